This is an optimization exercise on Yosys and OpenROAD, whose aim is small area, a short achievable clock period and few clock cycles per item, not a production implementation. Where RTL was checked, it was by simulation tests only, not by an equivalence proof against the original. Order is by start time. A run may have started before the one above it ended, and the first run may already hold edits. Not every run is shown, and edits may drop behaviour that the tests do not exercise. For runs 2 to 4, 7, 8 and 16, only the layout was checked, not whether the RTL still works. Power figures rest on the tool's default switching activity, not on a simulated workload.

==> flow/design.v <==
`default_nettype none
package rau_pkg;
    localparam int OPERAND_WIDTH_DEF = 16;
    localparam int ACTION_WIDTH = 3;
    localparam logic [ACTION_WIDTH-1:0] ACT_ADD = 3'd0;
    localparam logic [ACTION_WIDTH-1:0] ACT_SUB = 3'd1;
    localparam logic [ACTION_WIDTH-1:0] ACT_MUL = 3'd2;
    localparam logic [ACTION_WIDTH-1:0] ACT_DIV = 3'd3;
    localparam logic [ACTION_WIDTH-1:0] ACT_INC = 3'd4;
    localparam logic [ACTION_WIDTH-1:0] ACT_DEC = 3'd5;
    typedef enum logic [3:0] {
        ST_IDLE,
        ST_MUL0,
        ST_MUL1,
        ST_MUL2,
        ST_FORM,
        ST_GCD,
        ST_DIVN,
        ST_DIVD,
        ST_OUT
    } rau_state_t;
endpackage
`default_nettype wire
`default_nettype none
module rau_divider #(
    parameter int W = 33
) (
    input  wire logic         aclk,
    input  wire logic         aresetn,
    input  wire logic         start,
    input  wire logic [W-1:0] dividend,
    input  wire logic [W-1:0] divisor,
    output logic              done,
    output logic [W-1:0]      quotient
);
    localparam int CW = $clog2(W + 1);
    logic [W-1:0]  rem_reg, rem_next;
    logic [W-1:0]  quo_reg, quo_next;
    logic [W-1:0]  dvs_reg, dvs_next;
    logic [CW-1:0] cnt_reg, cnt_next;
    logic          busy_reg, busy_next;
    logic          done_reg, done_next;
    logic [W:0]    trial;
    always_comb begin
        rem_next  = rem_reg;
        quo_next  = quo_reg;
        dvs_next  = dvs_reg;
        cnt_next  = cnt_reg;
        busy_next = busy_reg;
        done_next = 1'b0;
        trial     = {rem_reg, quo_reg[W-1]} - {1'b0, dvs_reg};
        if (start) begin
            rem_next  = '0;
            quo_next  = dividend;
            dvs_next  = divisor;
            cnt_next  = CW'(W);
            busy_next = 1'b1;
        end else if (busy_reg) begin
            if (trial[W]) begin
                rem_next = {rem_reg[W-2:0], quo_reg[W-1]};
                quo_next = {quo_reg[W-2:0], 1'b0};
            end else begin
                rem_next = trial[W-1:0];
                quo_next = {quo_reg[W-2:0], 1'b1};
            end
            cnt_next = cnt_reg - 1'b1;
            if (cnt_reg == CW'(1)) begin
                busy_next = 1'b0;
                done_next = 1'b1;
            end
        end
    end
    always_ff @(posedge aclk) begin
        if (!aresetn) begin
            busy_reg <= 1'b0;
            done_reg <= 1'b0;
            cnt_reg  <= '0;
        end else begin
            busy_reg <= busy_next;
            done_reg <= done_next;
            cnt_reg  <= cnt_next;
        end
        rem_reg <= rem_next;
        quo_reg <= quo_next;
        dvs_reg <= dvs_next;
    end
    assign done     = done_reg;
    assign quotient = quo_reg;
endmodule
`default_nettype wire
`default_nettype none
import rau_pkg::*;
module rational_arithmetic_unit #(
    parameter int OPERAND_WIDTH = rau_pkg::OPERAND_WIDTH_DEF
) (
    input  wire logic                       aclk,
    input  wire logic                       aresetn,
    input  wire logic                       s_valid,
    output logic                            s_ready,
    input  wire logic [rau_pkg::ACTION_WIDTH-1:0] s_action,
    input  wire logic signed [OPERAND_WIDTH-1:0] s_first_numerator,
    input  wire logic signed [OPERAND_WIDTH-1:0] s_first_denominator,
    input  wire logic signed [OPERAND_WIDTH-1:0] s_second_numerator,
    input  wire logic signed [OPERAND_WIDTH-1:0] s_second_denominator,
    output logic                            m_valid,
    input  wire logic                       m_ready,
    output logic signed [2*OPERAND_WIDTH:0] m_result_numerator,
    output logic signed [2*OPERAND_WIDTH:0] m_result_denominator,
    output logic                            m_zero_over_zero
);
    localparam int OW = OPERAND_WIDTH;
    localparam int RW = 2 * OPERAND_WIDTH + 1;
    localparam int SW = $clog2(RW + 1);
    rau_pkg::rau_state_t state_reg, state_next;
    logic [ACTION_WIDTH-1:0] act_reg, act_next;
    logic signed [OW-1:0] n1_reg, n1_next, d1_reg, d1_next;
    logic signed [OW-1:0] n2_reg, n2_next, d2_reg, d2_next;
    logic signed [RW-1:0] p0_reg, p0_next, p1_reg, p1_next, p2_reg, p2_next;
    logic signed [RW-1:0] num_reg, num_next, den_reg, den_next;
    logic [RW-1:0] ga_reg, ga_next, gb_reg, gb_next;
    logic [SW-1:0] sh_reg, sh_next;
    logic [RW-1:0] qn_reg, qn_next;
    logic          zoz_reg, zoz_next;
    logic signed [RW-1:0] rn_reg, rn_next, rd_reg, rd_next;
    logic signed [OW-1:0]   ma, mb;
    logic signed [2*OW-1:0] mfull;
    logic signed [RW-1:0]   mprod;
    assign mfull = ma * mb;
    assign mprod = RW'(mfull);
    logic [RW-1:0] num_mag, den_mag, gdiff;
    assign num_mag = num_reg[RW-1] ? RW'(-num_reg) : RW'(num_reg);
    assign den_mag = den_reg[RW-1] ? RW'(-den_reg) : RW'(den_reg);
    assign gdiff   = (ga_reg > gb_reg) ? ga_reg - gb_reg : gb_reg - ga_reg;
    logic          div_start, div_done;
    logic [RW-1:0] div_dividend, div_divisor, div_q;
    rau_divider #(.W(RW)) u_div (
        .aclk     (aclk),
        .aresetn  (aresetn),
        .start    (div_start),
        .dividend (div_dividend),
        .divisor  (div_divisor),
        .done     (div_done),
        .quotient (div_q)
    );
    assign div_divisor = (ga_reg | gb_reg) << sh_reg;
    always_comb begin
        state_next = state_reg;
        act_next = act_reg;
        n1_next = n1_reg; d1_next = d1_reg; n2_next = n2_reg; d2_next = d2_reg;
        p0_next = p0_reg; p1_next = p1_reg; p2_next = p2_reg;
        num_next = num_reg; den_next = den_reg;
        ga_next = ga_reg; gb_next = gb_reg; sh_next = sh_reg;
        qn_next = qn_reg; zoz_next = zoz_reg; rn_next = rn_reg; rd_next = rd_reg;
        ma = n1_reg; mb = d2_reg;
        div_start = 1'b0;
        div_dividend = num_mag;
        s_ready = 1'b0;
        m_valid = 1'b0;
        case (state_reg)
            ST_IDLE: begin
                s_ready = 1'b1;
                if (s_valid) begin
                    act_next = s_action;
                    n1_next = s_first_numerator;  d1_next = s_first_denominator;
                    n2_next = s_second_numerator; d2_next = s_second_denominator;
                    state_next = ST_MUL0;
                end
            end
            ST_MUL0: begin
                ma = n1_reg;
                mb = (act_reg == ACT_MUL) ? n2_reg : d2_reg;
                p0_next = mprod;
                state_next = ST_MUL1;
            end
            ST_MUL1: begin
                ma = n2_reg; mb = d1_reg;
                p1_next = mprod;
                state_next = ST_MUL2;
            end
            ST_MUL2: begin
                ma = d1_reg; mb = d2_reg;
                p2_next = mprod;
                state_next = ST_FORM;
            end
            ST_FORM: begin
                zoz_next = 1'b0;
                state_next = ST_GCD;
                case (act_reg)
                    ACT_ADD: begin num_next = p0_reg + p1_reg; den_next = p2_reg; end
                    ACT_SUB: begin num_next = p0_reg - p1_reg; den_next = p2_reg; end
                    ACT_MUL: begin num_next = p0_reg; den_next = p2_reg; end
                    ACT_DIV: begin num_next = p0_reg; den_next = p1_reg; end
                    ACT_INC: begin
                        num_next = RW'(n1_reg) + RW'(d1_reg); den_next = RW'(d1_reg);
                    end
                    ACT_DEC: begin
                        num_next = RW'(n1_reg) - RW'(d1_reg); den_next = RW'(d1_reg);
                    end
                    default: begin
                        rn_next = '0; rd_next = '0;
                        state_next = ST_OUT;
                    end
                endcase
                sh_next = '0;
                ga_next = '0; gb_next = '0;
            end
            ST_GCD: begin
                if (ga_reg == '0 && gb_reg == '0 && sh_reg == '0 &&
                    (num_mag != '0 || den_mag != '0) && !zoz_reg) begin
                    ga_next = num_mag; gb_next = den_mag;
                    zoz_next = 1'b1;  
                end else if (!zoz_reg) begin
                    rn_next = '0; rd_next = '0; zoz_next = 1'b1;
                    state_next = ST_OUT;
                end else if (ga_reg == '0 || gb_reg == '0) begin
                    ga_next = ga_reg | gb_reg;
                    zoz_next = 1'b0;
                    div_start = 1'b1;
                    state_next = ST_DIVN;
                end else if (!ga_reg[0] && !gb_reg[0]) begin
                    ga_next = ga_reg >> 1; gb_next = gb_reg >> 1;
                    sh_next = sh_reg + 1'b1;
                end else if (!ga_reg[0]) begin
                    ga_next = ga_reg >> 1;
                end else if (!gb_reg[0]) begin
                    gb_next = gb_reg >> 1;
                end else begin
                    ga_next = gdiff;
                    gb_next = (ga_reg < gb_reg) ? ga_reg : gb_reg;
                end
            end
            ST_DIVN: begin
                div_dividend = num_mag;
                if (div_done) begin
                    qn_next = div_q;
                    state_next = ST_DIVD;
                    div_start = 1'b1;
                    div_dividend = den_mag;
                end
            end
            ST_DIVD: begin
                div_dividend = den_mag;
                if (div_done) begin
                    rn_next = num_reg[RW-1] ? RW'(-qn_reg) : RW'(qn_reg);
                    rd_next = den_reg[RW-1] ? RW'(-div_q) : RW'(div_q);
                    state_next = ST_OUT;
                end
            end
            ST_OUT: begin
                m_valid = 1'b1;
                if (m_ready) state_next = ST_IDLE;
            end
            default: state_next = ST_IDLE;
        endcase
    end
    always_ff @(posedge aclk) begin
        if (!aresetn) begin
            state_reg <= ST_IDLE;
        end else begin
            state_reg <= state_next;
        end
        act_reg <= act_next;
        n1_reg <= n1_next; d1_reg <= d1_next; n2_reg <= n2_next; d2_reg <= d2_next;
        p0_reg <= p0_next; p1_reg <= p1_next; p2_reg <= p2_next;
        num_reg <= num_next; den_reg <= den_next;
        ga_reg <= ga_next; gb_reg <= gb_next; sh_reg <= sh_next;
        qn_reg <= qn_next; zoz_reg <= zoz_next; rn_reg <= rn_next; rd_reg <= rd_next;
    end
    assign m_result_numerator   = rn_reg;
    assign m_result_denominator = rd_reg;
    assign m_zero_over_zero     = zoz_reg & (state_reg == ST_OUT);
endmodule
`default_nettype wire
==> flow/run.sh <==
#!/bin/bash
# synth_recipe.tcl (not shown) runs the flow's synth.tcl, then flattens the netlist and writes it again
# the make line also repeats each setting of config.mk as NAME=value (left out here)
make -C /OpenROAD-flow-scripts/flow DESIGN_CONFIG=/design/flow/config.mk WORK_HOME=/design/flow/orfs CLKGATE_MAP_FILE= SYNTH_SCRIPT=/design/flow/synth_recipe.tcl finish
==> flow/config.mk <==
export PLATFORM = sky130hd
export DESIGN_NAME = rational_arithmetic_unit
export DESIGN_NICKNAME = rational_arithmetic_unit
export VERILOG_FILES = /design/flow/design.v
export SDC_FILE = /design/flow/constraint.sdc
export NUM_CORES = 4
export LEC_CHECK = 0
export CAP_MARGIN = 20
export CORE_MARGIN = 2
export CORE_UTILIZATION = 40
export SLEW_MARGIN = 20
==> flow/constraint.sdc <==
create_clock -name core_clock -period 10.0 [get_ports {aclk}]
set_input_delay 2.0000 -clock core_clock [delete_from_list [all_inputs] [get_ports {aclk}]]
set_output_delay 2.0000 -clock core_clock [all_outputs]
set_load 0.01 [all_outputs]
==> results of run 1 <==
placed cells by master, fill, tap and decap left out, drive strengths merged, types with 56 or more instances in the layout:
| cell | synthesis | layout |
|---|---|---|
| o31ai | 56 | 56 |
| clkdlybuf4s50 | 0 | 139 |
| nor2 | 468 | 468 |
| edfxtp | 466 | 466 |
| a21o | 60 | 60 |
| o21ai | 275 | 275 |
| nand2 | 461 | 461 |
| a21oi | 342 | 342 |
| buf | 37 | 74 |
| xor2 | 127 | 127 |
| a211oi | 60 | 60 |
| nor3 | 90 | 90 |
| or3 | 69 | 69 |
| ha | 286 | 286 |
| fa | 268 | 268 |
| xnor2 | 154 | 154 |
| clkbuf | 204 | 68 |
| mux2i | 151 | 151 |
| inv | 531 | 534 |
worst max-delay path, cell delays in order (launching register included):
cell and delay [ps]:
sky130_fd_sc_hd__dfxtp_1 600, sky130_fd_sc_hd__clkinv_1 370, sky130_fd_sc_hd__nor4_2 500, sky130_fd_sc_hd__buf_4 650
sky130_fd_sc_hd__and2_1 240, sky130_fd_sc_hd__a221o_1 370, sky130_fd_sc_hd__nand2_1 140, sky130_fd_sc_hd__fa_1 520
sky130_fd_sc_hd__fa_1 510, sky130_fd_sc_hd__fa_1 510, sky130_fd_sc_hd__inv_1 60, sky130_fd_sc_hd__fa_1 490
sky130_fd_sc_hd__fa_1 500, sky130_fd_sc_hd__inv_1 50, sky130_fd_sc_hd__fa_1 480, sky130_fd_sc_hd__inv_1 40
sky130_fd_sc_hd__ha_1 350, sky130_fd_sc_hd__a211o_1 350, sky130_fd_sc_hd__a2111o_1 450, sky130_fd_sc_hd__nand3_1 90
sky130_fd_sc_hd__o211ai_1 280, sky130_fd_sc_hd__a21o_1 300, sky130_fd_sc_hd__o41ai_1 490, sky130_fd_sc_hd__o21a_1 260
sky130_fd_sc_hd__a21boi_0 400
metrics by stage:
| step | cell area, um2 | hold WS, ps | setup slack (ps) |
|---|---|---|---|
| after floorplan | 45200 | 426 | 259 |
| after global placement | 48200 | 476 | 960 |
| after detailed placement | 48200 | 465 | 816 |
| after CTS | 50200 | 480 | 796 |
| after global routing | 50200 | 490 | 223 |
| final | 50200 | 476 | 655 |
worst max-delay path by stage:
stage	start	to	slack, ps	cells after the start
after floorplan	num_reg[5]	rd_reg[0]	260	13
after global placement	state_reg[1]	p0_reg[30]	960	26
after detailed placement	state_reg[1]	p1_reg[30]	820	26
after CTS	state_reg[1]	p1_reg[30]	800	26
after global routing	state_reg[1]	p1_reg[28]	220	24
final	state_reg[1]	p1_reg[28]	660	24
layout make-up:
cell class	count	area (um2)	area share, %
antenna	3	7.51	0.0150
clock inverter	41	505	1.01
sequential	511	14900	29.7
clock buffer	68	1520	3.03
timing repair buffer	213	1950	3.88
inverter	533	2000	3.99
multi-input combinational	3578	27400	54.7
tap	1500	1880	3.74
cell families (layout without fill, tap and decap cells):
family                   Yosys count  after routing  share of synthesized area [%]
AO/OA/AOI/OAI                   1136           1136                           16.1
XOR/XNOR                         281            281                           5.45
adder cells (fa/ha/maj)          554            554                           19.8
buffers and inverters            774            855                           6.53
flip-flops                       511            511                           33.0
multiplexers                     188            188                           4.67
other                              0              3                              0
AND/OR/NAND/NOR                 1419           1419                           14.5
cell usage after synthesis (all sizes together) (12+ instances only):
cell    count  area [um2]
and2       30         188
a21oi     342        1730
o21ai     275        1380
nor4       49         313
nand4      14        87.6
nor2      468        1760
o21bai     41         308
or4        27         210
a221o      30         300
nor2b      38         238
clkbuf    204         766
o31ai      56         425
xnor2     154        1350
nand2     461        1730
o21a       26         195
or3        69         447
ha        286        3580
a22oi      19         143
a211oi     60         450
o211ai     30         225
mux2       21         236
nor3       90         455
fa        268        5370
nand3b     14         105
mux2i     151        1510
dfxtp      45         901
mux4       16         360
and3       16         100
a21o       60         450
a31oi      32         200
o41ai      24         229
a21boi     12        90.1
or2        17         106
buf        37         180
xor2      127        1110
edfxtp    466       14000
o221ai     13         114
nand3      50         250
nand2b     47         294
a221oi     32         280
inv       531        1990
per-layer routing:
layer	wire length (um)	share of wire, %
met2	66800	47
met3	9710	6.8
met1	60100	42
met4	6520	4.6
met5	13	0.0091
==> flow_metrics.py, run 1 <==
metrics = {
    "outcome": {
        "outcome": "complete, no violations",
    },
    "floorplan": {
        "design.die.area_um2": 116000,
        "die_width_um": 340,
        "fp.dieH_um": 340,
        "io-pin-count": 140,
        "coreArea_um2": 112000,
        "placementRows": 123,
        "starting_utilization_of_the_core_area_pct": 40.2,
    },
    "global_routing": {
        "gr-usage-met3_pct": 3.60,
        "number_of_antenna_violations_at_the_first_check_in_global_routing": 5,
        "grt_overflow": 0,
        "grt_met2_usage_pct": 40.4,
        "gr-max-usage-layer": "met2",
        "first_global_vias": 36000,
        "grt_use_total_pct": 24.4,
        "grt_max_degree": 79,
        "grtUsageMet1_pct": 32.0,
        "global_route_wire_length_before_repair_um": 219000,
    },
    "clock_tree": {
        "cts_hold_buffers": 0,
        "cts_setup_buffers": 0,
        "numCtsBuffers": 59,
        "h-tree-depth": 2,
        "clock-sinks": 511,
        "post_cts.resized_instances": 0,
        "cts_tree": "built",
        "clockRootBuffer": "sky130_fd_sc_hd__clkbuf_16",
        "clk_pin_slew_ps": 60,
        "max-clock-path-buffers": 3,
        "worst_skew_late_latency_ps": 710,
    },
    "synth": {
        "dominantRegCellSynth": "sky130_fd_sc_hd__edfxtp_1",
        "synth_warnings": 2,
        "count_of_flip_flops_with_a_built_in_enable_after_synthesis": 466,
        "mappedNetlistArea_um2": 45100,
        "post_synth.cell_area_avg_um2": 9.28,
        "netlist-cell-type-count": 86,
        "synthesis.instances": 4863,
        "postSynth.asyncResetShare_pct": 0,
        "synth_fp_nets": 5488,
        "ys_seq_area_share_pct": 33.0,
        "postSynthRegisterBits": 511,
    },
    "timing": {
        "tightest_pin_transition_ps": 1180,
        "report.final.hold_viol_count": 0,
        "final.setup.tns_ps": 0,
        "timing_max_transition_violations_final": 0,
        "min_period_ps": 9340,
        "setup_violations_final": 0,
        "finClkSkew_ps": 66.3,
        "timing.fmax_mhz": 107,
        "rsz_0062_raised_after_global_routing": "no",
        "slew-limit-headroom_pct": 21.5,
        "part_of_the_cycle_the_worst_path_needs_pct": 93.4,
    },
    "critical_path": {
        "ff2ff_setup_slack_ps": 660,
        "critical_path_fanout_max": 48,
        "cp.arrival_ps": 9750,
        "timing_worst_setup_path_type": "reg -> reg",
        "regToRegEndpoint": "p1_reg[28]",
        "critical_path.startpoint_type": "flip-flop",
        "critical_path_data_required_time_ps": 10410,
        "cp-end-kind": "flip-flop",
        "worstReg2RegStart": "state_reg[1]",
        "rr_worst_depth": 24,
    },
    "run": {
        "maxCapViolCount": 0,
    },
    "finish": {
        "num-fill-cells": 10800,
        "finalNetCount": 5521,
        "drive_above_1_share_pct": 5.38,
        "syn2layout_area_growth_pct": 11.2,
        "postLayoutCoreUtil_pct": 44.7,
        "layout.cells.non_filler": 6447,
    },
    "place": {
        "place.port_buffers": 139,
        "place.gp.congestion": 0.989,
        "dpl.hpwl_um": 113000,
        "place_inst": 6335,
    },
    "hold_path": {
        "hp-start": "u_div.quo_reg[0]",
        "min_delay_path_depth": 0,
        "worstHoldPathType": "reg -> reg",
        "hold_path_end": "qn_reg[0]",
    },
    "route": {
        "count_of_vias_placed_by_the_detailed_router": 36500,
        "drt.antenna.violating_nets": 0,
        "routedWlPerCell_um": 22.2,
        "drtPass1Iterations": 6,
        "drcViolationCount": 0,
        "finalWirelength_um": 143000,
        "first_iter_violations": 3702,
        "via_per_inst": 5.66,
    },
}
Testbench counts, summed over its fixed seeds: cycles 176,397, items 1,500.
Power of run 1 is not shown: default switching activity piles up to over one toggle a cycle in this logic, so the estimate is an artifact.
==> run 2: changes to the inputs <==
==> flow/design.v (replaced) <==
`default_nettype none
package rau_pkg;
    localparam int OPERAND_WIDTH_DEF = 16;
    localparam int ACTION_WIDTH = 3;
    localparam logic [ACTION_WIDTH-1:0] ACT_ADD = 3'd0;
    localparam logic [ACTION_WIDTH-1:0] ACT_SUB = 3'd1;
    localparam logic [ACTION_WIDTH-1:0] ACT_MUL = 3'd2;
    localparam logic [ACTION_WIDTH-1:0] ACT_DIV = 3'd3;
    localparam logic [ACTION_WIDTH-1:0] ACT_INC = 3'd4;
    localparam logic [ACTION_WIDTH-1:0] ACT_DEC = 3'd5;
endpackage
`default_nettype wire
`default_nettype none
import rau_pkg::*;
module rational_arithmetic_unit #(
    parameter int OPERAND_WIDTH = rau_pkg::OPERAND_WIDTH_DEF
) (
    input  wire logic                       aclk,
    input  wire logic                       aresetn,
    input  wire logic                       s_valid,
    output logic                            s_ready,
    input  wire logic [rau_pkg::ACTION_WIDTH-1:0] s_action,
    input  wire logic signed [OPERAND_WIDTH-1:0] s_first_numerator,
    input  wire logic signed [OPERAND_WIDTH-1:0] s_first_denominator,
    input  wire logic signed [OPERAND_WIDTH-1:0] s_second_numerator,
    input  wire logic signed [OPERAND_WIDTH-1:0] s_second_denominator,
    output logic                            m_valid,
    input  wire logic                       m_ready,
    output logic signed [2*OPERAND_WIDTH:0] m_result_numerator,
    output logic signed [2*OPERAND_WIDTH:0] m_result_denominator,
    output logic                            m_zero_over_zero
);
    localparam int OW = OPERAND_WIDTH;    
    localparam int NW = 2 * OW + 1;       
    localparam int DW = 2 * OW;           
    localparam int PW = OW + 4;           
    localparam int QW = OW + 3;           
    localparam int K  = 3;                
    typedef enum logic [1:0] {F_IDLE, F_MUL, F_DONE} fst_t;
    fst_t fst_reg;
    logic [2:0] cnt_reg;
    logic       fund_reg;                 
    logic       fsub_reg;                 
    logic signed [OW-1:0] fn1_reg, fd1_reg;
    logic [OW-1:0] mb_reg, mf_reg, mc_reg;    
    logic          pb_reg, pf_reg, pc_reg;    
    logic signed [PW-1:0] accn_reg;
    logic signed [QW-1:0] accd_reg;
    logic          take;                      
    function automatic logic signed [OW+1:0] bpp(input logic [2:0] t, input logic signed [OW-1:0] a);
        logic signed [OW+1:0] ae;
        ae = {{2{a[OW-1]}}, a};
        case (t)
            3'b001, 3'b010: bpp = ae;
            3'b011:         bpp = ae <<< 1;
            3'b100:         bpp = -(ae <<< 1);
            3'b101, 3'b110: bpp = -ae;
            default:        bpp = '0;
        endcase
    endfunction
    logic signed [OW+1:0] ppb, ppf, ppc;
    logic signed [PW-1:0] sumn;
    logic signed [QW-1:0] sumd;
    assign ppb  = bpp({mb_reg[1:0], pb_reg}, fn1_reg);
    assign ppf  = bpp({mf_reg[1:0], pf_reg}, fd1_reg);
    assign ppc  = bpp({mc_reg[1:0], pc_reg}, fd1_reg);
    assign sumn = fsub_reg ? accn_reg + PW'(ppb) - PW'(ppf) : accn_reg + PW'(ppb) + PW'(ppf);
    assign sumd = accd_reg + QW'(ppc);
    logic signed [NW-1:0] fnum;
    logic signed [DW-1:0] fden;
    assign fnum = {accn_reg[OW:0], mb_reg};
    assign fden = {accd_reg[OW-1:0], mc_reg};
    assign s_ready = (fst_reg == F_IDLE);
    always_ff @(posedge aclk) begin
        if (!aresetn) begin
            fst_reg <= F_IDLE;
        end else begin
            case (fst_reg)
                F_IDLE: if (s_valid) fst_reg <= (s_action[2] && s_action[1]) ? F_DONE : F_MUL;
                F_MUL:  if (cnt_reg == 3'd7) fst_reg <= F_DONE;
                F_DONE: if (take) fst_reg <= F_IDLE;
                default: fst_reg <= F_IDLE;
            endcase
        end
        if (fst_reg == F_IDLE) begin
            fn1_reg  <= s_first_numerator;
            fd1_reg  <= s_first_denominator;
            fund_reg <= s_action[2] && s_action[1];
            fsub_reg <= s_action[0];
            case (s_action)
                ACT_ADD, ACT_SUB: begin
                    mb_reg <= s_second_denominator; mf_reg <= s_second_numerator;
                    mc_reg <= s_second_denominator;
                end
                ACT_MUL: begin
                    mb_reg <= s_second_numerator; mf_reg <= '0; mc_reg <= s_second_denominator;
                end
                ACT_DIV: begin
                    mb_reg <= s_second_denominator; mf_reg <= '0; mc_reg <= s_second_numerator;
                end
                default: begin
                    mb_reg <= OW'(1); mf_reg <= OW'(1); mc_reg <= OW'(1);
                end
            endcase
            pb_reg <= 1'b0; pf_reg <= 1'b0; pc_reg <= 1'b0;
            accn_reg <= '0; accd_reg <= '0;
            cnt_reg <= '0;
        end else if (fst_reg == F_MUL) begin
            accn_reg <= sumn >>> 2;
            accd_reg <= sumd >>> 2;
            mb_reg <= {sumn[1:0], mb_reg[OW-1:2]};
            mc_reg <= {sumd[1:0], mc_reg[OW-1:2]};
            mf_reg <= {2'b00, mf_reg[OW-1:2]};
            pb_reg <= mb_reg[1]; pf_reg <= mf_reg[1]; pc_reg <= mc_reg[1];
            cnt_reg <= cnt_reg + 3'd1;
        end
    end
    typedef enum logic [1:0] {C_IDLE, C_PRE, C_RUN} cst_t;
    cst_t cst_reg;
    logic [NW-1:0] x_reg, x_next;         
    logic [DW-1:0] y_reg, y_next;         
    logic [NW-1:0] cx1_reg, cx1_next, cy1_reg, cy1_next;
    logic [DW-1:0] cx2_reg, cx2_next, cy2_reg, cy2_next;
    logic zoz_reg, zoz_next, und_reg, und_next;
    cst_t cst_next;
    function automatic logic [1:0] tzk(input logic [K:0] v);
        tzk = K[1:0];
        for (int i = K - 1; i >= 1; i = i - 1)
            if (v[i]) tzk = i[1:0];
    endfunction
    logic          pre;
    logic [NW-1:0] dxy, dyx;
    logic          ge, xe;
    logic [DW-1:0] v;
    logic [1:0]    s;
    logic [NW-1:0] c1;
    logic [DW-1:0] c2;
    assign pre = (cst_reg == C_PRE);
    assign dxy = {1'b0, pre ? DW'(0) : x_reg[DW-1:0]} - {1'b0, y_reg};
    assign dyx = {1'b0, pre ? DW'(0) : y_reg} - {1'b0, x_reg[DW-1:0]};
    assign ge  = !dxy[NW-1];
    assign xe  = !x_reg[0];
    assign v   = xe ? x_reg[DW-1:0] : (ge ? dxy[DW-1:0] : dyx[DW-1:0]);
    assign s   = tzk(xe ? x_reg[K:0] : dxy[K:0]);
    assign c1  = (xe || ge) ? cx1_reg : cy1_reg;
    assign c2  = (xe || ge) ? cx2_reg : cy2_reg;
    logic [DW-1:0] ax, ay;
    logic          nzx, nzy, swap, both_even;
    logic [1:0]    sp;
    logic [NW-1:0] sn;
    logic [DW-1:0] sd;
    assign ax  = x_reg[NW-1] ? dyx[DW-1:0] : x_reg[DW-1:0];
    assign ay  = y_reg[DW-1] ? dxy[DW-1:0] : y_reg;
    assign nzx = x_reg != '0;
    assign nzy = y_reg != '0;
    assign swap = !y_reg[0] && nzx;
    assign both_even = !x_reg[0] && !y_reg[0] && nzx && nzy;
    assign sp  = tzk(x_reg[K:0] | y_reg[K:0]);
    assign sn  = x_reg[NW-1] ? '1 : NW'(1);
    assign sd  = y_reg[DW-1] ? '1 : DW'(1);
    logic done;
    assign done = (cst_reg == C_RUN) && (x_reg == '0);
    assign take = (fst_reg == F_DONE) && ((cst_reg == C_IDLE) || (done && m_ready));
    assign m_valid = done;
    always_comb begin
        cst_next = cst_reg;
        x_next = x_reg; y_next = y_reg;
        cx1_next = cx1_reg; cx2_next = cx2_reg; cy1_next = cy1_reg; cy2_next = cy2_reg;
        zoz_next = zoz_reg; und_next = und_reg;
        case (cst_reg)
            C_IDLE: ;
            C_PRE: begin
                if (und_reg) begin
                    zoz_next = 1'b0;
                    x_next = '0; cy1_next = '0; cy2_next = '0;
                    cst_next = C_RUN;
                end else if (both_even) begin
                    x_next = NW'($signed(x_reg) >>> sp);
                    y_next = DW'($signed(y_reg) >>> sp);
                end else begin
                    cst_next = C_RUN;
                    zoz_next = 1'b0;
                    if (!nzx && !nzy) begin
                        zoz_next = 1'b1;
                        x_next = '0; cy1_next = '0; cy2_next = '0;
                    end else if (!swap) begin
                        x_next = NW'(ax); y_next = ay;
                        cx1_next = sn; cx2_next = '0; cy1_next = '0; cy2_next = sd;
                    end else begin
                        x_next = NW'(ay); y_next = ax;
                        cx1_next = '0; cx2_next = sd; cy1_next = sn; cy2_next = '0;
                    end
                end
            end
            C_RUN: begin
                if (x_reg == '0) begin
                    if (m_ready) cst_next = C_IDLE;
                end else begin
                    x_next = NW'(v >> s);
                    if (!xe && !ge) y_next = x_reg[DW-1:0];
                    cx1_next = c1 << s;
                    cx2_next = c2 << s;
                    if (!xe) begin
                        cy1_next = cx1_reg + cy1_reg;
                        cy2_next = cx2_reg + cy2_reg;
                    end
                end
            end
            default: cst_next = C_IDLE;
        endcase
        if (take) begin
            x_next = fnum; y_next = fden; und_next = fund_reg;
            cst_next = C_PRE;
        end
    end
    always_ff @(posedge aclk) begin
        if (!aresetn) cst_reg <= C_IDLE;
        else          cst_reg <= cst_next;
        x_reg <= x_next; y_reg <= y_next;
        cx1_reg <= cx1_next; cx2_reg <= cx2_next; cy1_reg <= cy1_next; cy2_reg <= cy2_next;
        zoz_reg <= zoz_next; und_reg <= und_next;
    end
    assign m_result_numerator   = cy1_reg;
    assign m_result_denominator = NW'($signed(cy2_reg));
    assign m_zero_over_zero     = zoz_reg;
endmodule
`default_nettype wire
==> flow_metrics.py, run 2 <==
metrics = {
    "finish": {
        "syn2layout_area_growth_pct": 11.1,
        "layout.cells.non_filler": 5024,
        "finalNetCount": 4209,
        "most_common_cell_after_layout_fill_and_taps_aside": "sky130_fd_sc_hd__nand2_1",
        "commonest_cells_after_routing_fill_and_taps_aside": "598 x sky130_fd_sc_hd__nand2_1, 330 x sky130_fd_sc_hd__nor2_1, 279 x sky130_fd_sc_hd__edfxtp_1",
        "antenna-diode-count": 0,
        "drive_above_1_share_pct": 6.22,
        "finish.instance_area_um2": 35400,
        "postLayoutCoreUtil_pct": 44.8,
    },
    "timing": {
        "setup_violations_final": 0,
        "min_period_ps": 6320,
        "timing.fmax_mhz": 158,
        "tightest_pin_transition_ps": 1220,
        "finClkSkew_ps": 16.7,
        "slew-limit-headroom_pct": 18.5,
        "report.final.hold_viol_count": 0,
        "rsz_0062_raised_after_global_routing": "no",
        "part_of_the_cycle_the_worst_path_needs_pct": 63.2,
        "timing_max_transition_violations_final": 0,
        "final.setup.tns_ps": 0,
    },
    "outcome": {
        "outcome": "complete, no violations",
    },
    "route": {
        "count_of_vias_placed_by_the_detailed_router": 31000,
        "finalWirelength_um": 110000,
        "first_iter_violations": 3349,
        "drcViolationCount": 0,
        "via_per_inst": 6.16,
        "drt.antenna.violating_nets": 0,
        "drtPass1Iterations": 6,
        "routedWlPerCell_um": 21.8,
    },
    "power_and_ir_drop": {
        "design_power_total_w": 0.00765,
        "power.density_nw_per_um2": 216,
        "vdd_ir_drop_max_v": 0.000119,
        "power.static_leakage_nw": 14.0,
    },
    "synth": {
        "ys_seq_area_share_pct": 29.2,
        "postSynthRegisterBits": 324,
        "synth_largest_type_area_fraction_pct": 26.3,
        "synth_cell_count_leaders": "599 x sky130_fd_sc_hd__nand2_1, 336 x sky130_fd_sc_hd__nor2_1, 280 x sky130_fd_sc_hd__a21oi_1",
        "yosys.cell_count.top_type": "sky130_fd_sc_hd__nand2_1",
        "netlist-cell-type-count": 92,
        "mappedNetlistArea_um2": 31800,
        "most_area_hungry_cell_type_in_the_yosys_netlist": "sky130_fd_sc_hd__edfxtp_1",
        "dominantRegCellSynth": "sky130_fd_sc_hd__edfxtp_1",
        "synthesis.instances": 3985,
        "count_of_flip_flops_with_a_built_in_enable_after_synthesis": 279,
        "synth_top_cells_by_area": "sky130_fd_sc_hd__edfxtp_1 26%, sky130_fd_sc_hd__ha_1 7.4%, sky130_fd_sc_hd__nand2_1 7.1%",
        "synth_fp_nets": 4252,
        "synth_warnings": 1,
        "postSynth.asyncResetShare_pct": 0,
        "post_synth.cell_area_avg_um2": 7.99,
    },
    "global_routing": {
        "grt_max_degree": 89,
        "global_route_wire_length_before_repair_um": 171000,
        "number_of_antenna_violations_at_the_first_check_in_global_routing": 2,
        "grt_overflow": 0,
        "grt_use_total_pct": 26.0,
        "first_global_vias": 29100,
    },
    "clock_tree": {
        "clockRootBuffer": "sky130_fd_sc_hd__clkbuf_16",
        "post_cts.resized_instances": 0,
        "cts_hold_buffers": 0,
        "clock-sinks": 324,
        "h-tree-depth": 2,
        "worst_skew_late_latency_ps": 590,
        "max-clock-path-buffers": 3,
        "numCtsBuffers": 41,
        "cts_tree": "built",
        "cts_setup_buffers": 0,
        "clk_pin_slew_ps": 60,
    },
    "place": {
        "place.gp.congestion": 0.930,
        "place.port_buffers": 139,
        "place_inst": 4949,
        "dpl.hpwl_um": 76400,
        "placed_area_um2": 34000,
    },
    "critical_path": {
        "rr_worst_depth": 25,
        "crit_path_frequent_cell": "sky130_fd_sc_hd__or3_1",
        "cp-end-kind": "flip-flop",
        "critical_path_data_required_time_ps": 10470,
        "critical_path.startpoint_type": "flip-flop",
        "timing_worst_setup_path_type": "reg -> reg",
        "cp.arrival_ps": 6800,
        "worstReg2RegStart": "fn1_reg[1]",
        "ff2ff_setup_slack_ps": 3680,
        "critical_path_fanout_max": 6,
        "critPathMaxStageDelay_ps": 490,
        "cpMaxStageDelayCell": "sky130_fd_sc_hd__or3b_2",
        "regToRegEndpoint": "accn_reg[17]",
    },
    "floorplan": {
        "io-pin-count": 140,
        "design.die.area_um2": 81800,
        "starting_utilization_of_the_core_area_pct": 40.4,
        "die_width_um": 286,
        "coreArea_um2": 78900,
        "placementRows": 103,
        "fp.dieH_um": 286,
    },
    "hold_path": {
        "hp-start": "fund_reg",
        "worstHoldPathType": "reg -> reg",
        "min_delay_path_depth": 0,
        "hold_path_end": "und_reg",
    },
    "run": {
        "maxCapViolCount": 0,
    },
}
## run 2: cell types whose count changed in the layout (fill, tap and decap cells not counted), moves of 36 or more
cell / delta
sky130_fd_sc_hd__nand2_1: +138
sky130_fd_sc_hd__ha_1: -99
sky130_fd_sc_hd__a21oi_1: -60
sky130_fd_sc_hd__mux2_2: +50
sky130_fd_sc_hd__nand3_1: +118
sky130_fd_sc_hd__or3_1: -36
sky130_fd_sc_hd__nor2_1: -133
sky130_fd_sc_hd__xor2_1: -43
sky130_fd_sc_hd__fa_1: -261
sky130_fd_sc_hd__edfxtp_1: -187
sky130_fd_sc_hd__inv_1: -404
## run 2: cell families after synthesis
family,share of synthesized area (%)
AOI/OAI and AO/OA,25.3
buffers and inverters,5.08
and+or+nand+nor,19.8
adders and majority gates,7.87
DFF,29.2
muxes,7.14
xor gates and xnor gates,5.64
## run 2: worst max-delay path by stage
stage | to | from | slack [ps]
after CTS | accn_reg[17] | fn1_reg[1] | 3700
final | accn_reg[17] | fn1_reg[1] | 3680
after detailed placement | accn_reg[17] | fn1_reg[1] | 3770
after global routing | accn_reg[17] | fn1_reg[0] | 3160
after floorplan | cx1_reg[0] | x_reg[5] | 2740
after global placement | accn_reg[17] | fn1_reg[1] | 3790
## run 2: per-layer routing
metal,share of wire [%],up-vias,track usage (%)
met5,0.024,-,0
met4,4.3,4,10.6
met3,7.7,268,3.90
met2,44,1267,40.8
met1,44,14700,35.6
li1,-,14700,-
## run 2: report_power, final
group          switching (W)  internal [W]  total, W
Sequential          0.000269       0.00173   0.00200
Clock               0.000629      0.000923   0.00155
Combinational        0.00248       0.00162   0.00409
Total                0.00337       0.00428   0.00765
## run 2: layout make-up
class,count,area [um2]
Fill cell,7948,43500
Multi-Input combinational cell,3245,21100
Sequential cell,324,9280
Timing Repair Buffer,197,1830
Tap cell,1050,1310
Clock buffer,62,1190
Inverter,133,500
Clock inverter,13,174
## run 2: critical path: cells and delay by family, from the launching register on
family / cells / cell delay [ps]
AO/OA/AOI/OAI: 9 / 2180
buffers and inverters: 1 / 90
adder cells (fa/ha/maj): 3 / 840
AND/OR/NAND/NOR: 9 / 2300
XOR/XNOR: 3 / 390
flip-flops: 1 / 410
## run 2: through the flow
step                setup WS, ps  hold WS (ps)
CTS                         3700           424
finish                      3680           425
global placement            3790           402
detailed placement          3770           406
global route                3160           447
floorplan                   2740           400
==> run 3: changes to the inputs <==
--- a/flow/config.mk
+++ b/flow/config.mk
@@ -7,2 +7,3 @@
 export LEC_CHECK = 0
+export ABC_CLOCK_PERIOD_IN_PS = 4000
 export CAP_MARGIN = 20
@@ -10,2 +11,3 @@
 export CORE_UTILIZATION = 40
+export SETUP_SLACK_MARGIN = 5
 export SLEW_MARGIN = 20
==> flow_metrics.py, run 3 <==
metrics = {
    "finish": {
        "finalNetCount": 4253,
        "num-fill-cells": 7806,
        "layout.cells.non_filler": 5070,
        "drive_above_1_share_pct": 9.08,
        "antenna-diode-count": 0,
        "most_common_cell_after_layout_fill_and_taps_aside": "sky130_fd_sc_hd__nand2_1",
        "final-seq-area_um2": 9280,
        "syn2layout_area_growth_pct": 14.1,
        "commonest_cells_after_routing_fill_and_taps_aside": "597 x sky130_fd_sc_hd__nand2_1, 327 x sky130_fd_sc_hd__nor2_1, 279 x sky130_fd_sc_hd__edfxtp_1",
        "multiInputGateArea_um2": 21500,
    },
    "global_routing": {
        "grt_max_degree": 80,
        "grt_overflow": 0,
        "global_route_wire_length_before_repair_um": 168000,
        "number_of_antenna_violations_at_the_first_check_in_global_routing": 3,
        "first_global_vias": 28800,
        "grt_use_total_pct": 25.8,
    },
    "synth": {
        "synth_fp_nets": 4252,
        "synth_cell_count_leaders": "599 x sky130_fd_sc_hd__nand2_1, 336 x sky130_fd_sc_hd__nor2_1, 280 x sky130_fd_sc_hd__a21oi_1",
        "postSynth.asyncResetShare_pct": 0,
        "ys_seq_area_share_pct": 29.2,
        "post_synth.cell_area_avg_um2": 7.99,
        "mappedNetlistArea_um2": 31800,
        "count_of_flip_flops_with_a_built_in_enable_after_synthesis": 279,
        "most_area_hungry_cell_type_in_the_yosys_netlist": "sky130_fd_sc_hd__edfxtp_1",
        "synth_largest_type_area_fraction_pct": 26.3,
        "netlist-cell-type-count": 92,
        "postSynthRegisterBits": 324,
        "synth_warnings": 1,
        "synth_top_cells_by_area": "sky130_fd_sc_hd__edfxtp_1 26%, sky130_fd_sc_hd__ha_1 7.4%, sky130_fd_sc_hd__nand2_1 7.1%",
        "dominantRegCellSynth": "sky130_fd_sc_hd__edfxtp_1",
        "synthesis.instances": 3985,
        "yosys.cell_count.top_type": "sky130_fd_sc_hd__nand2_1",
    },
    "route": {
        "count_of_vias_placed_by_the_detailed_router": 31100,
        "via_per_inst": 6.13,
        "first_iter_violations": 3267,
        "routedWlPerCell_um": 21.8,
        "drt.antenna.violating_nets": 0,
        "drtPass1Iterations": 6,
        "drcViolationCount": 0,
        "finalWirelength_um": 111000,
    },
    "place": {
        "dpl.hpwl_um": 78100,
        "place.port_buffers": 139,
        "post_place_worst_slack_ps": 4030,
        "place_inst": 4950,
        "place.gp.congestion": 0.979,
    },
    "power_and_ir_drop": {
        "power.static_leakage_nw": 14.4,
        "design_power_total_w": 0.00798,
        "vdd_ir_drop_max_v": 0.000118,
        "power.density_nw_per_um2": 220,
    },
    "timing": {
        "rsz_0062_raised_after_global_routing": "yes",
        "setup_violations_final": 0,
        "final_critical_path_setup_slack_ps": 4600,
        "final.setup.tns_ps": 0,
        "report.final.hold_viol_count": 0,
        "timing_max_transition_violations_final": 0,
        "finClkSkew_ps": 21.7,
        "tightest_pin_transition_ps": 1090,
        "part_of_the_cycle_the_worst_path_needs_pct": 54.0,
        "min_period_ps": 5400,
        "slew-limit-headroom_pct": 27.3,
        "timing.fmax_mhz": 185,
    },
    "clock_tree": {
        "clockRootBuffer": "sky130_fd_sc_hd__clkbuf_16",
        "max-clock-path-buffers": 3,
        "clk_pin_slew_ps": 60,
        "worst_skew_late_latency_ps": 590,
        "cts_hold_buffers": 0,
        "cts_tree": "built",
        "numCtsBuffers": 43,
        "clock-sinks": 324,
        "h-tree-depth": 2,
    },
    "critical_path": {
        "worstSetupEndpoint": "accn_reg[15]",
        "critical_path.startpoint_type": "flip-flop",
        "cp-end-kind": "flip-flop",
        "critPathMaxStageDelay_ps": 410,
        "ff2ff_setup_slack_ps": 4600,
        "cp-startpoint": "fn1_reg[0]",
        "timing_worst_setup_path_type": "reg -> reg",
        "regToRegEndpoint": "accn_reg[15]",
        "cp.arrival_ps": 5870,
        "cpMaxStageDelayCell": "sky130_fd_sc_hd__edfxtp_1",
        "worstPathCellList": "inv_2 -> ha_4 -> or3b_4 -> or3_4 -> or3_4 -> nor3_4 -> buf_4 -> buf_4 -> xnor2_1 -> a221o_1 -> ha_1 -> nor2_1 -> a211oi_2 -> a21oi_1 -> xnor2_1 -> ha_2 -> or3_1 -> a211o_1 -> a31oi_4 -> nor2b_1 -> o21a_1 -> or3_1 -> a32o_1",
        "critical_path_data_required_time_ps": 10470,
        "critical_path_fanout_max": 5,
        "rr_worst_depth": 23,
        "worstReg2RegStart": "fn1_reg[0]",
    },
    "floorplan": {
        "io-pin-count": 140,
        "fp.dieH_um": 286,
        "coreArea_um2": 78900,
        "design.die.area_um2": 81800,
        "die_width_um": 286,
        "starting_utilization_of_the_core_area_pct": 40.4,
        "placementRows": 103,
    },
    "hold_path": {
        "worstHoldPathType": "reg -> reg",
        "min_delay_path_depth": 2,
    },
    "outcome": {
        "outcome": "complete, no violations",
    },
    "run": {
        "maxCapViolCount": 0,
    },
}
-- run 3: layer usage --
layer,track usage (%),share of wire [%],vias up
met1,34.9,43,14700
met5,0,0.012,-
li1,-,-,14800
met2,40.4,44,1321
met3,4.34,7.9,300
met4,11.5,5.0,2
-- run 3: worst min-delay path by stage --
| stage | start | to | slack (ps) |
|---|---|---|---|
| 2_1_floorplan | fund_reg | und_reg | 400 |
| 3_3_place_gp | cnt_reg[2] | cnt_reg[2] | 450 |
| 3_5_place_dp | cnt_reg[2] | cnt_reg[2] | 460 |
| 4_1_cts | cnt_reg[2] | cnt_reg[2] | 470 |
| 5_1_grt | cnt_reg[0] | cnt_reg[0] | 520 |
| 6_report | cnt_reg[2] | cnt_reg[2] | 470 |
-- run 3: power by group --
group	switching (W)	leakage, nW	internal [W]
logic	0.00257	10.6	0.00174
registers	0.000285	3.10	0.00173
clock network	0.000658	0.716	0.000989
-- run 3: logic make-up after synthesis --
logic type	synth area share (%)
simple gates	19.8
buf+inv	5.08
fa+ha+maj	7.87
flops	29.2
compound gates	25.3
xor+xnor	5.64
mux	7.14
-- run 3: stage by stage --
step	area, um2	utilization, %	hold slack, ps
after floorplan	31900	-	400
after global placement	34100	43.2	450
after detailed placement	34100	43.2	460
after CTS	35900	45.5	470
after global routing	36300	46.0	519
final	36300	46.0	466
-- run 3: final cells by class --
| cell class | instances | share of cell area [%] |
|---|---|---|
| tap | 1050 | 3.62 |
| sequential | 324 | 25.6 |
| clock buffer | 48 | 3.07 |
| inverter | 133 | 1.39 |
| clock inverter | 31 | 0.989 |
| multi-input combinational | 3245 | 59.2 |
| timing repair buffer | 239 | 6.14 |
-- run 3: worst max-delay path, delay by kind of cell (launching register included) --
kind / cells / cell delay (ps)
AO/OA/AOI/OAI: 7 / 1580
XOR/XNOR: 2 / 200
adder cells (fa/ha/maj): 3 / 730
buffers and inverters: 3 / 320
flip-flops: 1 / 410
AND/OR/NAND/NOR: 8 / 2040
-- run 3: timing repair --
action                                  4_1_cts  5_1_grt
resized for setup                            41       49
gates cloned                                  0        1
endpoints found under the setup margin      127       86
pin swaps                                    17       22
setup buffers                                21       19
==> run 4: changes to the inputs <==
--- a/flow/design.v
+++ b/flow/design.v
@@ -49,21 +49,26 @@
     logic          take;                      
-    function automatic logic signed [OW+1:0] bpp(input logic [2:0] t, input logic signed [OW-1:0] a);
-        logic signed [OW+1:0] ae;
-        ae = {{2{a[OW-1]}}, a};
-        case (t)
-            3'b001, 3'b010: bpp = ae;
-            3'b011:         bpp = ae <<< 1;
-            3'b100:         bpp = -(ae <<< 1);
-            3'b101, 3'b110: bpp = -ae;
-            default:        bpp = '0;
-        endcase
+    function automatic logic [OW+1:0] bpp(input logic [2:0] t, input logic neg_in,
+                                          input logic signed [OW-1:0] a);
+        logic [OW+1:0] ae, mag;
+        logic neg;
+        ae  = {{2{a[OW-1]}}, a};
+        mag = (t == 3'b011 || t == 3'b100) ? (ae << 1) : (t[1] ^ t[0]) ? ae : '0;
+        neg = (t[2] && !(t[1] && t[0])) ^ neg_in;
+        bpp = neg ? ~mag : mag;
     endfunction
-    logic signed [OW+1:0] ppb, ppf, ppc;
+    function automatic logic bneg(input logic [2:0] t, input logic neg_in);
+        bneg = (t[2] && !(t[1] && t[0])) ^ neg_in;
+    endfunction
+    logic [OW+1:0] ppb, ppf, ppc;
+    logic          ngb, ngf, ngc;
     logic signed [PW-1:0] sumn;
     logic signed [QW-1:0] sumd;
-    assign ppb  = bpp({mb_reg[1:0], pb_reg}, fn1_reg);
-    assign ppf  = bpp({mf_reg[1:0], pf_reg}, fd1_reg);
-    assign ppc  = bpp({mc_reg[1:0], pc_reg}, fd1_reg);
-    assign sumn = fsub_reg ? accn_reg + PW'(ppb) - PW'(ppf) : accn_reg + PW'(ppb) + PW'(ppf);
-    assign sumd = accd_reg + QW'(ppc);
+    assign ppb  = bpp({mb_reg[1:0], pb_reg}, 1'b0, fn1_reg);
+    assign ppf  = bpp({mf_reg[1:0], pf_reg}, fsub_reg, fd1_reg);
+    assign ppc  = bpp({mc_reg[1:0], pc_reg}, 1'b0, fd1_reg);
+    assign ngb  = bneg({mb_reg[1:0], pb_reg}, 1'b0);
+    assign ngf  = bneg({mf_reg[1:0], pf_reg}, fsub_reg);
+    assign ngc  = bneg({mc_reg[1:0], pc_reg}, 1'b0);
+    assign sumn = accn_reg + PW'($signed(ppb)) + PW'($signed(ppf)) + PW'(ngb) + PW'(ngf);
+    assign sumd = accd_reg + QW'($signed(ppc)) + QW'(ngc);
     logic signed [NW-1:0] fnum;
@@ -162,4 +167,5 @@
     assign done = (cst_reg == C_RUN) && (x_reg == '0);
-    assign take = (fst_reg == F_DONE) && ((cst_reg == C_IDLE) || (done && m_ready));
-    assign m_valid = done;
+    logic pend_reg;
+    assign take = (fst_reg == F_DONE) && ((cst_reg == C_IDLE) || done);
+    assign m_valid = done || pend_reg;
     always_comb begin
@@ -172,3 +178,4 @@
             C_PRE: begin
-                if (und_reg) begin
+                if (pend_reg) begin
+                end else if (und_reg) begin
                     zoz_next = 1'b0;
@@ -195,13 +202,10 @@
             C_RUN: begin
-                if (x_reg == '0) begin
-                    if (m_ready) cst_next = C_IDLE;
-                end else begin
-                    x_next = NW'(v >> s);
-                    if (!xe && !ge) y_next = x_reg[DW-1:0];
-                    cx1_next = c1 << s;
-                    cx2_next = c2 << s;
-                    if (!xe) begin
-                        cy1_next = cx1_reg + cy1_reg;
-                        cy2_next = cx2_reg + cy2_reg;
-                    end
+                if (done && m_ready) cst_next = C_IDLE;
+                x_next = NW'(v >> s);
+                if (!xe && !ge) y_next = x_reg[DW-1:0];
+                cx1_next = c1 << s;
+                cx2_next = c2 << s;
+                if (!xe) begin
+                    cy1_next = cx1_reg + cy1_reg;
+                    cy2_next = cx2_reg + cy2_reg;
                 end
@@ -216,4 +220,9 @@
     always_ff @(posedge aclk) begin
-        if (!aresetn) cst_reg <= C_IDLE;
-        else          cst_reg <= cst_next;
+        if (!aresetn) begin
+            cst_reg  <= C_IDLE;
+            pend_reg <= 1'b0;
+        end else begin
+            cst_reg  <= cst_next;
+            pend_reg <= m_valid && !m_ready;
+        end
         x_reg <= x_next; y_reg <= y_next;
==> flow_metrics.py, run 4 <==
metrics = {
    "finish": {
        "num-fill-cells": 7391,
        "multiInputGateArea_um2": 19200,
        "drive_above_1_share_pct": 6.79,
        "commonest_cells_after_routing_fill_and_taps_aside": "400 x sky130_fd_sc_hd__nor2_1, 397 x sky130_fd_sc_hd__nand2_1, 339 x sky130_fd_sc_hd__o21ai_0",
        "syn2layout_area_growth_pct": 12.3,
        "most_common_cell_after_layout_fill_and_taps_aside": "sky130_fd_sc_hd__nor2_1",
        "final-seq-area_um2": 9300,
        "finalNetCount": 3906,
        "finish.instance_area_um2": 33500,
        "antenna-diode-count": 0,
    },
    "synth": {
        "post_synth.cell_area_avg_um2": 8.18,
        "mappedNetlistArea_um2": 29800,
        "ys_seq_area_share_pct": 31.2,
        "synthesis.instances": 3640,
        "postSynthRegisterBits": 325,
        "netlist-cell-type-count": 95,
        "synth_top_cells_by_area": "sky130_fd_sc_hd__edfxtp_1 28%, sky130_fd_sc_hd__ha_1 7.4%, sky130_fd_sc_hd__o21ai_0 5.7%",
        "postSynth.asyncResetShare_pct": 0,
        "synth_cell_count_leaders": "406 x sky130_fd_sc_hd__nor2_1, 399 x sky130_fd_sc_hd__nand2_1, 341 x sky130_fd_sc_hd__o21ai_0",
        "dominantRegCellSynth": "sky130_fd_sc_hd__edfxtp_1",
        "synth_fp_nets": 3910,
        "most_area_hungry_cell_type_in_the_yosys_netlist": "sky130_fd_sc_hd__edfxtp_1",
        "synth_largest_type_area_fraction_pct": 28.1,
        "yosys.cell_count.top_type": "sky130_fd_sc_hd__nor2_1",
        "count_of_flip_flops_with_a_built_in_enable_after_synthesis": 279,
        "synth_warnings": 1,
    },
    "clock_tree": {
        "h-tree-depth": 2,
        "worst_skew_late_latency_ps": 570,
        "clk_pin_slew_ps": 70,
        "clockRootBuffer": "sky130_fd_sc_hd__clkbuf_16",
        "numCtsBuffers": 42,
        "max-clock-path-buffers": 3,
        "cts_tree": "built",
        "clock-sinks": 325,
    },
    "critical_path": {
        "critical_path_data_required_time_ps": 8000,
        "critical_path.startpoint_type": "flip-flop",
        "cp-end-kind": "output port",
        "ff2ff_setup_slack_ps": 5120,
        "critical_path_fanout_max": 8,
        "timing_worst_setup_path_type": "reg -> out",
        "cp.arrival_ps": 2980,
    },
    "place": {
        "post_place_worst_slack_ps": 4460,
        "place.port_buffers": 139,
        "placed_area_um2": 31900,
        "place.gp.congestion": 0.929,
        "dpl.hpwl_um": 69300,
    },
    "floorplan": {
        "design.die.area_um2": 76600,
        "die_width_um": 277,
        "fp.dieH_um": 277,
        "starting_utilization_of_the_core_area_pct": 40.2,
        "io-pin-count": 140,
        "placementRows": 100,
        "coreArea_um2": 74100,
    },
    "global_routing": {
        "grt_overflow": 0,
        "grt_max_degree": 110,
        "first_global_vias": 25900,
        "grt_met2_usage_pct": 39.7,
        "number_of_antenna_violations_at_the_first_check_in_global_routing": 0,
        "grtUsageMet1_pct": 33.7,
        "grt_use_total_pct": 24.7,
        "gr-usage-met3_pct": 3.30,
        "gr-max-usage-layer": "met2",
        "global_route_wire_length_before_repair_um": 152000,
    },
    "power_and_ir_drop": {
        "switchingPower_w": 0.00194,
        "power.static_leakage_nw": 13.2,
        "cell_internal_pwr_w": 0.00331,
        "switching_share_pct": 37.0,
        "design_power_total_w": 0.00525,
        "share_comb_of_total_power_pct": 37.9,
        "power.density_nw_per_um2": 157,
        "share_clk_of_total_power_pct": 29.0,
        "vdd_ir_drop_max_v": 0.000123,
        "sequential_power_share_pct": 33.1,
    },
    "timing": {
        "report.final.hold_viol_count": 0,
        "timing_max_transition_violations_final": 0,
        "slew-limit-headroom_pct": 30.3,
        "finClkSkew_ps": 18.2,
        "rsz_0062_raised_after_global_routing": "yes",
        "part_of_the_cycle_the_worst_path_needs_pct": 49.8,
        "final_critical_path_setup_slack_ps": 5020,
        "tightest_pin_transition_ps": 1040,
        "timing.fmax_mhz": 201,
        "setup_violations_final": 0,
        "whs_ps": 455,
        "min_period_ps": 4980,
        "final.setup.tns_ps": 0,
    },
    "route": {
        "count_of_vias_placed_by_the_detailed_router": 27800,
        "first_iter_violations": 2647,
        "finalWirelength_um": 98200,
        "drtPass1Iterations": 6,
        "drt.antenna.violating_nets": 0,
        "via_per_inst": 6.00,
        "drcViolationCount": 0,
        "routedWlPerCell_um": 21.2,
    },
    "run": {
        "maxCapViolCount": 0,
    },
    "outcome": {
        "outcome": "complete, no violations",
    },
    "hold_path": {
        "worstHoldPathType": "reg -> reg",
    },
}
run 4: final cells by class:
class	instances	share of cell area (%)
Multi-Input combinational cell	2926	57.3
Sequential cell	325	27.8
Timing Repair Buffer	188	5.54
Tap cell	969	3.62
Clock buffer	51	3.34
Inverter	153	1.72
Clock inverter	26	0.666
run 4: critical path: stages, from the launching register on:
cell                              delay, ps
sky130_fd_sc_hd__edfxtp_1               560
sky130_fd_sc_hd__nor4_1                 530
sky130_fd_sc_hd__nand3_1                220
sky130_fd_sc_hd__nor3_4                 320
sky130_fd_sc_hd__a21o_1                 230
sky130_fd_sc_hd__clkdlybuf4s50_1        560
run 4: final timing paths:
| check | start | end | depth (start not counted) |
|---|---|---|---|
| hold reg to reg | fund_reg | und_reg | 0 |
| hold / removal | fund_reg | und_reg | 0 |
| setup reg to reg | x_reg[16] | cx2_reg[22] | 11 |
| setup / recovery | x_reg[16] | m_valid | 5 |
run 4: timing repair:
action / in CTS / in global routing
endpoints found under the setup margin: 90 / 112
setup buffers: 2 / 2
gates resized for setup: 15 / 21
pin swaps: 1 / 0
cloned: 0 / 0
hold buffers: 0 / 0
run 4: per-layer routing:
| metal | vias up | part of all wire [%] |
|---|---|---|
| li1 | 13300 | - |
| met1 | 13200 | 44 |
| met2 | 1096 | 45 |
| met3 | 208 | 7.1 |
| met4 | 0 | 4.2 |
| met5 | - | 0 |
run 4: cell families (layout without fill, tap and decap cells):
logic type / Yosys count / count (layout) / synth area share, %
flip-flops: 325 / 325 / 31.2
multiplexers: 204 / 204 / 7.20
adder cells (fa/ha/maj): 199 / 199 / 8.94
AND/OR/NAND/NOR: 1172 / 1172 / 17.4
AO/OA/AOI/OAI: 1165 / 1165 / 24.7
XOR/XNOR: 186 / 186 / 5.50
buffers and inverters: 389 / 418 / 5.00
run 4: stage by stage:
step                std cells  utilization, %
floorplan                3640               -
global placement         4555            43.1
detailed placement       4556            43.1
CTS                      4635            45.0
global route             4638            45.2
finish                   4638            45.2
run 4: power by group through the flow:
| stage | Clock [W] | Combinational [W] | Sequential [W] |
|---|---|---|---|
| floorplan | 0 | 0.00153 | 0.00167 |
| global placement | 0 | 0.00193 | 0.00176 |
| detailed placement | 0 | 0.00194 | 0.00176 |
| CTS | 0.00155 | 0.00196 | 0.00173 |
| global route | 0.00160 | 0.00219 | 0.00174 |
| finish | 0.00152 | 0.00199 | 0.00174 |
==> run 5: changes to the inputs <==
--- a/flow/design.v
+++ b/flow/design.v
@@ -71,4 +71,4 @@
     assign ngc  = bneg({mc_reg[1:0], pc_reg}, 1'b0);
-    assign sumn = accn_reg + PW'($signed(ppb)) + PW'($signed(ppf)) + PW'(ngb) + PW'(ngf);
-    assign sumd = accd_reg + QW'($signed(ppc)) + QW'(ngc);
+    assign sumn = accn_reg + {{(PW-OW-2){ppb[OW+1]}}, ppb} + {{(PW-OW-2){ppf[OW+1]}}, ppf} + PW'(ngb) + PW'(ngf);
+    assign sumd = accd_reg + {{(QW-OW-2){ppc[OW+1]}}, ppc} + QW'(ngc);
     logic signed [NW-1:0] fnum;
@@ -151,2 +151,6 @@
     assign c2  = (xe || ge) ? cx2_reg : cy2_reg;
+    logic signed [NW-1:0] num_s;
+    logic signed [DW-1:0] den_s;
+    assign num_s = x_reg;
+    assign den_s = y_reg;
     logic [DW-1:0] ax, ay;
@@ -184,4 +188,4 @@
                 end else if (both_even) begin
-                    x_next = NW'($signed(x_reg) >>> sp);
-                    y_next = DW'($signed(y_reg) >>> sp);
+                    x_next = num_s >>> sp;
+                    y_next = den_s >>> sp;
                 end else begin
@@ -232,3 +236,3 @@
     assign m_result_numerator   = cy1_reg;
-    assign m_result_denominator = NW'($signed(cy2_reg));
+    assign m_result_denominator = {cy2_reg[DW-1], cy2_reg};
     assign m_zero_over_zero     = zoz_reg;
==> flow_metrics.py, run 5 <==
metrics = {
    "route": {
        "drcViolationCount": 0,
        "drtPass1Iterations": 8,
        "drt.antenna.violating_nets": 0,
        "finalWirelength_um": 98300,
        "routedWlPerCell_um": 21.2,
        "via_per_inst": 5.99,
        "count_of_vias_placed_by_the_detailed_router": 27800,
        "first_iter_violations": 2830,
    },
    "global_routing": {
        "global_route_wire_length_before_repair_um": 152000,
        "grt_overflow": 0,
        "grt_max_degree": 110,
        "number_of_antenna_violations_at_the_first_check_in_global_routing": 1,
        "grt_use_total_pct": 24.7,
        "first_global_vias": 26000,
    },
    "timing": {
        "part_of_the_cycle_the_worst_path_needs_pct": 50.1,
        "slew-limit-headroom_pct": 28.6,
        "rsz_0062_raised_after_global_routing": "yes",
        "setup_violations_final": 0,
        "timing_max_transition_violations_final": 0,
        "timing.fmax_mhz": 200,
        "min_period_ps": 5010,
        "tightest_pin_transition_ps": 1070,
        "final.setup.tns_ps": 0,
        "finClkSkew_ps": 21.7,
        "whs_ps": 464,
        "report.final.hold_viol_count": 0,
    },
    "synth": {
        "synth_compound_gate_area_share_pct": 24.7,
        "postSynthRegisterBits": 325,
        "synth_top_cells_by_area": "sky130_fd_sc_hd__edfxtp_1 28%, sky130_fd_sc_hd__ha_1 7.4%, sky130_fd_sc_hd__o21ai_0 5.7%",
        "post_synth.cell_area_avg_um2": 8.18,
        "synthesis.instances": 3640,
        "postSynth.asyncResetShare_pct": 0,
        "muxShareOfSynthArea_pct": 7.20,
        "yosys.cell_count.top_type": "sky130_fd_sc_hd__nor2_1",
        "synth_warnings": 1,
        "synth_fp_nets": 3910,
        "netlist-cell-type-count": 95,
        "synth_largest_type_area_fraction_pct": 28.1,
        "count_of_flip_flops_with_a_built_in_enable_after_synthesis": 279,
        "synthXorXnorAreaFrac_pct": 5.50,
        "most_area_hungry_cell_type_in_the_yosys_netlist": "sky130_fd_sc_hd__edfxtp_1",
        "synth_cell_count_leaders": "406 x sky130_fd_sc_hd__nor2_1, 399 x sky130_fd_sc_hd__nand2_1, 341 x sky130_fd_sc_hd__o21ai_0",
        "synthesized_area_fraction_occupied_by_and_or_nand_nor_cells_pct": 17.4,
        "dominantRegCellSynth": "sky130_fd_sc_hd__edfxtp_1",
        "mappedNetlistArea_um2": 29800,
        "synth_comb_area_leader": "compound AO/OA/AOI/OAI gates",
        "ys_seq_area_share_pct": 31.2,
        "fraction_of_the_mapped_netlist_area_in_adder_cells_pct": 8.94,
    },
    "clock_tree": {
        "numCtsBuffers": 43,
        "cts_tree": "built",
        "clock-sinks": 325,
        "max-clock-path-buffers": 3,
        "cts_hold_buffers": 0,
        "h-tree-depth": 2,
        "worst_skew_late_latency_ps": 590,
        "clk_pin_slew_ps": 60,
        "clockRootBuffer": "sky130_fd_sc_hd__clkbuf_16",
    },
    "finish": {
        "commonest_cells_after_routing_fill_and_taps_aside": "400 x sky130_fd_sc_hd__nor2_1, 397 x sky130_fd_sc_hd__nand2_1, 339 x sky130_fd_sc_hd__o21ai_0",
        "drive_above_1_share_pct": 6.89,
        "syn2layout_area_growth_pct": 12.7,
        "finalNetCount": 3907,
        "antenna-diode-count": 0,
        "finish.instance_area_um2": 33500,
        "most_common_cell_after_layout_fill_and_taps_aside": "sky130_fd_sc_hd__nor2_1",
        "layout.cells.non_filler": 4641,
    },
    "floorplan": {
        "fp.dieH_um": 277,
        "coreArea_um2": 74100,
        "die_width_um": 277,
        "io-pin-count": 140,
        "starting_utilization_of_the_core_area_pct": 40.2,
        "placementRows": 100,
        "design.die.area_um2": 76600,
    },
    "power_and_ir_drop": {
        "vdd_ir_drop_max_v": 0.000135,
        "power.density_nw_per_um2": 159,
        "switchingPower_w": 0.00195,
        "sequential_power_share_pct": 32.6,
        "cell_internal_pwr_w": 0.00337,
        "share_comb_of_total_power_pct": 37.4,
        "share_clk_of_total_power_pct": 30.0,
        "power.static_leakage_nw": 13.3,
        "switching_share_pct": 36.6,
    },
    "place": {
        "placed_area_um2": 31900,
        "dpl.hpwl_um": 69000,
        "place.gp.congestion": 0.928,
        "place.port_buffers": 139,
        "place_inst": 4554,
    },
    "outcome": {
        "outcome": "complete, no violations",
    },
    "critical_path": {
        "timing_worst_setup_path_type": "reg -> out",
        "critical_path_data_required_time_ps": 8000,
        "cp.arrival_ps": 3010,
        "critical_path.startpoint_type": "flip-flop",
        "critical_path_fanout_max": 7,
        "cp-end-kind": "output port",
    },
    "run": {
        "maxCapViolCount": 0,
    },
    "hold_path": {
        "worstHoldPathType": "reg -> reg",
    },
}
-- run 5: cell counts after synthesis --
Identical to the previous run, type by type.
-- run 5: path summary, 6_finish.rpt --
check / cells past startpoint / from / to / slack [ps]
setup / recovery: 5 / x_reg[8] / m_valid / 4990
hold reg to reg: 2 / cnt_reg[2] / cnt_reg[2] / 460
setup reg to reg: 11 / x_reg[8] / cx2_reg[12] / 5160
hold / removal: 2 / cnt_reg[2] / cnt_reg[2] / 460
-- run 5: logic make-up after synthesis --
group,Yosys count
and+or+nand+nor,1172
DFF,325
xor gates and xnor gates,186
adders and majority gates,199
AOI/OAI and AO/OA,1165
buffers and inverters,389
muxes,204
-- run 5: routing by layer --
metal	up-vias	routed length (um)	global-route usage [%]
met4	2	4490	10.9
met2	1020	44100	39.2
met3	222	6370	3.30
li1	13400	-	-
met5	-	23	0
met1	13200	43300	33.7
-- run 5: critical path, cell delays in order (launching register included) --
cell                              delay, ps
sky130_fd_sc_hd__edfxtp_1               510
sky130_fd_sc_hd__nor4_1                 620
sky130_fd_sc_hd__nand4_1                260
sky130_fd_sc_hd__nor3_4                 260
sky130_fd_sc_hd__a21o_1                 230
sky130_fd_sc_hd__clkdlybuf4s50_1        560
-- run 5: per-stage QoR --
stage | setup slack [ps] | power (W) | utilization [%]
final | 4990 | 0.00532 | 45.3
after global routing | 5000 | 0.00561 | 45.3
after CTS | 4960 | 0.00531 | 45.1
after detailed placement | 4470 | 0.00370 | 43.1
after global placement | 4620 | 0.00369 | 43.1
after floorplan | 5110 | 0.00321 | -
-- run 5: timing repair --
action | 4_1_cts | 5_1_grt
pin swaps | 1 | 0
setup buffers | 2 | 4
gates resized for setup | 17 | 18
gates cloned | 0 | 1
endpoints found under the setup margin | 88 | 96
-- run 5: area by class of cell --
type	count	area, um2
inverter	153	574
clock buffer	50	1130
fill	7328	40500
multi-input combinational	2926	19200
sequential	325	9310
tap	969	1210
timing repair buffer	188	1850
clock inverter	30	287
-- run 5: power groups by stage --
stage / logic, W / registers, W / clock network [W]
after floorplan: 0.00153 / 0.00167 / 0
after global placement: 0.00193 / 0.00176 / 0
after detailed placement: 0.00194 / 0.00176 / 0
after CTS: 0.00196 / 0.00173 / 0.00162
after global routing: 0.00219 / 0.00174 / 0.00167
final: 0.00199 / 0.00173 / 0.00160
Testbench counts for the RTL of run 5, summed over its fixed seeds: cycles 28,806, items 1,500.
==> run 6: changes to the inputs <==
==> flow/flow/run.sh (new file) <==
#!/bin/bash
set -e
export SETUP_SLACK_MARGIN=6.5
bash standard.sh > standard.log 2>&1
==> flow/standard.sh (new file) <==
#!/bin/bash
# synth_recipe.tcl (not shown) runs the flow's synth.tcl, then flattens the netlist and writes it again
# the make line also repeats each setting of config.mk as NAME=value (left out here)
make -C /OpenROAD-flow-scripts/flow DESIGN_CONFIG=/design/flow/config.mk WORK_HOME=/design/flow/orfs CLKGATE_MAP_FILE= SYNTH_SCRIPT=/design/flow/synth_recipe.tcl "${@:-finish}"
--- a/flow/config.mk
+++ b/flow/config.mk
@@ -7,3 +7,3 @@
 export LEC_CHECK = 0
-export ABC_CLOCK_PERIOD_IN_PS = 4000
+export ABC_CLOCK_PERIOD_IN_PS = 3500
 export CAP_MARGIN = 20
@@ -11,3 +11,2 @@
 export CORE_UTILIZATION = 40
-export SETUP_SLACK_MARGIN = 5
 export SLEW_MARGIN = 20
removed: flow/run.sh
==> flow_metrics.py, run 6 <==
metrics = {
    "critical_path": {
        "cp.arrival_ps": 2340,
        "critical_path.startpoint_type": "flip-flop",
        "critical_path_fanout_max": 2,
        "critical_path_data_required_time_ps": 8000,
        "cpMaxStageDelayCell": "sky130_fd_sc_hd__edfxtp_1",
        "critPathMaxStageDelay_ps": 460,
        "cp_bufs_invs": 1,
        "worstPathCellList": "nor4_4 -> nand2_1 -> nor3_4 -> a21o_1 -> buf_2",
        "cp_top_family": "simple AND/OR/NAND/NOR gates",
        "cp-end-kind": "output port",
        "timing_worst_setup_path_type": "reg -> out",
    },
    "timing": {
        "timing_max_transition_violations_final": 0,
        "min_period_ps": 4340,
        "part_of_the_cycle_the_worst_path_needs_pct": 43.4,
        "finClkSkew_ps": 18.7,
        "whs_ps": 466,
        "rsz_0062_raised_after_global_routing": "yes",
        "slew-limit-headroom_pct": 24.2,
        "tightest_pin_transition_ps": 1130,
        "timing.fmax_mhz": 230,
        "final.setup.tns_ps": 0,
        "report.final.hold_viol_count": 0,
        "setup_violations_final": 0,
    },
    "finish": {
        "num-fill-cells": 6393,
        "commonest_cells_after_routing_fill_and_taps_aside": "382 x sky130_fd_sc_hd__nor2_1, 367 x sky130_fd_sc_hd__nand2_1, 298 x sky130_fd_sc_hd__buf_4",
        "drive_above_1_share_pct": 28.5,
        "most_common_cell_after_layout_fill_and_taps_aside": "sky130_fd_sc_hd__nor2_1",
        "syn2layout_area_growth_pct": 40.8,
        "final-seq-area_um2": 9320,
        "antenna-diode-count": 0,
        "multiInputGateArea_um2": 22900,
        "layout.cells.non_filler": 5062,
        "finalNetCount": 4333,
    },
    "route": {
        "routedWlPerCell_um": 23.3,
        "count_of_vias_placed_by_the_detailed_router": 31200,
        "drtPass1Iterations": 8,
        "via_per_inst": 6.17,
        "drt.antenna.violating_nets": 0,
        "drcViolationCount": 0,
        "first_iter_violations": 3349,
        "finalWirelength_um": 118000,
    },
    "outcome": {
        "outcome": "complete, no violations",
    },
    "clock_tree": {
        "numCtsBuffers": 42,
        "clk_pin_slew_ps": 60,
        "cts_hold_buffers": 0,
        "h-tree-depth": 2,
        "worst_skew_late_latency_ps": 590,
        "cts_tree": "built",
        "clock-sinks": 325,
        "max-clock-path-buffers": 3,
        "clockRootBuffer": "sky130_fd_sc_hd__clkbuf_16",
    },
    "synth": {
        "mappedNetlistArea_um2": 29800,
        "synth_warnings": 1,
        "netlist-cell-type-count": 95,
        "synth_comb_area_leader": "compound AO/OA/AOI/OAI gates",
        "ys_seq_area_share_pct": 31.2,
        "synth_largest_type_area_fraction_pct": 28.1,
        "yosys.cell_count.top_type": "sky130_fd_sc_hd__nor2_1",
        "synth_cell_count_leaders": "406 x sky130_fd_sc_hd__nor2_1, 399 x sky130_fd_sc_hd__nand2_1, 341 x sky130_fd_sc_hd__o21ai_0",
        "fraction_of_the_mapped_netlist_area_in_adder_cells_pct": 8.94,
        "synthesized_area_fraction_occupied_by_and_or_nand_nor_cells_pct": 17.4,
        "count_of_flip_flops_with_a_built_in_enable_after_synthesis": 279,
        "postSynthRegisterBits": 325,
        "synthXorXnorAreaFrac_pct": 5.50,
        "dominantRegCellSynth": "sky130_fd_sc_hd__edfxtp_1",
        "post_synth.cell_area_avg_um2": 8.18,
        "synth_compound_gate_area_share_pct": 24.7,
        "synth_top_cells_by_area": "sky130_fd_sc_hd__edfxtp_1 28%, sky130_fd_sc_hd__ha_1 7.4%, sky130_fd_sc_hd__o21ai_0 5.7%",
        "synthesis.instances": 3640,
        "postSynth.asyncResetShare_pct": 0,
        "synth_fp_nets": 3910,
        "muxShareOfSynthArea_pct": 7.20,
        "most_area_hungry_cell_type_in_the_yosys_netlist": "sky130_fd_sc_hd__edfxtp_1",
    },
    "run": {
        "maxCapViolCount": 0,
    },
    "floorplan": {
        "coreArea_um2": 74100,
        "design.die.area_um2": 76600,
        "fp.dieH_um": 277,
        "starting_utilization_of_the_core_area_pct": 40.2,
        "placementRows": 100,
        "die_width_um": 277,
        "io-pin-count": 140,
    },
    "power_and_ir_drop": {
        "power.static_leakage_nw": 17.2,
        "power.density_nw_per_um2": 151,
        "vdd_ir_drop_max_v": 0.000171,
    },
    "global_routing": {
        "grt_max_degree": 111,
        "first_global_vias": 28900,
        "gr-usage-met3_pct": 4.99,
        "global_route_wire_length_before_repair_um": 171000,
        "gr-max-usage-layer": "met2",
        "grt_met2_usage_pct": 44.8,
        "grt_use_total_pct": 28.3,
        "grtUsageMet1_pct": 37.3,
        "grt_overflow": 0,
        "number_of_antenna_violations_at_the_first_check_in_global_routing": 0,
    },
    "hold_path": {
        "worstHoldPathType": "reg -> reg",
    },
    "place": {
        "place_inst": 4551,
        "place.port_buffers": 139,
        "place.gp.congestion": 0.933,
        "dpl.hpwl_um": 67600,
    },
}
## run 6: cell types whose count changed in the layout (fill, tap and decap cells not counted), sizes merged, moves of 4 or more
cell	delta
buf	+407
clkdlybuf4s50	-56
dlygate4sd2	+39
dlymetal6s2s	+15
bufbuf	+10
clkinv	-10
clkbuf	+9
clkinvlp	+4
## run 6: what timing repair did
item	4_1_cts	5_1_grt
gates cloned	44	6
pin swaps	194	235
setup buffers	259	128
resized for setup	733	350
hold endpoints to repair	0	0
endpoints found under the setup margin	506	350
## run 6: cell families (layout without fill, tap and decap cells)
family,Yosys count,in the layout
compound gates,1165,1165
buf+inv,389,835
simple gates,1172,1178
xor+xnor,186,186
fa+ha+maj,199,199
flops,325,325
mux,204,205
## run 6: final cells by class
type / count / area share (%)
Timing Repair Buffer: 606 / 15.6
Timing Repair inverter: 2 / 0.0239
Multi-Input combinational cell: 2933 / 54.6
Tap cell: 969 / 2.89
Inverter: 153 / 1.44
Clock inverter: 18 / 0.439
Clock buffer: 56 / 2.78
Sequential cell: 325 / 22.2
## run 6: worst register-to-register path, stage by stage (launching register included)
cell and delay (ps):
sky130_fd_sc_hd__edfxtp_1 510, sky130_fd_sc_hd__ha_4 240, sky130_fd_sc_hd__mux2_4 320, sky130_fd_sc_hd__buf_6 130, sky130_fd_sc_hd__buf_6 110, sky130_fd_sc_hd__o21ai_1 100, sky130_fd_sc_hd__or3b_4 390, sky130_fd_sc_hd__a21boi_4 150
sky130_fd_sc_hd__fa_2 400, sky130_fd_sc_hd__a21o_1 170, sky130_fd_sc_hd__a21o_1 180, sky130_fd_sc_hd__a21oi_2 140, sky130_fd_sc_hd__o21ai_2 90, sky130_fd_sc_hd__a21oi_2 230, sky130_fd_sc_hd__o21ai_4 130, sky130_fd_sc_hd__a211oi_2 280
sky130_fd_sc_hd__o21bai_1 110, sky130_fd_sc_hd__a21oi_1 160, sky130_fd_sc_hd__xor2_1 160, sky130_fd_sc_hd__o21ai_1 70
## run 6: metal layers
layer / wire length (um) / vias up / share of wire, %
li1: - / 14200 / -
met1: 46600 / 14900 / 39
met2: 53200 / 1705 / 45
met3: 11400 / 412 / 9.7
met4: 6910 / 0 / 5.8
met5: 0 / - / 0
## run 6: worst paths after layout
kind	from	end	slack, ps	depth (start not counted)
worst min-delay path	accd_reg[16]	accd_reg[16]	470	2
worst max register to register	mb_reg[0]	accn_reg[16]	5770	19
worst max-delay path	x_reg[15]	m_valid	5660	5
worst min register to register	accd_reg[16]	accd_reg[16]	470	2
## run 6: per-stage QoR
step / power, W / setup slack, ps / instance area, um2 / utilization, %
2_1_floorplan: 0.00325 / 5820 / 30200 / -
5_1_grt: 0.00662 / 5600 / 41900 / 56.6
3_5_place_dp: 0.00372 / 4330 / 32100 / 43.3
4_1_cts: 0.00588 / 5630 / 39200 / 52.9
6_report: 0.00635 / 5660 / 41900 / 56.6
3_3_place_gp: 0.00371 / 4340 / 32100 / 43.3
## run 6: power breakdown
| part | internal (W) | switching [W] | leakage (nW) | total [W] |
|---|---|---|---|---|
| Sequential | 0.00159 | 0.000134 | 3.09 | 0.00173 |
| Combinational | 0.00148 | 0.00160 | 13.4 | 0.00308 |
| Clock | 0.000896 | 0.000643 | 0.664 | 0.00154 |
| Total | 0.00397 | 0.00237 | 17.2 | 0.00635 |
==> run 7: changes to the inputs <==
--- a/flow/design.v
+++ b/flow/design.v
@@ -43,8 +43,10 @@
     logic       fsub_reg;                 
+    logic       fq_reg;                   
+    logic       fdf_reg;                  
     logic signed [OW-1:0] fn1_reg, fd1_reg;
-    logic [OW-1:0] mb_reg, mf_reg, mc_reg;    
-    logic          pb_reg, pf_reg, pc_reg;    
+    logic [OW-1:0] mb_reg, mf_reg;
+    logic          pb_reg, pf_reg;        
     logic signed [PW-1:0] accn_reg;
     logic signed [QW-1:0] accd_reg;
-    logic          take;                      
+    logic          take;                  
     function automatic logic [OW+1:0] bpp(input logic [2:0] t, input logic neg_in,
@@ -61,2 +63,3 @@
     endfunction
+    logic [2:0]    tb, tf, tn, tc;
     logic [OW+1:0] ppb, ppf, ppc;
@@ -65,8 +68,12 @@
     logic signed [QW-1:0] sumd;
-    assign ppb  = bpp({mb_reg[1:0], pb_reg}, 1'b0, fn1_reg);
-    assign ppf  = bpp({mf_reg[1:0], pf_reg}, fsub_reg, fd1_reg);
-    assign ppc  = bpp({mc_reg[1:0], pc_reg}, 1'b0, fd1_reg);
-    assign ngb  = bneg({mb_reg[1:0], pb_reg}, 1'b0);
-    assign ngf  = bneg({mf_reg[1:0], pf_reg}, fsub_reg);
-    assign ngc  = bneg({mc_reg[1:0], pc_reg}, 1'b0);
+    assign tb   = {mb_reg[1:0], pb_reg};
+    assign tf   = {mf_reg[1:0], pf_reg};
+    assign tn   = fq_reg ? tf : 3'b000;
+    assign tc   = fdf_reg ? tf : tb;
+    assign ppb  = bpp(tb, 1'b0, fn1_reg);
+    assign ppf  = bpp(tn, fsub_reg, fd1_reg);
+    assign ppc  = bpp(tc, 1'b0, fd1_reg);
+    assign ngb  = bneg(tb, 1'b0);
+    assign ngf  = bneg(tn, fsub_reg);
+    assign ngc  = bneg(tc, 1'b0);
     assign sumn = accn_reg + {{(PW-OW-2){ppb[OW+1]}}, ppb} + {{(PW-OW-2){ppf[OW+1]}}, ppf} + PW'(ngb) + PW'(ngf);
@@ -76,3 +83,3 @@
     assign fnum = {accn_reg[OW:0], mb_reg};
-    assign fden = {accd_reg[OW-1:0], mc_reg};
+    assign fden = {accd_reg[OW-1:0], mf_reg};
     assign s_ready = (fst_reg == F_IDLE);
@@ -94,18 +101,16 @@
             fsub_reg <= s_action[0];
+            fq_reg   <= !(s_action == ACT_MUL || s_action == ACT_DIV);
+            fdf_reg  <= s_action == ACT_MUL || s_action == ACT_DIV;
             case (s_action)
-                ACT_ADD, ACT_SUB: begin
+                ACT_ADD, ACT_SUB, ACT_DIV: begin
                     mb_reg <= s_second_denominator; mf_reg <= s_second_numerator;
-                    mc_reg <= s_second_denominator;
                 end
                 ACT_MUL: begin
-                    mb_reg <= s_second_numerator; mf_reg <= '0; mc_reg <= s_second_denominator;
-                end
-                ACT_DIV: begin
-                    mb_reg <= s_second_denominator; mf_reg <= '0; mc_reg <= s_second_numerator;
+                    mb_reg <= s_second_numerator; mf_reg <= s_second_denominator;
                 end
                 default: begin
-                    mb_reg <= OW'(1); mf_reg <= OW'(1); mc_reg <= OW'(1);
+                    mb_reg <= OW'(1); mf_reg <= OW'(1);
                 end
             endcase
-            pb_reg <= 1'b0; pf_reg <= 1'b0; pc_reg <= 1'b0;
+            pb_reg <= 1'b0; pf_reg <= 1'b0;
             accn_reg <= '0; accd_reg <= '0;
@@ -116,5 +121,4 @@
             mb_reg <= {sumn[1:0], mb_reg[OW-1:2]};
-            mc_reg <= {sumd[1:0], mc_reg[OW-1:2]};
-            mf_reg <= {2'b00, mf_reg[OW-1:2]};
-            pb_reg <= mb_reg[1]; pf_reg <= mf_reg[1]; pc_reg <= mc_reg[1];
+            mf_reg <= {sumd[1:0], mf_reg[OW-1:2]};
+            pb_reg <= mb_reg[1]; pf_reg <= mf_reg[1];
             cnt_reg <= cnt_reg + 3'd1;
@@ -162,6 +166,8 @@
     assign ay  = y_reg[DW-1] ? dxy[DW-1:0] : y_reg;
-    assign nzx = x_reg != '0;
-    assign nzy = y_reg != '0;
+    logic nzx_reg, nzx_next, nzy_reg, nzy_next;
+    assign nzx = nzx_reg;
+    assign nzy = nzy_reg;
     assign swap = !y_reg[0] && nzx;
     assign both_even = !x_reg[0] && !y_reg[0] && nzx && nzy;
+    logic zx_reg, zx_next;
     assign sp  = tzk(x_reg[K:0] | y_reg[K:0]);
@@ -170,3 +176,3 @@
     logic done;
-    assign done = (cst_reg == C_RUN) && (x_reg == '0);
+    assign done = (cst_reg == C_RUN) && zx_reg;
     logic pend_reg;
@@ -176,8 +182,15 @@
         cst_next = cst_reg;
-        x_next = x_reg; y_next = y_reg;
-        cx1_next = cx1_reg; cx2_next = cx2_reg; cy1_next = cy1_reg; cy2_next = cy2_reg;
         zoz_next = zoz_reg; und_next = und_reg;
+        nzx_next = nzx_reg; nzy_next = nzy_reg;
+        x_next = NW'(v >> s);
+        y_next = (!xe && !ge) ? x_reg[DW-1:0] : y_reg;
+        cx1_next = c1 << s;
+        cx2_next = c2 << s;
+        cy1_next = xe ? cy1_reg : cx1_reg + cy1_reg;
+        cy2_next = xe ? cy2_reg : cx2_reg + cy2_reg;
+        zx_next = zx_reg || (x_reg[0] && x_reg[DW-1:0] == y_reg);
         case (cst_reg)
-            C_IDLE: ;
             C_PRE: begin
+                x_next = x_reg; y_next = y_reg;
+                cy1_next = cy1_reg; cy2_next = cy2_reg;
                 if (pend_reg) begin
@@ -185,3 +198,3 @@
                     zoz_next = 1'b0;
-                    x_next = '0; cy1_next = '0; cy2_next = '0;
+                    x_next = '0; cy1_next = '0; cy2_next = '0; zx_next = 1'b1;
                     cst_next = C_RUN;
@@ -195,8 +208,8 @@
                         zoz_next = 1'b1;
-                        x_next = '0; cy1_next = '0; cy2_next = '0;
+                        x_next = '0; cy1_next = '0; cy2_next = '0; zx_next = 1'b1;
                     end else if (!swap) begin
-                        x_next = NW'(ax); y_next = ay;
+                        x_next = NW'(ax); y_next = ay; zx_next = !nzx;
                         cx1_next = sn; cx2_next = '0; cy1_next = '0; cy2_next = sd;
                     end else begin
-                        x_next = NW'(ay); y_next = ax;
+                        x_next = NW'(ay); y_next = ax; zx_next = !nzy;
                         cx1_next = '0; cx2_next = sd; cy1_next = sn; cy2_next = '0;
@@ -207,12 +220,4 @@
                 if (done && m_ready) cst_next = C_IDLE;
-                x_next = NW'(v >> s);
-                if (!xe && !ge) y_next = x_reg[DW-1:0];
-                cx1_next = c1 << s;
-                cx2_next = c2 << s;
-                if (!xe) begin
-                    cy1_next = cx1_reg + cy1_reg;
-                    cy2_next = cx2_reg + cy2_reg;
-                end
             end
-            default: cst_next = C_IDLE;
+            default: ;
         endcase
@@ -220,2 +225,3 @@
             x_next = fnum; y_next = fden; und_next = fund_reg;
+            nzx_next = fnum != '0; nzy_next = fden != '0;
             cst_next = C_PRE;
@@ -234,2 +240,3 @@
         zoz_reg <= zoz_next; und_reg <= und_next;
+        nzx_reg <= nzx_next; nzy_reg <= nzy_next; zx_reg <= zx_next;
     end
==> flow/run.sh (new file) <==
#!/bin/bash
# synth_recipe.tcl (not shown) runs the flow's synth.tcl, then flattens the netlist and writes it again
# the make line also repeats each setting of config.mk as NAME=value (left out here)
make -C /OpenROAD-flow-scripts/flow DESIGN_CONFIG=/design/flow/config.mk WORK_HOME=/design/flow/orfs CLKGATE_MAP_FILE= SYNTH_SCRIPT=/design/flow/synth_recipe.tcl finish
--- a/flow/config.mk
+++ b/flow/config.mk
@@ -7,3 +7,3 @@
 export LEC_CHECK = 0
-export ABC_CLOCK_PERIOD_IN_PS = 3500
+export ABC_CLOCK_PERIOD_IN_PS = 4000
 export CAP_MARGIN = 20
@@ -11,2 +11,3 @@
 export CORE_UTILIZATION = 40
+export SETUP_SLACK_MARGIN = 5
 export SLEW_MARGIN = 20
removed: flow/flow/run.sh
removed: flow/standard.sh
==> flow_metrics.py, run 7 <==
metrics = {
    "global_routing": {
        "grt_overflow": 0,
        "number_of_antenna_violations_at_the_first_check_in_global_routing": 2,
        "first_global_vias": 25800,
        "grt_use_total_pct": 26.9,
        "grt_max_degree": 102,
        "global_route_wire_length_before_repair_um": 155000,
    },
    "clock_tree": {
        "numCtsBuffers": 39,
        "cts_tree": "built",
        "clk_pin_slew_ps": 70,
        "max-clock-path-buffers": 3,
        "clock-sinks": 313,
        "clockRootBuffer": "sky130_fd_sc_hd__clkbuf_16",
        "h-tree-depth": 2,
        "worst_skew_late_latency_ps": 580,
    },
    "synth": {
        "synth_cell_count_leaders": "524 x sky130_fd_sc_hd__nand2_1, 315 x sky130_fd_sc_hd__nor2_1, 312 x sky130_fd_sc_hd__o21ai_0",
        "synth_top_cells_by_area": "sky130_fd_sc_hd__edfxtp_1 21%, sky130_fd_sc_hd__dfxtp_1 7.8%, sky130_fd_sc_hd__ha_1 7.7%",
        "mappedNetlistArea_um2": 28400,
        "muxShareOfSynthArea_pct": 3.94,
        "postSynth.asyncResetShare_pct": 0,
        "netlist-cell-type-count": 84,
        "count_of_flip_flops_with_a_built_in_enable_after_synthesis": 202,
        "synth_warnings": 1,
        "synthesis.instances": 3583,
        "synth_largest_type_area_fraction_pct": 21.4,
        "synthesized_area_fraction_occupied_by_and_or_nand_nor_cells_pct": 19.3,
        "synthXorXnorAreaFrac_pct": 6.61,
        "synth_fp_nets": 3852,
        "ys_seq_area_share_pct": 29.2,
        "synth_compound_gate_area_share_pct": 26.8,
        "post_synth.cell_area_avg_um2": 7.92,
        "postSynthRegisterBits": 313,
        "fraction_of_the_mapped_netlist_area_in_adder_cells_pct": 9.34,
        "yosys.cell_count.top_type": "sky130_fd_sc_hd__nand2_1",
        "synth_comb_area_leader": "compound AO/OA/AOI/OAI gates",
        "dominantRegCellSynth": "sky130_fd_sc_hd__edfxtp_1",
        "most_area_hungry_cell_type_in_the_yosys_netlist": "sky130_fd_sc_hd__edfxtp_1",
    },
    "finish": {
        "antenna-diode-count": 0,
        "most_common_cell_after_layout_fill_and_taps_aside": "sky130_fd_sc_hd__nand2_1",
        "num-fill-cells": 7057,
        "commonest_cells_after_routing_fill_and_taps_aside": "522 x sky130_fd_sc_hd__nand2_1, 311 x sky130_fd_sc_hd__nor2_1, 310 x sky130_fd_sc_hd__o21ai_0",
        "syn2layout_area_growth_pct": 13.9,
        "drive_above_1_share_pct": 6.22,
        "postLayoutCoreUtil_pct": 46.1,
        "finalNetCount": 3872,
    },
    "critical_path": {
        "worstPathCellList": "inv_1 -> ha_4 -> clkinvlp_4 -> nand2_1 -> ha_1 -> fa_1 -> xnor2_1 -> nand2_1 -> and2_1 -> nor2_4 -> clkbuf_8 -> nor3_1 -> mux2i_1 -> nand4_1 -> a221oi_1 -> nor2_1 -> o32a_1",
        "timing_worst_setup_path_type": "reg -> reg",
        "critical_path_fanout_max": 71,
        "critical_path_data_required_time_ps": 10340,
        "cp-end-kind": "flip-flop",
        "cp_bufs_invs": 3,
        "cp.arrival_ps": 5200,
        "critPathMaxStageDelay_ps": 490,
        "cpMaxStageDelayCell": "sky130_fd_sc_hd__clkbuf_8",
        "crit_path_frequent_cell": "sky130_fd_sc_hd__nand2_1",
        "cp_top_family": "simple AND/OR/NAND/NOR gates",
        "critical_path.startpoint_type": "flip-flop",
    },
    "timing": {
        "min_period_ps": 4870,
        "final.setup.tns_ps": 0,
        "timing.fmax_mhz": 205,
        "setup_violations_final": 0,
        "rsz_0062_raised_after_global_routing": "yes",
        "timing_max_transition_violations_final": 0,
        "final_critical_path_setup_slack_ps": 5130,
        "report.final.hold_viol_count": 0,
        "finClkSkew_ps": 20.2,
        "tightest_pin_transition_ps": 1190,
        "slew-limit-headroom_pct": 20.5,
        "part_of_the_cycle_the_worst_path_needs_pct": 48.7,
    },
    "route": {
        "drt.antenna.violating_nets": 0,
        "routedWlPerCell_um": 22.5,
        "via_per_inst": 6.13,
        "drcViolationCount": 0,
        "finalWirelength_um": 103000,
        "count_of_vias_placed_by_the_detailed_router": 28100,
        "first_iter_violations": 3090,
        "drtPass1Iterations": 8,
    },
    "floorplan": {
        "die_width_um": 270,
        "io-pin-count": 140,
        "placementRows": 97,
        "fp.dieH_um": 270,
        "starting_utilization_of_the_core_area_pct": 40.4,
        "design.die.area_um2": 73100,
        "coreArea_um2": 70100,
    },
    "place": {
        "place.port_buffers": 139,
        "dpl.hpwl_um": 72600,
        "place.gp.congestion": 0.955,
        "post_place_worst_slack_ps": 3650,
    },
    "hold_path": {
        "worstHoldPathType": "reg -> reg",
    },
    "run": {
        "maxCapViolCount": 0,
    },
    "outcome": {
        "outcome": "complete, no violations",
    },
}
run 7: path summary, 6_finish.rpt:
path,depth (start not counted),start,endpoint,slack (ps)
max,17,cst_reg[1],x_reg[26],5130
min reg2reg,0,fund_reg,und_reg,460
max reg2reg,17,cst_reg[1],x_reg[26],5130
min,0,fund_reg,und_reg,460
run 7: kinds of logic (layout without fill, tap and decap cells):
logic type	after synthesis	after routing
XOR/XNOR	214	214
adder cells (fa/ha/maj)	198	198
AO/OA/AOI/OAI	1159	1159
buffers and inverters	357	406
flip-flops	313	313
AND/OR/NAND/NOR	1234	1236
multiplexers	108	108
run 7: area by class of cell:
class	count	area [um2]	share of cell area (%)
clock buffers	56	1170	3.63
flip-flops and latches	313	8290	25.7
clock inverters	16	151	0.469
well taps	940	1180	3.64
multi-input cells	2915	19000	59.0
inverters	128	488	1.51
repair buffers	206	1980	6.14
run 7: metal layers:
metal / routed length [um] / up-vias / track usage, %
met5: 30 / - / 0
met4: 5420 / 4 / 13.5
met3: 8910 / 281 / 4.29
met2: 44900 / 1330 / 41.2
met1: 43700 / 13200 / 36.6
li1: - / 13300 / -
run 7: metrics by stage:
| step | cell area (um2) | hold WS, ps | instances |
|---|---|---|---|
| 3_3_place_gp | 30500 | 426 | 4474 |
| 4_1_cts | 32000 | 460 | 4557 |
| 6_report | 32300 | 457 | 4574 |
| 2_1_floorplan | 28400 | 400 | 3583 |
| 3_5_place_dp | 30500 | 444 | 4474 |
| 5_1_grt | 32300 | 478 | 4574 |
run 7: worst reg2reg max path: stages, from the launching register on:
cell	delay, ps
sky130_fd_sc_hd__dfxtp_1	350
sky130_fd_sc_hd__inv_1	100
sky130_fd_sc_hd__ha_4	250
sky130_fd_sc_hd__clkinvlp_4	160
sky130_fd_sc_hd__nand2_1	130
sky130_fd_sc_hd__ha_1	250
sky130_fd_sc_hd__fa_1	450
sky130_fd_sc_hd__xnor2_1	470
sky130_fd_sc_hd__nand2_1	130
sky130_fd_sc_hd__and2_1	420
sky130_fd_sc_hd__nor2_4	190
sky130_fd_sc_hd__clkbuf_8	490
sky130_fd_sc_hd__nor3_1	140
sky130_fd_sc_hd__mux2i_1	150
sky130_fd_sc_hd__nand4_1	180
sky130_fd_sc_hd__a221oi_1	380
sky130_fd_sc_hd__nor2_1	80
sky130_fd_sc_hd__o32a_1	340
run 7: timing repair:
item,in CTS,in global routing
endpoints found under the setup margin,142,106
gates resized for setup,24,25
cloned,1,2
pin swaps,4,4
hold buffers,0,0
setup buffers,10,14
Power of run 7 is not shown: default switching activity piles up to over one toggle a cycle in this logic, so the estimate is an artifact.
==> run 8: changes to the inputs <==
--- a/flow/config.mk
+++ b/flow/config.mk
@@ -7,2 +7,3 @@
 export LEC_CHECK = 0
+export ABC_AREA = 1
 export ABC_CLOCK_PERIOD_IN_PS = 4000
==> flow_metrics.py, run 8 <==
metrics = {
    "critical_path": {
        "cp-end-kind": "flip-flop",
        "worstReg2RegStart": "cst_reg[1]",
        "timing_worst_setup_path_type": "reg -> reg",
        "critical_path_fanout_max": 50,
        "critical_path_data_required_time_ps": 10230,
        "cp.arrival_ps": 4960,
        "rr_worst_depth": 18,
        "regToRegEndpoint": "y_reg[28]",
        "critical_path.startpoint_type": "flip-flop",
        "ff2ff_setup_slack_ps": 5270,
    },
    "synth": {
        "synth_cell_count_leaders": "1372 x sky130_fd_sc_hd__nand2_1, 534 x sky130_fd_sc_hd__inv_1, 408 x sky130_fd_sc_hd__nand3_1",
        "synthesis.instances": 4763,
        "count_of_flip_flops_with_a_built_in_enable_after_synthesis": 202,
        "netlist-cell-type-count": 57,
        "post_synth.cell_area_avg_um2": 6.42,
        "synth_top_cells_by_area": "sky130_fd_sc_hd__edfxtp_1 20%, sky130_fd_sc_hd__nand2_1 17%, sky130_fd_sc_hd__dfxtp_1 7.3%",
        "dominantRegCellSynth": "sky130_fd_sc_hd__edfxtp_1",
        "synth_fp_nets": 5032,
        "synth_warnings": 1,
        "most_area_hungry_cell_type_in_the_yosys_netlist": "sky130_fd_sc_hd__edfxtp_1",
        "yosys.cell_count.top_type": "sky130_fd_sc_hd__nand2_1",
        "postSynth.asyncResetShare_pct": 0,
        "synth_largest_type_area_fraction_pct": 19.8,
        "ys_seq_area_share_pct": 27.1,
        "mappedNetlistArea_um2": 30600,
        "postSynthRegisterBits": 313,
    },
    "timing": {
        "whs_ps": 448,
        "finClkSkew_ps": 37.7,
        "final_critical_path_setup_slack_ps": 5270,
        "report.final.hold_viol_count": 0,
        "timing_max_transition_violations_final": 0,
        "final.setup.tns_ps": 0,
        "setup_violations_final": 0,
        "rsz_0062_raised_after_global_routing": "no",
        "tightest_pin_transition_ps": 1090,
        "min_period_ps": 4730,
        "timing.fmax_mhz": 211,
        "part_of_the_cycle_the_worst_path_needs_pct": 47.3,
        "slew-limit-headroom_pct": 27.1,
    },
    "route": {
        "drcViolationCount": 0,
        "first_iter_violations": 3092,
        "via_per_inst": 5.57,
        "drt.antenna.violating_nets": 0,
        "drtPass1Iterations": 9,
        "routedWlPerCell_um": 19.8,
        "count_of_vias_placed_by_the_detailed_router": 32300,
        "finalWirelength_um": 115000,
    },
    "clock_tree": {
        "numCtsBuffers": 40,
        "h-tree-depth": 2,
        "max-clock-path-buffers": 3,
        "clk_pin_slew_ps": 60,
        "worst_skew_late_latency_ps": 600,
        "cts_tree": "built",
        "clock-sinks": 313,
        "clockRootBuffer": "sky130_fd_sc_hd__clkbuf_16",
    },
    "finish": {
        "most_common_cell_after_layout_fill_and_taps_aside": "sky130_fd_sc_hd__nand2_1",
        "commonest_cells_after_routing_fill_and_taps_aside": "1368 x sky130_fd_sc_hd__nand2_1, 533 x sky130_fd_sc_hd__inv_1, 407 x sky130_fd_sc_hd__nand3_1",
        "syn2layout_area_growth_pct": 11.9,
        "num-fill-cells": 8095,
        "finalNetCount": 5055,
        "layout.cells.non_filler": 5797,
        "drive_above_1_share_pct": 3.94,
    },
    "floorplan": {
        "placementRows": 101,
        "io-pin-count": 140,
        "starting_utilization_of_the_core_area_pct": 40.4,
        "die_width_um": 281,
        "fp.dieH_um": 281,
        "coreArea_um2": 75800,
        "design.die.area_um2": 78700,
    },
    "place": {
        "place.port_buffers": 139,
        "place.gp.congestion": 1.01,
        "dpl.hpwl_um": 86800,
        "post_place_worst_slack_ps": 4770,
        "place_inst": 5719,
    },
    "hold_path": {
        "hp-start": "fund_reg",
        "min_delay_path_depth": 0,
        "hold_path_end": "und_reg",
        "worstHoldPathType": "reg -> reg",
    },
    "global_routing": {
        "grt_max_degree": 109,
        "first_global_vias": 30200,
        "grt_use_total_pct": 28.4,
        "global_route_wire_length_before_repair_um": 174000,
        "grt_overflow": 0,
        "number_of_antenna_violations_at_the_first_check_in_global_routing": 3,
    },
    "run": {
        "maxCapViolCount": 0,
    },
    "outcome": {
        "outcome": "complete, no violations",
    },
}
-- run 8: changes by cell type after synthesis, sizes merged, moves of 71 or more --
cell   change
inv      +421
a21oi     +71
nand2    +852
and3      -72
nand3    +294
o21ai    +140
xnor2     -95
-- run 8: cell type report --
type                    instances  area, um2  share of cell area [%]
repair buffers                183       1770                    5.16
flip-flops and latches        313       8290                    24.2
clock inverters                21        264                   0.771
inverters                     549       2060                    6.03
multi-input cells            3699      19500                    57.0
well taps                     978       1220                    3.57
clock buffers                  53       1100                    3.21
diodes                          1       2.50                 0.00731
-- run 8: metal layers --
metal / vias to the layer above / GRT usage, % / part of all wire (%)
met5: - / 0 / 0.013
met4: 2 / 15.8 / 6.2
met3: 335 / 3.27 / 6.5
met2: 1217 / 46.3 / 46
met1: 14800 / 36.5 / 42
li1: 15900 / - / -
-- run 8: worst max-delay path, cell delays in order (launching register included) --
cell and delay [ps]:
sky130_fd_sc_hd__dfxtp_1 310, sky130_fd_sc_hd__inv_1 140, sky130_fd_sc_hd__ha_4 370, sky130_fd_sc_hd__buf_6 410, sky130_fd_sc_hd__nor2_1 130, sky130_fd_sc_hd__ha_1 420
sky130_fd_sc_hd__nand2_2 140, sky130_fd_sc_hd__inv_1 50, sky130_fd_sc_hd__a21oi_1 290, sky130_fd_sc_hd__nor2_1 70, sky130_fd_sc_hd__nor2_1 200, sky130_fd_sc_hd__nand2_1 140
sky130_fd_sc_hd__a21oi_2 120, sky130_fd_sc_hd__buf_4 430, sky130_fd_sc_hd__nand2_2 140, sky130_fd_sc_hd__nand3_1 100, sky130_fd_sc_hd__nand3_1 150, sky130_fd_sc_hd__a31oi_4 290
sky130_fd_sc_hd__buf_4 390
-- run 8: per-stage QoR --
step / area [um2] / util, %
CTS: 34200 / 45.1
detailed placement: 32800 / 43.3
global route: 34200 / 45.2
global placement: 32800 / 43.2
floorplan: 30600 / -
finish: 34200 / 45.2
-- run 8: cell families after synthesis --
logic type | synth area share (%)
AND/OR/NAND/NOR | 31.7
adder cells (fa/ha/maj) | 8.66
buffers and inverters | 9.46
flip-flops | 27.1
AO/OA/AOI/OAI | 18.0
XOR/XNOR | 3.52
multiplexers | 1.60
-- run 8: worst max-delay path by stage --
| stage | depth (start not counted) | end | from |
|---|---|---|---|
| after floorplan | 19 | y_reg[31] | cst_reg[1] |
| after global placement | 21 | y_reg[2] | cst_reg[1] |
| after detailed placement | 21 | y_reg[27] | cst_reg[1] |
| after CTS | 15 | x_reg[0] | cst_reg[1] |
| after global routing | 16 | x_reg[11] | cst_reg[1] |
| final | 18 | y_reg[28] | cst_reg[1] |
-- run 8: repair_timing --
action,in CTS,in global routing
pin swaps,0,0
setup endpoints to repair,81,105
setup buffers,2,1
resized for setup,3,9
hold buffers,0,0
Power of run 8 is left out for the same reason.
==> run 9: changes to the inputs <==
==> flow/design.v (replaced) <==
`default_nettype none
package rau_pkg;
    localparam int OPERAND_WIDTH_DEF = 16;
    localparam int ACTION_WIDTH = 3;
    localparam logic [ACTION_WIDTH-1:0] ACT_ADD = 3'd0;
    localparam logic [ACTION_WIDTH-1:0] ACT_SUB = 3'd1;
    localparam logic [ACTION_WIDTH-1:0] ACT_MUL = 3'd2;
    localparam logic [ACTION_WIDTH-1:0] ACT_DIV = 3'd3;
    localparam logic [ACTION_WIDTH-1:0] ACT_INC = 3'd4;
    localparam logic [ACTION_WIDTH-1:0] ACT_DEC = 3'd5;
endpackage
`default_nettype wire
`default_nettype none
import rau_pkg::*;
module rational_arithmetic_unit #(
    parameter int OPERAND_WIDTH = rau_pkg::OPERAND_WIDTH_DEF
) (
    input  wire logic                       aclk,
    input  wire logic                       aresetn,
    input  wire logic                       s_valid,
    output logic                            s_ready,
    input  wire logic [rau_pkg::ACTION_WIDTH-1:0] s_action,
    input  wire logic signed [OPERAND_WIDTH-1:0] s_first_numerator,
    input  wire logic signed [OPERAND_WIDTH-1:0] s_first_denominator,
    input  wire logic signed [OPERAND_WIDTH-1:0] s_second_numerator,
    input  wire logic signed [OPERAND_WIDTH-1:0] s_second_denominator,
    output logic                            m_valid,
    input  wire logic                       m_ready,
    output logic signed [2*OPERAND_WIDTH:0] m_result_numerator,
    output logic signed [2*OPERAND_WIDTH:0] m_result_denominator,
    output logic                            m_zero_over_zero
);
    localparam int OW = OPERAND_WIDTH;    
    localparam int NW = 2 * OW + 1;       
    localparam int DW = 2 * OW;           
    localparam int PW = OW + 4;           
    localparam int QW = OW + 3;           
    localparam int K  = 3;                
    function automatic logic [1:0] tzk(input logic [K:0] v);
        tzk = K[1:0];
        for (int i = K - 1; i >= 1; i = i - 1)
            if (v[i]) tzk = i[1:0];
    endfunction
    typedef enum logic [1:0] {F_IDLE, F_MUL, F_FIX, F_DONE} fst_t;
    fst_t fst_reg;
    logic [2:0] cnt_reg;
    logic       fund_reg;                 
    logic       fsub_reg;                 
    logic       fq_reg;                   
    logic       fdf_reg;                  
    logic       fsd_reg;                  
    logic       fsn_reg;                  
    logic       fnzn_reg, fnzd_reg;       
    logic signed [OW-1:0] fn1_reg, fd1_reg;
    logic [OW-1:0] mb_reg, mf_reg;
    logic          pb_reg, pf_reg;        
    logic signed [PW-1:0] accn_reg;
    logic signed [QW-1:0] accd_reg;
    logic          take;                  
    function automatic logic [OW+1:0] bpp(input logic [2:0] t, input logic neg_in,
                                          input logic signed [OW-1:0] a);
        logic [OW+1:0] ae, mag;
        logic neg;
        ae  = {{2{a[OW-1]}}, a};
        mag = (t == 3'b011 || t == 3'b100) ? (ae << 1) : (t[1] ^ t[0]) ? ae : '0;
        neg = (t[2] && !(t[1] && t[0])) ^ neg_in;
        bpp = neg ? ~mag : mag;
    endfunction
    function automatic logic bneg(input logic [2:0] t, input logic neg_in);
        bneg = (t[2] && !(t[1] && t[0])) ^ neg_in;
    endfunction
    logic [2:0]    tb, tf, tn, tc;
    logic [OW+1:0] ppb, ppf, ppc;
    logic          ngb, ngf, ngc;
    logic signed [PW-1:0] sumn;
    logic signed [QW-1:0] sumd;
    assign tb   = {mb_reg[1:0], pb_reg};
    assign tf   = {mf_reg[1:0], pf_reg};
    assign tn   = fq_reg ? tf : 3'b000;
    assign tc   = fdf_reg ? tf : tb;
    assign ppb  = bpp(tb, 1'b0, fn1_reg);
    assign ppf  = bpp(tn, fsub_reg, fd1_reg);
    assign ppc  = bpp(tc, fsd_reg, fd1_reg);
    assign ngb  = bneg(tb, 1'b0);
    assign ngf  = bneg(tn, fsub_reg);
    assign ngc  = bneg(tc, fsd_reg);
    assign sumn = accn_reg + {{(PW-OW-2){ppb[OW+1]}}, ppb} + {{(PW-OW-2){ppf[OW+1]}}, ppf} + PW'(ngb) + PW'(ngf);
    assign sumd = accd_reg + {{(QW-OW-2){ppc[OW+1]}}, ppc} + QW'(ngc);
    logic [NW-1:0] fnum, fnum_neg;
    logic [DW-1:0] fan, fad;
    assign fnum     = {accn_reg[OW:0], mb_reg};
    assign fnum_neg = ~fnum + NW'(1);
    assign fan      = {accn_reg[OW-1:0], mb_reg};
    assign fad      = {accd_reg[OW-1:0], mf_reg};
    logic          fboth_even;
    logic [1:0]    fsp;
    logic [DW-1:0] fan_sh, fad_sh;
    assign fboth_even = !mb_reg[0] && !mf_reg[0] && fnzn_reg && fnzd_reg;
    assign fsp        = tzk(mb_reg[K:0] | mf_reg[K:0]);
    assign fan_sh     = fan >> fsp;
    assign fad_sh     = fad >> fsp;
    logic sd_in;
    always_comb begin
        case (s_action)
            ACT_DIV:          sd_in = s_first_denominator[OW-1] ^ s_second_numerator[OW-1];
            ACT_INC, ACT_DEC: sd_in = s_first_denominator[OW-1];
            default:          sd_in = s_first_denominator[OW-1] ^ s_second_denominator[OW-1];
        endcase
    end
    assign s_ready = (fst_reg == F_IDLE);
    always_ff @(posedge aclk) begin
        if (!aresetn) begin
            fst_reg <= F_IDLE;
        end else begin
            case (fst_reg)
                F_IDLE: if (s_valid) fst_reg <= (s_action[2] && s_action[1]) ? F_DONE : F_MUL;
                F_MUL:  if (cnt_reg == 3'd7) fst_reg <= F_FIX;
                F_FIX:  fst_reg <= F_DONE;
                F_DONE: if (take) fst_reg <= F_IDLE;
                default: fst_reg <= F_IDLE;
            endcase
        end
        case (fst_reg)
            F_IDLE: begin
                fn1_reg  <= s_first_numerator;
                fd1_reg  <= s_first_denominator;
                fund_reg <= s_action[2] && s_action[1];
                fsub_reg <= s_action[0];
                fq_reg   <= !(s_action == ACT_MUL || s_action == ACT_DIV);
                fdf_reg  <= s_action == ACT_MUL || s_action == ACT_DIV;
                fsd_reg  <= sd_in;
                case (s_action)
                    ACT_ADD, ACT_SUB, ACT_DIV: begin
                        mb_reg <= s_second_denominator; mf_reg <= s_second_numerator;
                    end
                    ACT_MUL: begin
                        mb_reg <= s_second_numerator; mf_reg <= s_second_denominator;
                    end
                    default: begin
                        mb_reg <= OW'(1); mf_reg <= OW'(1);
                    end
                endcase
                pb_reg <= 1'b0; pf_reg <= 1'b0;
                accn_reg <= '0; accd_reg <= '0;
                cnt_reg <= '0;
                fnzn_reg <= 1'b0; fnzd_reg <= 1'b0; fsn_reg <= 1'b0;
            end
            F_MUL: begin
                accn_reg <= sumn >>> 2;
                accd_reg <= sumd >>> 2;
                mb_reg <= {sumn[1:0], mb_reg[OW-1:2]};
                mf_reg <= {sumd[1:0], mf_reg[OW-1:2]};
                pb_reg <= mb_reg[1]; pf_reg <= mf_reg[1];
                cnt_reg <= cnt_reg + 3'd1;
            end
            F_FIX: begin
                fsn_reg  <= fnum[NW-1];
                fnzn_reg <= fnum != '0;
                fnzd_reg <= fad != '0;
                if (fnum[NW-1]) {accn_reg[OW:0], mb_reg} <= fnum_neg;
            end
            F_DONE: begin
                if (fboth_even) begin
                    {accn_reg[OW-1:0], mb_reg} <= fan_sh;
                    {accd_reg[OW-1:0], mf_reg} <= fad_sh;
                end
            end
            default: ;
        endcase
    end
    logic          run_reg;               
    logic [DW-1:0] x_reg, x_next;
    logic [DW-1:0] y_reg, y_next;
    logic [NW-1:0] cx1_reg, cx1_next, cy1_reg, cy1_next;
    logic [DW-1:0] cx2_reg, cx2_next, cy2_reg, cy2_next;
    logic          zoz_reg, zoz_next;
    logic          zx_reg, zx_next;       
    logic [NW-1:0] dxy, dyx;
    logic          ge, xe;
    logic [DW-1:0] v;
    logic [1:0]    s;
    logic [NW-1:0] c1;
    logic [DW-1:0] c2;
    assign dxy = {1'b0, x_reg} - {1'b0, y_reg};
    assign dyx = {1'b0, y_reg} - {1'b0, x_reg};
    assign ge  = !dxy[NW-1];
    assign xe  = !x_reg[0];
    assign v   = xe ? x_reg : (ge ? dxy[DW-1:0] : dyx[DW-1:0]);
    assign s   = tzk(xe ? x_reg[K:0] : dxy[K:0]);
    assign c1  = (xe || ge) ? cx1_reg : cy1_reg;
    assign c2  = (xe || ge) ? cx2_reg : cy2_reg;
    logic          swap, zoz_in, zero_in;
    logic [NW-1:0] sn;
    logic [DW-1:0] sd;
    assign swap    = !fad[0] && fnzn_reg;
    assign zoz_in  = !fund_reg && !fnzn_reg && !fnzd_reg;
    assign zero_in = fund_reg || (swap ? !fnzd_reg : !fnzn_reg);
    assign sn      = fsn_reg ? '1 : NW'(1);
    assign sd      = fsd_reg ? '1 : DW'(1);
    logic done;
    assign done    = run_reg && zx_reg;
    assign m_valid = done;
    assign take    = (fst_reg == F_DONE) && !fboth_even && (!run_reg || (done && m_ready));
    always_comb begin
        x_next = v >> s;
        y_next = (!xe && !ge) ? x_reg : y_reg;
        cx1_next = c1 << s;
        cx2_next = c2 << s;
        cy1_next = xe ? cy1_reg : cx1_reg + cy1_reg;
        cy2_next = xe ? cy2_reg : cx2_reg + cy2_reg;
        zx_next = zx_reg || (x_reg[0] && x_reg == y_reg);
        zoz_next = zoz_reg;
        if (take) begin
            zoz_next = zoz_in;
            zx_next  = zero_in || zoz_in;
            if (fund_reg || zoz_in) begin
                x_next = '0; cy1_next = '0; cy2_next = '0;
            end else if (!swap) begin
                x_next = fan; y_next = fad;
                cx1_next = sn; cx2_next = '0; cy1_next = '0; cy2_next = sd;
            end else begin
                x_next = fad; y_next = fan;
                cx1_next = '0; cx2_next = sd; cy1_next = sn; cy2_next = '0;
            end
        end
    end
    always_ff @(posedge aclk) begin
        if (!aresetn) begin
            run_reg <= 1'b0;
        end else begin
            if (take)                run_reg <= 1'b1;
            else if (done && m_ready) run_reg <= 1'b0;
        end
        x_reg <= x_next; y_reg <= y_next;
        cx1_reg <= cx1_next; cx2_reg <= cx2_next; cy1_reg <= cy1_next; cy2_reg <= cy2_next;
        zoz_reg <= zoz_next; zx_reg <= zx_next;
    end
    assign m_result_numerator   = cy1_reg;
    assign m_result_denominator = {cy2_reg[DW-1], cy2_reg};
    assign m_zero_over_zero     = zoz_reg;
endmodule
`default_nettype wire
--- a/flow/config.mk
+++ b/flow/config.mk
@@ -7,3 +7,2 @@
 export LEC_CHECK = 0
-export ABC_AREA = 1
 export ABC_CLOCK_PERIOD_IN_PS = 4000
==> flow_metrics.py, run 9 <==
metrics = {
    "critical_path": {
        "worstReg2RegStart": "mf_reg[0]",
        "cp.arrival_ps": 5380,
        "critical_path_data_required_time_ps": 10500,
        "critical_path_fanout_max": 20,
        "critical_path.startpoint_type": "input pin",
        "cp-startpoint": "m_ready",
        "timing_worst_setup_path_type": "in -> reg",
        "cp-end-kind": "flip-flop",
    },
    "clock_tree": {
        "h-tree-depth": 2,
        "clock-sinks": 311,
        "max-clock-path-buffers": 3,
        "worst_skew_late_latency_ps": 580,
        "clockRootBuffer": "sky130_fd_sc_hd__clkbuf_16",
        "numCtsBuffers": 40,
        "cts_tree": "built",
        "clk_pin_slew_ps": 60,
        "cts_hold_buffers": 0,
    },
    "outcome": {
        "outcome": "complete, no violations",
    },
    "finish": {
        "syn2layout_area_growth_pct": 12.9,
        "antenna-diode-count": 0,
        "finalNetCount": 3545,
        "most_common_cell_after_layout_fill_and_taps_aside": "sky130_fd_sc_hd__a21oi_1",
        "commonest_cells_after_routing_fill_and_taps_aside": "342 x sky130_fd_sc_hd__a21oi_1, 285 x sky130_fd_sc_hd__nand2_1, 276 x sky130_fd_sc_hd__o21ai_0",
        "postLayoutCoreUtil_pct": 45.7,
        "drive_above_1_share_pct": 7.71,
        "num-fill-cells": 6625,
    },
    "synth": {
        "ys_seq_area_share_pct": 29.4,
        "dominantRegCellSynth": "sky130_fd_sc_hd__edfxtp_1",
        "netlist-cell-type-count": 82,
        "count_of_flip_flops_with_a_built_in_enable_after_synthesis": 178,
        "fraction_of_the_mapped_netlist_area_in_adder_cells_pct": 9.68,
        "postSynth.asyncResetShare_pct": 0,
        "synthXorXnorAreaFrac_pct": 6.01,
        "yosys.cell_count.top_type": "sky130_fd_sc_hd__a21oi_1",
        "synth_warnings": 1,
        "post_synth.cell_area_avg_um2": 8.29,
        "synth_compound_gate_area_share_pct": 28.9,
        "synth_comb_area_leader": "compound AO/OA/AOI/OAI gates",
        "synthesis.instances": 3289,
        "synth_largest_type_area_fraction_pct": 19.6,
        "most_area_hungry_cell_type_in_the_yosys_netlist": "sky130_fd_sc_hd__edfxtp_1",
        "synth_cell_count_leaders": "347 x sky130_fd_sc_hd__a21oi_1, 290 x sky130_fd_sc_hd__nand2_1, 277 x sky130_fd_sc_hd__o21ai_0",
        "muxShareOfSynthArea_pct": 5.33,
        "postSynthRegisterBits": 311,
        "mappedNetlistArea_um2": 27200,
        "synthesized_area_fraction_occupied_by_and_or_nand_nor_cells_pct": 14.6,
        "synth_top_cells_by_area": "sky130_fd_sc_hd__edfxtp_1 20%, sky130_fd_sc_hd__dfxtp_1 9.8%, sky130_fd_sc_hd__ha_1 8.0%",
        "synth_fp_nets": 3557,
    },
    "hold_path": {
        "worstHoldPathType": "reg -> reg",
        "hp-start": "x_reg[16]",
    },
    "route": {
        "finalWirelength_um": 84300,
        "first_iter_violations": 2185,
        "drt.antenna.violating_nets": 0,
        "via_per_inst": 6.01,
        "drtPass1Iterations": 8,
        "drcViolationCount": 0,
        "count_of_vias_placed_by_the_detailed_router": 25100,
        "routedWlPerCell_um": 20.2,
    },
    "place": {
        "dpl.hpwl_um": 59400,
        "place.port_buffers": 139,
        "place.gp.congestion": 0.976,
    },
    "timing": {
        "timing_max_transition_violations_final": 0,
        "setup_violations_final": 0,
        "timing.fmax_mhz": 205,
        "slew-limit-headroom_pct": 26.9,
        "finClkSkew_ps": 23.3,
        "report.final.hold_viol_count": 0,
        "tightest_pin_transition_ps": 1100,
        "min_period_ps": 4880,
        "final.setup.tns_ps": 0,
        "rsz_0062_raised_after_global_routing": "yes",
        "part_of_the_cycle_the_worst_path_needs_pct": 48.8,
    },
    "global_routing": {
        "first_global_vias": 23300,
        "grt_max_degree": 150,
        "number_of_antenna_violations_at_the_first_check_in_global_routing": 0,
        "grt_overflow": 0,
        "global_route_wire_length_before_repair_um": 132000,
        "grt_use_total_pct": 23.1,
    },
    "run": {
        "maxCapViolCount": 0,
    },
    "floorplan": {
        "coreArea_um2": 67300,
        "design.die.area_um2": 70200,
        "die_width_um": 265,
        "starting_utilization_of_the_core_area_pct": 40.5,
        "io-pin-count": 140,
        "placementRows": 95,
        "fp.dieH_um": 265,
    },
}
run 9: cell types whose count changed after synthesis, moves of 77 or more:
cell                       delta
sky130_fd_sc_hd__a211oi_1    +77
sky130_fd_sc_hd__inv_1      -362
sky130_fd_sc_hd__nand2_1   -1082
sky130_fd_sc_hd__nand3_1    -375
sky130_fd_sc_hd__nor2_1     -180
sky130_fd_sc_hd__o21ai_0    -128
sky130_fd_sc_hd__xnor2_1     +87
run 9: final timing paths:
path	slack (ps)	depth (start not counted)	end
max	5120	10	x_reg[23]
min	550	2	y_reg[16]
max reg2reg	5260	22	accn_reg[16]
min reg2reg	550	2	y_reg[16]
run 9: per-layer routing:
layer	vias up	part of all wire (%)	global-route usage, %
met4	0	3.8	8.80
met2	851	47	38.8
li1	12100	-	-
met3	167	5.9	2.60
met1	12000	43	30.6
met5	-	0	0
run 9: repair_timing:
| item | 4_1_cts | 5_1_grt |
|---|---|---|
| gates cloned | 0 | 1 |
| setup endpoints to repair | 130 | 98 |
| gates resized for setup | 16 | 14 |
| pin swaps | 2 | 4 |
| setup buffers | 5 | 15 |
run 9: cell families (layout without fill, tap and decap cells):
logic type	after synthesis	in the layout
compound gates	1205	1206
xor+xnor	187	187
fa+ha+maj	197	197
buf+inv	416	434
flops	311	311
mux	137	137
simple gates	836	836
run 9: stage by stage:
step	hold slack, ps	cells	setup slack [ps]	area [um2]
final	555	4181	5120	30800
after global placement	553	4087	4040	29100
after floorplan	459	3289	5050	27300
after global routing	591	4181	4920	30800
after CTS	544	4165	5010	30600
after detailed placement	554	4087	3960	29100
run 9: cell type report:
| type | count | area (um2) | share of cell area [%] |
|---|---|---|---|
| inverter | 172 | 646 | 2.10 |
| sequential | 311 | 8010 | 26.0 |
| tap | 873 | 1090 | 3.55 |
| multi-input combinational | 2563 | 17900 | 58.1 |
| clock buffer | 57 | 1130 | 3.66 |
| timing repair buffer | 189 | 1790 | 5.82 |
| clock inverter | 16 | 235 | 0.764 |
run 9: critical path, cell delays in order:
cell                              delay [ps]
sky130_fd_sc_hd__clkdlybuf4s50_1         620
sky130_fd_sc_hd__a21boi_0                320
sky130_fd_sc_hd__nand2b_1                230
sky130_fd_sc_hd__buf_4                   330
sky130_fd_sc_hd__inv_2                    60
sky130_fd_sc_hd__nor2_1                  140
sky130_fd_sc_hd__nand2_1                 540
sky130_fd_sc_hd__nor2_1                  830
sky130_fd_sc_hd__a21oi_1                 160
sky130_fd_sc_hd__o211ai_1                120
Testbench counts for the RTL of run 9, summed over its fixed seeds: cycles 26,948, items 1,500.
Power of run 9 is left out for the same reason.
==> run 10: changes to the inputs <==
--- a/flow/design.v
+++ b/flow/design.v
@@ -55,3 +55,2 @@
     logic [OW-1:0] mb_reg, mf_reg;
-    logic          pb_reg, pf_reg;        
     logic signed [PW-1:0] accn_reg;
@@ -59,31 +58,39 @@
     logic          take;                  
-    function automatic logic [OW+1:0] bpp(input logic [2:0] t, input logic neg_in,
-                                          input logic signed [OW-1:0] a);
-        logic [OW+1:0] ae, mag;
-        logic neg;
+    function automatic logic [2:0] bdec(input logic [2:0] t, input logic neg_in);
+        logic one, two, neg;
+        one = t[1] ^ t[0];
+        two = (t == 3'b011) || (t == 3'b100);
+        neg = (t[2] && !(t[1] && t[0])) ^ neg_in;
+        bdec = {neg, two, one};
+    endfunction
+    function automatic logic [OW+1:0] bpp(input logic [2:0] d, input logic signed [OW-1:0] a);
+        logic [OW+1:0] ae;
         ae  = {{2{a[OW-1]}}, a};
-        mag = (t == 3'b011 || t == 3'b100) ? (ae << 1) : (t[1] ^ t[0]) ? ae : '0;
-        neg = (t[2] && !(t[1] && t[0])) ^ neg_in;
-        bpp = neg ? ~mag : mag;
+        bpp = ((d[0] ? ae : '0) | (d[1] ? (ae << 1) : '0)) ^ {(OW+2){d[2]}};
     endfunction
-    function automatic logic bneg(input logic [2:0] t, input logic neg_in);
-        bneg = (t[2] && !(t[1] && t[0])) ^ neg_in;
-    endfunction
-    logic [2:0]    tb, tf, tn, tc;
+    logic [2:0]    db_reg, dn_reg, dc_reg;    
+    logic [2:0]    tb_nx, tf_nx;
     logic [OW+1:0] ppb, ppf, ppc;
-    logic          ngb, ngf, ngc;
     logic signed [PW-1:0] sumn;
     logic signed [QW-1:0] sumd;
-    assign tb   = {mb_reg[1:0], pb_reg};
-    assign tf   = {mf_reg[1:0], pf_reg};
-    assign tn   = fq_reg ? tf : 3'b000;
-    assign tc   = fdf_reg ? tf : tb;
-    assign ppb  = bpp(tb, 1'b0, fn1_reg);
-    assign ppf  = bpp(tn, fsub_reg, fd1_reg);
-    assign ppc  = bpp(tc, fsd_reg, fd1_reg);
-    assign ngb  = bneg(tb, 1'b0);
-    assign ngf  = bneg(tn, fsub_reg);
-    assign ngc  = bneg(tc, fsd_reg);
-    assign sumn = accn_reg + {{(PW-OW-2){ppb[OW+1]}}, ppb} + {{(PW-OW-2){ppf[OW+1]}}, ppf} + PW'(ngb) + PW'(ngf);
-    assign sumd = accd_reg + {{(QW-OW-2){ppc[OW+1]}}, ppc} + QW'(ngc);
+    assign tb_nx = {mb_reg[3:2], mb_reg[1]};
+    assign tf_nx = {mf_reg[3:2], mf_reg[1]};
+    assign ppb  = bpp(db_reg, fn1_reg);
+    assign ppf  = bpp(dn_reg, fd1_reg);
+    assign ppc  = bpp(dc_reg, fd1_reg);
+    assign sumn = accn_reg + {{(PW-OW-2){ppb[OW+1]}}, ppb} + {{(PW-OW-2){ppf[OW+1]}}, ppf}
+                  + PW'(db_reg[2]) + PW'(dn_reg[2]);
+    assign sumd = accd_reg + {{(QW-OW-2){ppc[OW+1]}}, ppc} + QW'(dc_reg[2]);
+    logic          q_in, sub_in, df_in;
+    logic [OW-1:0] b_in, f_in;
+    assign q_in   = !(s_action == ACT_MUL || s_action == ACT_DIV);
+    assign df_in  = s_action == ACT_MUL || s_action == ACT_DIV;
+    assign sub_in = s_action[0];
+    always_comb begin
+        case (s_action)
+            ACT_ADD, ACT_SUB, ACT_DIV: begin b_in = s_second_denominator; f_in = s_second_numerator; end
+            ACT_MUL:                   begin b_in = s_second_numerator; f_in = s_second_denominator; end
+            default:                   begin b_in = OW'(1); f_in = OW'(1); end
+        endcase
+    end
     logic [NW-1:0] fnum, fnum_neg;
@@ -127,18 +134,11 @@
                 fund_reg <= s_action[2] && s_action[1];
-                fsub_reg <= s_action[0];
-                fq_reg   <= !(s_action == ACT_MUL || s_action == ACT_DIV);
-                fdf_reg  <= s_action == ACT_MUL || s_action == ACT_DIV;
+                fsub_reg <= sub_in;
+                fq_reg   <= q_in;
+                fdf_reg  <= df_in;
                 fsd_reg  <= sd_in;
-                case (s_action)
-                    ACT_ADD, ACT_SUB, ACT_DIV: begin
-                        mb_reg <= s_second_denominator; mf_reg <= s_second_numerator;
-                    end
-                    ACT_MUL: begin
-                        mb_reg <= s_second_numerator; mf_reg <= s_second_denominator;
-                    end
-                    default: begin
-                        mb_reg <= OW'(1); mf_reg <= OW'(1);
-                    end
-                endcase
-                pb_reg <= 1'b0; pf_reg <= 1'b0;
+                mb_reg   <= b_in;
+                mf_reg   <= f_in;
+                db_reg   <= bdec({b_in[1:0], 1'b0}, 1'b0);
+                dn_reg   <= q_in ? bdec({f_in[1:0], 1'b0}, sub_in) : {sub_in, 2'b00};
+                dc_reg   <= bdec(df_in ? {f_in[1:0], 1'b0} : {b_in[1:0], 1'b0}, sd_in);
                 accn_reg <= '0; accd_reg <= '0;
@@ -152,3 +152,5 @@
                 mf_reg <= {sumd[1:0], mf_reg[OW-1:2]};
-                pb_reg <= mb_reg[1]; pf_reg <= mf_reg[1];
+                db_reg <= bdec(tb_nx, 1'b0);
+                dn_reg <= fq_reg ? bdec(tf_nx, fsub_reg) : {fsub_reg, 2'b00};
+                dc_reg <= bdec(fdf_reg ? tf_nx : tb_nx, fsd_reg);
                 cnt_reg <= cnt_reg + 3'd1;
--- a/flow/config.mk
+++ b/flow/config.mk
@@ -10,3 +10,3 @@
 export CORE_MARGIN = 2
-export CORE_UTILIZATION = 40
+export CORE_UTILIZATION = 65
 export SETUP_SLACK_MARGIN = 5
==> flow_metrics.py, run 10 <==
metrics = {
    "clock_tree": {
        "max-clock-path-buffers": 3,
        "cts_tree": "built",
        "clock-sinks": 318,
        "cts_hold_buffers": 0,
        "h-tree-depth": 2,
        "clockRootBuffer": "sky130_fd_sc_hd__clkbuf_16",
        "worst_skew_late_latency_ps": 560,
        "clk_pin_slew_ps": 60,
        "numCtsBuffers": 38,
    },
    "synth": {
        "postSynthRegisterBits": 318,
        "synthesis.instances": 3047,
        "synth_top_cells_by_area": "sky130_fd_sc_hd__edfxtp_1 22%, sky130_fd_sc_hd__dfxtp_1 10%, sky130_fd_sc_hd__ha_1 8.5%",
        "dominantRegCellSynth": "sky130_fd_sc_hd__edfxtp_1",
        "synth_fp_nets": 3315,
        "synth_warnings": 1,
        "ys_seq_area_share_pct": 32.0,
        "most_area_hungry_cell_type_in_the_yosys_netlist": "sky130_fd_sc_hd__edfxtp_1",
        "mappedNetlistArea_um2": 25700,
        "netlist-cell-type-count": 81,
        "count_of_flip_flops_with_a_built_in_enable_after_synthesis": 185,
        "synth_largest_type_area_fraction_pct": 21.6,
        "synth_cell_count_leaders": "308 x sky130_fd_sc_hd__o21ai_0, 297 x sky130_fd_sc_hd__nand2_1, 226 x sky130_fd_sc_hd__nor2_1",
        "postSynth.asyncResetShare_pct": 0,
        "post_synth.cell_area_avg_um2": 8.43,
        "yosys.cell_count.top_type": "sky130_fd_sc_hd__o21ai_0",
    },
    "critical_path": {
        "critPathMaxStageDelay_ps": 490,
        "cpMaxStageDelayCell": "sky130_fd_sc_hd__or3b_2",
        "worstPathCellList": "buf_6 -> clkinvlp_4 -> ha_1 -> inv_1 -> fa_1 -> a21oi_1 -> o211ai_1 -> buf_4 -> nor4_1 -> o31ai_4 -> nor2_4 -> buf_6 -> or3b_2 -> a31oi_1 -> a211oi_1 -> xor2_1 -> mux4_2 -> a21o_1",
        "critical_path.startpoint_type": "flip-flop",
        "cp.arrival_ps": 5270,
        "timing_worst_setup_path_type": "reg -> reg",
        "worstReg2RegStart": "x_reg[0]",
        "crit_path_frequent_cell": "sky130_fd_sc_hd__buf_6",
        "cp-startpoint": "x_reg[0]",
        "critical_path_fanout_max": 63,
        "critical_path_data_required_time_ps": 10450,
        "cp-end-kind": "flip-flop",
    },
    "floorplan": {
        "fp.dieH_um": 203,
        "die_width_um": 203,
        "placementRows": 72,
        "starting_utilization_of_the_core_area_pct": 66.2,
        "coreArea_um2": 38800,
        "design.die.area_um2": 41100,
        "io-pin-count": 140,
    },
    "timing": {
        "rsz_0062_raised_after_global_routing": "no",
        "timing.fmax_mhz": 208,
        "slew-limit-headroom_pct": 26.6,
        "timing_max_transition_violations_final": 0,
        "report.final.hold_viol_count": 0,
        "min_period_ps": 4810,
        "setup_violations_final": 0,
        "final.setup.tns_ps": 0,
        "tightest_pin_transition_ps": 1090,
        "part_of_the_cycle_the_worst_path_needs_pct": 48.1,
        "finClkSkew_ps": 14.9,
    },
    "place": {
        "placed_area_um2": 27200,
        "dpl.hpwl_um": 55500,
        "place.port_buffers": 139,
        "place.gp.congestion": 0.995,
    },
    "finish": {
        "finish.instance_area_um2": 28400,
        "antenna-diode-count": 0,
        "final-seq-area_um2": 8220,
        "drive_above_1_share_pct": 4.67,
        "most_common_cell_after_layout_fill_and_taps_aside": "sky130_fd_sc_hd__o21ai_0",
        "syn2layout_area_growth_pct": 10.7,
        "commonest_cells_after_routing_fill_and_taps_aside": "308 x sky130_fd_sc_hd__o21ai_0, 294 x sky130_fd_sc_hd__nand2_1, 217 x sky130_fd_sc_hd__nor2_1",
        "postLayoutCoreUtil_pct": 73.2,
        "num-fill-cells": 2962,
        "finalNetCount": 3300,
        "multiInputGateArea_um2": 16100,
    },
    "route": {
        "drtPass1Iterations": 9,
        "finalWirelength_um": 78100,
        "first_iter_violations": 2843,
        "drt.antenna.violating_nets": 0,
        "drcViolationCount": 0,
        "count_of_vias_placed_by_the_detailed_router": 24300,
        "routedWlPerCell_um": 21.8,
        "via_per_inst": 6.79,
    },
    "hold_path": {
        "hp-start": "y_reg[17]",
        "worstHoldPathType": "reg -> reg",
    },
    "run": {
        "maxCapViolCount": 0,
    },
    "global_routing": {
        "grtUsageMet1_pct": 49.3,
        "first_global_vias": 22900,
        "gr-max-usage-layer": "met2",
        "grt_met2_usage_pct": 60.0,
        "gr-usage-met3_pct": 6.23,
        "number_of_antenna_violations_at_the_first_check_in_global_routing": 0,
        "global_route_wire_length_before_repair_um": 123000,
        "grt_use_total_pct": 37.3,
        "grt_max_degree": 126,
        "grt_overflow": 0,
    },
    "outcome": {
        "outcome": "complete, no violations",
    },
}
==> run 10: changes by cell type in the layout (fill, tap and decap cells not counted), sizes merged, moves of 37 or more <==
cell | before | now
a21oi | 349 | 192
mux2i | 72 | 146
and2 | 78 | 14
a211oi | 82 | 19
a311oi | 59 | 1
mux2 | 65 | 7
a31oi | 18 | 75
a22oi | 66 | 119
and3 | 62 | 25
==> run 10: routing by layer <==
metal / vias to the layer above / share of wire, %
li1: 11200 / -
met1: 11500 / 40
met2: 1343 / 46
met3: 237 / 9.5
met4: 0 / 4.6
met5: - / 0
==> run 10: cells by family (layout without fill, tap and decap cells) <==
group | Yosys count | in the layout | share of synthesized area (%)
AOI/OAI and AO/OA | 1029 | 1029 | 25.7
xor gates and xnor gates | 185 | 185 | 6.31
adders and majority gates | 197 | 197 | 10.3
buffers and inverters | 388 | 401 | 5.79
DFF | 318 | 318 | 32.0
muxes | 155 | 155 | 6.17
and+or+nand+nor | 775 | 775 | 13.7
==> run 10: layout make-up <==
type | count | share of cell area (%)
clock inverter | 15 | 0.339
inverter | 162 | 2.15
sequential | 318 | 28.9
multi-input combinational | 2341 | 56.6
tap | 518 | 2.28
timing repair buffer | 171 | 5.83
clock buffer | 53 | 3.87
==> run 10: stage by stage <==
step                      std cells  hold slack, ps  setup WS, ps
after CTS                      3575             562          5060
final                          3578             559          5190
after floorplan                3047             499          5270
after global routing           3578             581          4970
after global placement         3507             540          4920
after detailed placement       3507             554          4740
==> run 10: final timing paths <==
kind                     to  slack (ps)  depth (start not counted)
setup / recovery  x_reg[26]        5190                         18
hold reg to reg   y_reg[17]         560                          2
setup reg to reg  x_reg[26]        5190                         18
hold / removal    y_reg[17]         560                          2
==> run 10: what timing repair did <==
action	4_1_cts	5_1_grt
gates resized for setup	5	6
pin swaps	0	1
setup buffers	0	3
cloned	0	0
endpoints found under the setup margin	58	76
==> run 10: worst max-delay path: cells and delay by family, from the launching register on <==
family                   cells  cell delay, ps
buffers and inverters        5            1320
AND/OR/NAND/NOR              3             610
adder cells (fa/ha/maj)      2             530
flip-flops                   1             330
multiplexers                 1             480
XOR/XNOR                     1             220
AO/OA/AOI/OAI                6            1180
Testbench counts for the RTL of run 10, summed over its fixed seeds: cycles 26,948, items 1,500.
Power of run 10 is left out for the same reason.
==> run 11: changes to the inputs <==
--- a/flow/config.mk
+++ b/flow/config.mk
@@ -10,3 +10,3 @@
 export CORE_MARGIN = 2
-export CORE_UTILIZATION = 65
+export CORE_UTILIZATION = 40
 export SETUP_SLACK_MARGIN = 5
==> flow_metrics.py, run 11 <==
metrics = {
    "floorplan": {
        "starting_utilization_of_the_core_area_pct": 40.6,
        "die_width_um": 257,
        "io-pin-count": 140,
        "fp.dieH_um": 257,
        "coreArea_um2": 63300,
        "placementRows": 92,
        "design.die.area_um2": 66300,
    },
    "critical_path": {
        "critical_path_data_required_time_ps": 10400,
        "cpMaxStageDelayCell": "sky130_fd_sc_hd__nand2_1",
        "timing_worst_setup_path_type": "in -> reg",
        "worstPathCellList": "clkdlybuf4s50_1 -> a21boi_0 -> nand2b_1 -> buf_4 -> nor3_2 -> and2_2 -> buf_4 -> nand2_1 -> o21ai_0",
        "crit_path_frequent_cell": "sky130_fd_sc_hd__buf_4",
        "critPathMaxStageDelay_ps": 820,
        "critical_path.startpoint_type": "input pin",
        "cp_top_family": "simple AND/OR/NAND/NOR gates",
        "cp_bufs_invs": 3,
        "critical_path_fanout_max": 65,
        "cp.arrival_ps": 5090,
        "cp-end-kind": "flip-flop",
    },
    "synth": {
        "synthesis.instances": 3047,
        "dominantRegCellSynth": "sky130_fd_sc_hd__edfxtp_1",
        "ys_seq_area_share_pct": 32.0,
        "synthXorXnorAreaFrac_pct": 6.31,
        "post_synth.cell_area_avg_um2": 8.43,
        "synth_fp_nets": 3315,
        "synth_compound_gate_area_share_pct": 25.7,
        "count_of_flip_flops_with_a_built_in_enable_after_synthesis": 185,
        "most_area_hungry_cell_type_in_the_yosys_netlist": "sky130_fd_sc_hd__edfxtp_1",
        "synthesized_area_fraction_occupied_by_and_or_nand_nor_cells_pct": 13.7,
        "postSynthRegisterBits": 318,
        "muxShareOfSynthArea_pct": 6.17,
        "yosys.cell_count.top_type": "sky130_fd_sc_hd__o21ai_0",
        "netlist-cell-type-count": 81,
        "synth_comb_area_leader": "compound AO/OA/AOI/OAI gates",
        "synth_top_cells_by_area": "sky130_fd_sc_hd__edfxtp_1 22%, sky130_fd_sc_hd__dfxtp_1 10%, sky130_fd_sc_hd__ha_1 8.5%",
        "synth_largest_type_area_fraction_pct": 21.6,
        "synth_cell_count_leaders": "308 x sky130_fd_sc_hd__o21ai_0, 297 x sky130_fd_sc_hd__nand2_1, 226 x sky130_fd_sc_hd__nor2_1",
        "fraction_of_the_mapped_netlist_area_in_adder_cells_pct": 10.3,
        "postSynth.asyncResetShare_pct": 0,
        "mappedNetlistArea_um2": 25700,
        "synth_warnings": 1,
    },
    "finish": {
        "num-fill-cells": 6078,
        "multiInputGateArea_um2": 16100,
        "syn2layout_area_growth_pct": 13.0,
        "final-seq-area_um2": 8220,
        "commonest_cells_after_routing_fill_and_taps_aside": "308 x sky130_fd_sc_hd__o21ai_0, 295 x sky130_fd_sc_hd__nand2_1, 219 x sky130_fd_sc_hd__nor2_1",
        "most_common_cell_after_layout_fill_and_taps_aside": "sky130_fd_sc_hd__o21ai_0",
        "postLayoutCoreUtil_pct": 45.8,
        "finish.instance_area_um2": 29000,
        "finalNetCount": 3301,
        "drive_above_1_share_pct": 5.03,
    },
    "route": {
        "drtPass1Iterations": 10,
        "count_of_vias_placed_by_the_detailed_router": 23600,
        "finalWirelength_um": 83200,
        "via_per_inst": 6.03,
        "first_iter_violations": 2461,
        "drt.antenna.violating_nets": 0,
        "routedWlPerCell_um": 21.3,
        "drcViolationCount": 0,
    },
    "global_routing": {
        "first_global_vias": 22400,
        "global_route_wire_length_before_repair_um": 128000,
        "grt_max_degree": 97,
        "grt_overflow": 0,
        "grt_use_total_pct": 24.2,
        "number_of_antenna_violations_at_the_first_check_in_global_routing": 0,
    },
    "timing": {
        "setup_violations_final": 0,
        "report.final.hold_viol_count": 0,
        "finClkSkew_ps": 36.0,
        "timing_max_transition_violations_final": 0,
        "timing.fmax_mhz": 213,
        "final.setup.tns_ps": 0,
        "rsz_0062_raised_after_global_routing": "no",
        "part_of_the_cycle_the_worst_path_needs_pct": 47.0,
        "min_period_ps": 4700,
        "slew-limit-headroom_pct": 29.4,
        "tightest_pin_transition_ps": 1060,
    },
    "hold_path": {
        "worstHoldPathType": "reg -> reg",
    },
    "place": {
        "place.port_buffers": 139,
        "dpl.hpwl_um": 60300,
        "placed_area_um2": 27600,
        "place.gp.congestion": 0.923,
    },
    "clock_tree": {
        "clk_pin_slew_ps": 60,
        "h-tree-depth": 2,
        "worst_skew_late_latency_ps": 580,
        "numCtsBuffers": 40,
        "clock-sinks": 318,
        "cts_tree": "built",
        "clockRootBuffer": "sky130_fd_sc_hd__clkbuf_16",
        "max-clock-path-buffers": 3,
    },
    "outcome": {
        "outcome": "complete, no violations",
    },
    "run": {
        "maxCapViolCount": 0,
    },
}
-- run 11: cell counts after synthesis --
No cell type changed its count.
-- run 11: path summary, 6_finish.rpt --
| kind | startpoint | to | slack [ps] | cells after the start |
|---|---|---|---|---|
| worst min register to register | y_reg[15] | y_reg[15] | 560 | 2 |
| worst max-delay path | m_ready | cy2_reg[1] | 5300 | 9 |
| worst min-delay path | y_reg[15] | y_reg[15] | 560 | 2 |
| worst max register to register | x_reg[0] | x_reg[26] | 5380 | 17 |
-- run 11: kinds of logic (layout without fill, tap and decap cells) --
family	after synthesis	after routing
AO/OA/AOI/OAI	1029	1029
AND/OR/NAND/NOR	775	776
buffers and inverters	388	404
flip-flops	318	318
adder cells (fa/ha/maj)	197	197
XOR/XNOR	185	185
multiplexers	155	155
other	0	3
-- run 11: timing repair --
item,in CTS,in global routing
setup buffers,1,0
pin swaps,1,0
hold buffers,0,0
gates resized for setup,1,5
endpoints found under the hold margin,0,0
endpoints found under the setup margin,14,12
cloned,1,0
-- run 11: final cells by class --
cell class / instances / area share (%)
Antenna cell: 3 / 0.0259
Clock buffer: 52 / 3.88
Clock inverter: 21 / 0.922
Inverter: 162 / 2.11
Multi-Input combinational cell: 2342 / 55.5
Sequential cell: 318 / 28.3
Tap cell: 846 / 3.65
Timing Repair Buffer: 169 / 5.60
-- run 11: tightest hold or removal path, stage by stage (launching register included) --
cell	delay (ps)
sky130_fd_sc_hd__dfxtp_1	320
sky130_fd_sc_hd__mux2i_1	110
sky130_fd_sc_hd__o21ai_0	80
-- run 11: metal layers --
metal	vias to the layer above	routed length [um]	GRT usage, %
li1	11200	-	-
met1	11300	36100	32.5
met2	945	38200	39.8
met3	143	5880	3.21
met4	0	2950	8.82
met5	-	0	0
-- run 11: metrics by stage --
| step | setup WS (ps) | hold WS, ps | std cells |
|---|---|---|---|
| 2_1_floorplan | 5270 | 499 | 3047 |
| 6_report | 5300 | 560 | 3913 |
| 5_1_grt | 5000 | 564 | 3910 |
| 3_3_place_gp | 4830 | 538 | 3835 |
| 4_1_cts | 5160 | 559 | 3910 |
| 3_5_place_dp | 4740 | 549 | 3835 |
Power of run 11 is left out for the same reason.
==> run 12: changes to the inputs <==
==> flow/flow/run.sh (new file) <==
#!/bin/bash
set -e
export SETUP_SLACK_MARGIN=6
bash standard.sh > standard.log 2>&1
==> flow/standard.sh (new file) <==
#!/bin/bash
# synth_recipe.tcl (not shown) runs the flow's synth.tcl, then flattens the netlist and writes it again
# the make line also repeats each setting of config.mk as NAME=value (left out here)
make -C /OpenROAD-flow-scripts/flow DESIGN_CONFIG=/design/flow/config.mk WORK_HOME=/design/flow/orfs CLKGATE_MAP_FILE= SYNTH_SCRIPT=/design/flow/synth_recipe.tcl "${@:-finish}"
--- a/flow/config.mk
+++ b/flow/config.mk
@@ -11,3 +11,2 @@
 export CORE_UTILIZATION = 40
-export SETUP_SLACK_MARGIN = 5
 export SLEW_MARGIN = 20
removed: flow/run.sh
==> flow_metrics.py, run 12 <==
metrics = {
    "outcome": {
        "outcome": "complete, no violations",
    },
    "timing": {
        "final.setup.tns_ps": 0,
        "report.final.hold_viol_count": 0,
        "finClkSkew_ps": 29.0,
        "tightest_pin_transition_ps": 1070,
        "rsz_0062_raised_after_global_routing": "yes",
        "min_period_ps": 3990,
        "timing_max_transition_violations_final": 0,
        "timing.fmax_mhz": 250,
        "part_of_the_cycle_the_worst_path_needs_pct": 39.9,
        "setup_violations_final": 0,
        "slew-limit-headroom_pct": 28.5,
    },
    "critical_path": {
        "critical_path_data_required_time_ps": 10480,
        "timing_worst_setup_path_type": "reg -> reg",
        "critical_path.startpoint_type": "flip-flop",
        "cp-end-kind": "flip-flop",
        "critical_path_fanout_max": 5,
        "cp.arrival_ps": 4480,
        "ff2ff_setup_slack_ps": 6010,
    },
    "finish": {
        "antenna-diode-count": 0,
        "most_common_cell_after_layout_fill_and_taps_aside": "sky130_fd_sc_hd__o21ai_0",
        "drive_above_1_share_pct": 11.9,
        "num-fill-cells": 6030,
        "syn2layout_area_growth_pct": 19.6,
        "commonest_cells_after_routing_fill_and_taps_aside": "299 x sky130_fd_sc_hd__o21ai_0, 288 x sky130_fd_sc_hd__nand2_1, 213 x sky130_fd_sc_hd__nor2_1",
        "finalNetCount": 3380,
    },
    "synth": {
        "synth_warnings": 1,
        "postSynth.asyncResetShare_pct": 0,
        "synthesis.instances": 3047,
        "post_synth.cell_area_avg_um2": 8.43,
        "yosys.cell_count.top_type": "sky130_fd_sc_hd__o21ai_0",
        "count_of_flip_flops_with_a_built_in_enable_after_synthesis": 185,
        "synth_fp_nets": 3315,
        "postSynthRegisterBits": 318,
        "dominantRegCellSynth": "sky130_fd_sc_hd__edfxtp_1",
        "synth_cell_count_leaders": "308 x sky130_fd_sc_hd__o21ai_0, 297 x sky130_fd_sc_hd__nand2_1, 226 x sky130_fd_sc_hd__nor2_1",
        "mappedNetlistArea_um2": 25700,
        "ys_seq_area_share_pct": 32.0,
        "synth_top_cells_by_area": "sky130_fd_sc_hd__edfxtp_1 22%, sky130_fd_sc_hd__dfxtp_1 10%, sky130_fd_sc_hd__ha_1 8.5%",
        "most_area_hungry_cell_type_in_the_yosys_netlist": "sky130_fd_sc_hd__edfxtp_1",
        "netlist-cell-type-count": 81,
        "synth_largest_type_area_fraction_pct": 21.6,
    },
    "route": {
        "routedWlPerCell_um": 22.9,
        "drt.antenna.violating_nets": 0,
        "first_iter_violations": 2718,
        "drtPass1Iterations": 10,
        "count_of_vias_placed_by_the_detailed_router": 24600,
        "drcViolationCount": 0,
        "via_per_inst": 6.15,
        "finalWirelength_um": 91500,
    },
    "clock_tree": {
        "cts_tree": "built",
        "max-clock-path-buffers": 3,
        "numCtsBuffers": 41,
        "clockRootBuffer": "sky130_fd_sc_hd__clkbuf_16",
        "clock-sinks": 318,
        "worst_skew_late_latency_ps": 590,
        "clk_pin_slew_ps": 70,
        "h-tree-depth": 2,
    },
    "run": {
        "maxCapViolCount": 0,
    },
    "place": {
        "dpl.hpwl_um": 62900,
        "place.gp.congestion": 0.956,
        "place.port_buffers": 139,
    },
    "floorplan": {
        "die_width_um": 257,
        "io-pin-count": 140,
        "design.die.area_um2": 66300,
        "placementRows": 92,
        "fp.dieH_um": 257,
        "coreArea_um2": 63300,
        "starting_utilization_of_the_core_area_pct": 40.6,
    },
    "global_routing": {
        "first_global_vias": 22800,
        "number_of_antenna_violations_at_the_first_check_in_global_routing": 0,
        "grt_use_total_pct": 26.1,
        "grt_max_degree": 97,
        "grt_overflow": 0,
        "global_route_wire_length_before_repair_um": 137000,
    },
    "hold_path": {
        "worstHoldPathType": "reg -> reg",
    },
}
[run 12: cell count changes in the layout (fill, tap and decap cells not counted), moves of 9 or more]
cell                        previous run  this run
sky130_fd_sc_hd__a21oi_2               1        13
sky130_fd_sc_hd__mux2i_1             146       120
sky130_fd_sc_hd__ha_1                172       146
sky130_fd_sc_hd__ha_4                  0        11
sky130_fd_sc_hd__a22oi_2               0        14
sky130_fd_sc_hd__ha_2                  2        17
sky130_fd_sc_hd__a21oi_1             190       176
sky130_fd_sc_hd__buf_4                28        81
sky130_fd_sc_hd__a22oi_1             119       105
sky130_fd_sc_hd__mux2i_2               0        23
sky130_fd_sc_hd__clkbuf_16            41        51
sky130_fd_sc_hd__o21ai_0             308       299
[run 12: worst max-delay path, stage by stage (launching register included)]
cell,delay (ps)
sky130_fd_sc_hd__dfxtp_4,360
sky130_fd_sc_hd__buf_12,140
sky130_fd_sc_hd__clkinvlp_4,110
sky130_fd_sc_hd__ha_4,140
sky130_fd_sc_hd__inv_2,40
sky130_fd_sc_hd__fa_2,370
sky130_fd_sc_hd__a21oi_2,170
sky130_fd_sc_hd__o211ai_1,200
sky130_fd_sc_hd__nor4_4,480
sky130_fd_sc_hd__o31ai_4,130
sky130_fd_sc_hd__nor2_4,230
sky130_fd_sc_hd__buf_12,180
sky130_fd_sc_hd__or3b_4,390
sky130_fd_sc_hd__a2bb2oi_4,180
sky130_fd_sc_hd__xnor2_2,100
sky130_fd_sc_hd__mux4_2,480
sky130_fd_sc_hd__a21o_1,190
[run 12: cell families (layout without fill, tap and decap cells)]
| kind of cell | count (synthesis) | in the layout | share of synthesized area [%] |
|---|---|---|---|
| adders and majority gates | 197 | 197 | 10.3 |
| buffers and inverters | 388 | 486 | 5.79 |
| muxes | 155 | 155 | 6.17 |
| DFF | 318 | 318 | 32.0 |
| and+or+nand+nor | 775 | 775 | 13.7 |
| AOI/OAI and AO/OA | 1029 | 1029 | 25.7 |
| xor gates and xnor gates | 185 | 185 | 6.31 |
[run 12: area by class of cell]
| cell class | count | area, um2 | area share [%] |
|---|---|---|---|
| clock inverters | 14 | 125 | 0.407 |
| flip-flops and latches | 318 | 8230 | 26.8 |
| repair buffers | 248 | 2540 | 8.27 |
| multi-input cells | 2341 | 17000 | 55.2 |
| well taps | 846 | 1060 | 3.45 |
| clock buffers | 62 | 1210 | 3.93 |
| inverters | 162 | 612 | 1.99 |
[run 12: metal layers]
| layer | global-route usage, % | vias up | wire length, um |
|---|---|---|---|
| met5 | 0 | - | 0 |
| met2 | 42.0 | 1186 | 41400 |
| met4 | 7.40 | 0 | 3100 |
| li1 | - | 11400 | - |
| met1 | 36.1 | 11800 | 39100 |
| met3 | 4.08 | 195 | 7910 |
[run 12: stage by stage]
step                      util [%]  area (um2)  hold WS (ps)  setup WS, ps  std cells
final                         48.5       30700           563          6010       3991
after CTS                     46.7       29600           563          5880       3942
after detailed placement      43.5       27600           554          4670       3832
after global routing          48.5       30700           581          5900       3991
after global placement        43.5       27500           544          4810       3832
after floorplan                  -       25700           500          5960       3047
[run 12: path summary, 6_finish.rpt]
check	to	cells past startpoint	from
worst max-delay path	x_reg[26]	16	x_reg[0]
worst min-delay path	y_reg[3]	2	y_reg[3]
worst max register to register	x_reg[26]	16	x_reg[0]
worst min register to register	y_reg[3]	2	y_reg[3]
[run 12: timing repair]
action / 4_1_cts / 5_1_grt
setup buffers: 32 / 41
pin swaps: 8 / 71
resized for setup: 87 / 143
hold buffers: 0 / 0
setup endpoints to repair: 205 / 161
cloned: 2 / 8
Power of run 12 is left out for the same reason.
==> run 13: changes to the inputs <==
--- a/flow/design.v
+++ b/flow/design.v
@@ -102,8 +102,6 @@
     logic          fboth_even;
-    logic [1:0]    fsp;
     logic [DW-1:0] fan_sh, fad_sh;
     assign fboth_even = !mb_reg[0] && !mf_reg[0] && fnzn_reg && fnzd_reg;
-    assign fsp        = tzk(mb_reg[K:0] | mf_reg[K:0]);
-    assign fan_sh     = fan >> fsp;
-    assign fad_sh     = fad >> fsp;
+    assign fan_sh     = fan >> 1;
+    assign fad_sh     = fad >> 1;
     logic sd_in;
==> flow/run.sh (new file) <==
#!/bin/bash
# synth_recipe.tcl (not shown) runs the flow's synth.tcl, then flattens the netlist and writes it again
# the make line also repeats each setting of config.mk as NAME=value (left out here)
make -C /OpenROAD-flow-scripts/flow DESIGN_CONFIG=/design/flow/config.mk WORK_HOME=/design/flow/orfs CLKGATE_MAP_FILE= SYNTH_SCRIPT=/design/flow/synth_recipe.tcl finish
--- a/flow/config.mk
+++ b/flow/config.mk
@@ -11,2 +11,3 @@
 export CORE_UTILIZATION = 40
+export SETUP_SLACK_MARGIN = 5
 export SLEW_MARGIN = 20
removed: flow/flow/run.sh
removed: flow/standard.sh
==> flow_metrics.py, run 13 <==
metrics = {
    "critical_path": {
        "timing_worst_setup_path_type": "reg -> reg",
        "cp_top_family": "compound AO/OA/AOI/OAI gates",
        "worstPathCellList": "buf_12 -> inv_2 -> ha_1 -> inv_1 -> fa_1 -> nand3_1 -> a21oi_1 -> o311a_1 -> o31a_1 -> nor2_2 -> buf_6 -> mux2_2 -> a211oi_1 -> xnor2_1 -> nor2b_1 -> a211o_1",
        "cp.arrival_ps": 5270,
        "regToRegEndpoint": "x_reg[27]",
        "cp_bufs_invs": 4,
        "ff2ff_setup_slack_ps": 5180,
        "critical_path_data_required_time_ps": 10460,
        "rr_worst_depth": 16,
        "critical_path.startpoint_type": "flip-flop",
        "critPathMaxStageDelay_ps": 460,
        "critical_path_fanout_max": 69,
        "cp-end-kind": "flip-flop",
        "cpMaxStageDelayCell": "sky130_fd_sc_hd__fa_1",
        "worstReg2RegStart": "x_reg[0]",
    },
    "finish": {
        "drive_above_1_share_pct": 4.47,
        "syn2layout_area_growth_pct": 12.9,
        "finalNetCount": 3122,
        "commonest_cells_after_routing_fill_and_taps_aside": "310 x sky130_fd_sc_hd__nor2_1, 226 x sky130_fd_sc_hd__o21ai_0, 185 x sky130_fd_sc_hd__edfxtp_1",
        "most_common_cell_after_layout_fill_and_taps_aside": "sky130_fd_sc_hd__nor2_1",
        "num-fill-cells": 6002,
    },
    "clock_tree": {
        "clockRootBuffer": "sky130_fd_sc_hd__clkbuf_16",
        "clock-sinks": 318,
        "h-tree-depth": 2,
        "numCtsBuffers": 39,
        "max-clock-path-buffers": 3,
        "clk_pin_slew_ps": 60,
        "worst_skew_late_latency_ps": 580,
        "cts_hold_buffers": 0,
        "cts_tree": "built",
    },
    "hold_path": {
        "hp-start": "x_reg[5]",
        "min_delay_path_depth": 2,
        "hold_path_end": "y_reg[5]",
        "worstHoldPathType": "reg -> reg",
    },
    "synth": {
        "synth_top_cells_by_area": "sky130_fd_sc_hd__edfxtp_1 22%, sky130_fd_sc_hd__dfxtp_1 11%, sky130_fd_sc_hd__ha_1 8.8%",
        "synth_cell_count_leaders": "313 x sky130_fd_sc_hd__nor2_1, 226 x sky130_fd_sc_hd__o21ai_0, 185 x sky130_fd_sc_hd__edfxtp_1",
        "synthesis.instances": 2835,
        "synth_warnings": 1,
        "dominantRegCellSynth": "sky130_fd_sc_hd__edfxtp_1",
        "mappedNetlistArea_um2": 24800,
        "netlist-cell-type-count": 88,
        "most_area_hungry_cell_type_in_the_yosys_netlist": "sky130_fd_sc_hd__edfxtp_1",
        "yosys.cell_count.top_type": "sky130_fd_sc_hd__nor2_1",
        "post_synth.cell_area_avg_um2": 8.75,
        "postSynth.asyncResetShare_pct": 0,
        "ys_seq_area_share_pct": 33.1,
        "count_of_flip_flops_with_a_built_in_enable_after_synthesis": 185,
        "synth_largest_type_area_fraction_pct": 22.4,
        "postSynthRegisterBits": 318,
        "synth_fp_nets": 3103,
    },
    "timing": {
        "rsz_0062_raised_after_global_routing": "no",
        "min_period_ps": 4820,
        "finClkSkew_ps": 21.5,
        "report.final.hold_viol_count": 0,
        "setup_violations_final": 0,
        "part_of_the_cycle_the_worst_path_needs_pct": 48.2,
        "timing.fmax_mhz": 208,
        "tightest_pin_transition_ps": 1050,
        "timing_max_transition_violations_final": 0,
        "slew-limit-headroom_pct": 29.9,
        "final.setup.tns_ps": 0,
    },
    "floorplan": {
        "coreArea_um2": 61500,
        "fp.dieH_um": 253,
        "die_width_um": 253,
        "io-pin-count": 140,
        "starting_utilization_of_the_core_area_pct": 40.3,
        "design.die.area_um2": 64000,
        "placementRows": 91,
    },
    "global_routing": {
        "first_global_vias": 21600,
        "number_of_antenna_violations_at_the_first_check_in_global_routing": 5,
        "grt_overflow": 0,
        "grt_use_total_pct": 23.3,
        "global_route_wire_length_before_repair_um": 120000,
        "grt_max_degree": 72,
    },
    "outcome": {
        "outcome": "complete, no violations",
    },
    "route": {
        "drt-met1-wl_um": 33100,
        "drtPass1Iterations": 11,
        "top_layer": "met5",
        "wl_met2_um": 36000,
        "drcViolationCount": 0,
        "finalWirelength_um": 75900,
        "drt.antenna.violating_nets": 0,
        "dr_wl_met3_um": 4920,
        "routedWlPerCell_um": 20.6,
        "via_per_inst": 6.01,
        "first_iter_violations": 2189,
        "count_of_vias_placed_by_the_detailed_router": 22100,
    },
    "place": {
        "place.port_buffers": 139,
        "place.gp.congestion": 0.919,
        "dpl.hpwl_um": 54900,
    },
    "run": {
        "maxCapViolCount": 0,
    },
}
==> run 13: cell types whose count changed in the layout (fill, tap and decap cells not counted), sizes merged, moves of 21 or more <==
cell	change
o21ai	-82
a31oi	-45
buf	-73
mux2i	-25
nor2	+88
o221ai	+56
a21o	+23
nand2	-152
a221oi	-31
a22oi	+21
==> run 13: cell families (layout without fill, tap and decap cells) <==
kind of cell             after synthesis  after routing  synth area share (%)
flip-flops                           318            318                  33.1
AND/OR/NAND/NOR                      687            687                  12.7
adder cells (fa/ha/maj)              197            197                  10.6
other                                  0              1                     0
AO/OA/AOI/OAI                        949            949                  25.8
buffers and inverters                358            408                  5.56
XOR/XNOR                             198            198                  6.99
multiplexers                         128            128                  5.20
==> run 13: timing repair <==
item / 4_1_cts / 5_1_grt
resized for setup: 3 / 6
endpoints found under the setup margin: 51 / 83
setup buffers: 0 / 0
pin swaps: 0 / 1
==> run 13: final cells by class <==
| type | instances | area [um2] | share of cell area, % |
|---|---|---|---|
| diodes | 1 | 2.50 | 0.00893 |
| inverters | 171 | 642 | 2.29 |
| clock buffers | 56 | 1110 | 3.97 |
| flip-flops and latches | 318 | 8220 | 29.3 |
| repair buffers | 165 | 1610 | 5.75 |
| well taps | 790 | 988 | 3.53 |
| clock inverters | 16 | 121 | 0.433 |
| multi-input cells | 2159 | 15300 | 54.7 |
==> run 13: worst min-delay path, cell delays in order (launching register included) <==
cell                      delay, ps
sky130_fd_sc_hd__dfxtp_1        320
sky130_fd_sc_hd__mux2i_1        110
sky130_fd_sc_hd__o21ai_0         80
==> run 13: how the worst max path moves through the flow <==
| stage | cells past startpoint | start | slack, ps | end |
|---|---|---|---|---|
| final | 16 | x_reg[0] | 5180 | x_reg[27] |
| after floorplan | 5 | m_ready | 5340 | cy1_reg[0] |
| after global placement | 10 | m_ready | 4410 | cy2_reg[31] |
| after detailed placement | 10 | m_ready | 4380 | cy2_reg[31] |
| after CTS | 10 | m_ready | 5000 | cy2_reg[31] |
| after global routing | 16 | x_reg[0] | 5040 | cx1_reg[26] |
==> run 13: through the flow <==
| stage | setup WS [ps] | cells | hold slack, ps | area (um2) | util [%] |
|---|---|---|---|---|---|
| 2_1_floorplan | 5340 | 2835 | 474 | 24800 | - |
| 3_3_place_gp | 4410 | 3602 | 531 | 26700 | 43.5 |
| 3_5_place_dp | 4380 | 3603 | 542 | 26700 | 43.5 |
| 4_1_cts | 5000 | 3675 | 555 | 28000 | 45.5 |
| 5_1_grt | 5040 | 3675 | 577 | 28000 | 45.6 |
| 6_report | 5180 | 3676 | 564 | 28000 | 45.6 |
==> run 13: layer usage <==
layer / GRT usage [%] / up-vias
li1: - / 10500
met1: 30.8 / 10600
met2: 39.7 / 803
met3: 3.23 / 127
met4: 6.75 / 6
met5: 0 / -
Testbench counts for the RTL of run 13, summed over its fixed seeds: cycles 27,044, items 1,500.
Power of run 13 is left out for the same reason.
==> run 14: changes to the inputs <==
==> flow/flow/run.sh (new file) <==
#!/bin/bash
set -e
export SETUP_SLACK_MARGIN=7
bash standard.sh > standard.log 2>&1
==> flow/standard.sh (new file) <==
#!/bin/bash
# synth_recipe.tcl (not shown) runs the flow's synth.tcl, then flattens the netlist and writes it again
# the make line also repeats each setting of config.mk as NAME=value (left out here)
make -C /OpenROAD-flow-scripts/flow DESIGN_CONFIG=/design/flow/config.mk WORK_HOME=/design/flow/orfs CLKGATE_MAP_FILE= SYNTH_SCRIPT=/design/flow/synth_recipe.tcl "${@:-finish}"
--- a/flow/config.mk
+++ b/flow/config.mk
@@ -11,3 +11,2 @@
 export CORE_UTILIZATION = 40
-export SETUP_SLACK_MARGIN = 5
 export SLEW_MARGIN = 20
removed: flow/run.sh
==> flow_metrics.py, run 14 <==
metrics = {
    "critical_path": {
        "cp-startpoint": "dn_reg[0]",
        "critical_path.startpoint_type": "flip-flop",
        "worstReg2RegStart": "dn_reg[0]",
        "cp.arrival_ps": 3990,
        "cp-end-kind": "flip-flop",
        "critical_path_fanout_max": 5,
        "timing_worst_setup_path_type": "reg -> reg",
        "rr_worst_depth": 15,
        "critical_path_data_required_time_ps": 10300,
    },
    "timing": {
        "rsz_0062_raised_after_global_routing": "yes",
        "tightest_pin_transition_ps": 1400,
        "setup_violations_final": 0,
        "final.setup.tns_ps": 0,
        "part_of_the_cycle_the_worst_path_needs_pct": 36.9,
        "slew-limit-headroom_pct": 6.65,
        "finClkSkew_ps": 23.1,
        "min_period_ps": 3690,
        "report.final.hold_viol_count": 0,
        "timing.fmax_mhz": 271,
        "timing_max_transition_violations_final": 0,
    },
    "synth": {
        "mappedNetlistArea_um2": 24800,
        "dominantRegCellSynth": "sky130_fd_sc_hd__edfxtp_1",
        "post_synth.cell_area_avg_um2": 8.75,
        "yosys.cell_count.top_type": "sky130_fd_sc_hd__nor2_1",
        "ys_seq_area_share_pct": 33.1,
        "synth_warnings": 1,
        "synth_cell_count_leaders": "313 x sky130_fd_sc_hd__nor2_1, 226 x sky130_fd_sc_hd__o21ai_0, 185 x sky130_fd_sc_hd__edfxtp_1",
        "netlist-cell-type-count": 88,
        "synth_largest_type_area_fraction_pct": 22.4,
        "synth_top_cells_by_area": "sky130_fd_sc_hd__edfxtp_1 22%, sky130_fd_sc_hd__dfxtp_1 11%, sky130_fd_sc_hd__ha_1 8.8%",
        "postSynthRegisterBits": 318,
        "most_area_hungry_cell_type_in_the_yosys_netlist": "sky130_fd_sc_hd__edfxtp_1",
        "synthesis.instances": 2835,
        "synth_fp_nets": 3103,
        "postSynth.asyncResetShare_pct": 0,
        "count_of_flip_flops_with_a_built_in_enable_after_synthesis": 185,
    },
    "floorplan": {
        "placementRows": 91,
        "fp.dieH_um": 253,
        "starting_utilization_of_the_core_area_pct": 40.3,
        "design.die.area_um2": 64000,
        "die_width_um": 253,
        "io-pin-count": 140,
        "coreArea_um2": 61500,
    },
    "finish": {
        "drive_above_1_share_pct": 34.3,
        "finalNetCount": 3509,
        "syn2layout_area_growth_pct": 44.2,
        "num-fill-cells": 4978,
        "antenna-diode-count": 0,
        "most_common_cell_after_layout_fill_and_taps_aside": "sky130_fd_sc_hd__nor2_1",
        "commonest_cells_after_routing_fill_and_taps_aside": "291 x sky130_fd_sc_hd__nor2_1, 260 x sky130_fd_sc_hd__buf_4, 185 x sky130_fd_sc_hd__edfxtp_1",
    },
    "clock_tree": {
        "h-tree-depth": 2,
        "clockRootBuffer": "sky130_fd_sc_hd__clkbuf_16",
        "clk_pin_slew_ps": 60,
        "cts_hold_buffers": 0,
        "clock-sinks": 318,
        "numCtsBuffers": 38,
        "max-clock-path-buffers": 3,
        "worst_skew_late_latency_ps": 570,
        "cts_tree": "built",
    },
    "hold_path": {
        "worstHoldPathType": "reg -> reg",
        "min_delay_path_depth": 2,
        "hp-start": "y_reg[31]",
    },
    "route": {
        "drtPass1Iterations": 7,
        "drt.antenna.violating_nets": 0,
        "first_iter_violations": 2620,
        "routedWlPerCell_um": 23.6,
        "finalWirelength_um": 96000,
        "drcViolationCount": 0,
        "via_per_inst": 6.23,
        "count_of_vias_placed_by_the_detailed_router": 25300,
    },
    "place": {
        "place.port_buffers": 139,
        "place.gp.congestion": 0.935,
        "dpl.hpwl_um": 54800,
    },
    "global_routing": {
        "number_of_antenna_violations_at_the_first_check_in_global_routing": 0,
        "global_route_wire_length_before_repair_um": 138000,
        "first_global_vias": 24100,
        "grt_max_degree": 72,
        "gr-max-usage-layer": "met2",
        "gr-usage-met3_pct": 3.82,
        "grt_met2_usage_pct": 45.8,
        "grtUsageMet1_pct": 35.6,
        "grt_use_total_pct": 27.5,
        "grt_overflow": 0,
    },
    "run": {
        "maxCapViolCount": 0,
    },
    "outcome": {
        "outcome": "complete, no violations",
    },
}
## run 14: what timing repair did
item / 4_1_cts / 5_1_grt
setup buffers: 227 / 121
resized for setup: 848 / 402
cloned: 41 / 7
endpoints found under the setup margin: 399 / 352
endpoints found under the hold margin: 0 / 0
pin swaps: 172 / 197
## run 14: kinds of logic after synthesis
group	Yosys count	share of synthesized area, %
adder cells (fa/ha/maj)	197	10.6
multiplexers	128	5.20
buffers and inverters	358	5.56
flip-flops	318	33.1
AO/OA/AOI/OAI	949	25.8
XOR/XNOR	198	6.99
AND/OR/NAND/NOR	687	12.7
## run 14: worst paths after layout
path	to	slack, ps
setup / recovery	accn_reg[9]	6310
setup reg to reg	accn_reg[9]	6310
hold / removal	y_reg[31]	550
hold reg to reg	y_reg[31]	550
## run 14: critical path, cell delays in order, from the launching register on
cell and delay [ps]:
sky130_fd_sc_hd__edfxtp_1 520, sky130_fd_sc_hd__a22oi_2 230, sky130_fd_sc_hd__xor2_1 120, sky130_fd_sc_hd__fa_1 610, sky130_fd_sc_hd__inv_2 70, sky130_fd_sc_hd__ha_4 270, sky130_fd_sc_hd__and4_1 200, sky130_fd_sc_hd__o21ai_2 70
sky130_fd_sc_hd__and3_4 180, sky130_fd_sc_hd__o41ai_4 240, sky130_fd_sc_hd__nand2_1 150, sky130_fd_sc_hd__nand2b_1 90, sky130_fd_sc_hd__a21oi_1 80, sky130_fd_sc_hd__xnor2_1 140, sky130_fd_sc_hd__a222oi_1 370, sky130_fd_sc_hd__nor2_1 90
## run 14: layout make-up
class                           count  area [um2]  area share (%)
Clock buffer                       51        1060            2.97
Clock inverter                     18         145           0.406
Inverter                          171         657            1.84
Multi-Input combinational cell   2190       19500            54.6
Sequential cell                   318        8280            23.1
Tap cell                          790         988            2.76
Timing Repair Buffer              522        5110            14.3
## run 14: through the flow
stage	setup WS (ps)	utilization (%)	instances	hold WS, ps	area, um2
finish	6310	58.2	4060	545	35800
floorplan	6490	-	2835	504	25600
global route	6140	58.2	4060	582	35800
detailed placement	4900	43.9	3594	549	27000
global placement	4830	43.9	3594	536	27000
CTS	6340	53.5	3931	561	32900
## run 14: metal layers
metal  part of all wire [%]  vias to the layer above
li1                       -                    11400
met5                      0                        -
met1                     40                    12300
met4                    5.0                        0
met2                     47                     1321
met3                    7.9                      347
Power of run 14 is left out for the same reason.
==> run 15: changes to the inputs <==
==> flow/flow/run.sh (replaced) <==
#!/bin/bash
set -e
export SETUP_SLACK_MARGIN=6
bash standard.sh > standard.log 2>&1
==> flow_metrics.py, run 15 <==
metrics = {
    "timing": {
        "final.setup.tns_ps": 0,
        "tightest_pin_transition_ps": 1050,
        "part_of_the_cycle_the_worst_path_needs_pct": 39.3,
        "finClkSkew_ps": 23.3,
        "setup_violations_final": 0,
        "report.final.hold_viol_count": 0,
        "timing_max_transition_violations_final": 0,
        "min_period_ps": 3930,
        "rsz_0062_raised_after_global_routing": "no",
        "slew-limit-headroom_pct": 30.0,
        "timing.fmax_mhz": 255,
    },
    "floorplan": {
        "design.die.area_um2": 64000,
        "die_width_um": 253,
        "io-pin-count": 140,
        "placementRows": 91,
        "coreArea_um2": 61500,
        "starting_utilization_of_the_core_area_pct": 40.3,
        "fp.dieH_um": 253,
    },
    "route": {
        "count_of_vias_placed_by_the_detailed_router": 22800,
        "finalWirelength_um": 82300,
        "via_per_inst": 6.09,
        "routedWlPerCell_um": 22.0,
        "drtPass1Iterations": 11,
        "drt.antenna.violating_nets": 0,
        "drcViolationCount": 0,
        "first_iter_violations": 2436,
    },
    "clock_tree": {
        "max-clock-path-buffers": 3,
        "cts_hold_buffers": 0,
        "clock-sinks": 318,
        "worst_skew_late_latency_ps": 570,
        "cts_tree": "built",
        "h-tree-depth": 2,
        "clk_pin_slew_ps": 60,
        "clockRootBuffer": "sky130_fd_sc_hd__clkbuf_16",
        "numCtsBuffers": 40,
    },
    "synth": {
        "netlist-cell-type-count": 88,
        "synth_cell_count_leaders": "313 x sky130_fd_sc_hd__nor2_1, 226 x sky130_fd_sc_hd__o21ai_0, 185 x sky130_fd_sc_hd__edfxtp_1",
        "dominantRegCellSynth": "sky130_fd_sc_hd__edfxtp_1",
        "mappedNetlistArea_um2": 24800,
        "most_area_hungry_cell_type_in_the_yosys_netlist": "sky130_fd_sc_hd__edfxtp_1",
        "yosys.cell_count.top_type": "sky130_fd_sc_hd__nor2_1",
        "ys_seq_area_share_pct": 33.1,
        "post_synth.cell_area_avg_um2": 8.75,
        "count_of_flip_flops_with_a_built_in_enable_after_synthesis": 185,
        "postSynthRegisterBits": 318,
        "synth_largest_type_area_fraction_pct": 22.4,
        "synthesis.instances": 2835,
        "synth_top_cells_by_area": "sky130_fd_sc_hd__edfxtp_1 22%, sky130_fd_sc_hd__dfxtp_1 11%, sky130_fd_sc_hd__ha_1 8.8%",
        "synth_warnings": 1,
        "postSynth.asyncResetShare_pct": 0,
        "synth_fp_nets": 3103,
    },
    "critical_path": {
        "cpMaxStageDelayCell": "sky130_fd_sc_hd__clkdlybuf4s50_1",
        "cp.arrival_ps": 4370,
        "cp-end-kind": "flip-flop",
        "worstPathCellList": "clkdlybuf4s50_1 -> a21boi_2 -> nand2b_4 -> buf_6 -> inv_4 -> buf_12 -> nor2_1 -> buf_6 -> a22oi_1 -> nor2_1 -> a211oi_1 -> o21ai_0 -> a311o_1",
        "critical_path.startpoint_type": "input pin",
        "critPathMaxStageDelay_ps": 510,
        "critical_path_data_required_time_ps": 10450,
        "critical_path_fanout_max": 18,
        "cp_bufs_invs": 5,
        "timing_worst_setup_path_type": "in -> reg",
        "cp_top_family": "buffers and inverters",
    },
    "global_routing": {
        "grt_use_total_pct": 24.7,
        "gr-usage-met3_pct": 3.32,
        "first_global_vias": 22100,
        "grt_overflow": 0,
        "gr-max-usage-layer": "met2",
        "global_route_wire_length_before_repair_um": 125000,
        "grt_met2_usage_pct": 41.9,
        "grt_max_degree": 72,
        "number_of_antenna_violations_at_the_first_check_in_global_routing": 2,
        "grtUsageMet1_pct": 32.5,
    },
    "place": {
        "place.port_buffers": 139,
        "place.gp.congestion": 0.930,
        "dpl.hpwl_um": 56000,
    },
    "finish": {
        "most_common_cell_after_layout_fill_and_taps_aside": "sky130_fd_sc_hd__nor2_1",
        "finalNetCount": 3189,
        "num-fill-cells": 5822,
        "commonest_cells_after_routing_fill_and_taps_aside": "309 x sky130_fd_sc_hd__nor2_1, 222 x sky130_fd_sc_hd__o21ai_0, 185 x sky130_fd_sc_hd__edfxtp_1",
        "drive_above_1_share_pct": 8.88,
        "syn2layout_area_growth_pct": 18.1,
    },
    "hold_path": {
        "worstHoldPathType": "reg -> reg",
    },
    "run": {
        "maxCapViolCount": 0,
    },
    "outcome": {
        "outcome": "complete, no violations",
    },
}
==> run 15: cell counts after synthesis <==
Identical to the previous run, type by type.
==> run 15: what timing repair did <==
item	4_1_cts	5_1_grt
pin swaps	7	24
setup buffers	20	36
setup endpoints to repair	177	128
cloned	7	4
gates resized for setup	61	65
==> run 15: metal layers <==
layer	up-vias	routed length (um)
met1	11100	35100
met3	160	5760
met5	-	0
li1	10600	-
met2	928	39000
met4	0	2420
==> run 15: cell families (layout without fill, tap and decap cells) <==
group           count (synthesis)  after routing  synth area share, %
mux                           128            128                 5.20
compound gates                949            949                 25.8
other cells                     0              2                    0
buf+inv                       358            473                 5.56
xor+xnor                      198            198                 6.99
simple gates                  687            689                 12.7
flops                         318            318                 33.1
fa+ha+maj                     197            197                 10.6
==> run 15: per-stage QoR <==
stage / hold slack, ps / utilization [%] / cells / cell area, um2 / setup WS [ps]
after floorplan: 474 / - / 2835 / 24800 / 6050
after CTS: 557 / 46.6 / 3702 / 28700 / 5990
after global routing: 563 / 47.7 / 3742 / 29300 / 5980
after global placement: 530 / 43.5 / 3602 / 26700 / 4530
final: 554 / 47.7 / 3744 / 29300 / 6070
after detailed placement: 549 / 43.5 / 3602 / 26700 / 4500
==> run 15: layout make-up <==
cell class / instances / area [um2] / share of cell area [%]
antenna: 2 / 5.00 / 0.0171
clock buffer: 61 / 1150 / 3.93
tap: 790 / 988 / 3.37
inverter: 171 / 652 / 2.22
sequential: 318 / 8220 / 28.1
timing repair buffer: 229 / 2460 / 8.38
multi-input combinational: 2161 / 15700 / 53.6
clock inverter: 12 / 135 / 0.461
==> run 15: final timing paths <==
check	start	cells after the start	end	slack [ps]
max	m_ready	13	x_reg[28]	6070
min	cnt_reg[0]	1	cnt_reg[0]	550
max reg2reg	x_reg[0]	16	x_reg[12]	6120
min reg2reg	cnt_reg[0]	1	cnt_reg[0]	550
Power of run 15 is left out for the same reason.
==> run 16: changes to the inputs <==
--- a/flow/design.v
+++ b/flow/design.v
@@ -43,3 +43,3 @@
     endfunction
-    typedef enum logic [1:0] {F_IDLE, F_MUL, F_FIX, F_DONE} fst_t;
+    typedef enum logic [2:0] {F_IDLE, F_SET, F_MUL, F_FIX, F_DONE} fst_t;
     fst_t fst_reg;
@@ -83,12 +83,19 @@
     assign sumd = accd_reg + {{(QW-OW-2){ppc[OW+1]}}, ppc} + QW'(dc_reg[2]);
-    logic          q_in, sub_in, df_in;
+    logic [ACTION_WIDTH-1:0] act_reg;
+    logic          q_in, sub_in, df_in, und_in, sd_in;
     logic [OW-1:0] b_in, f_in;
-    assign q_in   = !(s_action == ACT_MUL || s_action == ACT_DIV);
-    assign df_in  = s_action == ACT_MUL || s_action == ACT_DIV;
-    assign sub_in = s_action[0];
+    assign und_in = act_reg[2] && act_reg[1];
+    assign q_in   = !(act_reg == ACT_MUL || act_reg == ACT_DIV);
+    assign df_in  = act_reg == ACT_MUL || act_reg == ACT_DIV;
+    assign sub_in = act_reg[0];
     always_comb begin
-        case (s_action)
-            ACT_ADD, ACT_SUB, ACT_DIV: begin b_in = s_second_denominator; f_in = s_second_numerator; end
-            ACT_MUL:                   begin b_in = s_second_numerator; f_in = s_second_denominator; end
+        case (act_reg)
+            ACT_ADD, ACT_SUB, ACT_DIV: begin b_in = mb_reg; f_in = mf_reg; end
+            ACT_MUL:                   begin b_in = mf_reg; f_in = mb_reg; end
             default:                   begin b_in = OW'(1); f_in = OW'(1); end
+        endcase
+        case (act_reg)
+            ACT_DIV:          sd_in = fd1_reg[OW-1] ^ mf_reg[OW-1];
+            ACT_INC, ACT_DEC: sd_in = fd1_reg[OW-1];
+            default:          sd_in = fd1_reg[OW-1] ^ mb_reg[OW-1];
         endcase
@@ -106,10 +113,2 @@
     assign fad_sh     = fad >> 1;
-    logic sd_in;
-    always_comb begin
-        case (s_action)
-            ACT_DIV:          sd_in = s_first_denominator[OW-1] ^ s_second_numerator[OW-1];
-            ACT_INC, ACT_DEC: sd_in = s_first_denominator[OW-1];
-            default:          sd_in = s_first_denominator[OW-1] ^ s_second_denominator[OW-1];
-        endcase
-    end
     assign s_ready = (fst_reg == F_IDLE);
@@ -120,3 +119,4 @@
             case (fst_reg)
-                F_IDLE: if (s_valid) fst_reg <= (s_action[2] && s_action[1]) ? F_DONE : F_MUL;
+                F_IDLE: if (s_valid) fst_reg <= F_SET;
+                F_SET:  fst_reg <= und_in ? F_DONE : F_MUL;
                 F_MUL:  if (cnt_reg == 3'd7) fst_reg <= F_FIX;
@@ -131,3 +131,8 @@
                 fd1_reg  <= s_first_denominator;
-                fund_reg <= s_action[2] && s_action[1];
+                mb_reg   <= s_second_denominator;
+                mf_reg   <= s_second_numerator;
+                act_reg  <= s_action;
+            end
+            F_SET: begin
+                fund_reg <= und_in;
                 fsub_reg <= sub_in;
==> flow_metrics.py, run 16 <==
metrics = {
    "clock_tree": {
        "worst_skew_late_latency_ps": 570,
        "clk_pin_slew_ps": 60,
        "max-clock-path-buffers": 3,
        "h-tree-depth": 2,
        "cts_tree": "built",
        "clockRootBuffer": "sky130_fd_sc_hd__clkbuf_16",
        "cts_hold_buffers": 0,
        "numCtsBuffers": 40,
        "clock-sinks": 322,
    },
    "place": {
        "post_place_worst_slack_ps": 4780,
        "dpl.hpwl_um": 57700,
        "place.port_buffers": 139,
        "place.gp.congestion": 0.928,
    },
    "critical_path": {
        "critical_path_data_required_time_ps": 8000,
        "timing_worst_setup_path_type": "reg -> out",
        "critPathMaxStageDelay_ps": 340,
        "cp_top_family": "buffers and inverters",
        "critical_path.startpoint_type": "flip-flop",
        "cp.arrival_ps": 1930,
        "worstPathCellList": "buf_4 -> or2_4 -> nor2_4 -> dlygate4sd2_1",
        "cpMaxStageDelayCell": "sky130_fd_sc_hd__or2_4",
        "ff2ff_setup_slack_ps": 6120,
        "cp_bufs_invs": 2,
        "cp-end-kind": "output port",
        "critical_path_fanout_max": 32,
    },
    "floorplan": {
        "fp.dieH_um": 257,
        "io-pin-count": 140,
        "starting_utilization_of_the_core_area_pct": 40.5,
        "placementRows": 92,
        "design.die.area_um2": 66000,
        "die_width_um": 257,
        "coreArea_um2": 63200,
    },
    "timing": {
        "report.final.hold_viol_count": 0,
        "slew-limit-headroom_pct": 28.1,
        "part_of_the_cycle_the_worst_path_needs_pct": 39.3,
        "final.setup.tns_ps": 0,
        "rsz_0062_raised_after_global_routing": "yes",
        "timing_max_transition_violations_final": 0,
        "min_period_ps": 3930,
        "tightest_pin_transition_ps": 1070,
        "finClkSkew_ps": 29.5,
        "final_critical_path_setup_slack_ps": 6070,
        "setup_violations_final": 0,
        "timing.fmax_mhz": 254,
    },
    "finish": {
        "commonest_cells_after_routing_fill_and_taps_aside": "294 x sky130_fd_sc_hd__nand2_1, 269 x sky130_fd_sc_hd__o21ai_0, 243 x sky130_fd_sc_hd__nor2_1",
        "most_common_cell_after_layout_fill_and_taps_aside": "sky130_fd_sc_hd__nand2_1",
        "syn2layout_area_growth_pct": 14.3,
        "postLayoutCoreUtil_pct": 46.3,
        "drive_above_1_share_pct": 6.69,
        "finalNetCount": 3339,
    },
    "synth": {
        "synthXorXnorAreaFrac_pct": 6.33,
        "synth_largest_type_area_fraction_pct": 22.1,
        "dominantRegCellSynth": "sky130_fd_sc_hd__edfxtp_1",
        "post_synth.cell_area_avg_um2": 8.41,
        "synth_fp_nets": 3306,
        "postSynthRegisterBits": 322,
        "mappedNetlistArea_um2": 25600,
        "synthesized_area_fraction_occupied_by_and_or_nand_nor_cells_pct": 14.5,
        "fraction_of_the_mapped_netlist_area_in_adder_cells_pct": 10.1,
        "muxShareOfSynthArea_pct": 4.38,
        "ys_seq_area_share_pct": 32.5,
        "synth_top_cells_by_area": "sky130_fd_sc_hd__edfxtp_1 22%, sky130_fd_sc_hd__dfxtp_1 10%, sky130_fd_sc_hd__ha_1 8.3%",
        "synth_warnings": 1,
        "synth_cell_count_leaders": "299 x sky130_fd_sc_hd__nand2_1, 274 x sky130_fd_sc_hd__o21ai_0, 249 x sky130_fd_sc_hd__nor2_1",
        "postSynth.asyncResetShare_pct": 0,
        "synthesis.instances": 3043,
        "synth_comb_area_leader": "compound AO/OA/AOI/OAI gates",
        "most_area_hungry_cell_type_in_the_yosys_netlist": "sky130_fd_sc_hd__edfxtp_1",
        "yosys.cell_count.top_type": "sky130_fd_sc_hd__nand2_1",
        "netlist-cell-type-count": 86,
        "count_of_flip_flops_with_a_built_in_enable_after_synthesis": 188,
        "synth_compound_gate_area_share_pct": 26.1,
    },
    "route": {
        "routedWlPerCell_um": 20.2,
        "via_per_inst": 6.00,
        "drcViolationCount": 0,
        "first_iter_violations": 2249,
        "count_of_vias_placed_by_the_detailed_router": 23700,
        "drt.antenna.violating_nets": 0,
        "drtPass1Iterations": 8,
        "finalWirelength_um": 79900,
    },
    "outcome": {
        "outcome": "complete, no violations",
    },
    "run": {
        "maxCapViolCount": 0,
    },
    "global_routing": {
        "grt_overflow": 0,
        "grt_max_degree": 123,
        "grt_use_total_pct": 23.5,
        "first_global_vias": 22700,
        "number_of_antenna_violations_at_the_first_check_in_global_routing": 2,
        "global_route_wire_length_before_repair_um": 126000,
    },
    "hold_path": {
        "worstHoldPathType": "reg -> reg",
    },
}
-- run 16: cell type report --
| cell class | count | area [um2] |
|---|---|---|
| Fill cell | 6051 | 34000 |
| Multi-Input combinational cell | 2338 | 16000 |
| Sequential cell | 322 | 8330 |
| Timing Repair Buffer | 199 | 1900 |
| Clock buffer | 58 | 1160 |
| Tap cell | 846 | 1060 |
| Inverter | 175 | 666 |
| Clock inverter | 15 | 87.6 |
| Antenna cell | 1 | 2.50 |
-- run 16: worst min-delay path: stages, from the launching register on --
cell	delay, ps
sky130_fd_sc_hd__dfxtp_1	330
sky130_fd_sc_hd__a21oi_1	120
sky130_fd_sc_hd__o21ai_0	80
-- run 16: final timing paths --
path	start	to	depth (start not counted)
worst max register to register	dn_reg[0]	accn_reg[9]	17
worst min register to register	x_reg[2]	y_reg[2]	2
worst max-delay path	fst_reg[1]	s_ready	4
worst min-delay path	x_reg[2]	y_reg[2]	2
-- run 16: layer usage --
| layer | routed length (um) | vias up | GRT usage [%] |
|---|---|---|---|
| met5 | 13 | - | 0 |
| met4 | 2230 | 2 | 7.61 |
| met3 | 5020 | 124 | 2.79 |
| met2 | 38400 | 864 | 40.3 |
| met1 | 34300 | 11500 | 30.7 |
| li1 | - | 11200 | - |
-- run 16: per-stage QoR --
stage	instances	hold WS, ps	cell area, um2
finish	3954	571	29200
global route	3953	590	29200
CTS	3941	570	28900
detailed placement	3849	562	27400
global placement	3849	545	27400
floorplan	3043	424	25600
-- run 16: cells by family (layout without fill, tap and decap cells) --
logic type | count (synthesis) | count (layout)
AOI/OAI and AO/OA | 1027 | 1027
xor gates and xnor gates | 185 | 185
adders and majority gates | 192 | 192
buffers and inverters | 383 | 447
DFF | 322 | 322
muxes | 111 | 111
other | 0 | 1
and+or+nand+nor | 823 | 823
-- run 16: repair_timing --
action,CTS,global route
hold endpoints to repair,0,0
resized for setup,31,52
endpoints found under the setup margin,253,99
pin swaps,4,13
setup buffers,19,12
Power of run 16 is left out for the same reason.
==> run 17: changes to the inputs <==
--- a/flow/design.v
+++ b/flow/design.v
@@ -37,7 +37,7 @@
     localparam int QW = OW + 3;           
-    localparam int K  = 3;                
-    function automatic logic [1:0] tzk(input logic [K:0] v);
-        tzk = K[1:0];
+    localparam int K  = 4;                
+    function automatic logic [2:0] tzk(input logic [K:0] v);
+        tzk = K[2:0];
         for (int i = K - 1; i >= 1; i = i - 1)
-            if (v[i]) tzk = i[1:0];
+            if (v[i]) tzk = i[2:0];
     endfunction
@@ -185,3 +185,3 @@
     logic [DW-1:0] v;
-    logic [1:0]    s;
+    logic [2:0]    s;
     logic [NW-1:0] c1;
==> flow/flow/run.sh (replaced) <==
#!/bin/bash
set -e
export SETUP_SLACK_MARGIN=6.4
bash standard.sh > standard.log 2>&1
==> flow_metrics.py, run 17 <==
metrics = {
    "finish": {
        "drive_above_1_share_pct": 20.6,
        "num-fill-cells": 5859,
        "syn2layout_area_growth_pct": 27.6,
        "antenna-diode-count": 0,
        "layout.cells.non_filler": 4079,
        "postLayoutCoreUtil_pct": 51.7,
        "most_common_cell_after_layout_fill_and_taps_aside": "sky130_fd_sc_hd__o21ai_0",
        "finalNetCount": 3456,
        "multiInputGateArea_um2": 18500,
        "final-seq-area_um2": 8380,
        "commonest_cells_after_routing_fill_and_taps_aside": "275 x sky130_fd_sc_hd__o21ai_0, 196 x sky130_fd_sc_hd__a21oi_1, 188 x sky130_fd_sc_hd__nand2_1, 188 x sky130_fd_sc_hd__edfxtp_1, 180 x sky130_fd_sc_hd__mux2i_1",
    },
    "global_routing": {
        "grt_overflow": 0,
        "number_of_antenna_violations_at_the_first_check_in_global_routing": 2,
        "grt_max_degree": 69,
        "first_global_vias": 23900,
        "global_route_wire_length_before_repair_um": 140000,
        "grt_use_total_pct": 26.3,
    },
    "critical_path": {
        "worstPathCellList": "buf_4 -> xor2_2 -> fa_1 -> inv_1 -> ha_4 -> nor2b_2 -> o21ai_2 -> a21boi_4 -> o21ai_2 -> a211oi_2 -> nor2_1 -> a211o_1 -> o2111ai_2 -> a21oi_2 -> xor2_1 -> o21ai_1",
        "critical_path.startpoint_type": "flip-flop",
        "cp.arrival_ps": 4180,
        "ff2ff_setup_slack_ps": 6120,
        "critical_path_data_required_time_ps": 10300,
        "timing_worst_setup_path_type": "reg -> reg",
        "critPathMaxStageDelay_ps": 500,
        "crit_path_frequent_cell": "sky130_fd_sc_hd__o21ai_2",
        "cp-end-kind": "flip-flop",
        "cpMaxStageDelayCell": "sky130_fd_sc_hd__fa_1",
        "critical_path_fanout_max": 15,
    },
    "timing": {
        "part_of_the_cycle_the_worst_path_needs_pct": 38.8,
        "setup_violations_final": 0,
        "final.setup.tns_ps": 0,
        "timing.fmax_mhz": 257,
        "whs_ps": 551,
        "rsz_0062_raised_after_global_routing": "yes",
        "timing_max_transition_violations_final": 0,
        "finClkSkew_ps": 22.3,
        "report.final.hold_viol_count": 0,
        "min_period_ps": 3880,
        "slew-limit-headroom_pct": 32.1,
        "tightest_pin_transition_ps": 1020,
    },
    "synth": {
        "synthesis.instances": 2972,
        "mappedNetlistArea_um2": 26200,
        "netlist-cell-type-count": 90,
        "synth_warnings": 1,
        "synth_largest_type_area_fraction_pct": 21.6,
        "most_area_hungry_cell_type_in_the_yosys_netlist": "sky130_fd_sc_hd__edfxtp_1",
        "dominantRegCellSynth": "sky130_fd_sc_hd__edfxtp_1",
        "postSynthRegisterBits": 322,
        "post_synth.cell_area_avg_um2": 8.80,
        "yosys.cell_count.top_type": "sky130_fd_sc_hd__o21ai_0",
        "synth_fp_nets": 3235,
        "postSynth.asyncResetShare_pct": 0,
        "count_of_flip_flops_with_a_built_in_enable_after_synthesis": 188,
        "synth_top_cells_by_area": "sky130_fd_sc_hd__edfxtp_1 22%, sky130_fd_sc_hd__dfxtp_1 10%, sky130_fd_sc_hd__mux2i_1 8.5%",
        "ys_seq_area_share_pct": 31.8,
        "synth_cell_count_leaders": "300 x sky130_fd_sc_hd__o21ai_0, 235 x sky130_fd_sc_hd__a21oi_1, 223 x sky130_fd_sc_hd__mux2i_1",
    },
    "route": {
        "drtPass1Iterations": 8,
        "routedWlPerCell_um": 23.2,
        "drt.antenna.violating_nets": 0,
        "finalWirelength_um": 94400,
        "first_iter_violations": 3025,
        "count_of_vias_placed_by_the_detailed_router": 25200,
        "via_per_inst": 6.19,
        "drcViolationCount": 0,
    },
    "outcome": {
        "outcome": "complete, no violations",
    },
    "floorplan": {
        "fp.dieH_um": 260,
        "starting_utilization_of_the_core_area_pct": 40.5,
        "design.die.area_um2": 67500,
        "die_width_um": 260,
        "coreArea_um2": 64600,
        "placementRows": 93,
        "io-pin-count": 140,
    },
    "clock_tree": {
        "clockRootBuffer": "sky130_fd_sc_hd__clkbuf_16",
        "cts_hold_buffers": 0,
        "clock-sinks": 322,
        "max-clock-path-buffers": 3,
        "cts_tree": "built",
        "numCtsBuffers": 40,
        "h-tree-depth": 2,
        "worst_skew_late_latency_ps": 580,
        "clk_pin_slew_ps": 60,
    },
    "hold_path": {
        "worstHoldPathType": "reg -> reg",
    },
    "run": {
        "maxCapViolCount": 0,
    },
    "place": {
        "place.port_buffers": 139,
        "place_inst": 3807,
        "dpl.hpwl_um": 63700,
        "place.gp.congestion": 0.930,
    },
}
run 17: worst paths after layout:
| kind | startpoint | end | depth (start not counted) |
|---|---|---|---|
| worst min register to register | zx_reg | zx_reg | 1 |
| worst max-delay path | db_reg[2] | accn_reg[16] | 16 |
| worst min-delay path | zx_reg | zx_reg | 1 |
| worst max register to register | db_reg[2] | accn_reg[16] | 16 |
run 17: per-stage QoR:
| step | cell area, um2 | setup slack [ps] |
|---|---|---|
| finish | 33400 | 6120 |
| global route | 33400 | 5950 |
| CTS | 31600 | 6070 |
| detailed placement | 28200 | 4530 |
| global placement | 28200 | 4620 |
| floorplan | 26300 | 6370 |
run 17: cell type report:
cell class              count  area share, %
clock buffers              55           3.29
clock inverters            18          0.618
inverters                 163           1.86
multi-input cells        2303           55.3
flip-flops and latches    322           25.1
well taps                 855           3.20
repair buffers            363           10.7
run 17: logic make-up after synthesis:
kind of cell / synth area share [%]
and+or+nand+nor: 11.6
adders and majority gates: 9.84
AOI/OAI and AO/OA: 24.7
DFF: 31.8
xor gates and xnor gates: 6.46
buffers and inverters: 5.33
muxes: 10.2
run 17: what timing repair did:
item,in CTS,in global routing
pin swaps,70,118
hold endpoints to repair,0,0
setup endpoints to repair,254,224
setup buffers,100,80
resized for setup,271,228
gates cloned,13,6
run 17: worst max-delay path: cells and delay by family (launching register included):
family | cells | cell delay [ps]
compound gates | 8 | 1380
xor+xnor | 2 | 370
fa+ha+maj | 2 | 790
buf+inv | 2 | 350
flops | 1 | 490
simple gates | 2 | 240
run 17: per-layer routing:
metal | vias to the layer above | track usage, % | part of all wire [%]
li1 | 11500 | - | -
met1 | 12400 | 34.7 | 41
met2 | 1152 | 44.5 | 48
met3 | 198 | 3.29 | 7.4
met4 | 4 | 8.89 | 3.2
met5 | - | 0 | 0.031
Testbench counts for the RTL of run 17, summed over its fixed seeds: cycles 26,038, items 1,500.
Power of run 17 is left out for the same reason.
==> run 18: changes to the inputs <==
--- a/flow/config.mk
+++ b/flow/config.mk
@@ -10,3 +10,3 @@
 export CORE_MARGIN = 2
-export CORE_UTILIZATION = 40
+export CORE_UTILIZATION = 55
 export SLEW_MARGIN = 20
==> flow_metrics.py, run 18 <==
metrics = {
    "outcome": {
        "outcome": "complete, no violations",
    },
    "floorplan": {
        "io-pin-count": 140,
        "fp.dieH_um": 222,
        "starting_utilization_of_the_core_area_pct": 56.0,
        "placementRows": 79,
        "die_width_um": 222,
        "design.die.area_um2": 49300,
        "coreArea_um2": 46800,
    },
    "finish": {
        "most_common_cell_after_layout_fill_and_taps_aside": "sky130_fd_sc_hd__o21ai_0",
        "layout.cells.non_filler": 3820,
        "finalNetCount": 3440,
        "num-fill-cells": 3658,
        "commonest_cells_after_routing_fill_and_taps_aside": "276 x sky130_fd_sc_hd__o21ai_0, 213 x sky130_fd_sc_hd__mux2i_1, 203 x sky130_fd_sc_hd__a21oi_1",
        "drive_above_1_share_pct": 18.4,
        "multiInputGateArea_um2": 18100,
        "final-seq-area_um2": 8370,
        "syn2layout_area_growth_pct": 25.2,
    },
    "route": {
        "drtPass1Iterations": 9,
        "via_per_inst": 6.66,
        "count_of_vias_placed_by_the_detailed_router": 25400,
        "drcViolationCount": 0,
        "first_iter_violations": 2707,
        "routedWlPerCell_um": 24.2,
        "finalWirelength_um": 92300,
        "drt.antenna.violating_nets": 0,
    },
    "synth": {
        "post_synth.cell_area_avg_um2": 8.80,
        "postSynthRegisterBits": 322,
        "dominantRegCellSynth": "sky130_fd_sc_hd__edfxtp_1",
        "postSynth.asyncResetShare_pct": 0,
        "netlist-cell-type-count": 90,
        "synth_warnings": 1,
        "synth_top_cells_by_area": "sky130_fd_sc_hd__edfxtp_1 22%, sky130_fd_sc_hd__dfxtp_1 10%, sky130_fd_sc_hd__mux2i_1 8.5%",
        "count_of_flip_flops_with_a_built_in_enable_after_synthesis": 188,
        "ys_seq_area_share_pct": 31.8,
        "most_area_hungry_cell_type_in_the_yosys_netlist": "sky130_fd_sc_hd__edfxtp_1",
        "synth_cell_count_leaders": "300 x sky130_fd_sc_hd__o21ai_0, 235 x sky130_fd_sc_hd__a21oi_1, 223 x sky130_fd_sc_hd__mux2i_1",
        "synthesis.instances": 2972,
        "mappedNetlistArea_um2": 26200,
        "synth_fp_nets": 3235,
        "synth_largest_type_area_fraction_pct": 21.6,
        "yosys.cell_count.top_type": "sky130_fd_sc_hd__o21ai_0",
    },
    "critical_path": {
        "cp-startpoint": "db_reg[1]",
        "critical_path_fanout_max": 3,
        "cp-end-kind": "flip-flop",
        "critical_path.startpoint_type": "flip-flop",
        "worstReg2RegStart": "db_reg[1]",
        "cp.arrival_ps": 4140,
        "crit_path_frequent_cell": "sky130_fd_sc_hd__o21ai_2",
        "rr_worst_depth": 15,
        "worstSetupEndpoint": "accn_reg[16]",
        "critical_path_data_required_time_ps": 10320,
        "regToRegEndpoint": "accn_reg[16]",
        "critPathMaxStageDelay_ps": 530,
        "worstPathCellList": "a22oi_2 -> xor2_2 -> fa_1 -> fa_2 -> nor2b_2 -> o21ai_2 -> a21boi_2 -> o21ai_2 -> a211oi_2 -> nor2_1 -> a211o_1 -> o2111ai_2 -> a21oi_2 -> xor2_1 -> o21ai_1",
        "ff2ff_setup_slack_ps": 6180,
        "cpMaxStageDelayCell": "sky130_fd_sc_hd__edfxtp_1",
        "timing_worst_setup_path_type": "reg -> reg",
    },
    "global_routing": {
        "grt_met2_usage_pct": 60.3,
        "gr-usage-met3_pct": 4.68,
        "first_global_vias": 24200,
        "grt_use_total_pct": 34.6,
        "grt_overflow": 0,
        "number_of_antenna_violations_at_the_first_check_in_global_routing": 4,
        "global_route_wire_length_before_repair_um": 136000,
        "grtUsageMet1_pct": 42.6,
        "grt_max_degree": 66,
        "gr-max-usage-layer": "met2",
    },
    "clock_tree": {
        "cts_hold_buffers": 0,
        "worst_skew_late_latency_ps": 590,
        "cts_tree": "built",
        "clockRootBuffer": "sky130_fd_sc_hd__clkbuf_16",
        "numCtsBuffers": 40,
        "clock-sinks": 322,
        "max-clock-path-buffers": 3,
        "h-tree-depth": 2,
        "clk_pin_slew_ps": 70,
    },
    "timing": {
        "timing.fmax_mhz": 262,
        "part_of_the_cycle_the_worst_path_needs_pct": 38.2,
        "setup_violations_final": 0,
        "rsz_0062_raised_after_global_routing": "yes",
        "final.setup.tns_ps": 0,
        "timing_max_transition_violations_final": 0,
        "min_period_ps": 3820,
        "slew-limit-headroom_pct": 28.7,
        "tightest_pin_transition_ps": 1070,
        "finClkSkew_ps": 37.0,
        "report.final.hold_viol_count": 0,
    },
    "place": {
        "place.port_buffers": 139,
        "place.gp.congestion": 0.940,
        "dpl.hpwl_um": 60700,
        "place_inst": 3558,
    },
    "hold_path": {
        "worstHoldPathType": "reg -> reg",
    },
    "run": {
        "maxCapViolCount": 0,
    },
}
==> run 18: stage by stage <==
| stage | utilization (%) | hold WS, ps | worst slack [ps] | area [um2] |
|---|---|---|---|---|
| 5_1_grt | 70.0 | 562 | 6000 | 32700 |
| 2_1_floorplan | - | 424 | 6370 | 26300 |
| 4_1_cts | 66.2 | 539 | 6130 | 30900 |
| 3_3_place_gp | 59.6 | 549 | 4780 | 27900 |
| 6_report | 70.1 | 543 | 6180 | 32800 |
| 3_5_place_dp | 59.6 | 557 | 4710 | 27900 |
==> run 18: final cells by class <==
cell class,instances,area share [%]
Sequential cell,322,25.6
Tap cell,607,2.32
Antenna cell,4,0.0306
Inverter,163,1.91
Timing Repair Buffer,348,10.8
Clock inverter,16,0.420
Multi-Input combinational cell,2302,55.4
Clock buffer,58,3.54
==> run 18: worst min path at each step <==
stage                     startpoint        end  slack [ps]  depth (start not counted)
after global placement     y_reg[31]  y_reg[31]         550                          2
after CTS                     zx_reg     zx_reg         540                          1
after global routing          zx_reg     zx_reg         560                          1
after detailed placement   y_reg[31]  y_reg[31]         560                          2
final                         zx_reg     zx_reg         540                          1
after floorplan           act_reg[0]   fsub_reg         420                          0
==> run 18: repair_timing <==
item                       CTS  global route
resized for setup          228           195
setup buffers               80            79
setup endpoints to repair  219           209
cloned                       9            16
pin swaps                   50            84
==> run 18: metal layers <==
| layer | part of all wire (%) | vias up |
|---|---|---|
| met2 | 48 | 1354 |
| met5 | 0.013 | - |
| li1 | - | 11500 |
| met4 | 4.6 | 2 |
| met1 | 39 | 12300 |
| met3 | 8.7 | 264 |
==> run 18: worst max-delay path, delay by kind of cell (launching register included) <==
family | cells | cell delay (ps)
AO/OA/AOI/OAI | 9 | 1590
adder cells (fa/ha/maj) | 2 | 850
flip-flops | 1 | 530
XOR/XNOR | 2 | 350
AND/OR/NAND/NOR | 2 | 220
==> run 18: cell families (layout without fill, tap and decap cells) <==
family	after synthesis	in the layout	share of synthesized area (%)
AO/OA/AOI/OAI	1012	1013	24.7
XOR/XNOR	193	193	6.46
adder cells (fa/ha/maj)	192	192	9.84
buffers and inverters	354	585	5.33
flip-flops	322	322	31.8
multiplexers	253	253	10.2
other	0	4	0
AND/OR/NAND/NOR	646	651	11.6
Power of run 18 is left out for the same reason.
==> run 19: changes to the inputs <==
==> flow/flow/run.sh (replaced) <==
#!/bin/bash
set -e
export SETUP_SLACK_MARGIN=6
bash standard.sh > standard.log 2>&1
--- a/flow/config.mk
+++ b/flow/config.mk
@@ -10,3 +10,3 @@
 export CORE_MARGIN = 2
-export CORE_UTILIZATION = 55
+export CORE_UTILIZATION = 40
 export SLEW_MARGIN = 20
==> flow_metrics.py, run 19 <==
metrics = {
    "timing": {
        "timing_max_transition_violations_final": 0,
        "timing.fmax_mhz": 252,
        "tightest_pin_transition_ps": 963,
        "setup_violations_final": 0,
        "min_period_ps": 3970,
        "report.final.hold_viol_count": 0,
        "slew-limit-headroom_pct": 35.2,
        "whs_ps": 569,
        "finClkSkew_ps": 19.8,
        "rsz_0062_raised_after_global_routing": "yes",
        "part_of_the_cycle_the_worst_path_needs_pct": 39.7,
        "final.setup.tns_ps": 0,
    },
    "global_routing": {
        "grt_use_total_pct": 25.3,
        "global_route_wire_length_before_repair_um": 135000,
        "first_global_vias": 23300,
        "number_of_antenna_violations_at_the_first_check_in_global_routing": 2,
        "grt_overflow": 0,
        "grt_max_degree": 70,
    },
    "clock_tree": {
        "clock-sinks": 322,
        "clk_pin_slew_ps": 60,
        "cts_hold_buffers": 0,
        "numCtsBuffers": 39,
        "cts_tree": "built",
        "clockRootBuffer": "sky130_fd_sc_hd__clkbuf_16",
        "max-clock-path-buffers": 3,
        "worst_skew_late_latency_ps": 580,
        "h-tree-depth": 2,
    },
    "floorplan": {
        "coreArea_um2": 64600,
        "design.die.area_um2": 67500,
        "placementRows": 93,
        "fp.dieH_um": 260,
        "die_width_um": 260,
        "io-pin-count": 140,
        "starting_utilization_of_the_core_area_pct": 40.5,
    },
    "finish": {
        "commonest_cells_after_routing_fill_and_taps_aside": "289 x sky130_fd_sc_hd__o21ai_0, 223 x sky130_fd_sc_hd__a21oi_1, 217 x sky130_fd_sc_hd__mux2i_1",
        "drive_above_1_share_pct": 10.8,
        "finalNetCount": 3317,
        "syn2layout_area_growth_pct": 18.0,
        "most_common_cell_after_layout_fill_and_taps_aside": "sky130_fd_sc_hd__o21ai_0",
        "final-seq-area_um2": 8340,
        "num-fill-cells": 6076,
        "multiInputGateArea_um2": 17100,
    },
    "route": {
        "drtPass1Iterations": 8,
        "count_of_vias_placed_by_the_detailed_router": 24200,
        "drcViolationCount": 0,
        "finalWirelength_um": 89000,
        "first_iter_violations": 2921,
        "via_per_inst": 6.13,
        "drt.antenna.violating_nets": 0,
        "routedWlPerCell_um": 22.6,
    },
    "run": {
        "maxCapViolCount": 0,
    },
    "critical_path": {
        "cp.arrival_ps": 4270,
        "critical_path_data_required_time_ps": 10290,
        "cp-end-kind": "flip-flop",
        "critical_path_fanout_max": 14,
        "worstPathCellList": "buf_4 -> a22oi_1 -> xor2_1 -> fa_1 -> inv_1 -> ha_1 -> or2_2 -> nor2_1 -> o211a_1 -> o31ai_4 -> a21oi_2 -> o31ai_4 -> o21ai_2 -> nand2b_1 -> a21oi_2 -> xnor2_1 -> o22ai_1",
        "cpMaxStageDelayCell": "sky130_fd_sc_hd__edfxtp_1",
        "critPathMaxStageDelay_ps": 520,
        "critical_path.startpoint_type": "flip-flop",
        "timing_worst_setup_path_type": "reg -> reg",
    },
    "synth": {
        "synth_largest_type_area_fraction_pct": 21.6,
        "synthesis.instances": 2972,
        "post_synth.cell_area_avg_um2": 8.80,
        "dominantRegCellSynth": "sky130_fd_sc_hd__edfxtp_1",
        "ys_seq_area_share_pct": 31.8,
        "most_area_hungry_cell_type_in_the_yosys_netlist": "sky130_fd_sc_hd__edfxtp_1",
        "postSynth.asyncResetShare_pct": 0,
        "count_of_flip_flops_with_a_built_in_enable_after_synthesis": 188,
        "postSynthRegisterBits": 322,
        "synth_top_cells_by_area": "sky130_fd_sc_hd__edfxtp_1 22%, sky130_fd_sc_hd__dfxtp_1 10%, sky130_fd_sc_hd__mux2i_1 8.5%",
        "synth_warnings": 1,
        "synth_cell_count_leaders": "300 x sky130_fd_sc_hd__o21ai_0, 235 x sky130_fd_sc_hd__a21oi_1, 223 x sky130_fd_sc_hd__mux2i_1",
        "synth_fp_nets": 3235,
        "yosys.cell_count.top_type": "sky130_fd_sc_hd__o21ai_0",
        "netlist-cell-type-count": 90,
        "mappedNetlistArea_um2": 26200,
    },
    "hold_path": {
        "worstHoldPathType": "reg -> reg",
    },
    "outcome": {
        "outcome": "complete, no violations",
    },
    "place": {
        "place.gp.congestion": 0.905,
        "place.port_buffers": 139,
        "dpl.hpwl_um": 63600,
    },
}
==> run 19: final timing paths <==
kind / from / endpoint / cells after the start / slack, ps
setup / recovery: db_reg[0] / accn_reg[15] / 17 / 6030
hold / removal: y_reg[6] / y_reg[6] / 2 / 570
setup reg to reg: db_reg[0] / accn_reg[15] / 17 / 6030
hold reg to reg: y_reg[6] / y_reg[6] / 2 / 570
==> run 19: cell type report <==
cell class | count | area share [%]
multi-input combinational | 2296 | 55.3
sequential | 322 | 27.0
timing repair buffer | 232 | 7.83
clock buffer | 53 | 3.70
tap | 855 | 3.47
inverter | 163 | 2.01
clock inverter | 19 | 0.624
antenna | 4 | 0.0324
==> run 19: layer usage <==
metal	wire length [um]	track usage, %
met4	3570	10.2
met2	41900	42.0
met1	37300	33.6
met3	6260	2.91
met5	23	0
==> run 19: repair_timing <==
| item | in CTS | in global routing |
|---|---|---|
| endpoints found under the setup margin | 202 | 119 |
| pin swaps | 12 | 38 |
| hold endpoints to repair | 0 | 0 |
| setup buffers | 30 | 20 |
| gates resized for setup | 75 | 104 |
| gates cloned | 3 | 4 |
==> run 19: critical path: cells and delay by family, from the launching register on <==
| kind | cells | cell delay [ps] |
|---|---|---|
| XOR/XNOR | 2 | 290 |
| flip-flops | 1 | 520 |
| buffers and inverters | 2 | 290 |
| AO/OA/AOI/OAI | 8 | 1410 |
| adder cells (fa/ha/maj) | 2 | 670 |
| AND/OR/NAND/NOR | 3 | 500 |
==> run 19: logic make-up (layout without fill, tap and decap cells) <==
kind of cell	after synthesis	after routing	share of synthesized area, %
AOI/OAI and AO/OA	1012	1012	24.7
and+or+nand+nor	646	646	11.6
buffers and inverters	354	467	5.33
DFF	322	322	31.8
muxes	253	253	10.2
xor gates and xnor gates	193	193	6.46
adders and majority gates	192	192	9.84
other	0	4	0
==> run 19: metrics by stage <==
stage,cell area [um2],util (%),setup WS (ps),cells
4_1_cts,30200,46.7,5920,3916
5_1_grt,30900,47.8,5900,3940
3_5_place_dp,28200,43.7,4510,3811
6_report,30900,47.8,6030,3944
3_3_place_gp,28200,43.6,4770,3810
2_1_floorplan,26200,-,5920,2972
Power of run 19 is left out for the same reason.
==> run 20: changes to the inputs <==
==> flow/flow/run.sh (replaced) <==
#!/bin/bash
set -e
export SETUP_SLACK_MARGIN=6.2
bash standard.sh > standard.log 2>&1
==> flow_metrics.py, run 20 <==
metrics = {
    "timing": {
        "timing.fmax_mhz": 255,
        "whs_ps": 577,
        "final.setup.tns_ps": 0,
        "timing_max_transition_violations_final": 0,
        "tightest_pin_transition_ps": 985,
        "setup_violations_final": 0,
        "part_of_the_cycle_the_worst_path_needs_pct": 39.2,
        "rsz_0062_raised_after_global_routing": "yes",
        "finClkSkew_ps": 18.0,
        "report.final.hold_viol_count": 0,
        "min_period_ps": 3920,
        "slew-limit-headroom_pct": 34.2,
    },
    "floorplan": {
        "fp.dieH_um": 260,
        "io-pin-count": 140,
        "placementRows": 93,
        "starting_utilization_of_the_core_area_pct": 40.5,
        "die_width_um": 260,
        "coreArea_um2": 64600,
        "design.die.area_um2": 67500,
    },
    "hold_path": {
        "min_delay_path_depth": 1,
        "worstHoldPathType": "reg -> reg",
    },
    "critical_path": {
        "timing_worst_setup_path_type": "reg -> reg",
        "cp.arrival_ps": 4210,
        "critical_path_fanout_max": 3,
        "critical_path_data_required_time_ps": 10280,
        "critical_path.startpoint_type": "flip-flop",
        "cp-end-kind": "flip-flop",
        "rr_worst_depth": 15,
    },
    "clock_tree": {
        "h-tree-depth": 2,
        "numCtsBuffers": 38,
        "clock-sinks": 322,
        "cts_tree": "built",
        "clockRootBuffer": "sky130_fd_sc_hd__clkbuf_16",
        "clk_pin_slew_ps": 60,
        "max-clock-path-buffers": 3,
        "worst_skew_late_latency_ps": 560,
    },
    "synth": {
        "synth_top_cells_by_area": "sky130_fd_sc_hd__edfxtp_1 22%, sky130_fd_sc_hd__dfxtp_1 10%, sky130_fd_sc_hd__mux2i_1 8.5%",
        "ys_seq_area_share_pct": 31.8,
        "synth_cell_count_leaders": "300 x sky130_fd_sc_hd__o21ai_0, 235 x sky130_fd_sc_hd__a21oi_1, 223 x sky130_fd_sc_hd__mux2i_1",
        "postSynthRegisterBits": 322,
        "dominantRegCellSynth": "sky130_fd_sc_hd__edfxtp_1",
        "netlist-cell-type-count": 90,
        "synth_largest_type_area_fraction_pct": 21.6,
        "synth_fp_nets": 3235,
        "post_synth.cell_area_avg_um2": 8.80,
        "synth_warnings": 1,
        "most_area_hungry_cell_type_in_the_yosys_netlist": "sky130_fd_sc_hd__edfxtp_1",
        "postSynth.asyncResetShare_pct": 0,
        "mappedNetlistArea_um2": 26200,
        "count_of_flip_flops_with_a_built_in_enable_after_synthesis": 188,
        "synthesis.instances": 2972,
        "yosys.cell_count.top_type": "sky130_fd_sc_hd__o21ai_0",
    },
    "finish": {
        "syn2layout_area_growth_pct": 19.4,
        "most_common_cell_after_layout_fill_and_taps_aside": "sky130_fd_sc_hd__o21ai_0",
        "commonest_cells_after_routing_fill_and_taps_aside": "287 x sky130_fd_sc_hd__o21ai_0, 217 x sky130_fd_sc_hd__a21oi_1, 212 x sky130_fd_sc_hd__mux2i_1",
        "drive_above_1_share_pct": 12.6,
        "postLayoutCoreUtil_pct": 48.4,
        "finalNetCount": 3328,
    },
    "place": {
        "dpl.hpwl_um": 63300,
        "place.gp.congestion": 0.916,
        "place.port_buffers": 139,
    },
    "global_routing": {
        "grt_use_total_pct": 25.6,
        "first_global_vias": 23100,
        "number_of_antenna_violations_at_the_first_check_in_global_routing": 1,
        "grt_overflow": 0,
        "grt_max_degree": 68,
        "global_route_wire_length_before_repair_um": 136000,
    },
    "route": {
        "drcViolationCount": 0,
        "first_iter_violations": 2806,
        "routedWlPerCell_um": 23.0,
        "drtPass1Iterations": 7,
        "via_per_inst": 6.18,
        "count_of_vias_placed_by_the_detailed_router": 24400,
        "finalWirelength_um": 90900,
        "drt.antenna.violating_nets": 0,
    },
    "run": {
        "maxCapViolCount": 0,
    },
    "outcome": {
        "outcome": "complete, no violations",
    },
}
==> run 20: timing repair <==
action,4_1_cts,5_1_grt
setup buffers,36,24
pin swaps,31,52
cloned,6,7
setup endpoints to repair,208,140
resized for setup,146,117
hold buffers,0,0
==> run 20: area by class of cell <==
cell class / count / area [um2]
clock buffer: 55 / 1120
multi-input combinational: 2299 / 17400
inverter: 163 / 623
tap: 855 / 1070
fill: 6095 / 33400
clock inverter: 14 / 125
antenna: 2 / 5.00
timing repair buffer: 241 / 2500
sequential: 322 / 8350
==> run 20: per-layer routing <==
layer | GRT usage [%] | share of wire (%)
met5 | 0 | 0.0088
met4 | 10.2 | 4.4
met2 | 42.3 | 46
met3 | 3.19 | 7.4
met1 | 33.8 | 42
==> run 20: worst paths after layout <==
| kind | from | end | slack (ps) |
|---|---|---|---|
| worst min register to register | cnt_reg[0] | cnt_reg[0] | 580 |
| worst max register to register | db_reg[1] | accn_reg[16] | 6080 |
| worst max-delay path | db_reg[1] | accn_reg[16] | 6080 |
| worst min-delay path | cnt_reg[0] | cnt_reg[0] | 580 |
==> run 20: cell families (layout without fill, tap and decap cells) <==
| logic type | Yosys count | after routing | synth area share, % |
|---|---|---|---|
| and+or+nand+nor | 646 | 649 | 11.6 |
| xor gates and xnor gates | 193 | 193 | 6.46 |
| other | 0 | 2 | 0 |
| adders and majority gates | 192 | 192 | 9.84 |
| muxes | 253 | 253 | 10.2 |
| AOI/OAI and AO/OA | 1012 | 1012 | 24.7 |
| buffers and inverters | 354 | 473 | 5.33 |
| DFF | 322 | 322 | 31.8 |
==> run 20: metrics by stage <==
step,std cells,cell area [um2],setup WS [ps]
CTS,3918,30400,6060
global placement,3807,28200,4770
floorplan,2972,26200,6200
detailed placement,3807,28200,4660
global route,3949,31200,5910
finish,3951,31200,6080
==> run 20: critical path: stages, from the launching register on <==
cell                        delay [ps]
sky130_fd_sc_hd__edfxtp_1          510
sky130_fd_sc_hd__a22oi_2           240
sky130_fd_sc_hd__xor2_2            250
sky130_fd_sc_hd__fa_2              520
sky130_fd_sc_hd__fa_2              370
sky130_fd_sc_hd__nor2b_2           130
sky130_fd_sc_hd__o21ai_2            70
sky130_fd_sc_hd__a21boi_2          190
sky130_fd_sc_hd__o21ai_2           100
sky130_fd_sc_hd__a211oi_2          300
sky130_fd_sc_hd__nor2_1             90
sky130_fd_sc_hd__a211o_1           300
sky130_fd_sc_hd__o2111ai_2         250
sky130_fd_sc_hd__a21oi_2            90
sky130_fd_sc_hd__xor2_1            150
sky130_fd_sc_hd__o21ai_1            80
Power of run 20 is left out for the same reason.
==> run 21: changes to the inputs <==
--- a/flow/design.v
+++ b/flow/design.v
@@ -43,3 +43,3 @@
     endfunction
-    typedef enum logic [2:0] {F_IDLE, F_SET, F_MUL, F_FIX, F_DONE} fst_t;
+    typedef enum logic [1:0] {F_IDLE, F_MUL, F_FIX, F_DONE} fst_t;
     fst_t fst_reg;
@@ -83,19 +83,12 @@
     assign sumd = accd_reg + {{(QW-OW-2){ppc[OW+1]}}, ppc} + QW'(dc_reg[2]);
-    logic [ACTION_WIDTH-1:0] act_reg;
-    logic          q_in, sub_in, df_in, und_in, sd_in;
+    logic          q_in, sub_in, df_in;
     logic [OW-1:0] b_in, f_in;
-    assign und_in = act_reg[2] && act_reg[1];
-    assign q_in   = !(act_reg == ACT_MUL || act_reg == ACT_DIV);
-    assign df_in  = act_reg == ACT_MUL || act_reg == ACT_DIV;
-    assign sub_in = act_reg[0];
+    assign q_in   = !(s_action == ACT_MUL || s_action == ACT_DIV);
+    assign df_in  = s_action == ACT_MUL || s_action == ACT_DIV;
+    assign sub_in = s_action[0];
     always_comb begin
-        case (act_reg)
-            ACT_ADD, ACT_SUB, ACT_DIV: begin b_in = mb_reg; f_in = mf_reg; end
-            ACT_MUL:                   begin b_in = mf_reg; f_in = mb_reg; end
+        case (s_action)
+            ACT_ADD, ACT_SUB, ACT_DIV: begin b_in = s_second_denominator; f_in = s_second_numerator; end
+            ACT_MUL:                   begin b_in = s_second_numerator; f_in = s_second_denominator; end
             default:                   begin b_in = OW'(1); f_in = OW'(1); end
-        endcase
-        case (act_reg)
-            ACT_DIV:          sd_in = fd1_reg[OW-1] ^ mf_reg[OW-1];
-            ACT_INC, ACT_DEC: sd_in = fd1_reg[OW-1];
-            default:          sd_in = fd1_reg[OW-1] ^ mb_reg[OW-1];
         endcase
@@ -113,2 +106,10 @@
     assign fad_sh     = fad >> 1;
+    logic sd_in;
+    always_comb begin
+        case (s_action)
+            ACT_DIV:          sd_in = s_first_denominator[OW-1] ^ s_second_numerator[OW-1];
+            ACT_INC, ACT_DEC: sd_in = s_first_denominator[OW-1];
+            default:          sd_in = s_first_denominator[OW-1] ^ s_second_denominator[OW-1];
+        endcase
+    end
     assign s_ready = (fst_reg == F_IDLE);
@@ -119,4 +120,3 @@
             case (fst_reg)
-                F_IDLE: if (s_valid) fst_reg <= F_SET;
-                F_SET:  fst_reg <= und_in ? F_DONE : F_MUL;
+                F_IDLE: if (s_valid) fst_reg <= (s_action[2] && s_action[1]) ? F_DONE : F_MUL;
                 F_MUL:  if (cnt_reg == 3'd7) fst_reg <= F_FIX;
@@ -131,8 +131,3 @@
                 fd1_reg  <= s_first_denominator;
-                mb_reg   <= s_second_denominator;
-                mf_reg   <= s_second_numerator;
-                act_reg  <= s_action;
-            end
-            F_SET: begin
-                fund_reg <= und_in;
+                fund_reg <= s_action[2] && s_action[1];
                 fsub_reg <= sub_in;
==> flow/flow/run.sh (replaced) <==
#!/bin/bash
set -e
export SETUP_SLACK_MARGIN=6.4
bash standard.sh > standard.log 2>&1
==> flow_metrics.py, run 21 <==
metrics = {
    "critical_path": {
        "cp-end-kind": "flip-flop",
        "regToRegEndpoint": "accn_reg[14]",
        "worstReg2RegStart": "db_reg[1]",
        "timing_worst_setup_path_type": "reg -> reg",
        "cpMaxStageDelayCell": "sky130_fd_sc_hd__edfxtp_1",
        "cp.arrival_ps": 4320,
        "critical_path_fanout_max": 4,
        "rr_worst_depth": 16,
        "cp_top_family": "compound AO/OA/AOI/OAI gates",
        "critical_path_data_required_time_ps": 10310,
        "critPathMaxStageDelay_ps": 530,
        "cp_bufs_invs": 2,
        "ff2ff_setup_slack_ps": 5990,
        "cp-startpoint": "db_reg[1]",
        "worstPathCellList": "a22oi_2 -> xor2_1 -> fa_1 -> buf_4 -> fa_2 -> nand2b_4 -> a21boi_4 -> o21ai_2 -> a211oi_2 -> o41ai_4 -> o21ai_2 -> o41ai_2 -> buf_4 -> xnor2_2 -> a222oi_1 -> nor2_1",
        "critical_path.startpoint_type": "flip-flop",
    },
    "synth": {
        "synth_largest_type_area_fraction_pct": 21.0,
        "synth_fp_nets": 3289,
        "synth_top_cells_by_area": "sky130_fd_sc_hd__edfxtp_1 21%, sky130_fd_sc_hd__dfxtp_1 10%, sky130_fd_sc_hd__ha_1 8.2%",
        "postSynth.asyncResetShare_pct": 0,
        "synth_cell_count_leaders": "262 x sky130_fd_sc_hd__a21oi_1, 253 x sky130_fd_sc_hd__o21ai_0, 230 x sky130_fd_sc_hd__nand2_1",
        "count_of_flip_flops_with_a_built_in_enable_after_synthesis": 185,
        "dominantRegCellSynth": "sky130_fd_sc_hd__edfxtp_1",
        "synth_warnings": 1,
        "mappedNetlistArea_um2": 26400,
        "yosys.cell_count.top_type": "sky130_fd_sc_hd__a21oi_1",
        "netlist-cell-type-count": 94,
        "most_area_hungry_cell_type_in_the_yosys_netlist": "sky130_fd_sc_hd__edfxtp_1",
        "synthesis.instances": 3021,
        "post_synth.cell_area_avg_um2": 8.75,
        "postSynthRegisterBits": 318,
        "ys_seq_area_share_pct": 31.1,
    },
    "route": {
        "drt.antenna.violating_nets": 0,
        "count_of_vias_placed_by_the_detailed_router": 25900,
        "finalWirelength_um": 98800,
        "first_iter_violations": 2769,
        "drtPass1Iterations": 9,
        "routedWlPerCell_um": 23.9,
        "drcViolationCount": 0,
        "via_per_inst": 6.27,
    },
    "timing": {
        "setup_violations_final": 0,
        "rsz_0062_raised_after_global_routing": "yes",
        "finClkSkew_ps": 17.2,
        "min_period_ps": 4010,
        "part_of_the_cycle_the_worst_path_needs_pct": 40.1,
        "final.setup.tns_ps": 0,
        "report.final.hold_viol_count": 0,
        "tightest_pin_transition_ps": 1140,
        "timing.fmax_mhz": 250,
        "slew-limit-headroom_pct": 23.3,
        "timing_max_transition_violations_final": 0,
    },
    "place": {
        "place.port_buffers": 139,
        "place.gp.congestion": 0.972,
        "dpl.hpwl_um": 67000,
    },
    "floorplan": {
        "design.die.area_um2": 68100,
        "placementRows": 94,
        "starting_utilization_of_the_core_area_pct": 40.3,
        "coreArea_um2": 65600,
        "fp.dieH_um": 261,
        "io-pin-count": 140,
        "die_width_um": 261,
    },
    "finish": {
        "num-fill-cells": 6088,
        "drive_above_1_share_pct": 18.6,
        "antenna-diode-count": 0,
        "most_common_cell_after_layout_fill_and_taps_aside": "sky130_fd_sc_hd__a21oi_1",
        "syn2layout_area_growth_pct": 26.2,
        "commonest_cells_after_routing_fill_and_taps_aside": "237 x sky130_fd_sc_hd__a21oi_1, 229 x sky130_fd_sc_hd__o21ai_0, 218 x sky130_fd_sc_hd__nand2_1",
        "finalNetCount": 3507,
    },
    "outcome": {
        "outcome": "complete, no violations",
    },
    "hold_path": {
        "min_delay_path_depth": 2,
        "hold_path_end": "y_reg[31]",
        "worstHoldPathType": "reg -> reg",
        "hp-start": "y_reg[31]",
    },
    "clock_tree": {
        "h-tree-depth": 2,
        "clockRootBuffer": "sky130_fd_sc_hd__clkbuf_16",
        "numCtsBuffers": 41,
        "cts_hold_buffers": 0,
        "clk_pin_slew_ps": 60,
        "max-clock-path-buffers": 3,
        "worst_skew_late_latency_ps": 580,
        "cts_tree": "built",
        "clock-sinks": 318,
    },
    "global_routing": {
        "number_of_antenna_violations_at_the_first_check_in_global_routing": 3,
        "grt_use_total_pct": 27.3,
        "global_route_wire_length_before_repair_um": 146000,
        "grt_overflow": 0,
        "grt_max_degree": 68,
        "first_global_vias": 24800,
    },
    "run": {
        "maxCapViolCount": 0,
    },
}
-- run 21: cell count changes in the layout (fill, tap and decap cells not counted), moves of 16 or more --
cell                              previous run  this run
sky130_fd_sc_hd__nor2_1                    169       126
sky130_fd_sc_hd__buf_4                      70       186
sky130_fd_sc_hd__a221o_1                     7        37
sky130_fd_sc_hd__o211ai_1                   23        45
sky130_fd_sc_hd__mux2i_1                   212       181
sky130_fd_sc_hd__dfxtp_1                   120        99
sky130_fd_sc_hd__a21oi_1                   217       237
sky130_fd_sc_hd__nand4_1                    22        38
sky130_fd_sc_hd__o21ai_0                   287       229
sky130_fd_sc_hd__dlygate4sd2_1               0        22
sky130_fd_sc_hd__clkdlybuf4s50_1           138       111
sky130_fd_sc_hd__nand2_1                   192       218
-- run 21: area by class of cell --
type,count,area (um2),share of cell area [%]
clock inverters,16,170,0.510
clock buffers,60,1230,3.69
multi-input cells,2337,18300,54.8
well taps,864,1080,3.24
inverters,169,648,1.94
flip-flops and latches,318,8290,24.8
repair buffers,372,3660,11.0
-- run 21: routing by layer --
metal  share of wire, %  GRT usage [%]  routed length, um  vias to the layer above
met4                3.9           9.44               3870                        4
met3                8.5           4.06               8360                      208
met2                 45           43.8              44400                     1243
li1                   -              -                  -                    11800
met1                 43           37.6              42100                    12600
met5              0.027              0                 27                        -
-- run 21: logic make-up (layout without fill, tap and decap cells) --
logic type	after synthesis	count (layout)	share of synthesized area, %
xor+xnor	179	179	5.93
mux	206	206	8.03
buf+inv	370	617	5.61
fa+ha+maj	197	197	9.98
flops	318	318	31.1
compound gates	1074	1074	26.9
simple gates	677	681	12.4
-- run 21: worst max-delay path by stage --
| stage | end | slack, ps | cells after the start |
|---|---|---|---|
| floorplan | cy2_reg[10] | 6380 | 10 |
| global placement | cx1_reg[21] | 4880 | 10 |
| detailed placement | cx2_reg[13] | 4770 | 17 |
| CTS | accn_reg[13] | 6130 | 16 |
| global route | accn_reg[14] | 5870 | 16 |
| finish | accn_reg[14] | 5990 | 16 |
-- run 21: worst reg2reg max path, stage by stage (launching register included) --
cell and delay [ps]:
sky130_fd_sc_hd__edfxtp_1 530, sky130_fd_sc_hd__a22oi_2 260, sky130_fd_sc_hd__xor2_1 220, sky130_fd_sc_hd__fa_1 480, sky130_fd_sc_hd__buf_4 170, sky130_fd_sc_hd__fa_2 360
sky130_fd_sc_hd__nand2b_4 160, sky130_fd_sc_hd__a21boi_4 150, sky130_fd_sc_hd__o21ai_2 100, sky130_fd_sc_hd__a211oi_2 300, sky130_fd_sc_hd__o41ai_4 100, sky130_fd_sc_hd__o21ai_2 210
sky130_fd_sc_hd__o41ai_2 80, sky130_fd_sc_hd__buf_4 150, sky130_fd_sc_hd__xnor2_2 120, sky130_fd_sc_hd__a222oi_1 260, sky130_fd_sc_hd__nor2_1 90
-- run 21: through the flow --
| step | setup WS (ps) | instance area [um2] | std cells | hold WS [ps] | utilization (%) |
|---|---|---|---|---|---|
| after global routing | 5870 | 33400 | 4136 | 591 | 50.8 |
| final | 5990 | 33400 | 4136 | 546 | 50.8 |
| after global placement | 4880 | 28500 | 3857 | 538 | 43.4 |
| after floorplan | 6380 | 26600 | 3021 | 467 | - |
| after CTS | 6130 | 31900 | 4045 | 545 | 48.5 |
| after detailed placement | 4770 | 28500 | 3857 | 533 | 43.5 |
-- run 21: timing repair --
item	4_1_cts	5_1_grt
gates cloned	9	6
setup endpoints to repair	305	144
pin swaps	56	94
resized for setup	237	186
setup buffers	103	85
Testbench counts for the RTL of run 21, summed over its fixed seeds: cycles 25,700, items 1,500.
Power of run 21 is left out for the same reason.
==> run 22: changes to the inputs <==
--- a/flow/design.v
+++ b/flow/design.v
@@ -37,7 +37,7 @@
     localparam int QW = OW + 3;           
-    localparam int K  = 4;                
-    function automatic logic [2:0] tzk(input logic [K:0] v);
-        tzk = K[2:0];
+    localparam int K  = 3;                
+    function automatic logic [1:0] tzk(input logic [K:0] v);
+        tzk = K[1:0];
         for (int i = K - 1; i >= 1; i = i - 1)
-            if (v[i]) tzk = i[2:0];
+            if (v[i]) tzk = i[1:0];
     endfunction
@@ -180,3 +180,3 @@
     logic [DW-1:0] v;
-    logic [2:0]    s;
+    logic [1:0]    s;
     logic [NW-1:0] c1;
==> flow_metrics.py, run 22 <==
metrics = {
    "finish": {
        "final-seq-area_um2": 8250,
        "commonest_cells_after_routing_fill_and_taps_aside": "307 x sky130_fd_sc_hd__nor2_1, 212 x sky130_fd_sc_hd__o21ai_0, 185 x sky130_fd_sc_hd__edfxtp_1",
        "postLayoutCoreUtil_pct": 49.7,
        "drive_above_1_share_pct": 14.0,
        "multiInputGateArea_um2": 16400,
        "num-fill-cells": 5703,
        "syn2layout_area_growth_pct": 23.1,
        "most_common_cell_after_layout_fill_and_taps_aside": "sky130_fd_sc_hd__nor2_1",
        "finalNetCount": 3229,
    },
    "synth": {
        "count_of_flip_flops_with_a_built_in_enable_after_synthesis": 185,
        "mappedNetlistArea_um2": 24800,
        "synth_warnings": 1,
        "ys_seq_area_share_pct": 33.1,
        "post_synth.cell_area_avg_um2": 8.75,
        "synth_comb_area_leader": "compound AO/OA/AOI/OAI gates",
        "synth_top_cells_by_area": "sky130_fd_sc_hd__edfxtp_1 22%, sky130_fd_sc_hd__dfxtp_1 11%, sky130_fd_sc_hd__ha_1 8.8%",
        "synth_cell_count_leaders": "313 x sky130_fd_sc_hd__nor2_1, 226 x sky130_fd_sc_hd__o21ai_0, 185 x sky130_fd_sc_hd__edfxtp_1",
        "muxShareOfSynthArea_pct": 5.20,
        "synth_fp_nets": 3103,
        "synthesis.instances": 2835,
        "synth_compound_gate_area_share_pct": 25.8,
        "synthXorXnorAreaFrac_pct": 6.99,
        "synth_largest_type_area_fraction_pct": 22.4,
        "synthesized_area_fraction_occupied_by_and_or_nand_nor_cells_pct": 12.7,
        "netlist-cell-type-count": 88,
        "most_area_hungry_cell_type_in_the_yosys_netlist": "sky130_fd_sc_hd__edfxtp_1",
        "dominantRegCellSynth": "sky130_fd_sc_hd__edfxtp_1",
        "fraction_of_the_mapped_netlist_area_in_adder_cells_pct": 10.6,
        "postSynthRegisterBits": 318,
        "postSynth.asyncResetShare_pct": 0,
        "yosys.cell_count.top_type": "sky130_fd_sc_hd__nor2_1",
    },
    "hold_path": {
        "worstHoldPathType": "reg -> reg",
    },
    "route": {
        "finalWirelength_um": 84200,
        "first_iter_violations": 2346,
        "drtPass1Iterations": 7,
        "count_of_vias_placed_by_the_detailed_router": 23300,
        "drt-met1-wl_um": 36100,
        "wl_met2_um": 39300,
        "top_layer": "met5",
        "routedWlPerCell_um": 22.3,
        "via_per_inst": 6.16,
        "drcViolationCount": 0,
        "dr_wl_met3_um": 6190,
        "drt.antenna.violating_nets": 0,
    },
    "critical_path": {
        "cp-end-kind": "flip-flop",
        "timing_worst_setup_path_type": "reg -> reg",
        "critical_path_fanout_max": 7,
        "critical_path.startpoint_type": "flip-flop",
        "cp.arrival_ps": 4000,
        "critical_path_data_required_time_ps": 10310,
    },
    "global_routing": {
        "number_of_antenna_violations_at_the_first_check_in_global_routing": 1,
        "grt_overflow": 0,
        "first_global_vias": 22600,
        "grt_use_total_pct": 25.4,
        "global_route_wire_length_before_repair_um": 129000,
        "grt_max_degree": 72,
    },
    "timing": {
        "slew-limit-headroom_pct": 46.9,
        "part_of_the_cycle_the_worst_path_needs_pct": 36.8,
        "setup_violations_final": 0,
        "whs_ps": 548,
        "min_period_ps": 3680,
        "rsz_0062_raised_after_global_routing": "yes",
        "final.setup.tns_ps": 0,
        "report.final.hold_viol_count": 0,
        "timing_max_transition_violations_final": 0,
        "tightest_pin_transition_ps": 791,
        "finClkSkew_ps": 33.0,
        "timing.fmax_mhz": 272,
        "final_critical_path_setup_slack_ps": 6320,
    },
    "run": {
        "maxCapViolCount": 0,
    },
    "floorplan": {
        "die_width_um": 253,
        "fp.dieH_um": 253,
        "placementRows": 91,
        "io-pin-count": 140,
        "design.die.area_um2": 64000,
        "starting_utilization_of_the_core_area_pct": 40.3,
        "coreArea_um2": 61500,
    },
    "outcome": {
        "outcome": "complete, no violations",
    },
    "clock_tree": {
        "clock-sinks": 318,
        "h-tree-depth": 2,
        "max-clock-path-buffers": 3,
        "worst_skew_late_latency_ps": 570,
        "numCtsBuffers": 41,
        "cts_tree": "built",
        "clockRootBuffer": "sky130_fd_sc_hd__clkbuf_16",
        "clk_pin_slew_ps": 60,
    },
    "place": {
        "dpl.hpwl_um": 56400,
        "post_place_worst_slack_ps": 4550,
        "place.port_buffers": 139,
        "place.gp.congestion": 0.914,
    },
}
run 22: final timing paths:
check / slack [ps] / to / depth (start not counted) / from
worst min register to register: 550 / fst_reg[1] / 2 / fst_reg[1]
worst min-delay path: 550 / fst_reg[1] / 2 / fst_reg[1]
worst max register to register: 6320 / accn_reg[9] / 16 / dn_reg[1]
worst max-delay path: 6320 / accn_reg[9] / 16 / dn_reg[1]
run 22: worst max-delay path, cell delays in order, from the launching register on:
cell and delay, ps:
sky130_fd_sc_hd__edfxtp_1 430, sky130_fd_sc_hd__buf_12 170, sky130_fd_sc_hd__a22oi_2 180, sky130_fd_sc_hd__xor2_2 100, sky130_fd_sc_hd__fa_1 580, sky130_fd_sc_hd__inv_2 60, sky130_fd_sc_hd__ha_4 260, sky130_fd_sc_hd__and4_1 220
sky130_fd_sc_hd__o21ai_2 80, sky130_fd_sc_hd__and3_4 180, sky130_fd_sc_hd__o41ai_4 280, sky130_fd_sc_hd__nand2_2 150, sky130_fd_sc_hd__nand2b_1 120, sky130_fd_sc_hd__a21oi_2 70, sky130_fd_sc_hd__xnor2_1 130, sky130_fd_sc_hd__a222oi_1 310
sky130_fd_sc_hd__nor2_1 80
run 22: kinds of logic after synthesis:
| logic type | after synthesis |
|---|---|
| AND/OR/NAND/NOR | 687 |
| buffers and inverters | 358 |
| multiplexers | 128 |
| XOR/XNOR | 198 |
| adder cells (fa/ha/maj) | 197 |
| AO/OA/AOI/OAI | 949 |
| flip-flops | 318 |
run 22: metal layers:
layer	vias up	GRT usage (%)
met5	-	0
met4	2	7.90
met3	190	3.90
met2	970	42.7
met1	11400	33.5
li1	10800	-
run 22: area by class of cell:
class                      instances  area share, %
timing repair buffer             267           9.49
sequential                       318           27.0
inverter                         171           2.17
multi-input combinational       2162           53.6
antenna                            1        0.00820
tap                              790           3.24
clock buffer                      59           3.85
clock inverter                    16          0.566
run 22: repair_timing:
action | CTS | global route
endpoints found under the setup margin | 255 | 115
resized for setup | 169 | 142
pin swaps | 34 | 45
cloned | 14 | 1
setup buffers | 59 | 31
hold buffers | 0 | 0
hold endpoints to repair | 0 | 0
run 22: through the flow:
stage	cell area, um2	std cells
floorplan	24900	2835
global route	30500	3783
detailed placement	26800	3603
finish	30500	3784
CTS	29700	3751
global placement	26700	3603
Testbench counts for the RTL of run 22, summed over its fixed seeds: cycles 27,044, items 1,500.
Power of run 22 is left out for the same reason.
==> run 23: changes to the inputs <==
--- a/flow/design.v
+++ b/flow/design.v
@@ -37,7 +37,7 @@
     localparam int QW = OW + 3;           
-    localparam int K  = 3;                
-    function automatic logic [1:0] tzk(input logic [K:0] v);
-        tzk = K[1:0];
+    localparam int K  = 4;                
+    function automatic logic [2:0] tzk(input logic [K:0] v);
+        tzk = K[2:0];
         for (int i = K - 1; i >= 1; i = i - 1)
-            if (v[i]) tzk = i[1:0];
+            if (v[i]) tzk = i[2:0];
     endfunction
@@ -180,3 +180,3 @@
     logic [DW-1:0] v;
-    logic [1:0]    s;
+    logic [2:0]    s;
     logic [NW-1:0] c1;
==> flow/flow/run.sh (replaced) <==
#!/bin/bash
set -e
export SETUP_SLACK_MARGIN=6
bash standard.sh > standard.log 2>&1
==> flow_metrics.py, run 23 <==
metrics = {
    "critical_path": {
        "worstReg2RegStart": "x_reg[13]",
        "regToRegEndpoint": "x_reg[14]",
        "ff2ff_setup_slack_ps": 6040,
        "critical_path_data_required_time_ps": 10430,
        "critical_path_fanout_max": 13,
        "cp-end-kind": "flip-flop",
        "rr_worst_depth": 13,
        "critical_path.startpoint_type": "flip-flop",
        "timing_worst_setup_path_type": "reg -> reg",
        "cp.arrival_ps": 4390,
    },
    "route": {
        "via_per_inst": 6.24,
        "routedWlPerCell_um": 23.2,
        "first_iter_violations": 2753,
        "drcViolationCount": 0,
        "count_of_vias_placed_by_the_detailed_router": 24800,
        "drt.antenna.violating_nets": 0,
        "drtPass1Iterations": 9,
        "finalWirelength_um": 92200,
    },
    "clock_tree": {
        "clk_pin_slew_ps": 60,
        "cts_hold_buffers": 0,
        "cts_tree": "built",
        "h-tree-depth": 2,
        "worst_skew_late_latency_ps": 580,
        "clock-sinks": 318,
        "numCtsBuffers": 40,
        "clockRootBuffer": "sky130_fd_sc_hd__clkbuf_16",
        "max-clock-path-buffers": 3,
    },
    "timing": {
        "rsz_0062_raised_after_global_routing": "yes",
        "timing.fmax_mhz": 253,
        "min_period_ps": 3960,
        "timing_max_transition_violations_final": 0,
        "slew-limit-headroom_pct": 26.5,
        "part_of_the_cycle_the_worst_path_needs_pct": 39.6,
        "final_critical_path_setup_slack_ps": 6040,
        "final.setup.tns_ps": 0,
        "setup_violations_final": 0,
        "report.final.hold_viol_count": 0,
        "finClkSkew_ps": 16.2,
        "tightest_pin_transition_ps": 1100,
        "whs_ps": 565,
    },
    "synth": {
        "postSynthRegisterBits": 318,
        "synth_top_cells_by_area": "sky130_fd_sc_hd__edfxtp_1 21%, sky130_fd_sc_hd__dfxtp_1 10%, sky130_fd_sc_hd__ha_1 8.2%",
        "synth_cell_count_leaders": "262 x sky130_fd_sc_hd__a21oi_1, 253 x sky130_fd_sc_hd__o21ai_0, 230 x sky130_fd_sc_hd__nand2_1",
        "post_synth.cell_area_avg_um2": 8.75,
        "most_area_hungry_cell_type_in_the_yosys_netlist": "sky130_fd_sc_hd__edfxtp_1",
        "count_of_flip_flops_with_a_built_in_enable_after_synthesis": 185,
        "yosys.cell_count.top_type": "sky130_fd_sc_hd__a21oi_1",
        "ys_seq_area_share_pct": 31.1,
        "mappedNetlistArea_um2": 26400,
        "synthesis.instances": 3021,
        "synth_warnings": 1,
        "synth_largest_type_area_fraction_pct": 21.0,
        "netlist-cell-type-count": 94,
        "synth_fp_nets": 3289,
        "dominantRegCellSynth": "sky130_fd_sc_hd__edfxtp_1",
        "postSynth.asyncResetShare_pct": 0,
    },
    "global_routing": {
        "first_global_vias": 23800,
        "grt_use_total_pct": 26.1,
        "number_of_antenna_violations_at_the_first_check_in_global_routing": 1,
        "grt_max_degree": 68,
        "global_route_wire_length_before_repair_um": 140000,
        "grt_overflow": 0,
    },
    "floorplan": {
        "starting_utilization_of_the_core_area_pct": 40.3,
        "fp.dieH_um": 261,
        "design.die.area_um2": 68100,
        "coreArea_um2": 65600,
        "io-pin-count": 140,
        "placementRows": 94,
        "die_width_um": 261,
    },
    "place": {
        "dpl.hpwl_um": 65900,
        "place.port_buffers": 139,
        "place.gp.congestion": 0.953,
        "post_place_worst_slack_ps": 4450,
    },
    "hold_path": {
        "hp-start": "cnt_reg[0]",
        "worstHoldPathType": "reg -> reg",
        "min_delay_path_depth": 1,
        "hold_path_end": "cnt_reg[0]",
    },
    "finish": {
        "multiInputGateArea_um2": 17600,
        "num-fill-cells": 6252,
        "drive_above_1_share_pct": 10.1,
        "commonest_cells_after_routing_fill_and_taps_aside": "252 x sky130_fd_sc_hd__a21oi_1, 245 x sky130_fd_sc_hd__o21ai_0, 224 x sky130_fd_sc_hd__nand2_1",
        "final-seq-area_um2": 8220,
        "syn2layout_area_growth_pct": 17.4,
        "antenna-diode-count": 0,
        "most_common_cell_after_layout_fill_and_taps_aside": "sky130_fd_sc_hd__a21oi_1",
        "finalNetCount": 3349,
    },
    "run": {
        "maxCapViolCount": 0,
    },
    "outcome": {
        "outcome": "complete, no violations",
    },
}
## run 23: cells by family after synthesis
kind of cell	after synthesis	synth area share, %
AOI/OAI and AO/OA	1074	26.9
xor gates and xnor gates	179	5.93
adders and majority gates	197	9.98
buffers and inverters	370	5.61
DFF	318	31.1
muxes	206	8.03
and+or+nand+nor	677	12.4
## run 23: what timing repair did
action / CTS / global route
setup endpoints to repair: 187 / 146
pin swaps: 20 / 29
setup buffers: 23 / 14
resized for setup: 84 / 88
cloned: 3 / 3
## run 23: worst max-delay path by stage
stage / from / endpoint / cells after the start
finish: x_reg[13] / x_reg[14] / 13
global placement: m_ready / cy2_reg[31] / 10
CTS: dn_reg[0] / accn_reg[14] / 14
detailed placement: m_ready / cy2_reg[31] / 10
floorplan: m_ready / cy1_reg[0] / 6
global route: x_reg[15] / x_reg[14] / 13
## run 23: through the flow
stage	std cells	instance area (um2)	util (%)
global placement	3860	28500	43.4
detailed placement	3860	28500	43.4
CTS	3960	30400	46.3
global route	3977	31000	47.3
floorplan	3021	26400	-
finish	3977	31000	47.3
## run 23: cell type report
type / count / area share [%]
clock inverters: 17 / 0.553
multi-input cells: 2336 / 56.7
flip-flops and latches: 318 / 26.5
well taps: 864 / 3.49
clock buffers: 57 / 3.70
inverters: 169 / 2.05
repair buffers: 216 / 7.00
## run 23: per-layer routing
| metal | wire length, um | global-route usage [%] | vias up | part of all wire (%) |
|---|---|---|---|---|
| met5 | 12 | 0 | - | 0.013 |
| met4 | 3160 | 8.60 | 2 | 3.4 |
| met3 | 6730 | 3.60 | 182 | 7.3 |
| met2 | 41000 | 40.9 | 1084 | 44 |
| met1 | 41300 | 37.0 | 12100 | 45 |
| li1 | - | - | 11500 | - |
## run 23: critical path, stage by stage (launching register included)
cell and delay, ps:
sky130_fd_sc_hd__dfxtp_1 450, sky130_fd_sc_hd__inv_1 80, sky130_fd_sc_hd__ha_2 410, sky130_fd_sc_hd__nand4_1 260, sky130_fd_sc_hd__nor4_4 330, sky130_fd_sc_hd__nand3_2 210, sky130_fd_sc_hd__o21a_1 240, sky130_fd_sc_hd__buf_8 170
sky130_fd_sc_hd__nand2_8 180, sky130_fd_sc_hd__mux2i_2 270, sky130_fd_sc_hd__xnor2_1 120, sky130_fd_sc_hd__mux4_2 560, sky130_fd_sc_hd__a222oi_1 360, sky130_fd_sc_hd__o211ai_1 150
Testbench counts for the RTL of run 23, summed over its fixed seeds: cycles 25,700, items 1,500.
Power of run 23 is left out for the same reason.

separate check: timing with driven ports:
The flow's constraints put no driver on any port. The routed layouts listed below were extracted and timed again, unchanged, in two steps.
Step 1 assumes that a clkbuf_16 drives the clock port and a buf_2 every other input.
Step 2 also shifts input and output timing later by t, the mid clock arrival at the registers, as if the neighbouring blocks saw the same clock.
a / b / c = no drivers / after step 1 / after step 2; a / b = the first two.
run	shift t [ns]	setup slack, ns	latest minus earliest clock arrival (ns)	cell pins on the clock port's net
run 1	0.752	0.655 / 0.655 / 0.655	0.071 / 0.070	1
run 2	0.645	3.676 / 3.676 / 3.676	0.017 / 0.017	1
run 3	0.640	4.601 / 4.601 / 4.601	0.021 / 0.022	1
run 4	0.629	5.017 / 4.953 / 5.123	0.018 / 0.018	1
run 5	0.643	4.988 / 4.922 / 5.156	0.024 / 0.024	1
run 6	0.655	5.661 / 5.590 / 5.770	0.019 / 0.019	1
run 7	0.635	5.134 / 5.118 / 5.134	0.021 / 0.021	1
run 8	0.649	5.269 / 5.269 / 5.269	0.038 / 0.037	1
run 9	0.633	5.116 / 5.155 / 4.522	0.025 / 0.025	1
run 10	0.613	5.187 / 5.187 / 4.687	0.015 / 0.015	1
run 11	0.619	5.301 / 5.328 / 4.709	0.036 / 0.036	1
run 12	0.632	6.005 / 6.005 / 5.487	0.032 / 0.032	1
run 13	0.633	5.183 / 5.183 / 4.682	0.022 / 0.022	1
run 14	0.619	6.307 / 6.307 / 6.032	0.023 / 0.023	1
run 15	0.617	6.074 / 6.108 / 5.491	0.024 / 0.023	1
run 16	0.611	6.070 / 6.015 / 5.571	0.030 / 0.030	1
run 17	0.633	6.116 / 6.116 / 6.116	0.022 / 0.022	1
run 18	0.631	6.183 / 6.183 / 5.964	0.037 / 0.037	1
run 19	0.635	6.029 / 6.016 / 5.488	0.020 / 0.021	1
run 20	0.618	6.077 / 6.077 / 5.711	0.021 / 0.020	1
run 21	0.632	5.992 / 5.992 / 5.867	0.024 / 0.024	1
run 22	0.617	6.319 / 6.319 / 5.883	0.034 / 0.033	1
run 23	0.627	6.045 / 6.045 / 5.510	0.017 / 0.017	1
After both steps every run listed still meets setup and hold. The setup slack of run 9, which loses most, moves by +0.039 ns with the drivers and by -0.594 ns with both steps.
